Background: an optimization exercise with open tools, aiming at small area, a short achievable clock period and few clock cycles per item. Do not read the settings as production practice. Only simulation tests tie the RTL to the original design; equivalence was not proved. Runs are listed by start time; runs that overlapped did not see each other's results, and the first one shown may already differ from the original design. Not every run is shown, and edits may drop behaviour that the tests do not exercise. Power and IR drop assume default switching activity.

## run.sh

```bash
#!/bin/bash
# synth_recipe.tcl (not shown) runs the flow's synth.tcl, then flattens the netlist and writes it again
# the make line also repeats each setting of config.mk as NAME=value (left out here)
make -C /OpenROAD-flow-scripts/flow DESIGN_CONFIG=/design/flow/config.mk WORK_HOME=/design/flow/orfs CLKGATE_MAP_FILE= SYNTH_SCRIPT=/design/flow/synth_recipe.tcl finish
```

## config.mk

```make
export PLATFORM = sky130hd
export DESIGN_NAME = fpPipeline
export DESIGN_NICKNAME = fpPipeline
export VERILOG_FILES = /design/flow/design.v
export SDC_FILE = /design/flow/constraint.sdc
export NUM_CORES = 4
export LEC_CHECK = 0
export CAP_MARGIN = 20
export CORE_MARGIN = 2
export CORE_UTILIZATION = 40
export SLEW_MARGIN = 20
```

## constraint.sdc

```tcl
create_clock -name core_clock -period 8.0 [get_ports {CP}]
set_input_delay 1.6000 -clock core_clock [delete_from_list [all_inputs] [get_ports {CP}]]
set_output_delay 1.6000 -clock core_clock [all_outputs]
set_load 0.01 [all_outputs]
```

## design.v

```verilog
package dfpPacketPkg;
    localparam int COLOR_WIDTH = 3;
    localparam int GEN_WIDTH = 8;
    localparam int DEST_WIDTH = 7;
    localparam int LR2_WIDTH = 2;
    localparam int OPERAND_WIDTH = 16;
    localparam int ID_WIDTH = COLOR_WIDTH + GEN_WIDTH + DEST_WIDTH + LR2_WIDTH + 2;
    localparam int IN_PACKET_WIDTH = ID_WIDTH + 6 + 2 + 2 * OPERAND_WIDTH;
    localparam int OUT_PACKET_WIDTH = ID_WIDTH + 2 + OPERAND_WIDTH;
    localparam int MEM_DEPTH = 16;
    localparam int MEM_ADDR_WIDTH = 4;
endpackage
package dfpOpcodePkg;
    localparam int OPCODE_WIDTH = 6;
    localparam logic [OPCODE_WIDTH-1:0] OP_ADD = 6'h00;
    localparam logic [OPCODE_WIDTH-1:0] OP_ADDC = 6'h01;
    localparam logic [OPCODE_WIDTH-1:0] OP_SUB = 6'h02;
    localparam logic [OPCODE_WIDTH-1:0] OP_SUBC = 6'h03;
    localparam logic [OPCODE_WIDTH-1:0] OP_AND = 6'h04;
    localparam logic [OPCODE_WIDTH-1:0] OP_OR = 6'h05;
    localparam logic [OPCODE_WIDTH-1:0] OP_XOR = 6'h06;
    localparam logic [OPCODE_WIDTH-1:0] OP_MUL = 6'h07;
    localparam logic [OPCODE_WIDTH-1:0] OP_SHL = 6'h08;
    localparam logic [OPCODE_WIDTH-1:0] OP_SHR = 6'h09;
    localparam logic [OPCODE_WIDTH-1:0] OP_ROL = 6'h0a;
    localparam logic [OPCODE_WIDTH-1:0] OP_ROR = 6'h0b;
    localparam logic [OPCODE_WIDTH-1:0] OP_BZ = 6'h10;
    localparam logic [OPCODE_WIDTH-1:0] OP_BNZ = 6'h11;
    localparam logic [OPCODE_WIDTH-1:0] OP_BC = 6'h12;
    localparam logic [OPCODE_WIDTH-1:0] OP_BNC = 6'h13;
    localparam logic [OPCODE_WIDTH-1:0] OP_BZL = 6'h14;
    localparam logic [OPCODE_WIDTH-1:0] OP_BNZL = 6'h15;
    localparam logic [OPCODE_WIDTH-1:0] OP_LDM = 6'h18;
    localparam logic [OPCODE_WIDTH-1:0] OP_STM = 6'h19;
    localparam logic [OPCODE_WIDTH-1:0] OP_ABSORB = 6'h20;
    localparam logic [OPCODE_WIDTH-1:0] OP_CHGCOL = 6'h28;
    localparam logic [OPCODE_WIDTH-1:0] OP_ADDGEN = 6'h29;
    localparam logic [OPCODE_WIDTH-1:0] OP_DECGEN = 6'h2a;
endpackage
`timescale 1ns/10ps
module boothMul (
    input  logic [15:0] a,
    input  logic [15:0] b,
    output logic [47:0] rows
);
    wire neg0 = b[1];
    wire one0 = b[0] ^ 1'b0;
    wire two0 = (b[1] & ~b[0] & ~1'b0) | (~b[1] & b[0] & 1'b0);
    wire pp0_0 = ((one0 & a[0]) | (two0 & 1'b0)) ^ neg0;
    wire pp0_1 = ((one0 & a[1]) | (two0 & a[0])) ^ neg0;
    wire pp0_2 = ((one0 & a[2]) | (two0 & a[1])) ^ neg0;
    wire pp0_3 = ((one0 & a[3]) | (two0 & a[2])) ^ neg0;
    wire pp0_4 = ((one0 & a[4]) | (two0 & a[3])) ^ neg0;
    wire pp0_5 = ((one0 & a[5]) | (two0 & a[4])) ^ neg0;
    wire pp0_6 = ((one0 & a[6]) | (two0 & a[5])) ^ neg0;
    wire pp0_7 = ((one0 & a[7]) | (two0 & a[6])) ^ neg0;
    wire pp0_8 = ((one0 & a[8]) | (two0 & a[7])) ^ neg0;
    wire pp0_9 = ((one0 & a[9]) | (two0 & a[8])) ^ neg0;
    wire pp0_10 = ((one0 & a[10]) | (two0 & a[9])) ^ neg0;
    wire pp0_11 = ((one0 & a[11]) | (two0 & a[10])) ^ neg0;
    wire pp0_12 = ((one0 & a[12]) | (two0 & a[11])) ^ neg0;
    wire pp0_13 = ((one0 & a[13]) | (two0 & a[12])) ^ neg0;
    wire pp0_14 = ((one0 & a[14]) | (two0 & a[13])) ^ neg0;
    wire pp0_15 = ((one0 & a[15]) | (two0 & a[14])) ^ neg0;
    wire neg1 = b[3];
    wire one1 = b[2] ^ b[1];
    wire two1 = (b[3] & ~b[2] & ~b[1]) | (~b[3] & b[2] & b[1]);
    wire pp1_0 = ((one1 & a[0]) | (two1 & 1'b0)) ^ neg1;
    wire pp1_1 = ((one1 & a[1]) | (two1 & a[0])) ^ neg1;
    wire pp1_2 = ((one1 & a[2]) | (two1 & a[1])) ^ neg1;
    wire pp1_3 = ((one1 & a[3]) | (two1 & a[2])) ^ neg1;
    wire pp1_4 = ((one1 & a[4]) | (two1 & a[3])) ^ neg1;
    wire pp1_5 = ((one1 & a[5]) | (two1 & a[4])) ^ neg1;
    wire pp1_6 = ((one1 & a[6]) | (two1 & a[5])) ^ neg1;
    wire pp1_7 = ((one1 & a[7]) | (two1 & a[6])) ^ neg1;
    wire pp1_8 = ((one1 & a[8]) | (two1 & a[7])) ^ neg1;
    wire pp1_9 = ((one1 & a[9]) | (two1 & a[8])) ^ neg1;
    wire pp1_10 = ((one1 & a[10]) | (two1 & a[9])) ^ neg1;
    wire pp1_11 = ((one1 & a[11]) | (two1 & a[10])) ^ neg1;
    wire pp1_12 = ((one1 & a[12]) | (two1 & a[11])) ^ neg1;
    wire pp1_13 = ((one1 & a[13]) | (two1 & a[12])) ^ neg1;
    wire neg2 = b[5];
    wire one2 = b[4] ^ b[3];
    wire two2 = (b[5] & ~b[4] & ~b[3]) | (~b[5] & b[4] & b[3]);
    wire pp2_0 = ((one2 & a[0]) | (two2 & 1'b0)) ^ neg2;
    wire pp2_1 = ((one2 & a[1]) | (two2 & a[0])) ^ neg2;
    wire pp2_2 = ((one2 & a[2]) | (two2 & a[1])) ^ neg2;
    wire pp2_3 = ((one2 & a[3]) | (two2 & a[2])) ^ neg2;
    wire pp2_4 = ((one2 & a[4]) | (two2 & a[3])) ^ neg2;
    wire pp2_5 = ((one2 & a[5]) | (two2 & a[4])) ^ neg2;
    wire pp2_6 = ((one2 & a[6]) | (two2 & a[5])) ^ neg2;
    wire pp2_7 = ((one2 & a[7]) | (two2 & a[6])) ^ neg2;
    wire pp2_8 = ((one2 & a[8]) | (two2 & a[7])) ^ neg2;
    wire pp2_9 = ((one2 & a[9]) | (two2 & a[8])) ^ neg2;
    wire pp2_10 = ((one2 & a[10]) | (two2 & a[9])) ^ neg2;
    wire pp2_11 = ((one2 & a[11]) | (two2 & a[10])) ^ neg2;
    wire neg3 = b[7];
    wire one3 = b[6] ^ b[5];
    wire two3 = (b[7] & ~b[6] & ~b[5]) | (~b[7] & b[6] & b[5]);
    wire pp3_0 = ((one3 & a[0]) | (two3 & 1'b0)) ^ neg3;
    wire pp3_1 = ((one3 & a[1]) | (two3 & a[0])) ^ neg3;
    wire pp3_2 = ((one3 & a[2]) | (two3 & a[1])) ^ neg3;
    wire pp3_3 = ((one3 & a[3]) | (two3 & a[2])) ^ neg3;
    wire pp3_4 = ((one3 & a[4]) | (two3 & a[3])) ^ neg3;
    wire pp3_5 = ((one3 & a[5]) | (two3 & a[4])) ^ neg3;
    wire pp3_6 = ((one3 & a[6]) | (two3 & a[5])) ^ neg3;
    wire pp3_7 = ((one3 & a[7]) | (two3 & a[6])) ^ neg3;
    wire pp3_8 = ((one3 & a[8]) | (two3 & a[7])) ^ neg3;
    wire pp3_9 = ((one3 & a[9]) | (two3 & a[8])) ^ neg3;
    wire neg4 = b[9];
    wire one4 = b[8] ^ b[7];
    wire two4 = (b[9] & ~b[8] & ~b[7]) | (~b[9] & b[8] & b[7]);
    wire pp4_0 = ((one4 & a[0]) | (two4 & 1'b0)) ^ neg4;
    wire pp4_1 = ((one4 & a[1]) | (two4 & a[0])) ^ neg4;
    wire pp4_2 = ((one4 & a[2]) | (two4 & a[1])) ^ neg4;
    wire pp4_3 = ((one4 & a[3]) | (two4 & a[2])) ^ neg4;
    wire pp4_4 = ((one4 & a[4]) | (two4 & a[3])) ^ neg4;
    wire pp4_5 = ((one4 & a[5]) | (two4 & a[4])) ^ neg4;
    wire pp4_6 = ((one4 & a[6]) | (two4 & a[5])) ^ neg4;
    wire pp4_7 = ((one4 & a[7]) | (two4 & a[6])) ^ neg4;
    wire neg5 = b[11];
    wire one5 = b[10] ^ b[9];
    wire two5 = (b[11] & ~b[10] & ~b[9]) | (~b[11] & b[10] & b[9]);
    wire pp5_0 = ((one5 & a[0]) | (two5 & 1'b0)) ^ neg5;
    wire pp5_1 = ((one5 & a[1]) | (two5 & a[0])) ^ neg5;
    wire pp5_2 = ((one5 & a[2]) | (two5 & a[1])) ^ neg5;
    wire pp5_3 = ((one5 & a[3]) | (two5 & a[2])) ^ neg5;
    wire pp5_4 = ((one5 & a[4]) | (two5 & a[3])) ^ neg5;
    wire pp5_5 = ((one5 & a[5]) | (two5 & a[4])) ^ neg5;
    wire neg6 = b[13];
    wire one6 = b[12] ^ b[11];
    wire two6 = (b[13] & ~b[12] & ~b[11]) | (~b[13] & b[12] & b[11]);
    wire pp6_0 = ((one6 & a[0]) | (two6 & 1'b0)) ^ neg6;
    wire pp6_1 = ((one6 & a[1]) | (two6 & a[0])) ^ neg6;
    wire pp6_2 = ((one6 & a[2]) | (two6 & a[1])) ^ neg6;
    wire pp6_3 = ((one6 & a[3]) | (two6 & a[2])) ^ neg6;
    wire neg7 = b[15];
    wire one7 = b[14] ^ b[13];
    wire two7 = (b[15] & ~b[14] & ~b[13]) | (~b[15] & b[14] & b[13]);
    wire pp7_0 = ((one7 & a[0]) | (two7 & 1'b0)) ^ neg7;
    wire pp7_1 = ((one7 & a[1]) | (two7 & a[0])) ^ neg7;
    wire s1 = pp0_10 ^ pp1_8;
    wire c2 = pp0_10 & pp1_8;
    wire s3 = pp0_11 ^ pp1_9;
    wire c4 = pp0_11 & pp1_9;
    wire s5 = pp0_12 ^ pp1_10 ^ pp2_8;
    wire c6 = (pp0_12 & pp1_10) | (pp0_12 & pp2_8) | (pp1_10 & pp2_8);
    wire s7 = pp3_6 ^ pp4_4;
    wire c8 = pp3_6 & pp4_4;
    wire s9 = pp0_13 ^ pp1_11 ^ pp2_9;
    wire c10 = (pp0_13 & pp1_11) | (pp0_13 & pp2_9) | (pp1_11 & pp2_9);
    wire s11 = pp3_7 ^ pp4_5;
    wire c12 = pp3_7 & pp4_5;
    wire s13 = pp0_14 ^ pp1_12 ^ pp2_10;
    wire c14 = (pp0_14 & pp1_12) | (pp0_14 & pp2_10) | (pp1_12 & pp2_10);
    wire s15 = pp3_8 ^ pp4_6 ^ pp5_4;
    wire c16 = (pp3_8 & pp4_6) | (pp3_8 & pp5_4) | (pp4_6 & pp5_4);
    wire s17 = pp6_2 ^ pp7_0;
    wire c18 = pp6_2 & pp7_0;
    wire s19 = pp0_15 ^ pp1_13 ^ pp2_11;
    wire c20 = (pp0_15 & pp1_13) | (pp0_15 & pp2_11) | (pp1_13 & pp2_11);
    wire s21 = pp3_9 ^ pp4_7 ^ pp5_5;
    wire c22 = (pp3_9 & pp4_7) | (pp3_9 & pp5_5) | (pp4_7 & pp5_5);
    wire s23 = pp6_3 ^ pp7_1;
    wire c24 = pp6_3 & pp7_1;
    wire s25 = pp0_6 ^ pp1_4;
    wire c26 = pp0_6 & pp1_4;
    wire s27 = pp0_7 ^ pp1_5;
    wire c28 = pp0_7 & pp1_5;
    wire s29 = pp0_8 ^ pp1_6 ^ pp2_4;
    wire c30 = (pp0_8 & pp1_6) | (pp0_8 & pp2_4) | (pp1_6 & pp2_4);
    wire s31 = pp3_2 ^ pp4_0;
    wire c32 = pp3_2 & pp4_0;
    wire s33 = pp0_9 ^ pp1_7 ^ pp2_5;
    wire c34 = (pp0_9 & pp1_7) | (pp0_9 & pp2_5) | (pp1_7 & pp2_5);
    wire s35 = pp3_3 ^ pp4_1;
    wire c36 = pp3_3 & pp4_1;
    wire s37 = s1 ^ pp2_6 ^ pp3_4;
    wire c38 = (s1 & pp2_6) | (s1 & pp3_4) | (pp2_6 & pp3_4);
    wire s39 = pp4_2 ^ pp5_0 ^ neg5;
    wire c40 = (pp4_2 & pp5_0) | (pp4_2 & neg5) | (pp5_0 & neg5);
    wire s41 = s3 ^ pp2_7 ^ pp3_5;
    wire c42 = (s3 & pp2_7) | (s3 & pp3_5) | (pp2_7 & pp3_5);
    wire s43 = pp4_3 ^ pp5_1 ^ c2;
    wire c44 = (pp4_3 & pp5_1) | (pp4_3 & c2) | (pp5_1 & c2);
    wire s45 = s5 ^ s7 ^ pp5_2;
    wire c46 = (s5 & s7) | (s5 & pp5_2) | (s7 & pp5_2);
    wire s47 = pp6_0 ^ neg6 ^ c4;
    wire c48 = (pp6_0 & neg6) | (pp6_0 & c4) | (neg6 & c4);
    wire s49 = s9 ^ s11 ^ pp5_3;
    wire c50 = (s9 & s11) | (s9 & pp5_3) | (s11 & pp5_3);
    wire s51 = pp6_1 ^ c6 ^ c8;
    wire c52 = (pp6_1 & c6) | (pp6_1 & c8) | (c6 & c8);
    wire s53 = s13 ^ s15 ^ s17;
    wire c54 = (s13 & s15) | (s13 & s17) | (s15 & s17);
    wire s55 = neg7 ^ c10 ^ c12;
    wire c56 = (neg7 & c10) | (neg7 & c12) | (c10 & c12);
    wire s57 = s19 ^ s21 ^ s23;
    wire c58 = (s19 & s21) | (s19 & s23) | (s21 & s23);
    wire s59 = c14 ^ c16 ^ c18;
    wire c60 = (c14 & c16) | (c14 & c18) | (c16 & c18);
    wire s61 = pp0_4 ^ pp1_2;
    wire c62 = pp0_4 & pp1_2;
    wire s63 = pp0_5 ^ pp1_3;
    wire c64 = pp0_5 & pp1_3;
    wire s65 = s25 ^ pp2_2 ^ pp3_0;
    wire c66 = (s25 & pp2_2) | (s25 & pp3_0) | (pp2_2 & pp3_0);
    wire s67 = s27 ^ pp2_3 ^ pp3_1;
    wire c68 = (s27 & pp2_3) | (s27 & pp3_1) | (pp2_3 & pp3_1);
    wire s69 = s29 ^ s31 ^ neg4;
    wire c70 = (s29 & s31) | (s29 & neg4) | (s31 & neg4);
    wire s71 = s33 ^ s35 ^ c30;
    wire c72 = (s33 & s35) | (s33 & c30) | (s35 & c30);
    wire s73 = s37 ^ s39 ^ c34;
    wire c74 = (s37 & s39) | (s37 & c34) | (s39 & c34);
    wire s75 = s41 ^ s43 ^ c38;
    wire c76 = (s41 & s43) | (s41 & c38) | (s43 & c38);
    wire s77 = s45 ^ s47 ^ c42;
    wire c78 = (s45 & s47) | (s45 & c42) | (s47 & c42);
    wire s79 = s49 ^ s51 ^ c46;
    wire c80 = (s49 & s51) | (s49 & c46) | (s51 & c46);
    wire s81 = s53 ^ s55 ^ c50;
    wire c82 = (s53 & s55) | (s53 & c50) | (s55 & c50);
    wire s83 = s57 ^ s59 ^ c54;
    wire c84 = (s57 & s59) | (s57 & c54) | (s59 & c54);
    assign rows[15:0] = {s83, s81, s79, s77, s75, s73, s71, s69, s67, s65, s63, s61, pp0_3, pp0_2, pp0_1, pp0_0};
    assign rows[31:16] = {c56, c52, c48, c44, c40, c36, c32, c28, c26, neg3, pp2_1, pp2_0, pp1_1, pp1_0, 1'b0, neg0};
    assign rows[47:32] = {c82, c80, c78, c76, c74, c72, c70, c68, c66, c64, c62, neg2, 1'b0, neg1, 1'b0, 1'b0};
endmodule
`timescale 1ns/10ps
import dfpPacketPkg::*;
import dfpOpcodePkg::*;
module fpPipeline (
    input  logic                                   CP,
    input  logic                                   MR,
    input  logic                                   sendIn,
    output logic                                   ackOut,
    input  logic [dfpPacketPkg::IN_PACKET_WIDTH-1:0]  packetIn,
    output logic                                   sendOut,
    input  logic                                   ackIn,
    output logic [dfpPacketPkg::OUT_PACKET_WIDTH-1:0] packetOut
);
    logic adv;           
    logic v1, v2;        
    logic hv, sv;        
    assign adv = !sv;
    assign ackOut = adv;
    logic [IN_PACKET_WIDTH-1:0] r1;
    always_ff @(posedge CP)
        if (adv)
            r1 <= packetIn;
    logic [2:0]  color;
    logic [7:0]  gen;
    logic [6:0]  dest;
    logic [1:0]  lr2;
    logic        br, cpy;
    logic [5:0]  opcode;
    logic        cIn, zIn;
    logic [15:0] dataL, dataR;
    assign {color, gen, dest, lr2, br, cpy, opcode, cIn, zIn, dataL, dataR} = r1;
    logic opAdd, opSub, opAnd, opOr, opXor, opMul, opShl, opShr;
    logic opBz, opLdm, opStm, opAbsorb, opChgcol, opAddgen, opDecgen;
    assign opAdd    = opcode == OP_ADD;
    assign opSub    = opcode == OP_SUB;
    assign opAnd    = opcode == OP_AND;
    assign opOr     = opcode == OP_OR;
    assign opXor    = opcode == OP_XOR;
    assign opMul    = opcode == OP_MUL;
    assign opShl    = opcode == OP_SHL;
    assign opShr    = opcode == OP_SHR;
    assign opBz     = opcode == OP_BZ;
    assign opLdm    = opcode == OP_LDM;
    assign opStm    = opcode == OP_STM;
    assign opAbsorb = opcode == OP_ABSORB;
    assign opChgcol = opcode == OP_CHGCOL;
    assign opAddgen = opcode == OP_ADDGEN;
    assign opDecgen = opcode == OP_DECGEN;
    logic [47:0] mulRows;
    boothMul mul_i (.a(dataL), .b(dataR), .rows(mulRows));
    logic        bigShift;
    logic [15:0] shlRes, shrRes;
    assign bigShift = |dataR[15:4];
    assign shlRes = bigShift ? 16'd0 : (dataL << dataR[3:0]);
    assign shrRes = bigShift ? 16'd0 : (dataL >> dataR[3:0]);
    logic [15:0] memData [MEM_DEPTH];
    logic [15:0] memValid;
    logic [3:0]  ldAddr;
    logic [15:0] ldData;
    logic        memWrite;
    assign ldAddr = dataL[3:0] + dataR[3:0];
    assign ldData = memValid[ldAddr] ? memData[ldAddr] : 16'd0;
    assign memWrite = adv && v1 && opStm;
    always_ff @(posedge CP)
        if (memWrite)
            memData[dataL[3:0]] <= dataR;
    always_ff @(posedge CP or posedge MR)
        if (MR)
            memValid <= '0;
        else if (memWrite)
            memValid[dataL[3:0]] <= 1'b1;
    logic [15:0] rowA, rowB, rowC, other;
    always_comb
    begin
        other = dataL;
        if (opAnd)
            other = dataL & dataR;
        else if (opOr)
            other = dataL | dataR;
        else if (opXor)
            other = dataL ^ dataR;
        else if (opShl)
            other = shlRes;
        else if (opShr)
            other = shrRes;
        else if (opLdm)
            other = ldData;
        else if (opStm)
            other = dataR;
    end
    always_comb
    begin
        if (opMul)
        begin
            rowA = mulRows[15:0];
            rowB = mulRows[31:16];
            rowC = mulRows[47:32];
        end
        else
        begin
            rowA = other;
            rowB = opAdd ? dataR : opSub ? ~dataR : 16'd0;
            rowC = {15'd0, opSub};
        end
    end
    logic [2:0] newColor;
    logic [7:0] newGen;
    logic [6:0] newDest;
    logic [1:0] newLr2;
    logic       bzTaken;
    assign bzTaken = opBz && zIn;
    assign newColor = opChgcol ? dataR[2:0] : color;
    assign newGen = (opAddgen || opDecgen) ?
        gen + (opDecgen ? 8'hff : dataR[7:0]) : gen;
    assign newDest = bzTaken ? dest + 7'd1 : dest;
    assign newLr2 = bzTaken ? {lr2[0], lr2[1]} : lr2;
    logic aluOp, arithOp, cSel;
    assign aluOp = opAdd || opSub || opAnd || opOr || opXor || opMul || opShl || opShr;
    assign arithOp = opAdd || opSub;
    assign cSel = (opAnd || opOr || opXor) ? 1'b0 : cIn;
    logic [15:0] r2A, r2B, r2C;
    logic [21:0] r2Id;
    logic        r2Alu, r2Arith, r2Sub, r2C0, r2Z0;
    always_ff @(posedge CP)
        if (adv)
        begin
            r2A <= rowA;
            r2B <= rowB;
            r2C <= rowC;
            r2Id <= {newColor, newGen, newDest, newLr2, br, cpy};
            r2Alu <= aluOp;
            r2Arith <= arithOp;
            r2Sub <= opSub;
            r2C0 <= cSel;
            r2Z0 <= zIn;
        end
    always_ff @(posedge CP or posedge MR)
        if (MR)
        begin
            v1 <= 1'b0;
            v2 <= 1'b0;
        end
        else if (adv)
        begin
            v1 <= sendIn;
            v2 <= v1 && !opAbsorb;
        end
    logic [15:0] cs, cc;
    logic [16:0] total;
    logic        outC, outZ;
    logic [OUT_PACKET_WIDTH-1:0] result;
    assign cs = r2A ^ r2B ^ r2C;
    assign cc = (r2A & r2B) | (r2A & r2C) | (r2B & r2C);
    assign total = {1'b0, cs} + {cc, 1'b0};
    assign outC = r2Arith ? (total[16] ^ r2Sub) : r2C0;
    assign outZ = r2Alu ? (total[15:0] == 16'd0) : r2Z0;
    assign result = {r2Id, outC, outZ, total[15:0]};
    logic [OUT_PACKET_WIDTH-1:0] head, skid;
    logic push, pop;
    assign push = adv && v2;
    assign pop = hv && ackIn;
    always_ff @(posedge CP)
    begin
        if (!hv || ackIn)
            head <= sv ? skid : result;
        if (!sv)
            skid <= result;
    end
    always_ff @(posedge CP or posedge MR)
        if (MR)
        begin
            hv <= 1'b0;
            sv <= 1'b0;
        end
        else
        begin
            if (!hv || ackIn)
                hv <= sv || push;
            if (sv)
                sv <= !(!hv || ackIn);
            else
                sv <= push && hv && !ackIn;
        end
    assign sendOut = hv;
    assign packetOut = head;
endmodule
```

==> run_results.csv, run 1 <==
group,metric,value,unit
grt,antenna_found_initial,0,
synth,synth-async-reset-ratio,4.073,%
placement,place_area,0.02746,mm²
placement,port_buffers,107,
power,peakVddDrop,0.2258,mV
setup_path,cp_slowest_cell,"fa_2",
synth,netlist_instances,2014,
grt,grt_util_met3,3.331,%
die,die_h,256.4,µm
routing,routedWlPerCell,24.77,µm
grt,grt_overflow_total,0,
routing,route.antenna.remaining_nets,0,
clocking,cts_made_buffers,54,
synth,synth_ff_type,"edfxtp_1",
clocking,tritoncts,"done",
die,dieWidth,256.4,µm
timing,fmax,219.0,MHz
setup_path,cp-start-kind,"flip-flop",
setup_path,worstPathCellList,"ha_1 -> inv_1 -> fa_2 -> buf_4 -> mux4_2 -> nor2b_1 -> a211oi_1 -> a211oi_1 -> o21ai_1 -> o31ai_1",
setup_path,crit_start,"r1[0]",
placement,dp_hpwl,50.30,mm
grt,busiest_layer,"met2",
final_layout,final_nets,2263,
setup_path,timing.rr.start,"r1[0]",
job,drv_cap,0,
synth,synth.most_common_cell,"edfxtp_1",
synth,synth_edf_count,431,
setup_path,cp_max_fo,41,
synth,synth_top_area_share,50.80,%
placement,gp_congestion,0.9880,
synth,syn-cell-area,0.02548,mm²
clocking,path_clk_slew,0.06,ns
setup_path,crit_family,"adder cells",
timing,setup_tns,0,ns
synth,synth_seq_cells,491,
power,power_density,408.1,mW/mm²
die,initial_core_util,40.39,%
timing,worst_slew_pin_slew,1.190,ns
routing,wirelength,73.70,mm
placement,dp.cells,2872,
setup_path,path_buf_inv,2,
synth,yosysWarnings,1,
clocking,post_cts_buffers,0,
timing,finalSetupViolCount,0,
clocking,cts_max_path_buffers,3,
timing,hold_slack,0.4178,ns
setup_path,cpPeakStageDelay,1.07,ns
timing,hold_viol,0,
timing,timing.final.crit_share,57.07,%
power,leakagePower,10.71,nW
clocking,cts_hold_buf,0,
synth,ys_seq_area_share,55.91,%
routing,drt_first_pass_iters,7,
timing,slew-limit-headroom,20.65,%
synth,synth_area_leaders,"edfxtp_1 (51%), mux4_2 (6.9%), ha_1 (3.6%)",
routing,vias,17450,
setup_path,arrival,4.92,ns
timing,rsz0062_at_grt,"false",
setup_path,cp_common_cell,"a211oi_1",
synth,yosysUniqueCellTypes,83,
grt,grt_use_met1,30.56,%
clocking,clock-root-buffer,"clkbuf_16",
final_layout,drive_above_1_share,13.72,%
synth,avgSynthCellArea,12.65,µm²
final_layout,diodes,0,
clocking,insertion_delay,0.62,ns
grt,grt_pass1_vias,17080,
timing,min_period,4.566,ns
synth,syn_nets,2194,
routing,vias_per_cell,5.867,
die,fp-row-count,92,
die,coreArea,0.06308,mm²
setup_path,cp-end-kind,"flip-flop",
setup_path,crit_required,8.35,ns
clocking,cts_resized,0,
grt,grt_max_degree,72,
outcome,status,"no timing/DRC/antenna violations",
clocking,h-tree-depth,2,
final_layout,area_growth,15.29,%
final_layout,fin_cells,2975,
synth,yosysTopAreaCell,"edfxtp_1",
grt,grt.total_usage,22.19,%
timing,clock_skew,0.04819,ns
synth,netlist_top_cells_count,"edfxtp_1 (431), a21oi_1 (153), nor2_1 (147)",
grt,grtUsageMet2,35.36,%
clocking,cts_sinks,491,
routing,remaining_drc_errors,0,
grt,grt_first_pass_wirelength,110.8,mm
worst_hold_path,min-delay-start,"r1[41]",
timing,timing.final.max_slew_violations,0,
die,fp.dieArea,0.06573,mm²
worst_hold_path,hold_class,"flip-flop to flip-flop",
routing,initialDrtViolationCount,1805,
setup_path,critPathKind,"flip-flop to flip-flop",
die,ioPinCount,108,
final_layout,final_design_area_no_fill,0.02937,mm²
[area by class of cell]
class | instances | area (µm²)
clock buffers | 65 | 1423
clock inverters | 37 | 457.9
fillers | 5739 | 33710
inverters | 75 | 286.5
multi-input cells | 1296 | 10370
flip-flops and latches | 491 | 14240
well taps | 846 | 1059
repair buffers | 165 | 1533
[layout by cell type, fill, tap and decap left out, drive strengths merged, types with 31 or more instances in the layout]
cell type	n
a211oi	57
a21oi	153
buf	58
clkbuf	65
clkdlybuf4s50	107
dfxtp	40
edfxtp	431
fa	40
ha	74
inv	73
mux2	38
mux2i	46
mux4	78
nand2	133
nor2	147
o21ai	137
o22ai	31
xnor2	38
[path summary, 6_finish.rpt]
kind	to	slack, ns	cells past startpoint
worst max register to register	r2A[15]	3.43	10
worst min register to register	r2Id[1]	0.42	0
max in group asynchronous	sv	5.94	2
worst max-delay path	r2A[15]	3.43	10
worst min-delay path	r2Id[1]	0.42	0
min in group asynchronous	sv	1.49	2
[cell families after synthesis]
logic type / share of synthesized area [%]
multiplexers: 10.40
AND/OR/NAND/NOR: 7.695
buffers and inverters: 3.860
flip-flops: 55.91
adder cells (fa/ha/maj): 6.816
AO/OA/AOI/OAI: 13.05
XOR/XNOR: 2.279
[per-stage QoR]
| step | setup slack (ns) | utilization [%] | total power, mW |
|---|---|---|---|
| after floorplan | 1.961 | - | 7.524 |
| after global placement | 3.466 | 43.45 | 9.316 |
| after detailed placement | 3.430 | 43.54 | 9.379 |
| after CTS | 3.401 | 46.52 | 12.01 |
| after global routing | 3.132 | 46.56 | 12.69 |
| final | 3.434 | 46.56 | 11.99 |
[worst register-to-register path, stage by stage, from the launching register on]
cell      delay [ns]
edfxtp_1        0.76
ha_1            0.39
inv_1           0.09
fa_2            1.07
buf_4           0.68
mux4_2          0.41
nor2b_1         0.14
a211oi_1        0.28
a211oi_1        0.15
o21ai_1         0.26
o31ai_1         0.11
[flip-flops by register name, summed over array words and instances (netlist names), 14 cells and up]
register	cells
r2B	16
skid	40
memValid	16
r2C	14
memData	256
r2Id	22
r2A	16
r1	62
head	40
[power breakdown]
| part | switching, mW | internal (mW) |
|---|---|---|
| sequential | 0.327 | 3.53 |
| combinational | 3.30 | 2.26 |
| clock | 1.03 | 1.54 |
| total | 4.66 | 7.33 |
[per-layer routing]
metal | up-vias | routed length, µm
met5 | - | 0
met4 | 0 | 2918
met3 | 154 | 5382
met2 | 825 | 33970
met1 | 8709 | 31430
li1 | 7766 | -
Testbench counts, summed over its fixed seeds: cycles 16,024, items 16,000.
==> run 2: changes to the inputs <==
--- a/config.mk
+++ b/config.mk
@@ -7,2 +7,3 @@
 export LEC_CHECK = 0
+export ABC_AREA = 1
 export CAP_MARGIN = 20
@@ -10,2 +11,3 @@
 export CORE_UTILIZATION = 40
+export SETUP_SLACK_MARGIN = 5
 export SLEW_MARGIN = 20
==> run_results.csv, run 2 <==
group,metric,value,unit
outcome,status,"no timing/DRC/antenna violations",
clocking,insertion_delay,0.62,ns
power,peakVddDrop,0.1778,mV
die,ioPinCount,108,
placement,gp_congestion,0.9613,
clocking,tritoncts,"done",
setup_path,cpPeakStageDelay,0.49,ns
die,dieWidth,254.2,µm
synth,synth_area_leaders,"edfxtp_1 (52%), nand2_1 (13%), ha_1 (3.7%)",
synth,yosysTopAreaCell,"edfxtp_1",
setup_path,worstPathCellList,"buf_12 -> ha_4 -> inv_4 -> fa_2 -> buf_12 -> inv_16 -> buf_12 -> buf_16 -> buf_4 -> o21ai_0 -> nand2_1 -> nand2_2 -> a21oi_2 -> o21ai_2 -> nand2_1 -> nand2_2 -> nand2_1 -> nand2_1 -> nand2_2 -> nand2_1",
timing,hold_viol,0,
die,die_h,254.2,µm
setup_path,critPathKind,"flip-flop to flip-flop",
power,leakagePower,13.14,nW
timing,min_period,3.314,ns
routing,wirelength,86.19,mm
synth,syn_nets,2784,
placement,port_buffers,107,
die,initial_core_util,40.49,%
timing,fmax,301.7,MHz
grt,grt_max_degree,73,
clocking,clock-root-buffer,"clkbuf_16",
setup_path,cp-start-kind,"flip-flop",
routing,vias_per_cell,5.467,
clocking,cts_sinks,491,
final_layout,largest_register_ffs,256,
final_layout,final_nets,3032,
routing,remaining_drc_errors,0,
final_layout,final_design_area_no_fill,0.03177,mm²
routing,route.antenna.remaining_nets,0,
synth,ys_seq_area_share,56.91,%
routing,vias,20410,
clocking,cts_max_path_buffers,3,
placement,dp_hpwl,50.35,mm
grt,grt_first_pass_wirelength,125.9,mm
synth,syn-cell-area,0.02503,mm²
timing,hold_slack,0.4198,ns
synth,synth_ff_type,"edfxtp_1",
clocking,path_clk_slew,0.06,ns
synth,synth-async-reset-ratio,4.073,%
routing,drt_first_pass_iters,8,
timing,slew-limit-headroom,30.66,%
synth,avgSynthCellArea,9.612,µm²
timing,timing.final.crit_share,41.43,%
synth,netlist_instances,2604,
job,drv_cap,0,
timing,timing.final.max_slew_violations,0,
grt,grt_pass1_vias,19690,
worst_hold_path,hold_class,"flip-flop to flip-flop",
synth,synth_edf_count,431,
timing,clock_skew,0.02208,ns
final_layout,final_common_cell,"nand2_1",
timing,setup_tns,0,ns
setup_path,crit_required,8.35,ns
die,fp-row-count,91,
timing,rsz0062_at_grt,"true",
synth,synth_top_area_share,51.71,%
die,coreArea,0.06183,mm²
routing,routedWlPerCell,23.09,µm
power,power_density,413.9,mW/mm²
synth,synth.most_common_cell,"nand2_1",
setup_path,cp-end-kind,"flip-flop",
die,fp.dieArea,0.06459,mm²
setup_path,cp_max_fo,6,
placement,place_area,0.02707,mm²
final_layout,final_cell_mix,"nand2_1 (793), edfxtp_1 (431), nor2_1 (177), nand3_1 (157), buf_4 (135)",
grt,antenna_found_initial,0,
timing,worst_slew_pin_slew,1.036,ns
synth,yosysWarnings,1,
synth,netlist_top_cells_count,"nand2_1 (850), edfxtp_1 (431), nor2_1 (185)",
final_layout,fin_cells,3733,
clocking,cts_made_buffers,52,
final_layout,area_growth,26.92,%
grt,grt.total_usage,26.35,%
final_layout,drive_above_1_share,17.27,%
synth,synth_seq_cells,491,
synth,yosysUniqueCellTypes,47,
setup_path,cp_slowest_cell,"edfxtp_1",
timing,finalSetupViolCount,0,
placement,dp.cells,3477,
setup_path,arrival,3.67,ns
clocking,h-tree-depth,2,
setup_path,cp_common_cell,"nand2_1",
routing,initialDrtViolationCount,2292,
grt,grt_overflow_total,0,
[run 2: cell types whose count changed in the layout (fill, tap and decap cells not counted), sizes merged, moves of 34 or more]
cell	delta
nor2	+41
clkdlybuf4s50	-42
nand3	+154
dlygate4sd2	+41
a21oi	-34
inv	+89
mux2	-36
mux2i	-45
nand2	+720
buf	+128
mux4	-78
xor2	+46
a211oi	-57
[run 2: layer usage]
layer / GRT usage (%) / vias to the layer above / routed length, µm
met5: 0 / - / 62
met4: 10.18 / 2 / 3554
met3: 6.144 / 211 / 9378
met2: 38.70 / 1080 / 37130
met1: 37.80 / 9808 / 36070
li1: - / 9307 / -
[run 2: metrics by stage]
stage / setup WS, ns / power [mW] / util (%)
5_1_grt: 4.605 / 13.91 / 51.38
3_3_place_gp: 2.957 / 9.019 / 43.78
4_1_cts: 4.775 / 12.60 / 50.13
2_1_floorplan: 4.778 / 7.364 / -
3_5_place_dp: 2.898 / 9.079 / 43.78
6_report: 4.686 / 13.15 / 51.38
[run 2: path summary, 6_finish.rpt]
| check | to | cells after the start | slack [ns] | startpoint |
|---|---|---|---|---|
| min in group asynchronous | memValid[7] | 2 | 1.54 | MR |
| setup / recovery | r2A[8] | 20 | 4.69 | r1[0] |
| hold reg to reg | r2Id[0] | 0 | 0.42 | r1[40] |
| hold / removal | r2Id[0] | 0 | 0.42 | r1[40] |
| setup reg to reg | r2A[8] | 20 | 4.69 | r1[0] |
| max in group asynchronous | sv | 2 | 5.77 | MR |
[run 2: power by group]
| group | internal [mW] | switching (mW) |
|---|---|---|
| Sequential | 3.50 | 0.228 |
| Combinational | 2.72 | 4.33 |
| Clock | 1.34 | 1.03 |
| Total | 7.56 | 5.59 |
[run 2: area by class of cell]
| cell class | count | area, µm² |
|---|---|---|
| fillers | 5533 | 30060 |
| repair inverters | 6 | 58.81 |
| multi-input cells | 1820 | 10410 |
| diodes | 1 | 2.502 |
| flip-flops and latches | 491 | 14250 |
| clock inverters | 23 | 193.9 |
| repair buffers | 310 | 3532 |
| clock buffers | 74 | 1456 |
| inverters | 171 | 819.5 |
| well taps | 837 | 1047 |
[run 2: kinds of logic (layout without fill, tap and decap cells)]
group / after synthesis / count (layout) / share of synthesized area, %
compound gates: 382 / 382 / 8.493
xor+xnor: 84 / 84 / 2.969
fa+ha+maj: 114 / 114 / 6.898
buf+inv: 294 / 584 / 4.884
flops: 491 / 491 / 56.91
mux: 3 / 3 / 0.1300
other cells: 0 / 1 / 0
simple gates: 1236 / 1237 / 19.72
[run 2: critical path: cells and delay by family (launching register included)]
family	cells	cell delay, ns
buf+inv	7	0.80
simple gates	8	0.68
fa+ha+maj	2	0.63
flops	1	0.49
compound gates	3	0.41
[run 2: repair_timing]
| action | CTS | global route |
|---|---|---|
| setup endpoints to repair | 81 | 29 |
| setup buffers | 90 | 37 |
| gates cloned | 27 | 4 |
| resized for setup | 282 | 100 |
| pin swaps | 58 | 63 |
| hold buffers | 0 | 0 |
==> run 3: changes to the inputs <==
--- a/design.v
+++ b/design.v
@@ -43,2 +43,4 @@
     input  logic [15:0] b,
+    input  logic [7:0]  one,
+    input  logic [7:0]  two,
     output logic [47:0] rows
@@ -46,4 +48,4 @@
     wire neg0 = b[1];
-    wire one0 = b[0] ^ 1'b0;
-    wire two0 = (b[1] & ~b[0] & ~1'b0) | (~b[1] & b[0] & 1'b0);
+    wire one0 = one[0];
+    wire two0 = two[0];
     wire pp0_0 = ((one0 & a[0]) | (two0 & 1'b0)) ^ neg0;
@@ -65,4 +67,4 @@
     wire neg1 = b[3];
-    wire one1 = b[2] ^ b[1];
-    wire two1 = (b[3] & ~b[2] & ~b[1]) | (~b[3] & b[2] & b[1]);
+    wire one1 = one[1];
+    wire two1 = two[1];
     wire pp1_0 = ((one1 & a[0]) | (two1 & 1'b0)) ^ neg1;
@@ -82,4 +84,4 @@
     wire neg2 = b[5];
-    wire one2 = b[4] ^ b[3];
-    wire two2 = (b[5] & ~b[4] & ~b[3]) | (~b[5] & b[4] & b[3]);
+    wire one2 = one[2];
+    wire two2 = two[2];
     wire pp2_0 = ((one2 & a[0]) | (two2 & 1'b0)) ^ neg2;
@@ -97,4 +99,4 @@
     wire neg3 = b[7];
-    wire one3 = b[6] ^ b[5];
-    wire two3 = (b[7] & ~b[6] & ~b[5]) | (~b[7] & b[6] & b[5]);
+    wire one3 = one[3];
+    wire two3 = two[3];
     wire pp3_0 = ((one3 & a[0]) | (two3 & 1'b0)) ^ neg3;
@@ -110,4 +112,4 @@
     wire neg4 = b[9];
-    wire one4 = b[8] ^ b[7];
-    wire two4 = (b[9] & ~b[8] & ~b[7]) | (~b[9] & b[8] & b[7]);
+    wire one4 = one[4];
+    wire two4 = two[4];
     wire pp4_0 = ((one4 & a[0]) | (two4 & 1'b0)) ^ neg4;
@@ -121,4 +123,4 @@
     wire neg5 = b[11];
-    wire one5 = b[10] ^ b[9];
-    wire two5 = (b[11] & ~b[10] & ~b[9]) | (~b[11] & b[10] & b[9]);
+    wire one5 = one[5];
+    wire two5 = two[5];
     wire pp5_0 = ((one5 & a[0]) | (two5 & 1'b0)) ^ neg5;
@@ -130,4 +132,4 @@
     wire neg6 = b[13];
-    wire one6 = b[12] ^ b[11];
-    wire two6 = (b[13] & ~b[12] & ~b[11]) | (~b[13] & b[12] & b[11]);
+    wire one6 = one[6];
+    wire two6 = two[6];
     wire pp6_0 = ((one6 & a[0]) | (two6 & 1'b0)) ^ neg6;
@@ -137,4 +139,4 @@
     wire neg7 = b[15];
-    wire one7 = b[14] ^ b[13];
-    wire two7 = (b[15] & ~b[14] & ~b[13]) | (~b[15] & b[14] & b[13]);
+    wire one7 = one[7];
+    wire two7 = two[7];
     wire pp7_0 = ((one7 & a[0]) | (two7 & 1'b0)) ^ neg7;
@@ -229,2 +231,24 @@
 endmodule
+module boothEnc (
+    input  logic [15:0] b,
+    output logic [7:0]  one,
+    output logic [7:0]  two
+);
+    assign one[0] = b[0] ^ 1'b0;
+    assign two[0] = (b[1] & ~b[0] & ~1'b0) | (~b[1] & b[0] & 1'b0);
+    assign one[1] = b[2] ^ b[1];
+    assign two[1] = (b[3] & ~b[2] & ~b[1]) | (~b[3] & b[2] & b[1]);
+    assign one[2] = b[4] ^ b[3];
+    assign two[2] = (b[5] & ~b[4] & ~b[3]) | (~b[5] & b[4] & b[3]);
+    assign one[3] = b[6] ^ b[5];
+    assign two[3] = (b[7] & ~b[6] & ~b[5]) | (~b[7] & b[6] & b[5]);
+    assign one[4] = b[8] ^ b[7];
+    assign two[4] = (b[9] & ~b[8] & ~b[7]) | (~b[9] & b[8] & b[7]);
+    assign one[5] = b[10] ^ b[9];
+    assign two[5] = (b[11] & ~b[10] & ~b[9]) | (~b[11] & b[10] & b[9]);
+    assign one[6] = b[12] ^ b[11];
+    assign two[6] = (b[13] & ~b[12] & ~b[11]) | (~b[13] & b[12] & b[11]);
+    assign one[7] = b[14] ^ b[13];
+    assign two[7] = (b[15] & ~b[14] & ~b[13]) | (~b[15] & b[14] & b[13]);
+endmodule
 `timescale 1ns/10ps
@@ -245,8 +269,18 @@
     logic hv, sv;        
+    logic ackReg;        
     assign adv = !sv;
-    assign ackOut = adv;
+    assign ackOut = ackReg;
     logic [IN_PACKET_WIDTH-1:0] r1;
+    logic [3:0]                 r1LdAddr;
+    logic [7:0]                 r1One, r1Two;
+    logic [7:0]                 inOne, inTwo;
+    boothEnc enc_i (.b(packetIn[15:0]), .one(inOne), .two(inTwo));
     always_ff @(posedge CP)
         if (adv)
+        begin
             r1 <= packetIn;
+            r1LdAddr <= packetIn[19:16] + packetIn[3:0];
+            r1One <= inOne;
+            r1Two <= inTwo;
+        end
     logic [2:0]  color;
@@ -278,8 +312,15 @@
     logic [47:0] mulRows;
-    boothMul mul_i (.a(dataL), .b(dataR), .rows(mulRows));
+    boothMul mul_i (.a(dataL), .b(dataR), .one(r1One), .two(r1Two), .rows(mulRows));
     logic        bigShift;
-    logic [15:0] shlRes, shrRes;
+    logic [15:0] shIn, shOut, shRes, dataLRev, shOutRev;
+    always_comb
+        for (int i = 0; i < 16; i++)
+        begin
+            dataLRev[i] = dataL[15-i];
+            shOutRev[i] = shOut[15-i];
+        end
     assign bigShift = |dataR[15:4];
-    assign shlRes = bigShift ? 16'd0 : (dataL << dataR[3:0]);
-    assign shrRes = bigShift ? 16'd0 : (dataL >> dataR[3:0]);
+    assign shIn = opShr ? dataLRev : dataL;
+    assign shOut = shIn << dataR[3:0];
+    assign shRes = bigShift ? 16'd0 : (opShr ? shOutRev : shOut);
     logic [15:0] memData [MEM_DEPTH];
@@ -289,3 +330,3 @@
     logic        memWrite;
-    assign ldAddr = dataL[3:0] + dataR[3:0];
+    assign ldAddr = r1LdAddr;
     assign ldData = memValid[ldAddr] ? memData[ldAddr] : 16'd0;
@@ -310,6 +351,4 @@
             other = dataL ^ dataR;
-        else if (opShl)
-            other = shlRes;
-        else if (opShr)
-            other = shrRes;
+        else if (opShl || opShr)
+            other = shRes;
         else if (opLdm)
@@ -376,3 +415,3 @@
         end
-    logic [15:0] cs, cc;
+    logic [15:0] cs, cc, zp, zk;
     logic [16:0] total;
@@ -384,3 +423,5 @@
     assign outC = r2Arith ? (total[16] ^ r2Sub) : r2C0;
-    assign outZ = r2Alu ? (total[15:0] == 16'd0) : r2Z0;
+    assign zp = cs ^ {cc[14:0], 1'b0};
+    assign zk = {cs[14:0] | {cc[13:0], 1'b0}, 1'b0};
+    assign outZ = r2Alu ? (zp == zk) : r2Z0;
     assign result = {r2Id, outC, outZ, total[15:0]};
@@ -397,2 +438,8 @@
     end
+    logic svNext;
+    always_comb
+        if (sv)
+            svNext = !(!hv || ackIn);
+        else
+            svNext = push && hv && !ackIn;
     always_ff @(posedge CP or posedge MR)
@@ -402,2 +449,3 @@
             sv <= 1'b0;
+            ackReg <= 1'b1;
         end
@@ -407,6 +455,4 @@
                 hv <= sv || push;
-            if (sv)
-                sv <= !(!hv || ackIn);
-            else
-                sv <= push && hv && !ackIn;
+            sv <= svNext;
+            ackReg <= !svNext;
         end
--- a/config.mk
+++ b/config.mk
@@ -11,2 +11,4 @@
 export CORE_UTILIZATION = 40
+export CTS_CLUSTER_DIAMETER = 80
+export CTS_CLUSTER_SIZE = 30
 export SETUP_SLACK_MARGIN = 5
==> run_results.csv, run 3 <==
group,metric,value,unit
outcome,status,"no timing/DRC/antenna violations",
grt,grt_pass1_vias,18470,
setup_path,cp_max_fo,32,
clocking,cts_sinks,515,
die,coreArea,0.06435,mm²
timing,finalSetupViolCount,0,
grt,grt_overflow_total,0,
synth,yosysUniqueCellTypes,48,
final_layout,drive_above_1_share,10.78,%
synth,synth_ff_type,"edfxtp_1",
power,p_sw,4.600,mW
power,power_density,363.5,mW/mm²
power,intPower,6.398,mW
grt,antenna_found_initial,1,
synth,ys_seq_area_share,57.39,%
power,peakVddDrop,0.1941,mV
power,clkPwrFrac,16.5,%
timing,fin_ws,5.028,ns
synth,yosysTopAreaCell,"edfxtp_1",
timing,hold_viol,0,
power,total_power,11.00,mW
setup_path,crit_required,8.39,ns
setup_path,critPathKind,"flip-flop to flip-flop",
clocking,cts_max_path_buffers,3,
setup_path,cp-start-kind,"flip-flop",
timing,rsz0062_at_grt,"true",
routing,wirelength,75.80,mm
clocking,cts_made_buffers,28,
routing,vias_per_cell,5.415,
timing,timing.final.crit_share,37.15,%
routing,vias,19500,
final_layout,seq_area,0.01493,mm²
final_layout,multi_input_area,0.009930,mm²
synth,synth_seq_cells,515,
timing,fmax,336.5,MHz
timing,clock_skew,0.04501,ns
final_layout,final_common_cell,"edfxtp_1",
job,drv_cap,0,
synth,netlist_top_cells_count,"edfxtp_1 (450), nand2_1 (424), nor2_1 (360)",
final_layout,final_nets,2918,
routing,initialDrtViolationCount,2357,
routing,route.antenna.remaining_nets,0,
final_layout,fillers,5884,
power,sequentialPowerShare,35.8,%
setup_path,r2r_setup_slack,5.03,ns
die,ioPinCount,108,
power,leakagePower,11.89,nW
setup_path,arrival,3.36,ns
clocking,tritoncts,"done",
power,combPwrFrac,47.6,%
synth,netlist_instances,2579,
routing,drt_first_pass_iters,5,
setup_path,cpPeakStageDelay,0.37,ns
clocking,path_clk_slew,0.11,ns
placement,gp_congestion,0.9619,
synth,synth_edf_count,450,
grt,grt.total_usage,21.93,%
timing,worst_slew_pin_slew,0.9931,ns
synth,synth.most_common_cell,"edfxtp_1",
final_layout,final_cell_mix,"edfxtp_1 (450), nand2_1 (424), nor2_1 (357), nand3_1 (206), o21ai_0 (190)",
timing,setup_tns,0,ns
synth,avgSynthCellArea,10.08,µm²
die,die_h,259.0,µm
final_layout,diodes,0,
synth,synth-async-reset-ratio,4.078,%
timing,timing.final.max_slew_violations,0,
timing,min_period,2.972,ns
synth,synth_top_area_share,51.97,%
die,dieWidth,259.0,µm
power,switching_share,41.83,%
placement,dp_slack,4.046,ns
die,fp-row-count,93,
die,fp.dieArea,0.06706,mm²
timing,slew-limit-headroom,33.79,%
synth,syn_nets,2771,
worst_hold_path,hold_path_depth,0,
routing,remaining_drc_errors,0,
clocking,h-tree-depth,1,
worst_hold_path,hold_class,"flip-flop to flip-flop",
setup_path,cp_common_cell,"nand2_1",
synth,synth_area_leaders,"edfxtp_1 (52%), nand2_1 (6.1%), nor2_1 (5.2%)",
grt,grt_first_pass_wirelength,113.2,mm
clocking,insertion_delay,0.63,ns
setup_path,worstPathCellList,"buf_4 -> inv_1 -> buf_6 -> nand2_1 -> ha_1 -> a21oi_1 -> nand2_1 -> nand2_1 -> nand2_1 -> a21oi_2 -> nor2_1 -> nor2_1 -> o21bai_1 -> a21oi_1 -> o21ai_1 -> xnor2_1",
placement,dp_hpwl,48.41,mm
setup_path,r2r_cells,16,
placement,port_buffers,107,
final_layout,largest_register_ffs,256,
synth,yosysWarnings,1,
die,initial_core_util,40.41,%
setup_path,cp-end-kind,"flip-flop",
grt,grt_max_degree,97,
clocking,clock-root-buffer,"clkbuf_16",
routing,routedWlPerCell,21.05,µm
final_layout,area_growth,16.36,%
synth,syn-cell-area,0.02600,mm²
setup_path,cp_slowest_cell,"edfxtp_1",
==> run 3: power by group through the flow <==
stage / Clock [mW] / Combinational [mW] / Sequential [mW]
3_5_place_dp: 0 / 4.85 / 4.04
3_3_place_gp: 0 / 4.80 / 4.03
6_report: 1.82 / 5.24 / 3.94
2_1_floorplan: 0 / 3.32 / 4.01
4_1_cts: 1.86 / 4.93 / 3.96
5_1_grt: 1.95 / 5.86 / 4.00
==> run 3: kinds of logic (layout without fill, tap and decap cells) <==
family	count (synthesis)	count (layout)	share of synthesized area, %
AND/OR/NAND/NOR	1034	1035	16.41
flip-flops	515	515	57.39
adder cells (fa/ha/maj)	126	126	7.190
AO/OA/AOI/OAI	453	453	10.02
buffers and inverters	343	509	5.269
XOR/XNOR	100	100	3.369
multiplexers	8	8	0.3465
==> run 3: final timing paths <==
| kind | startpoint | end |
|---|---|---|
| worst max-delay path | r1[2] | r2Id[18] |
| worst min register to register | r1[40] | r2Id[0] |
| worst min-delay path | r1[40] | r2Id[0] |
| min in group asynchronous | MR | memValid[2] |
| max in group asynchronous | MR | sv |
| worst max register to register | r1[2] | r2Id[18] |
==> run 3: per-layer routing <==
| metal | share of wire, % | vias to the layer above | GRT usage, % |
|---|---|---|---|
| met1 | 45 | 9430 | 32.78 |
| li1 | - | 9158 | - |
| met3 | 8.9 | 117 | 3.359 |
| met2 | 44 | 796 | 33.70 |
| met5 | 0 | - | 0 |
| met4 | 2.5 | 0 | 4.801 |
==> run 3: what timing repair did <==
item | CTS | global route
setup buffers | 25 | 63
resized for setup | 87 | 72
pin swaps | 1 | 7
gates cloned | 2 | 6
endpoints found under the setup margin | 265 | 324
hold buffers | 0 | 0
==> run 3: cell type report <==
| type | instances | share of cell area (%) |
|---|---|---|
| flip-flops and latches | 515 | 49.34 |
| multi-input cells | 1722 | 32.82 |
| repair buffers | 248 | 7.610 |
| well taps | 855 | 3.536 |
| inverters | 208 | 3.056 |
| clock buffers | 30 | 2.411 |
| clock inverters | 20 | 1.150 |
| repair inverters | 3 | 0.07858 |
==> run 3: per-stage QoR <==
stage               utilization, %  area (µm²)  cells  hold slack [ns]
floorplan                        -       26070   2579           0.4003
global placement             43.45       27960   3454           0.4034
detailed placement           43.45       27960   3454           0.4194
CTS                          45.64       29370   3531           0.4462
global route                 47.02       30250   3601           0.4475
finish                       47.02       30250   3601           0.4431
==> run 3: worst max-delay path: cells and delay by family, from the launching register on <==
family                     cells  cell delay (ns)
buffers and inverters          3             0.68
DFF                            1             0.37
AOI/OAI and AO/OA              5             0.66
xor gates and xnor gates       1             0.14
adders and majority gates      1             0.33
and+or+nand+nor                6             0.54
Testbench counts for the RTL of run 3, summed over its fixed seeds: cycles 16,024, items 16,000.
==> run 4: changes to the inputs <==
==> flow/run.sh (new file) <==
#!/bin/bash
# The standard layout (standard.sh, standard synthesis unchanged) with
# one change: ports are buffered with sky130_fd_sc_hd__buf_2 cells.
# make's full output goes to flow_make.log; ORFS keeps each step's log under orfs/logs.
set -euo pipefail
bash standard.sh "BUFFER_PORTS_ARGS=-buffer_cell sky130_fd_sc_hd__buf_2" finish > flow_make.log 2>&1
==> standard.sh (new file) <==
#!/bin/bash
# synth_recipe.tcl (not shown) runs the flow's synth.tcl, then flattens the netlist and writes it again
# the make line also repeats each setting of config.mk as NAME=value (left out here)
make -C /OpenROAD-flow-scripts/flow DESIGN_CONFIG=/design/flow/config.mk WORK_HOME=/design/flow/orfs CLKGATE_MAP_FILE= SYNTH_SCRIPT=/design/flow/synth_recipe.tcl "${@:-finish}"
removed: run.sh
==> run_results.csv, run 4 <==
group,metric,value,unit
clocking,cts_max_path_buffers,3,
final_layout,final_common_cell,"edfxtp_1",
die,die_h,259.0,µm
routing,wirelength,76.73,mm
die,coreArea,0.06435,mm²
setup_path,cp_slowest_cell,"edfxtp_1",
synth,synth_edf_count,450,
timing,setup_tns,0,ns
grt,grt_first_pass_wirelength,112.5,mm
synth,syn-cell-area,0.02600,mm²
setup_path,arrival,3.38,ns
synth,avgSynthCellArea,10.08,µm²
final_layout,final_design_area_no_fill,0.02969,mm²
synth,yosysUniqueCellTypes,48,
placement,dp_hpwl,48.50,mm
synth,ys_seq_area_share,57.39,%
clocking,cts_made_buffers,28,
placement,dp.cells,3458,
setup_path,cp-start-kind,"flip-flop",
setup_path,worstPathCellList,"inv_2 -> o22ai_2 -> xor2_1 -> fa_1 -> inv_1 -> fa_2 -> xnor2_2 -> inv_1 -> xor2_1 -> inv_1 -> nand2_1 -> nand2_1 -> nand2_1 -> nand3_1 -> nand2_1",
final_layout,largest_register_ffs,256,
clocking,insertion_delay,0.64,ns
synth,netlist_instances,2579,
power,power_density,366.5,mW/mm²
final_layout,final_cell_mix,"edfxtp_1 (450), nand2_1 (423), nor2_1 (357), nand3_1 (206), o21ai_0 (190)",
routing,route.antenna.remaining_nets,0,
final_layout,fin_cells,3603,
timing,hold_viol,0,
grt,grt_pass1_vias,18090,
timing,fin_ws,4.963,ns
die,fp.dieArea,0.06706,mm²
routing,remaining_drc_errors,0,
synth,synth.most_common_cell,"edfxtp_1",
final_layout,utilization,46.14,%
clocking,cts_sinks,515,
worst_hold_path,hold_class,"flip-flop to flip-flop",
die,fp-row-count,93,
placement,port_buffers,107,
routing,routedWlPerCell,21.30,µm
placement,dp_slack,4.017,ns
die,ioPinCount,108,
timing,clock_skew,0.06511,ns
clocking,h-tree-depth,1,
synth,netlist_top_cells_count,"edfxtp_1 (450), nand2_1 (424), nor2_1 (360)",
grt,grt_overflow_total,0,
clocking,path_clk_slew,0.11,ns
routing,initialDrtViolationCount,2424,
timing,min_period,3.037,ns
clocking,tritoncts,"done",
grt,antenna_found_initial,2,
die,dieWidth,259.0,µm
power,leakagePower,11.78,nW
routing,vias_per_cell,5.465,
final_layout,area_growth,14.19,%
synth,synth-async-reset-ratio,4.078,%
setup_path,cp_common_cell,"nand2_1",
timing,fmax,329.3,MHz
timing,timing.final.crit_share,37.96,%
setup_path,cp-end-kind,"flip-flop",
routing,vias,19690,
grt,grt.total_usage,21.91,%
timing,timing.final.max_slew_violations,0,
placement,gp_congestion,0.9574,
setup_path,cp_max_fo,6,
outcome,status,"no timing/DRC/antenna violations",
timing,finalSetupViolCount,0,
final_layout,final_nets,2917,
final_layout,fillers,6028,
power,total_power,10.88,mW
synth,synth_area_leaders,"edfxtp_1 (52%), nand2_1 (6.1%), nor2_1 (5.2%)",
timing,rsz0062_at_grt,"true",
synth,synth_top_area_share,51.97,%
synth,yosysWarnings,1,
timing,slew-limit-headroom,38.48,%
setup_path,cpPeakStageDelay,0.51,ns
synth,yosysTopAreaCell,"edfxtp_1",
synth,synth_seq_cells,515,
final_layout,drive_above_1_share,14.63,%
power,peakVddDrop,0.2052,mV
placement,place_area,0.02746,mm²
setup_path,crit_required,8.35,ns
clocking,clock-root-buffer,"clkbuf_16",
synth,synth_ff_type,"edfxtp_1",
routing,drt_first_pass_iters,7,
job,drv_cap,0,
setup_path,critPathKind,"flip-flop to flip-flop",
grt,grt_max_degree,93,
timing,worst_slew_pin_slew,0.9228,ns
synth,syn_nets,2771,
timing,hold_slack,0.4364,ns
die,initial_core_util,40.41,%
clocking,cts_hold_buf,0,
==> run 4: final timing paths <==
check | start | end | slack, ns | cells after the start
max | r1[28] | r2A[15] | 4.96 | 15
min | r1[40] | r2Id[0] | 0.44 | 0
max reg2reg | r1[28] | r2A[15] | 4.96 | 15
min reg2reg | r1[40] | r2Id[0] | 0.44 | 0
max in group asynchronous | MR | sv | 6.26 | 2
min in group asynchronous | MR | memValid[6] | 1.15 | 2
==> run 4: critical path, delay by kind of cell, from the launching register on <==
family	cells	cell delay (ns)
AO/OA/AOI/OAI	1	0.14
XOR/XNOR	3	0.47
adder cells (fa/ha/maj)	2	0.86
buffers and inverters	4	0.44
AND/OR/NAND/NOR	5	0.34
flip-flops	1	0.51
==> run 4: cell families (layout without fill, tap and decap cells) <==
family / after synthesis / count (layout) / synth area share [%]
muxes: 8 / 8 / 0.3465
DFF: 515 / 515 / 57.39
xor gates and xnor gates: 100 / 100 / 3.369
buffers and inverters: 343 / 510 / 5.269
other: 0 / 1 / 0
AOI/OAI and AO/OA: 453 / 453 / 10.02
adders and majority gates: 126 / 126 / 7.190
and+or+nand+nor: 1034 / 1035 / 16.41
==> run 4: cell type report <==
type                    instances  area [µm²]  share of cell area [%]
clock inverters                18       271.5                  0.9145
clock buffers                  34       744.5                   2.507
repair buffers                246        1814                   6.111
diodes                          1       2.502                0.008429
multi-input cells            1722        9922                   33.42
repair inverters                4       23.77                 0.08007
flip-flops and latches        515       14930                   50.28
inverters                     208       914.6                   3.081
well taps                     855        1070                   3.603
==> run 4: repair_timing <==
item                       CTS  global route
cloned                       2             9
setup buffers               23            58
resized for setup           47            53
setup endpoints to repair  359           157
pin swaps                    1             8
==> run 4: routing by layer <==
| metal | wire length, µm | track usage (%) |
|---|---|---|
| met5 | 0 | 0 |
| met4 | 2029 | 5.058 |
| met3 | 6925 | 3.085 |
| met2 | 33670 | 32.96 |
| met1 | 34100 | 33.42 |
==> run 4: where the power goes <==
group | total [mW] | switching (mW) | internal (mW) | leakage [nW]
clock network | 1.72 | 0.990 | 0.735 | 0.486
logic | 5.24 | 3.39 | 1.85 | 6.31
registers | 3.91 | 0.243 | 3.67 | 4.98
==> run 5: changes to the inputs <==
--- a/config.mk
+++ b/config.mk
@@ -13,2 +13,3 @@
 export CTS_CLUSTER_SIZE = 30
+export PLACE_DENSITY = 0.75
 export SETUP_SLACK_MARGIN = 5
==> run_results.csv, run 5 <==
group,metric,value,unit
grt,grt_first_pass_wirelength,106.7,mm
synth,avgSynthCellArea,10.08,µm²
routing,routedWlPerCell,19.78,µm
setup_path,critPathKind,"flip-flop to flip-flop",
setup_path,crit_start,"r1[24]",
timing,timing.final.max_slew_violations,0,
setup_path,cp_max_fo,10,
clocking,tritoncts,"done",
clocking,cts_max_path_buffers,3,
die,dieWidth,259.0,µm
setup_path,cp-endpoint,"r2A[14]",
clocking,cts_made_buffers,27,
routing,remaining_drc_errors,0,
die,ioPinCount,108,
die,fp.dieArea,0.06706,mm²
synth,synth_seq_cells,515,
timing,slew-limit-headroom,28.33,%
setup_path,crit_required,8.39,ns
synth,ys_seq_area_share,57.39,%
synth,netlist_top_cells_count,"edfxtp_1 (450), nand2_1 (424), nor2_1 (360)",
synth,synth_ff_type,"edfxtp_1",
die,fp-row-count,93,
die,initial_core_util,40.41,%
placement,dp_hpwl,44.73,mm
grt,grt_overflow_total,0,
timing,fmax,334.2,MHz
timing,setup_tns,0,ns
power,peakVddDrop,0.1966,mV
final_layout,drive_above_1_share,13.44,%
placement,port_buffers,107,
setup_path,arrival,3.38,ns
placement,dp_slack,4.232,ns
die,die_h,259.0,µm
clocking,insertion_delay,0.63,ns
die,coreArea,0.06435,mm²
outcome,status,"no timing/DRC/antenna violations",
timing,hold_viol,0,
final_layout,final_nets,2885,
power,leakagePower,11.56,nW
synth,synth-async-reset-ratio,4.078,%
clocking,cts_sinks,515,
synth,netlist_instances,2579,
synth,synth.most_common_cell,"edfxtp_1",
final_layout,diodes,0,
synth,yosysTopAreaCell,"edfxtp_1",
setup_path,r2r-end,"r2A[14]",
job,drv_cap,0,
synth,yosysWarnings,1,
routing,route.antenna.remaining_nets,0,
clocking,path_clk_slew,0.10,ns
timing,worst_slew_pin_slew,1.075,ns
synth,syn_nets,2771,
routing,drt_first_pass_iters,6,
grt,grt.total_usage,20.40,%
clocking,clock-root-buffer,"clkbuf_16",
clocking,cts_hold_buf,0,
setup_path,r2r_setup_slack,5.01,ns
synth,syn-cell-area,0.02600,mm²
timing,clock_skew,0.07023,ns
final_layout,final_cell_mix,"edfxtp_1 (450), nand2_1 (423), nor2_1 (357), nand3_1 (206), o21ai_0 (189)",
timing,finalSetupViolCount,0,
grt,grt_pass1_vias,18340,
placement,dp.cells,3453,
routing,wirelength,70.51,mm
setup_path,timing.rr.start,"r1[24]",
placement,gp_congestion,0.9450,
grt,antenna_found_initial,0,
routing,initialDrtViolationCount,2532,
synth,synth_area_leaders,"edfxtp_1 (52%), nand2_1 (6.1%), nor2_1 (5.2%)",
synth,synth_top_area_share,51.97,%
timing,rsz0062_at_grt,"true",
timing,min_period,2.992,ns
grt,grt_max_degree,93,
final_layout,final_common_cell,"edfxtp_1",
synth,yosysUniqueCellTypes,48,
worst_hold_path,hold_class,"flip-flop to flip-flop",
final_layout,largest_register_ffs,256,
setup_path,cp-start-kind,"flip-flop",
setup_path,r2r_cells,8,
clocking,h-tree-depth,1,
synth,synth_edf_count,450,
routing,vias_per_cell,5.517,
setup_path,cp-end-kind,"flip-flop",
timing,timing.final.crit_share,37.40,%
final_layout,fin_cells,3564,
timing,fin_ws,5.008,ns
final_layout,area_growth,12.55,%
routing,vias,19660,
power,power_density,365.0,mW/mm²
==> run 5: cell counts after synthesis <==
No cell type changed its count.
==> run 5: per-layer routing <==
layer	routed length (µm)	vias to the layer above	GRT usage (%)
met3	7659	198	4.159
met5	0	-	0
met4	2854	0	7.787
met2	30820	1119	30.73
met1	29170	9273	29.01
li1	-	9074	-
==> run 5: layout make-up <==
cell class,count,area (µm²)
Fill cell,5853,35080
Sequential cell,515,14930
Multi-Input combinational cell,1722,9907
Timing Repair Buffer,216,1451
Tap cell,855,1070
Inverter,208,905.9
Clock buffer,27,675.6
Clock inverter,18,309.0
Timing Repair inverter,3,15.01
==> run 5: worst min-delay path by stage <==
stage	start	end	slack, ns	depth (start not counted)
final	r1[40]	r2Id[0]	0.43	0
after CTS	r1[40]	r2Id[0]	0.43	0
after floorplan	r1[40]	r2Id[0]	0.40	0
after global placement	r1[41]	r2Id[1]	0.40	0
after global routing	r1[40]	r2Id[0]	0.45	0
after detailed placement	r1[40]	r2Id[0]	0.41	0
==> run 5: report_power, final <==
part / total [mW] / switching (mW) / internal [mW]
logic: 5.01 / 3.24 / 1.78
clock network: 1.69 / 0.947 / 0.739
registers: 3.98 / 0.310 / 3.67
==> run 5: stage by stage <==
step,area (µm²),hold WS [ns],power [mW],utilization [%]
after floorplan,26070,0.4003,7.323,-
after global placement,27420,0.4034,8.586,42.61
final,29260,0.4329,10.68,45.48
after detailed placement,27420,0.4061,8.705,42.61
after global routing,29260,0.4538,11.45,45.48
after CTS,28690,0.4311,10.46,44.59
==> run 5: cell families (layout without fill, tap and decap cells) <==
family / count (synthesis) / count (layout) / synth area share (%)
DFF: 515 / 515 / 57.39
xor gates and xnor gates: 100 / 100 / 3.369
buffers and inverters: 343 / 472 / 5.269
and+or+nand+nor: 1034 / 1035 / 16.41
AOI/OAI and AO/OA: 453 / 453 / 10.02
adders and majority gates: 126 / 126 / 7.190
muxes: 8 / 8 / 0.3465
==> run 5: worst max-delay path: stages (launching register included) <==
cell and delay, ns:
edfxtp_1 0.55, inv_4 0.16, o22ai_2 0.22, xor2_1 0.21, fa_1 0.48, fa_2 0.59, fa_1 0.41, nand2_1 0.07
nand2_1 0.06
==> run 5: repair_timing <==
item / CTS / global route
setup buffers: 18 / 43
cloned: 2 / 3
endpoints found under the setup margin: 340 / 93
pin swaps: 0 / 10
resized for setup: 42 / 55
==> run 6: changes to the inputs <==
==> flow/run.sh (replaced) <==
#!/bin/bash
# The standard layout (standard.sh, standard synthesis unchanged) with
# two changes: ports are buffered with sky130_fd_sc_hd__buf_2 cells, and timing
# repair aims for 5.2 ns of setup slack (a 2.8 ns period) instead of 5.
# make's full output goes to flow_make.log; ORFS keeps each step's log under orfs/logs.
set -euo pipefail
bash standard.sh "BUFFER_PORTS_ARGS=-buffer_cell sky130_fd_sc_hd__buf_2" SETUP_SLACK_MARGIN=5.2 finish > flow_make.log 2>&1
==> run_results.csv, run 6 <==
group,metric,value,unit
outcome,status,"no timing/DRC/antenna violations",
grt,antenna_found_initial,2,
die,ioPinCount,108,
timing,worst_slew_pin_slew,0.9974,ns
power,power_density,366.6,mW/mm²
setup_path,cp-start-kind,"flip-flop",
setup_path,critPathKind,"flip-flop to flip-flop",
worst_hold_path,hold_class,"flip-flop to flip-flop",
placement,gp_congestion,0.9532,
power,combPwrFrac,49.5,%
routing,drt_first_pass_iters,6,
synth,yosys.area_share.simple,16.41,%
grt,grt.total_usage,20.55,%
final_layout,multi_input_area,0.01014,mm²
power,intPower,6.315,mW
timing,timing.final.max_slew_violations,0,
setup_path,crit_required,8.39,ns
routing,wirelength,71.01,mm
final_layout,drive_above_1_share,15.65,%
grt,grt_first_pass_wirelength,107.6,mm
power,p_sw,4.610,mW
synth,ys_seq_area_share,57.39,%
synth,synth_fa_ha_area_share,7.190,%
routing,initialDrtViolationCount,2519,
timing,rsz0062_at_grt,"true",
final_layout,final_design_area_no_fill,0.02980,mm²
clocking,cts_max_path_buffers,3,
final_layout,area_growth,14.63,%
clocking,h-tree-depth,1,
die,fp.dieArea,0.06706,mm²
synth,synth_xor_area_share,3.369,%
clocking,insertion_delay,0.64,ns
synth,yosysUniqueCellTypes,48,
timing,slew-limit-headroom,33.50,%
final_layout,final_cell_mix,"edfxtp_1 (450), nand2_1 (421), nor2_1 (354), nand3_1 (205), o21ai_0 (186)",
routing,vias,19720,
synth,synth.most_common_cell,"edfxtp_1",
job,drv_cap,0,
timing,finalSetupViolCount,0,
die,initial_core_util,40.41,%
clocking,path_clk_slew,0.10,ns
grt,grt_overflow_total,0,
final_layout,final_nets,2908,
routing,vias_per_cell,5.492,
final_layout,largest_register_ffs,256,
routing,route.antenna.remaining_nets,0,
power,clkPwrFrac,14.5,%
synth,muxShareOfSynthArea,0.3465,%
routing,remaining_drc_errors,0,
timing,timing.final.crit_share,37.55,%
clocking,cts_hold_buf,0,
clocking,tritoncts,"done",
clocking,clock-root-buffer,"clkbuf_16",
synth,netlist_instances,2579,
timing,fmax,332.9,MHz
synth,syn_nets,2771,
synth,yosysWarnings,1,
final_layout,seq_area,0.01493,mm²
synth,syn-cell-area,0.02600,mm²
routing,routedWlPerCell,19.78,µm
timing,clock_skew,0.07190,ns
power,leakagePower,11.77,nW
placement,dp_hpwl,44.11,mm
synth,synth-async-reset-ratio,4.078,%
power,sequentialPowerShare,36.0,%
grt,grt_pass1_vias,18500,
die,dieWidth,259.0,µm
synth,synth_comb_area_leader,"simple AND/OR/NAND/NOR gates",
placement,port_buffers,107,
timing,setup_tns,0,ns
die,die_h,259.0,µm
setup_path,cp_max_fo,6,
synth,synth_seq_cells,515,
clocking,cts_sinks,515,
setup_path,arrival,3.39,ns
power,switching_share,42.20,%
timing,hold_viol,0,
synth,synth_area_leaders,"edfxtp_1 (52%), nand2_1 (6.1%), nor2_1 (5.2%)",
final_layout,final_common_cell,"edfxtp_1",
synth,netlist_top_cells_count,"edfxtp_1 (450), nand2_1 (424), nor2_1 (360)",
synth,avgSynthCellArea,10.08,µm²
power,peakVddDrop,0.2287,mV
final_layout,fillers,5817,
timing,min_period,3.004,ns
grt,grt_max_degree,96,
synth,synth_compound_area_share,10.02,%
synth,synth_ff_type,"edfxtp_1",
clocking,cts_made_buffers,26,
setup_path,cp-end-kind,"flip-flop",
die,fp-row-count,93,
placement,place_area,0.02742,mm²
synth,synth_top_area_share,51.97,%
die,coreArea,0.06435,mm²
synth,yosysTopAreaCell,"edfxtp_1",
synth,synth_edf_count,450,
[run 6: cell types whose count changed in the layout (fill, tap and decap cells not counted), sizes merged]
| cell | delta |
|---|---|
| clkbuf | +1 |
| bufbuf | +4 |
| clkinv | +4 |
| clkinvlp | -2 |
| diode | +1 |
| buf | +20 |
| bufinv | -2 |
[run 6: area by class of cell]
type / instances / area share, %
antenna: 1 / 0.008396
clock buffer: 28 / 2.208
clock inverter: 18 / 0.8480
inverter: 208 / 3.094
multi-input combinational: 1722 / 34.03
sequential: 515 / 50.08
tap: 855 / 3.589
timing repair buffer: 240 / 6.071
timing repair inverter: 3 / 0.06297
[run 6: metrics by stage]
| stage | worst slack (ns) | cells | utilization [%] | hold slack (ns) | power, mW |
|---|---|---|---|---|---|
| floorplan | 4.760 | 2579 | - | 0.4003 | 7.324 |
| global placement | 4.203 | 3453 | 42.61 | 0.4033 | 8.574 |
| detailed placement | 4.150 | 3453 | 42.61 | 0.4054 | 8.683 |
| CTS | 5.081 | 3552 | 45.33 | 0.4349 | 10.54 |
| global route | 4.904 | 3590 | 46.32 | 0.4596 | 11.69 |
| finish | 4.996 | 3590 | 46.32 | 0.4299 | 10.92 |
[run 6: logic make-up (layout without fill, tap and decap cells)]
group | after synthesis | after routing
XOR/XNOR | 100 | 100
AND/OR/NAND/NOR | 1034 | 1035
adder cells (fa/ha/maj) | 126 | 126
other | 0 | 1
AO/OA/AOI/OAI | 453 | 453
buffers and inverters | 343 | 497
multiplexers | 8 | 8
flip-flops | 515 | 515
[run 6: critical path, cell delays in order, from the launching register on]
cell and delay [ns]:
edfxtp_1 0.50, clkinvlp_4 0.25, o22ai_2 0.20, xor2_1 0.13
fa_1 0.55, inv_1 0.05, fa_2 0.35, xnor2_2 0.14
inv_1 0.07, xor2_1 0.18, inv_1 0.06, nand2_1 0.07
nand3_1 0.07, nand3_1 0.09, nand2_1 0.06
[run 6: final timing paths]
path,from,to,slack (ns),cells after the start
worst max register to register,r1One[2],r2A[15],5.00,14
worst min-delay path,r1[40],r2Id[0],0.43,0
max in group asynchronous,MR,sv,6.26,2
min in group asynchronous,MR,memValid[1],1.11,2
worst min register to register,r1[40],r2Id[0],0.43,0
worst max-delay path,r1One[2],r2A[15],5.00,14
[run 6: power groups by stage]
stage	Combinational [mW]	Clock [mW]	Sequential [mW]
after CTS	4.99	1.61	3.94
after global routing	6.00	1.70	3.99
after floorplan	3.32	0	4.00
after detailed placement	4.67	0	4.01
after global placement	4.57	0	4.00
final	5.41	1.58	3.93
[run 6: layer usage]
metal	global-route usage [%]	share of wire, %
met5	0	0.018
met4	7.980	4.8
met3	3.993	11
met2	30.57	43
met1	29.63	41
[run 6: what timing repair did]
item,in CTS,in global routing
cloned,7,1
setup buffers,46,36
setup endpoints to repair,422,403
resized for setup,93,73
pin swaps,15,19
==> run 7: changes to the inputs <==
==> flow/run.sh (replaced) <==
#!/bin/bash
# The standard layout (standard.sh, standard synthesis unchanged) with
# one change: ports are buffered with sky130_fd_sc_hd__buf_2 cells.
# make's full output goes to flow_make.log; ORFS keeps each step's log under orfs/logs.
set -euo pipefail
bash standard.sh "BUFFER_PORTS_ARGS=-buffer_cell sky130_fd_sc_hd__buf_2" finish > flow_make.log 2>&1
--- a/config.mk
+++ b/config.mk
@@ -10,3 +10,3 @@
 export CORE_MARGIN = 2
-export CORE_UTILIZATION = 40
+export CORE_UTILIZATION = 50
 export CTS_CLUSTER_DIAMETER = 80
==> run_results.csv, run 7 <==
group,metric,value,unit
worst_hold_path,holdPathEnd,"r2Id[0]",
synth,synth_edf_count,450,
synth,synth_top_area_share,51.97,%
setup_path,r2r_cells,9,
timing,fin_ws,4.920,ns
power,switching_share,42.46,%
die,fp-row-count,83,
synth,synth_seq_cells,515,
setup_path,crit_required,8.37,ns
setup_path,r2r_setup_slack,4.92,ns
die,ioPinCount,108,
routing,initialDrtViolationCount,2724,
power,intPower,6.293,mW
synth,yosysWarnings,1,
die,initial_core_util,50.58,%
setup_path,cpPeakStageDelay,0.55,ns
synth,synth-async-reset-ratio,4.078,%
routing,remaining_drc_errors,0,
synth,syn_nets,2771,
placement,gp_congestion,0.9709,
setup_path,cp_max_fo,7,
die,dieWidth,232.0,µm
final_layout,final_design_area_no_fill,0.02921,mm²
grt,grt_first_pass_wirelength,109.4,mm
clocking,tritoncts,"done",
synth,synth.most_common_cell,"edfxtp_1",
final_layout,diodes,0,
final_layout,final_nets,2897,
timing,hold_viol,0,
synth,yosysUniqueCellTypes,48,
synth,synth_ff_type,"edfxtp_1",
grt,antenna_found_initial,3,
routing,route.antenna.remaining_nets,0,
timing,rsz0062_at_grt,"true",
power,combPwrFrac,48.4,%
placement,place_area,0.02722,mm²
clocking,clock-root-buffer,"clkbuf_16",
synth,netlist_top_cells_count,"edfxtp_1 (450), nand2_1 (424), nor2_1 (360)",
final_layout,final_cell_mix,"edfxtp_1 (450), nand2_1 (421), nor2_1 (357), nand3_1 (206), o21ai_0 (190)",
placement,dp_hpwl,45.82,mm
setup_path,cp-end-kind,"flip-flop",
placement,dp_slack,4.462,ns
setup_path,critPathKind,"flip-flop to flip-flop",
clocking,path_clk_slew,0.10,ns
routing,vias_per_cell,5.923,
clocking,insertion_delay,0.62,ns
timing,hold_slack,0.4322,ns
routing,vias,20150,
setup_path,cp_slowest_cell,"fa_1",
setup_path,crit_start,"r1[27]",
outcome,status,"no timing/DRC/antenna violations",
timing,finalSetupViolCount,0,
synth,syn-cell-area,0.02600,mm²
timing,timing.final.crit_share,38.51,%
clocking,h-tree-depth,1,
worst_hold_path,hold_path_depth,0,
timing,timing.final.max_slew_violations,0,
timing,clock_skew,0.05011,ns
setup_path,cp-start-kind,"flip-flop",
setup_path,arrival,3.45,ns
power,clkPwrFrac,15.5,%
synth,yosysTopAreaCell,"edfxtp_1",
die,die_h,232.0,µm
synth,synth_area_leaders,"edfxtp_1 (52%), nand2_1 (6.1%), nor2_1 (5.2%)",
final_layout,largest_register_ffs,256,
power,p_sw,4.645,mW
power,sequentialPowerShare,36.1,%
setup_path,crit_family,"adder cells",
worst_hold_path,min-delay-start,"r1[40]",
routing,drt_first_pass_iters,6,
grt,grt_overflow_total,0,
setup_path,worstPathCellList,"inv_2 -> o22ai_2 -> xor2_1 -> fa_1 -> fa_1 -> inv_2 -> fa_2 -> nand2_2 -> nand2_1",
final_layout,fin_cells,3402,
synth,avgSynthCellArea,10.08,µm²
placement,port_buffers,107,
setup_path,timing.rr.start,"r1[27]",
final_layout,drive_above_1_share,13.89,%
clocking,cts_max_path_buffers,3,
power,leakagePower,11.69,nW
routing,wirelength,73.79,mm
die,coreArea,0.05141,mm²
worst_hold_path,hold_class,"flip-flop to flip-flop",
power,power_density,374.5,mW/mm²
power,peakVddDrop,0.2428,mV
setup_path,r2r-end,"r2A[13]",
synth,netlist_instances,2579,
final_layout,final_common_cell,"edfxtp_1",
grt,grt.total_usage,26.52,%
timing,min_period,3.080,ns
timing,slew-limit-headroom,24.17,%
final_layout,area_growth,12.34,%
timing,setup_tns,0,ns
setup_path,path_buf_inv,2,
timing,worst_slew_pin_slew,1.137,ns
placement,dp.cells,3281,
die,fp.dieArea,0.05384,mm²
timing,fmax,324.6,MHz
clocking,cts_sinks,515,
synth,ys_seq_area_share,57.39,%
grt,grt_max_degree,88,
clocking,cts_made_buffers,27,
routing,routedWlPerCell,21.69,µm
job,drv_cap,0,
grt,grt_pass1_vias,18790,
## run 7: cell counts after synthesis
Identical to the previous run, type by type.
## run 7: final cells by class
| class | count | area (µm²) |
|---|---|---|
| Inverter | 208 | 890.9 |
| Timing Repair Buffer | 229 | 1639 |
| Multi-Input combinational cell | 1721 | 9894 |
| Tap cell | 680 | 850.8 |
| Sequential cell | 515 | 14930 |
| Timing Repair inverter | 3 | 18.77 |
| Clock inverter | 14 | 262.8 |
| Fill cell | 4322 | 22200 |
| Clock buffer | 32 | 725.7 |
## run 7: repair_timing
item | in CTS | in global routing
cloned | 4 | 3
pin swaps | 1 | 5
setup buffers | 28 | 40
setup endpoints to repair | 363 | 67
hold buffers | 0 | 0
resized for setup | 44 | 55
## run 7: worst reg2reg max path: cells and delay by family (launching register included)
family / cells / cell delay (ns)
fa+ha+maj: 3 / 1.48
flops: 1 / 0.50
xor+xnor: 1 / 0.25
compound gates: 1 / 0.24
buf+inv: 2 / 0.22
simple gates: 2 / 0.15
## run 7: worst max-delay path by stage
stage | endpoint | slack (ns) | cells past startpoint
floorplan | r2A[14] | 4.76 | 13
global placement | memData[4][4] | 4.46 | 8
detailed placement | r2A[10] | 4.46 | 14
CTS | r2A[10] | 4.95 | 14
global route | r2A[13] | 4.85 | 9
finish | r2A[13] | 4.92 | 9
## run 7: cells by family after synthesis
logic type	after synthesis	synth area share, %
buffers and inverters	343	5.269
DFF	515	57.39
adders and majority gates	126	7.190
and+or+nand+nor	1034	16.41
xor gates and xnor gates	100	3.369
muxes	8	0.3465
AOI/OAI and AO/OA	453	10.02
## run 7: power by group through the flow
stage | combinational [mW] | sequential, mW | clock [mW]
floorplan | 3.32 | 4.01 | 0
global route | 5.81 | 4.00 | 1.80
global placement | 4.64 | 4.00 | 0
detailed placement | 4.77 | 4.02 | 0
finish | 5.29 | 3.95 | 1.69
CTS | 4.94 | 3.95 | 1.72
## run 7: stage by stage
stage                     utilization (%)  total power, mW
after floorplan                         -            7.323
after global placement              52.95            8.642
after detailed placement            52.95            8.787
after CTS                           55.75            10.61
after global routing                56.82            11.61
final                               56.82            10.94
## run 7: metal layers
layer	track usage, %	routed length (µm)	up-vias
met5	0	26	-
met4	9.155	2695	4
met3	6.631	8911	202
met2	39.73	32490	1206
met1	37.70	29660	9643
li1	-	-	9094
==> run 8: changes to the inputs <==
==> design.v (replaced) <==
package dfpPacketPkg;
    localparam int COLOR_WIDTH = 3;
    localparam int GEN_WIDTH = 8;
    localparam int DEST_WIDTH = 7;
    localparam int LR2_WIDTH = 2;
    localparam int OPERAND_WIDTH = 16;
    localparam int ID_WIDTH = COLOR_WIDTH + GEN_WIDTH + DEST_WIDTH + LR2_WIDTH + 2;
    localparam int IN_PACKET_WIDTH = ID_WIDTH + 6 + 2 + 2 * OPERAND_WIDTH;
    localparam int OUT_PACKET_WIDTH = ID_WIDTH + 2 + OPERAND_WIDTH;
    localparam int MEM_DEPTH = 16;
    localparam int MEM_ADDR_WIDTH = 4;
endpackage
package dfpOpcodePkg;
    localparam int OPCODE_WIDTH = 6;
    localparam logic [OPCODE_WIDTH-1:0] OP_ADD = 6'h00;
    localparam logic [OPCODE_WIDTH-1:0] OP_ADDC = 6'h01;
    localparam logic [OPCODE_WIDTH-1:0] OP_SUB = 6'h02;
    localparam logic [OPCODE_WIDTH-1:0] OP_SUBC = 6'h03;
    localparam logic [OPCODE_WIDTH-1:0] OP_AND = 6'h04;
    localparam logic [OPCODE_WIDTH-1:0] OP_OR = 6'h05;
    localparam logic [OPCODE_WIDTH-1:0] OP_XOR = 6'h06;
    localparam logic [OPCODE_WIDTH-1:0] OP_MUL = 6'h07;
    localparam logic [OPCODE_WIDTH-1:0] OP_SHL = 6'h08;
    localparam logic [OPCODE_WIDTH-1:0] OP_SHR = 6'h09;
    localparam logic [OPCODE_WIDTH-1:0] OP_ROL = 6'h0a;
    localparam logic [OPCODE_WIDTH-1:0] OP_ROR = 6'h0b;
    localparam logic [OPCODE_WIDTH-1:0] OP_BZ = 6'h10;
    localparam logic [OPCODE_WIDTH-1:0] OP_BNZ = 6'h11;
    localparam logic [OPCODE_WIDTH-1:0] OP_BC = 6'h12;
    localparam logic [OPCODE_WIDTH-1:0] OP_BNC = 6'h13;
    localparam logic [OPCODE_WIDTH-1:0] OP_BZL = 6'h14;
    localparam logic [OPCODE_WIDTH-1:0] OP_BNZL = 6'h15;
    localparam logic [OPCODE_WIDTH-1:0] OP_LDM = 6'h18;
    localparam logic [OPCODE_WIDTH-1:0] OP_STM = 6'h19;
    localparam logic [OPCODE_WIDTH-1:0] OP_ABSORB = 6'h20;
    localparam logic [OPCODE_WIDTH-1:0] OP_CHGCOL = 6'h28;
    localparam logic [OPCODE_WIDTH-1:0] OP_ADDGEN = 6'h29;
    localparam logic [OPCODE_WIDTH-1:0] OP_DECGEN = 6'h2a;
endpackage
`timescale 1ns/10ps
module booth8Mul (
    input  logic [15:0] a,
    input  logic [15:0] a3,
    input  logic [4:0]  s1,
    input  logic [4:0]  s2,
    input  logic [4:0]  s3,
    input  logic [4:0]  s4,
    input  logic [4:0]  neg,
    input  logic        odd5,
    output logic [47:0] rows
);
    wire pp0_0 = ((s1[0] & a[0]) | (s2[0] & 1'b0) | (s3[0] & a3[0]) | (s4[0] & 1'b0)) ^ neg[0];
    wire pp0_1 = ((s1[0] & a[1]) | (s2[0] & a[0]) | (s3[0] & a3[1]) | (s4[0] & 1'b0)) ^ neg[0];
    wire pp0_2 = ((s1[0] & a[2]) | (s2[0] & a[1]) | (s3[0] & a3[2]) | (s4[0] & a[0])) ^ neg[0];
    wire pp0_3 = ((s1[0] & a[3]) | (s2[0] & a[2]) | (s3[0] & a3[3]) | (s4[0] & a[1])) ^ neg[0];
    wire pp0_4 = ((s1[0] & a[4]) | (s2[0] & a[3]) | (s3[0] & a3[4]) | (s4[0] & a[2])) ^ neg[0];
    wire pp0_5 = ((s1[0] & a[5]) | (s2[0] & a[4]) | (s3[0] & a3[5]) | (s4[0] & a[3])) ^ neg[0];
    wire pp0_6 = ((s1[0] & a[6]) | (s2[0] & a[5]) | (s3[0] & a3[6]) | (s4[0] & a[4])) ^ neg[0];
    wire pp0_7 = ((s1[0] & a[7]) | (s2[0] & a[6]) | (s3[0] & a3[7]) | (s4[0] & a[5])) ^ neg[0];
    wire pp0_8 = ((s1[0] & a[8]) | (s2[0] & a[7]) | (s3[0] & a3[8]) | (s4[0] & a[6])) ^ neg[0];
    wire pp0_9 = ((s1[0] & a[9]) | (s2[0] & a[8]) | (s3[0] & a3[9]) | (s4[0] & a[7])) ^ neg[0];
    wire pp0_10 = ((s1[0] & a[10]) | (s2[0] & a[9]) | (s3[0] & a3[10]) | (s4[0] & a[8])) ^ neg[0];
    wire pp0_11 = ((s1[0] & a[11]) | (s2[0] & a[10]) | (s3[0] & a3[11]) | (s4[0] & a[9])) ^ neg[0];
    wire pp0_12 = ((s1[0] & a[12]) | (s2[0] & a[11]) | (s3[0] & a3[12]) | (s4[0] & a[10])) ^ neg[0];
    wire pp0_13 = ((s1[0] & a[13]) | (s2[0] & a[12]) | (s3[0] & a3[13]) | (s4[0] & a[11])) ^ neg[0];
    wire pp0_14 = ((s1[0] & a[14]) | (s2[0] & a[13]) | (s3[0] & a3[14]) | (s4[0] & a[12])) ^ neg[0];
    wire pp0_15 = ((s1[0] & a[15]) | (s2[0] & a[14]) | (s3[0] & a3[15]) | (s4[0] & a[13])) ^ neg[0];
    wire pp1_0 = ((s1[1] & a[0]) | (s2[1] & 1'b0) | (s3[1] & a3[0]) | (s4[1] & 1'b0)) ^ neg[1];
    wire pp1_1 = ((s1[1] & a[1]) | (s2[1] & a[0]) | (s3[1] & a3[1]) | (s4[1] & 1'b0)) ^ neg[1];
    wire pp1_2 = ((s1[1] & a[2]) | (s2[1] & a[1]) | (s3[1] & a3[2]) | (s4[1] & a[0])) ^ neg[1];
    wire pp1_3 = ((s1[1] & a[3]) | (s2[1] & a[2]) | (s3[1] & a3[3]) | (s4[1] & a[1])) ^ neg[1];
    wire pp1_4 = ((s1[1] & a[4]) | (s2[1] & a[3]) | (s3[1] & a3[4]) | (s4[1] & a[2])) ^ neg[1];
    wire pp1_5 = ((s1[1] & a[5]) | (s2[1] & a[4]) | (s3[1] & a3[5]) | (s4[1] & a[3])) ^ neg[1];
    wire pp1_6 = ((s1[1] & a[6]) | (s2[1] & a[5]) | (s3[1] & a3[6]) | (s4[1] & a[4])) ^ neg[1];
    wire pp1_7 = ((s1[1] & a[7]) | (s2[1] & a[6]) | (s3[1] & a3[7]) | (s4[1] & a[5])) ^ neg[1];
    wire pp1_8 = ((s1[1] & a[8]) | (s2[1] & a[7]) | (s3[1] & a3[8]) | (s4[1] & a[6])) ^ neg[1];
    wire pp1_9 = ((s1[1] & a[9]) | (s2[1] & a[8]) | (s3[1] & a3[9]) | (s4[1] & a[7])) ^ neg[1];
    wire pp1_10 = ((s1[1] & a[10]) | (s2[1] & a[9]) | (s3[1] & a3[10]) | (s4[1] & a[8])) ^ neg[1];
    wire pp1_11 = ((s1[1] & a[11]) | (s2[1] & a[10]) | (s3[1] & a3[11]) | (s4[1] & a[9])) ^ neg[1];
    wire pp1_12 = ((s1[1] & a[12]) | (s2[1] & a[11]) | (s3[1] & a3[12]) | (s4[1] & a[10])) ^ neg[1];
    wire pp2_0 = ((s1[2] & a[0]) | (s2[2] & 1'b0) | (s3[2] & a3[0]) | (s4[2] & 1'b0)) ^ neg[2];
    wire pp2_1 = ((s1[2] & a[1]) | (s2[2] & a[0]) | (s3[2] & a3[1]) | (s4[2] & 1'b0)) ^ neg[2];
    wire pp2_2 = ((s1[2] & a[2]) | (s2[2] & a[1]) | (s3[2] & a3[2]) | (s4[2] & a[0])) ^ neg[2];
    wire pp2_3 = ((s1[2] & a[3]) | (s2[2] & a[2]) | (s3[2] & a3[3]) | (s4[2] & a[1])) ^ neg[2];
    wire pp2_4 = ((s1[2] & a[4]) | (s2[2] & a[3]) | (s3[2] & a3[4]) | (s4[2] & a[2])) ^ neg[2];
    wire pp2_5 = ((s1[2] & a[5]) | (s2[2] & a[4]) | (s3[2] & a3[5]) | (s4[2] & a[3])) ^ neg[2];
    wire pp2_6 = ((s1[2] & a[6]) | (s2[2] & a[5]) | (s3[2] & a3[6]) | (s4[2] & a[4])) ^ neg[2];
    wire pp2_7 = ((s1[2] & a[7]) | (s2[2] & a[6]) | (s3[2] & a3[7]) | (s4[2] & a[5])) ^ neg[2];
    wire pp2_8 = ((s1[2] & a[8]) | (s2[2] & a[7]) | (s3[2] & a3[8]) | (s4[2] & a[6])) ^ neg[2];
    wire pp2_9 = ((s1[2] & a[9]) | (s2[2] & a[8]) | (s3[2] & a3[9]) | (s4[2] & a[7])) ^ neg[2];
    wire pp3_0 = ((s1[3] & a[0]) | (s2[3] & 1'b0) | (s3[3] & a3[0]) | (s4[3] & 1'b0)) ^ neg[3];
    wire pp3_1 = ((s1[3] & a[1]) | (s2[3] & a[0]) | (s3[3] & a3[1]) | (s4[3] & 1'b0)) ^ neg[3];
    wire pp3_2 = ((s1[3] & a[2]) | (s2[3] & a[1]) | (s3[3] & a3[2]) | (s4[3] & a[0])) ^ neg[3];
    wire pp3_3 = ((s1[3] & a[3]) | (s2[3] & a[2]) | (s3[3] & a3[3]) | (s4[3] & a[1])) ^ neg[3];
    wire pp3_4 = ((s1[3] & a[4]) | (s2[3] & a[3]) | (s3[3] & a3[4]) | (s4[3] & a[2])) ^ neg[3];
    wire pp3_5 = ((s1[3] & a[5]) | (s2[3] & a[4]) | (s3[3] & a3[5]) | (s4[3] & a[3])) ^ neg[3];
    wire pp3_6 = ((s1[3] & a[6]) | (s2[3] & a[5]) | (s3[3] & a3[6]) | (s4[3] & a[4])) ^ neg[3];
    wire pp4_0 = ((s1[4] & a[0]) | (s2[4] & 1'b0) | (s3[4] & a3[0]) | (s4[4] & 1'b0)) ^ neg[4];
    wire pp4_1 = ((s1[4] & a[1]) | (s2[4] & a[0]) | (s3[4] & a3[1]) | (s4[4] & 1'b0)) ^ neg[4];
    wire pp4_2 = ((s1[4] & a[2]) | (s2[4] & a[1]) | (s3[4] & a3[2]) | (s4[4] & a[0])) ^ neg[4];
    wire pp4_3 = ((s1[4] & a[3]) | (s2[4] & a[2]) | (s3[4] & a3[3]) | (s4[4] & a[1])) ^ neg[4];
    wire pp5_0 = a[0] & odd5;
    wire fs1 = pp0_9 ^ pp1_6;
    wire fc2 = pp0_9 & pp1_6;
    wire fs3 = pp0_10 ^ pp1_7;
    wire fc4 = pp0_10 & pp1_7;
    wire fs5 = pp0_11 ^ pp1_8;
    wire fc6 = pp0_11 & pp1_8;
    wire fs7 = pp0_12 ^ pp1_9 ^ pp2_6;
    wire fc8 = (pp0_12 & pp1_9) | (pp0_12 & pp2_6) | (pp1_9 & pp2_6);
    wire fs9 = pp3_3 ^ pp4_0;
    wire fc10 = pp3_3 & pp4_0;
    wire fs11 = pp0_13 ^ pp1_10 ^ pp2_7;
    wire fc12 = (pp0_13 & pp1_10) | (pp0_13 & pp2_7) | (pp1_10 & pp2_7);
    wire fs13 = pp3_4 ^ pp4_1;
    wire fc14 = pp3_4 & pp4_1;
    wire fs15 = pp0_14 ^ pp1_11 ^ pp2_8;
    wire fc16 = (pp0_14 & pp1_11) | (pp0_14 & pp2_8) | (pp1_11 & pp2_8);
    wire fs17 = pp3_5 ^ pp4_2;
    wire fc18 = pp3_5 & pp4_2;
    wire fs19 = pp0_15 ^ pp1_12 ^ pp2_9;
    wire fc20 = (pp0_15 & pp1_12) | (pp0_15 & pp2_9) | (pp1_12 & pp2_9);
    wire fs21 = pp3_6 ^ pp4_3 ^ pp5_0;
    wire fc22 = (pp3_6 & pp4_3) | (pp3_6 & pp5_0) | (pp4_3 & pp5_0);
    wire fs23 = pp0_6 ^ pp1_3;
    wire fc24 = pp0_6 & pp1_3;
    wire fs25 = pp0_7 ^ pp1_4;
    wire fc26 = pp0_7 & pp1_4;
    wire fs27 = pp0_8 ^ pp1_5;
    wire fc28 = pp0_8 & pp1_5;
    wire fs29 = fs1 ^ pp2_3 ^ pp3_0;
    wire fc30 = (fs1 & pp2_3) | (fs1 & pp3_0) | (pp2_3 & pp3_0);
    wire fs31 = fs3 ^ pp2_4 ^ pp3_1;
    wire fc32 = (fs3 & pp2_4) | (fs3 & pp3_1) | (pp2_4 & pp3_1);
    wire fs33 = fs5 ^ pp2_5 ^ pp3_2;
    wire fc34 = (fs5 & pp2_5) | (fs5 & pp3_2) | (pp2_5 & pp3_2);
    wire fs35 = fs7 ^ fs9 ^ neg[4];
    wire fc36 = (fs7 & fs9) | (fs7 & neg[4]) | (fs9 & neg[4]);
    wire fs37 = fs11 ^ fs13 ^ fc8;
    wire fc38 = (fs11 & fs13) | (fs11 & fc8) | (fs13 & fc8);
    wire fs39 = fs15 ^ fs17 ^ fc12;
    wire fc40 = (fs15 & fs17) | (fs15 & fc12) | (fs17 & fc12);
    wire fs41 = fs19 ^ fs21 ^ fc16;
    wire fc42 = (fs19 & fs21) | (fs19 & fc16) | (fs21 & fc16);
    assign rows[15:0] = {fs41, fs39, fs37, fs35, fs33, fs31, fs29, fs27, fs25, fs23, pp0_5, pp0_4, pp0_3, pp0_2, pp0_1, pp0_0};
    assign rows[31:16] = {fc18, fc14, fc10, fc6, fc4, fc2, neg[3], pp2_2, pp2_1, pp2_0, pp1_2, pp1_1, pp1_0, 1'b0, 1'b0, neg[0]};
    assign rows[47:32] = {fc40, fc38, fc36, fc34, fc32, fc30, fc28, fc26, fc24, neg[2], 1'b0, 1'b0, neg[1], 1'b0, 1'b0, 1'b0};
endmodule
module booth8Enc (
    input  logic [15:0] b,
    output logic [4:0]  s1,
    output logic [4:0]  s2,
    output logic [4:0]  s3,
    output logic [4:0]  s4,
    output logic [4:0]  neg,
    output logic        odd5
);
    logic [4:0] m0, m1, m2, m3;
    assign m2[0] = b[1] ^ b[2];
    assign m1[0] = b[0] ^ b[2];
    assign m0[0] = 1'b0 ^ b[2];
    assign s1[0] = ~m2[0] & (m1[0] ^ m0[0]);
    assign s2[0] = (~m2[0] & m1[0] & m0[0]) | (m2[0] & ~m1[0] & ~m0[0]);
    assign s3[0] = m2[0] & (m1[0] ^ m0[0]);
    assign s4[0] = m2[0] & m1[0] & m0[0];
    assign neg[0] = b[2];
    assign m2[1] = b[4] ^ b[5];
    assign m1[1] = b[3] ^ b[5];
    assign m0[1] = b[2] ^ b[5];
    assign s1[1] = ~m2[1] & (m1[1] ^ m0[1]);
    assign s2[1] = (~m2[1] & m1[1] & m0[1]) | (m2[1] & ~m1[1] & ~m0[1]);
    assign s3[1] = m2[1] & (m1[1] ^ m0[1]);
    assign s4[1] = m2[1] & m1[1] & m0[1];
    assign neg[1] = b[5];
    assign m2[2] = b[7] ^ b[8];
    assign m1[2] = b[6] ^ b[8];
    assign m0[2] = b[5] ^ b[8];
    assign s1[2] = ~m2[2] & (m1[2] ^ m0[2]);
    assign s2[2] = (~m2[2] & m1[2] & m0[2]) | (m2[2] & ~m1[2] & ~m0[2]);
    assign s3[2] = m2[2] & (m1[2] ^ m0[2]);
    assign s4[2] = m2[2] & m1[2] & m0[2];
    assign neg[2] = b[8];
    assign m2[3] = b[10] ^ b[11];
    assign m1[3] = b[9] ^ b[11];
    assign m0[3] = b[8] ^ b[11];
    assign s1[3] = ~m2[3] & (m1[3] ^ m0[3]);
    assign s2[3] = (~m2[3] & m1[3] & m0[3]) | (m2[3] & ~m1[3] & ~m0[3]);
    assign s3[3] = m2[3] & (m1[3] ^ m0[3]);
    assign s4[3] = m2[3] & m1[3] & m0[3];
    assign neg[3] = b[11];
    assign m2[4] = b[13] ^ b[14];
    assign m1[4] = b[12] ^ b[14];
    assign m0[4] = b[11] ^ b[14];
    assign s1[4] = ~m2[4] & (m1[4] ^ m0[4]);
    assign s2[4] = (~m2[4] & m1[4] & m0[4]) | (m2[4] & ~m1[4] & ~m0[4]);
    assign s3[4] = m2[4] & (m1[4] ^ m0[4]);
    assign s4[4] = m2[4] & m1[4] & m0[4];
    assign neg[4] = b[14];
    assign odd5 = b[15] ^ b[14];
endmodule
`timescale 1ns/10ps
import dfpPacketPkg::*;
import dfpOpcodePkg::*;
module fpPipeline (
    input  logic                                   CP,
    input  logic                                   MR,
    input  logic                                   sendIn,
    output logic                                   ackOut,
    input  logic [dfpPacketPkg::IN_PACKET_WIDTH-1:0]  packetIn,
    output logic                                   sendOut,
    input  logic                                   ackIn,
    output logic [dfpPacketPkg::OUT_PACKET_WIDTH-1:0] packetOut
);
    logic adv;           
    logic v1, v2;        
    logic hv, sv;        
    logic ackReg;        
    assign adv = !sv;
    assign ackOut = ackReg;
    logic [IN_PACKET_WIDTH-1:0] r1;
    logic [3:0]                 r1LdAddr;
    logic [15:0]                r1A3;
    logic [4:0]                 r1S1, r1S2, r1S3, r1S4;
    logic [4:0]                 inS1, inS2, inS3, inS4, inNeg;
    logic                       inOdd5;
    booth8Enc enc_i (.b(packetIn[15:0]), .s1(inS1), .s2(inS2), .s3(inS3), .s4(inS4),
                     .neg(inNeg), .odd5(inOdd5));
    always_ff @(posedge CP)
        if (adv)
        begin
            r1 <= packetIn;
            r1LdAddr <= packetIn[19:16] + packetIn[3:0];
            r1A3 <= packetIn[31:16] + {packetIn[30:16], 1'b0};
            r1S1 <= inS1;
            r1S2 <= inS2;
            r1S3 <= inS3;
            r1S4 <= inS4;
        end
    logic [2:0]  color;
    logic [7:0]  gen;
    logic [6:0]  dest;
    logic [1:0]  lr2;
    logic        br, cpy;
    logic [5:0]  opcode;
    logic        cIn, zIn;
    logic [15:0] dataL, dataR;
    assign {color, gen, dest, lr2, br, cpy, opcode, cIn, zIn, dataL, dataR} = r1;
    logic opAdd, opSub, opAnd, opOr, opXor, opMul, opShl, opShr;
    logic opBz, opLdm, opStm, opAbsorb, opChgcol, opAddgen, opDecgen;
    assign opAdd    = opcode == OP_ADD;
    assign opSub    = opcode == OP_SUB;
    assign opAnd    = opcode == OP_AND;
    assign opOr     = opcode == OP_OR;
    assign opXor    = opcode == OP_XOR;
    assign opMul    = opcode == OP_MUL;
    assign opShl    = opcode == OP_SHL;
    assign opShr    = opcode == OP_SHR;
    assign opBz     = opcode == OP_BZ;
    assign opLdm    = opcode == OP_LDM;
    assign opStm    = opcode == OP_STM;
    assign opAbsorb = opcode == OP_ABSORB;
    assign opChgcol = opcode == OP_CHGCOL;
    assign opAddgen = opcode == OP_ADDGEN;
    assign opDecgen = opcode == OP_DECGEN;
    logic [47:0] mulRows;
    booth8Mul mul_i (.a(dataL), .a3(r1A3), .s1(r1S1), .s2(r1S2), .s3(r1S3), .s4(r1S4),
                     .neg({dataR[14], dataR[11], dataR[8], dataR[5], dataR[2]}),
                     .odd5(dataR[15] ^ dataR[14]), .rows(mulRows));
    logic        bigShift;
    logic [15:0] shIn, shOut, shRes, dataLRev, shOutRev;
    always_comb
        for (int i = 0; i < 16; i++)
        begin
            dataLRev[i] = dataL[15-i];
            shOutRev[i] = shOut[15-i];
        end
    assign bigShift = |dataR[15:4];
    assign shIn = opShr ? dataLRev : dataL;
    assign shOut = shIn << dataR[3:0];
    assign shRes = bigShift ? 16'd0 : (opShr ? shOutRev : shOut);
    logic [15:0] memData [MEM_DEPTH];
    logic [15:0] memValid;
    logic [3:0]  ldAddr;
    logic [15:0] ldData;
    logic        memWrite;
    assign ldAddr = r1LdAddr;
    assign ldData = memValid[ldAddr] ? memData[ldAddr] : 16'd0;
    assign memWrite = adv && v1 && opStm;
    always_ff @(posedge CP)
        if (memWrite)
            memData[dataL[3:0]] <= dataR;
    always_ff @(posedge CP or posedge MR)
        if (MR)
            memValid <= '0;
        else if (memWrite)
            memValid[dataL[3:0]] <= 1'b1;
    logic [15:0] rowA, rowB, rowC, other;
    always_comb
    begin
        other = dataL;
        if (opAnd)
            other = dataL & dataR;
        else if (opOr)
            other = dataL | dataR;
        else if (opXor)
            other = dataL ^ dataR;
        else if (opShl || opShr)
            other = shRes;
        else if (opLdm)
            other = ldData;
        else if (opStm)
            other = dataR;
    end
    always_comb
    begin
        if (opMul)
        begin
            rowA = mulRows[15:0];
            rowB = mulRows[31:16];
            rowC = mulRows[47:32];
        end
        else
        begin
            rowA = other;
            rowB = opAdd ? dataR : opSub ? ~dataR : 16'd0;
            rowC = {15'd0, opSub};
        end
    end
    logic [2:0] newColor;
    logic [7:0] newGen;
    logic [6:0] newDest;
    logic [1:0] newLr2;
    logic       bzTaken;
    assign bzTaken = opBz && zIn;
    assign newColor = opChgcol ? dataR[2:0] : color;
    assign newGen = (opAddgen || opDecgen) ?
        gen + (opDecgen ? 8'hff : dataR[7:0]) : gen;
    assign newDest = bzTaken ? dest + 7'd1 : dest;
    assign newLr2 = bzTaken ? {lr2[0], lr2[1]} : lr2;
    logic aluOp, arithOp, cSel;
    assign aluOp = opAdd || opSub || opAnd || opOr || opXor || opMul || opShl || opShr;
    assign arithOp = opAdd || opSub;
    assign cSel = (opAnd || opOr || opXor) ? 1'b0 : cIn;
    logic [15:0] r2A, r2B, r2C;
    logic [21:0] r2Id;
    logic        r2Alu, r2Arith, r2Sub, r2C0, r2Z0;
    always_ff @(posedge CP)
        if (adv)
        begin
            r2A <= rowA;
            r2B <= rowB;
            r2C <= rowC;
            r2Id <= {newColor, newGen, newDest, newLr2, br, cpy};
            r2Alu <= aluOp;
            r2Arith <= arithOp;
            r2Sub <= opSub;
            r2C0 <= cSel;
            r2Z0 <= zIn;
        end
    always_ff @(posedge CP or posedge MR)
        if (MR)
        begin
            v1 <= 1'b0;
            v2 <= 1'b0;
        end
        else if (adv)
        begin
            v1 <= sendIn;
            v2 <= v1 && !opAbsorb;
        end
    logic [15:0] cs, cc, zp, zk;
    logic [16:0] total;
    logic        outC, outZ;
    logic [OUT_PACKET_WIDTH-1:0] result;
    assign cs = r2A ^ r2B ^ r2C;
    assign cc = (r2A & r2B) | (r2A & r2C) | (r2B & r2C);
    assign total = {1'b0, cs} + {cc, 1'b0};
    assign outC = r2Arith ? (total[16] ^ r2Sub) : r2C0;
    assign zp = cs ^ {cc[14:0], 1'b0};
    assign zk = {cs[14:0] | {cc[13:0], 1'b0}, 1'b0};
    assign outZ = r2Alu ? (zp == zk) : r2Z0;
    assign result = {r2Id, outC, outZ, total[15:0]};
    logic [OUT_PACKET_WIDTH-1:0] head, skid;
    logic push, pop;
    assign push = adv && v2;
    assign pop = hv && ackIn;
    always_ff @(posedge CP)
    begin
        if (!hv || ackIn)
            head <= sv ? skid : result;
        if (!sv)
            skid <= result;
    end
    logic svNext;
    always_comb
        if (sv)
            svNext = !(!hv || ackIn);
        else
            svNext = push && hv && !ackIn;
    always_ff @(posedge CP or posedge MR)
        if (MR)
        begin
            hv <= 1'b0;
            sv <= 1'b0;
            ackReg <= 1'b1;
        end
        else
        begin
            if (!hv || ackIn)
                hv <= sv || push;
            sv <= svNext;
            ackReg <= !svNext;
        end
    assign sendOut = hv;
    assign packetOut = head;
endmodule
--- a/config.mk
+++ b/config.mk
@@ -10,3 +10,3 @@
 export CORE_MARGIN = 2
-export CORE_UTILIZATION = 50
+export CORE_UTILIZATION = 40
 export CTS_CLUSTER_DIAMETER = 80
==> run_results.csv, run 8 <==
group,metric,value,unit
outcome,status,"no timing/DRC/antenna violations",
synth,yosysUniqueCellTypes,50,
synth,yosys.area_share.simple,14.21,%
setup_path,r2r_setup_slack,4.94,ns
die,coreArea,0.06563,mm²
synth,netlist_top_cells_count,"edfxtp_1 (468), nand2_1 (417), nor2_1 (287)",
final_layout,fillers,6041,
setup_path,cp_max_fo,5,
final_layout,drive_above_1_share,12.36,%
synth,syn-cell-area,0.02647,mm²
timing,timing.final.max_slew_violations,0,
die,initial_core_util,40.33,%
timing,rsz0062_at_grt,"true",
final_layout,final_design_area_no_fill,0.02957,mm²
clocking,path_clk_slew,0.10,ns
timing,hold_slack,0.4323,ns
routing,initialDrtViolationCount,3080,
timing,fin_ws,4.939,ns
power,peakVddDrop,0.1823,mV
clocking,clock-root-buffer,"clkbuf_16",
final_layout,fin_cells,3534,
setup_path,cp-start-kind,"flip-flop",
timing,slew-limit-headroom,29.41,%
synth,synth_edf_count,468,
synth,synth_xor_area_share,3.376,%
synth,synth_fa_ha_area_share,6.713,%
setup_path,crit_required,8.35,ns
synth,ys_seq_area_share,58.42,%
clocking,insertion_delay,0.62,ns
placement,dp.cells,3439,
synth,netlist_instances,2557,
die,fp.dieArea,0.06824,mm²
synth,synth_comb_area_leader,"simple AND/OR/NAND/NOR gates",
clocking,cts_made_buffers,27,
routing,drt_first_pass_iters,6,
die,ioPinCount,108,
timing,hold_viol,0,
synth,synth_area_leaders,"edfxtp_1 (53%), nand2_1 (5.9%), ha_1 (4.8%)",
timing,min_period,3.061,ns
synth,synth_compound_area_share,12.55,%
grt,grt_overflow_total,0,
grt,grt.total_usage,20.24,%
placement,dp_hpwl,46.03,mm
die,fp-row-count,94,
final_layout,area_growth,11.72,%
setup_path,arrival,3.41,ns
synth,synth.most_common_cell,"edfxtp_1",
clocking,h-tree-depth,1,
synth,synth_seq_cells,533,
die,die_h,261.2,µm
clocking,tritoncts,"done",
final_layout,largest_register_ffs,256,
synth,avgSynthCellArea,10.35,µm²
final_layout,final_nets,2842,
setup_path,cp-end-kind,"flip-flop",
grt,grt_max_degree,138,
placement,port_buffers,107,
routing,routedWlPerCell,20.16,µm
grt,grt_pass1_vias,18290,
routing,remaining_drc_errors,0,
job,drv_cap,0,
final_layout,diodes,0,
clocking,cts_max_path_buffers,3,
synth,syn_nets,2750,
timing,setup_tns,0,ns
synth,muxShareOfSynthArea,0,%
routing,route.antenna.remaining_nets,0,
synth,synth-async-reset-ratio,3.940,%
synth,yosysTopAreaCell,"edfxtp_1",
die,dieWidth,261.2,µm
routing,vias_per_cell,5.630,
timing,clock_skew,0.02617,ns
power,leakagePower,11.39,nW
grt,antenna_found_initial,0,
synth,synth_top_area_share,53.10,%
timing,finalSetupViolCount,0,
synth,synth_ff_type,"edfxtp_1",
final_layout,final_common_cell,"edfxtp_1",
synth,yosysWarnings,1,
timing,timing.final.crit_share,38.27,%
routing,vias,19900,
setup_path,critPathKind,"flip-flop to flip-flop",
placement,place_area,0.02794,mm²
routing,wirelength,71.25,mm
timing,fmax,326.6,MHz
placement,dp_slack,4.297,ns
timing,worst_slew_pin_slew,1.055,ns
placement,gp_congestion,0.9970,
clocking,cts_sinks,533,
grt,grt_first_pass_wirelength,107.0,mm
clocking,cts_hold_buf,0,
power,power_density,351.5,mW/mm²
worst_hold_path,hold_class,"flip-flop to flip-flop",
final_layout,final_cell_mix,"edfxtp_1 (468), nand2_1 (413), nor2_1 (280), o21ai_0 (229), nand3_1 (161)",
==> run 8: cell count changes after synthesis, moves of 15 or more <==
cell and change:
nor2_1 -73, nand3_1 -44, edfxtp_1 +18, o21ai_0 +48
o221ai_1 +26, o211ai_1 -45, clkbuf_1 +19, ha_1 +15
inv_1 -18, a221oi_1 +36
==> run 8: worst paths after layout <==
| path | cells after the start | endpoint | from |
|---|---|---|---|
| max reg2reg | 8 | r2A[12] | r1[28] |
| min | 0 | r2Id[0] | r1[40] |
| min in group asynchronous | 2 | v1 | MR |
| min reg2reg | 0 | r2Id[0] | r1[40] |
| max in group asynchronous | 3 | memValid[14] | MR |
| max | 8 | r2A[12] | r1[28] |
==> run 8: layer usage <==
metal / GRT usage [%] / routed length, µm / vias to the layer above
met2: 30.62 / 31280 / 1153
met5: 0 / 0 / -
met3: 3.271 / 6936 / 218
met4: 8.902 / 3541 / 0
li1: - / - / 9184
met1: 28.79 / 29480 / 9343
==> run 8: power by group <==
part | switching, mW | internal [mW] | leakage (nW) | total [mW]
logic | 2.92 | 1.59 | 5.76 | 4.51
registers | 0.385 | 3.82 | 5.18 | 4.21
clock network | 0.979 | 0.698 | 0.453 | 1.68
==> run 8: worst max-delay path, cell delays in order (launching register included) <==
cell      delay (ns)
edfxtp_1        0.55
inv_1           0.28
o22ai_1         0.11
a221oi_1        0.34
xor2_1          0.28
fa_1            0.50
fa_1            0.46
nor2_1          0.19
a21oi_2         0.09
==> run 8: kinds of logic after synthesis <==
kind of cell,count (synthesis)
buf+inv,319
flops,533
simple gates,915
compound gates,561
fa+ha+maj,127
xor+xnor,102
==> run 8: through the flow <==
step           utilization (%)  total power [mW]
3_5_place_dp             42.57             8.433
5_1_grt                  45.05             11.05
3_3_place_gp             42.57             8.319
2_1_floorplan                -             7.048
6_report                 45.05             10.39
4_1_cts                  44.29             10.18
==> run 8: cell type report <==
type	instances	area, µm²	share of cell area, %
clock buffers	34	711.9	2.408
clock inverters	16	229.0	0.7744
inverters	187	768.2	2.598
multi-input cells	1706	10030	33.92
flip-flops and latches	533	15470	52.31
well taps	864	1081	3.656
repair buffers	193	1276	4.316
repair inverters	1	5.005	0.01693
==> run 8: timing repair <==
item | 4_1_cts | 5_1_grt
cloned | 1 | 1
endpoints found under the setup margin | 31 | 244
pin swaps | 2 | 11
setup buffers | 12 | 30
gates resized for setup | 31 | 65
Testbench counts for the RTL of run 8, summed over its fixed seeds: cycles 16,024, items 16,000.
==> run 9: changes to the inputs <==
==> flow/run.sh (replaced) <==
#!/bin/bash
# The standard layout (standard.sh, standard synthesis unchanged) with
# two changes: ports are buffered with sky130_fd_sc_hd__buf_2 cells, and timing
# repair aims for 5.2 ns of setup slack (a 2.8 ns period) instead of 5.
# make's full output goes to flow_make.log; ORFS keeps each step's log under orfs/logs.
set -euo pipefail
bash standard.sh "BUFFER_PORTS_ARGS=-buffer_cell sky130_fd_sc_hd__buf_2" SETUP_SLACK_MARGIN=5.2 finish > flow_make.log 2>&1
==> run_results.csv, run 9 <==
group,metric,value,unit
grt,grt_first_pass_wirelength,107.9,mm
placement,port_buffers,107,
synth,yosysTopAreaCell,"edfxtp_1",
die,dieWidth,261.2,µm
timing,fmax,350.8,MHz
final_layout,final_nets,2896,
power,leakagePower,11.72,nW
clocking,insertion_delay,0.61,ns
setup_path,crit_required,6.40,ns
timing,hold_slack,0.4333,ns
routing,vias_per_cell,5.646,
grt,grt_overflow_total,0,
synth,syn_nets,2750,
setup_path,arrival,1.25,ns
clocking,path_clk_slew,0.10,ns
grt,grt_use_met1,28.95,%
final_layout,largest_register_ffs,256,
setup_path,timing.rr.start,"r2B[6]",
die,fp-row-count,94,
final_layout,final_common_cell,"edfxtp_1",
clocking,h-tree-depth,1,
setup_path,cp-start-kind,"flip-flop",
timing,min_period,2.851,ns
timing,rsz0062_at_grt,"true",
die,die_h,261.2,µm
synth,synth_edf_count,468,
routing,vias,20230,
grt,grt_pass1_vias,18450,
grt,grt_max_degree,141,
timing,worst_slew_pin_slew,0.9309,ns
synth,netlist_instances,2557,
synth,synth_top_area_share,53.10,%
final_layout,area_growth,14.90,%
synth,synth_ff_type,"edfxtp_1",
setup_path,cpPeakStageDelay,0.55,ns
synth,syn-cell-area,0.02647,mm²
synth,synth_fa_ha_area_share,6.713,%
worst_hold_path,hold_class,"flip-flop to flip-flop",
synth,synth_seq_cells,533,
routing,initialDrtViolationCount,2874,
synth,yosys.area_share.simple,14.21,%
final_layout,final_cell_mix,"edfxtp_1 (468), nand2_1 (405), nor2_1 (277), o21ai_0 (222), nand3_1 (157)",
synth,synth.most_common_cell,"edfxtp_1",
grt,grtUsageMet2,31.51,%
die,ioPinCount,108,
synth,synth_comb_area_leader,"simple AND/OR/NAND/NOR gates",
synth,synth_area_leaders,"edfxtp_1 (53%), nand2_1 (5.9%), ha_1 (4.8%)",
clocking,cts_made_buffers,26,
clocking,clock-root-buffer,"clkbuf_16",
synth,synth_xor_area_share,3.376,%
routing,routedWlPerCell,20.49,µm
final_layout,drive_above_1_share,16.59,%
job,drv_cap,0,
power,power_density,356.9,mW/mm²
placement,dp_hpwl,46.49,mm
clocking,cts_hold_buf,0,
setup_path,r2r_cells,11,
setup_path,cp_slowest_cell,"dfstp_2",
outcome,status,"no timing/DRC/antenna violations",
die,coreArea,0.06563,mm²
die,fp.dieArea,0.06824,mm²
worst_hold_path,min-delay-start,"r1[40]",
synth,synth_compound_area_share,12.55,%
setup_path,cp_max_fo,1,
final_layout,utilization,46.33,%
clocking,cts_max_path_buffers,3,
timing,finalSetupViolCount,0,
setup_path,path_depth,1,
clocking,cts_sinks,533,
setup_path,cp-end-kind,"primary output",
timing,hold_viol,0,
setup_path,worstPathCellList,"buf_6",
synth,netlist_top_cells_count,"edfxtp_1 (468), nand2_1 (417), nor2_1 (287)",
placement,gp_congestion,0.9826,
worst_hold_path,holdPathEnd,"r2Id[0]",
grt,grt.total_usage,20.37,%
power,peakVddDrop,0.2017,mV
synth,yosysWarnings,1,
synth,avgSynthCellArea,10.35,µm²
routing,wirelength,73.41,mm
clocking,tritoncts,"done",
synth,muxShareOfSynthArea,0,%
setup_path,critPathKind,"flip-flop to primary output",
setup_path,crit_family,"flip-flops",
synth,ys_seq_area_share,58.42,%
synth,synth-async-reset-ratio,3.940,%
setup_path,r2r_setup_slack,5.18,ns
timing,setup_tns,0,ns
routing,remaining_drc_errors,0,
grt,busiest_layer,"met2",
routing,route.antenna.remaining_nets,0,
timing,timing.final.crit_share,35.63,%
die,initial_core_util,40.33,%
setup_path,path_buf_inv,1,
grt,grt_util_met3,3.184,%
routing,drt_first_pass_iters,7,
grt,antenna_found_initial,0,
worst_hold_path,hold_path_depth,0,
setup_path,r2r-end,"head[15]",
synth,yosysUniqueCellTypes,50,
timing,slew-limit-headroom,37.81,%
timing,clock_skew,0.03666,ns
timing,timing.final.max_slew_violations,0,
run 9: cell families (layout without fill, tap and decap cells):
kind of cell,count (synthesis),in the layout
simple gates,915,917
compound gates,561,561
flops,533,533
buf+inv,319,478
fa+ha+maj,127,127
xor+xnor,102,102
other cells,0,1
run 9: where the power goes:
group          total (mW)  switching, mW  internal [mW]
Clock                1.62          0.932          0.683
Sequential           4.17          0.344           3.82
Combinational        5.07           3.21           1.86
Total                10.9           4.49           6.37
run 9: worst max-delay path by stage:
stage                       startpoint       end  slack (ns)
after global routing            r2A[1]  head[15]        5.04
after floorplan           packetIn[16]  r1A3[15]        4.66
after detailed placement     flip-flop    r2A[6]        4.30
after CTS                       ackReg    ackOut        5.13
final                           ackReg    ackOut        5.15
after global placement    packetIn[17]  r1A3[15]        4.36
run 9: stage by stage:
| stage | area (µm²) | worst slack [ns] | power, mW | cells |
|---|---|---|---|---|
| final | 30410 | 5.149 | 10.85 | 3583 |
| after global routing | 30410 | 5.036 | 11.52 | 3582 |
| after CTS | 29410 | 5.131 | 10.33 | 3518 |
| after detailed placement | 27940 | 4.296 | 8.487 | 3437 |
| after global placement | 27940 | 4.360 | 8.365 | 3437 |
| after floorplan | 26580 | 4.659 | 7.058 | 2557 |
run 9: routing by layer:
layer	wire length [µm]	up-vias	part of all wire (%)
li1	-	9285	-
met1	29650	9544	40
met2	33010	1192	45
met3	7566	207	10
met4	3189	0	4.3
met5	0	-	0
run 9: timing repair:
| action | CTS | global route |
|---|---|---|
| pin swaps | 24 | 45 |
| resized for setup | 80 | 126 |
| setup buffers | 36 | 60 |
| cloned | 2 | 4 |
| setup endpoints to repair | 305 | 312 |
run 9: layout make-up:
class	count	area (µm²)
multi-input combinational	1707	10380
fill	5895	35220
timing repair buffer	246	1755
antenna	1	2.502
timing repair inverter	2	10.01
tap	864	1081
clock buffer	32	708.2
inverter	187	817.0
clock inverter	11	182.7
sequential	533	15470
==> run 10: changes to the inputs <==
--- a/design.v
+++ b/design.v
@@ -216,5 +216,5 @@
     logic hv, sv;        
-    logic ackReg;        
+    logic nackReg;       
     assign adv = !sv;
-    assign ackOut = ackReg;
+    assign ackOut = !nackReg;
     logic [IN_PACKET_WIDTH-1:0] r1;
@@ -335,4 +335,3 @@
     assign newColor = opChgcol ? dataR[2:0] : color;
-    assign newGen = (opAddgen || opDecgen) ?
-        gen + (opDecgen ? 8'hff : dataR[7:0]) : gen;
+    assign newGen = opAddgen ? gen + dataR[7:0] : opDecgen ? gen - 8'd1 : gen;
     assign newDest = bzTaken ? dest + 7'd1 : dest;
@@ -383,3 +382,3 @@
     logic [OUT_PACKET_WIDTH-1:0] head, skid;
-    logic push, pop;
+    logic push, pop, svNext;
     assign push = adv && v2;
@@ -388,2 +387,3 @@
     begin
+        nackReg <= svNext;
         if (!hv || ackIn)
@@ -393,3 +393,2 @@
     end
-    logic svNext;
     always_comb
@@ -404,3 +403,2 @@
             sv <= 1'b0;
-            ackReg <= 1'b1;
         end
@@ -411,3 +409,2 @@
             sv <= svNext;
-            ackReg <= !svNext;
         end
==> run_results.csv, run 10 <==
group,metric,value,unit
outcome,status,"no timing/DRC/antenna violations",
setup_path,critPathKind,"input pin to flip-flop",
die,initial_core_util,40.37,%
clocking,tritoncts,"done",
die,dieWidth,264.1,µm
timing,finalSetupViolCount,0,
setup_path,cp-end-kind,"flip-flop",
final_layout,utilization,45.34,%
timing,min_period,2.872,ns
placement,dp.cells,3573,
job,drv_cap,0,
power,total_power,10.84,mW
die,die_h,264.1,µm
clocking,cts_max_path_buffers,3,
final_layout,fillers,6151,
final_layout,drive_above_1_share,13.62,%
grt,grtUsageMet2,30.76,%
clocking,cts_hold_buf,0,
grt,grt_util_met3,3.216,%
placement,port_buffers,107,
final_layout,diodes,0,
grt,antenna_found_initial,0,
synth,netlist_instances,2690,
final_layout,final_cell_mix,"edfxtp_1 (468), nand2_1 (414), nor2_1 (381), o21ai_0 (219), nand3_1 (215)",
die,fp-row-count,95,
final_layout,area_growth,12.32,%
synth,yosysUniqueCellTypes,50,
routing,vias_per_cell,5.545,
clocking,cts_sinks,533,
synth,avgSynthCellArea,10.06,µm²
worst_hold_path,hold_class,"flip-flop to flip-flop",
die,ioPinCount,108,
grt,grt_pass1_vias,18700,
synth,ys_seq_area_share,57.11,%
clocking,cts_made_buffers,26,
synth,syn_nets,2884,
grt,grt_max_degree,130,
timing,timing.final.max_slew_violations,0,
setup_path,cp_max_fo,5,
synth,yosysWarnings,1,
timing,slew-limit-headroom,29.83,%
routing,initialDrtViolationCount,3029,
timing,clock_skew,0.02527,ns
power,peakVddDrop,0.1866,mV
timing,rsz0062_at_grt,"true",
final_layout,final_nets,2993,
synth,synth_top_area_share,51.93,%
clocking,clock-root-buffer,"clkbuf_16",
grt,busiest_layer,"met2",
synth,synth.most_common_cell,"edfxtp_1",
synth,synth_edf_count,468,
setup_path,cp-start-kind,"input pin",
synth,synth_ff_type,"edfxtp_1",
final_layout,largest_register_ffs,256,
synth,netlist_top_cells_count,"edfxtp_1 (468), nand2_1 (418), nor2_1 (385)",
placement,dp_hpwl,46.85,mm
timing,worst_slew_pin_slew,1.052,ns
routing,vias,20470,
routing,routedWlPerCell,19.68,µm
routing,drt_first_pass_iters,6,
grt,grt.total_usage,19.97,%
clocking,h-tree-depth,1,
die,coreArea,0.06704,mm²
final_layout,fin_cells,3692,
power,leakagePower,11.80,nW
placement,gp_congestion,1.006,
synth,synth_area_leaders,"edfxtp_1 (52%), nand2_1 (5.8%), nor2_1 (5.3%)",
final_layout,final_common_cell,"edfxtp_1",
grt,grt_first_pass_wirelength,109.4,mm
routing,remaining_drc_errors,0,
grt,grt_use_met1,28.34,%
grt,grt_overflow_total,0,
clocking,path_clk_slew,0.11,ns
clocking,insertion_delay,0.60,ns
setup_path,crit_required,8.36,ns
routing,route.antenna.remaining_nets,0,
setup_path,arrival,3.23,ns
timing,fmax,348.2,MHz
power,power_density,356.7,mW/mm²
synth,syn-cell-area,0.02706,mm²
routing,wirelength,72.65,mm
timing,setup_tns,0,ns
timing,hold_viol,0,
synth,synth-async-reset-ratio,3.752,%
synth,synth_seq_cells,533,
die,fp.dieArea,0.06975,mm²
synth,yosysTopAreaCell,"edfxtp_1",
timing,timing.final.crit_share,35.90,%
[run 10: cell types whose count changed after synthesis, sizes merged, moves of 16 or more]
cell,change
o22ai,-36
nor2,+100
clkbuf,-20
o211ai,+38
buf,+24
o21ai,-16
nand3,+60
inv,+16
o221ai,-17
[run 10: through the flow]
stage,cell area (µm²),hold slack (ns),setup slack [ns]
floorplan,27100,0.4003,4.620
global placement,28440,0.4019,4.259
detailed placement,28440,0.4160,4.231
CTS,29740,0.4559,5.040
global route,30400,0.4677,5.010
finish,30400,0.4545,5.128
[run 10: layout make-up]
cell class | instances | area, µm² | area share (%)
Tap cell | 873 | 1092 | 3.594
Sequential cell | 533 | 15460 | 50.86
Clock inverter | 14 | 235.2 | 0.7739
Timing Repair Buffer | 212 | 1446 | 4.759
Clock buffer | 34 | 711.9 | 2.342
Multi-Input combinational cell | 1824 | 10600 | 34.88
Inverter | 199 | 828.3 | 2.725
Timing Repair inverter | 3 | 20.02 | 0.06586
[run 10: where the power goes]
| group | internal [mW] | switching [mW] | total [mW] |
|---|---|---|---|
| clock | 0.745 | 0.926 | 1.67 |
| combinational | 1.73 | 3.23 | 4.96 |
| sequential | 3.82 | 0.390 | 4.21 |
| total | 6.30 | 4.54 | 10.8 |
[run 10: path summary, 6_finish.rpt]
| check | startpoint | end | slack (ns) | cells after the start |
|---|---|---|---|---|
| max | packetIn[17] | r1A3[13] | 5.13 | 14 |
| min | skid[38] | skid[38] | 0.45 | 2 |
| max reg2reg | r2A[11] | head[17] | 5.21 | 12 |
| min reg2reg | skid[38] | skid[38] | 0.45 | 2 |
| max in group asynchronous | MR | sv | 6.32 | 2 |
| min in group asynchronous | MR | v2 | 1.14 | 2 |
[run 10: timing repair]
| action | 4_1_cts | 5_1_grt |
|---|---|---|
| gates resized for setup | 51 | 78 |
| setup buffers | 22 | 44 |
| pin swaps | 15 | 19 |
| cloned | 1 | 4 |
| setup endpoints to repair | 146 | 355 |
[run 10: routing by layer]
layer / wire [µm] / vias to the layer above / part of all wire [%]
met5: 0 / - / 0
met4: 3364 / 0 / 4.6
met3: 7192 / 207 / 9.9
met2: 31740 / 1076 / 44
met1: 30360 / 9600 / 42
li1: - / 9589 / -
[run 10: cell families after synthesis]
family                   Yosys count  synth area share [%]
AO/OA/AOI/OAI                    514                 11.22
flip-flops                       533                 57.11
adder cells (fa/ha/maj)          128                 6.612
buffers and inverters            335                 4.989
AND/OR/NAND/NOR                 1079                 16.81
XOR/XNOR                         101                 3.269
[run 10: critical path, cell delays in order]
cell and delay [ns]:
buf_8 0.09, ha_4 0.13, inv_2 0.03, fa_2 0.34, o21ai_2 0.14, nand2_1 0.08, nand2_2 0.10, a21oi_4 0.07
o21ai_2 0.13, a21oi_1 0.08, o21ai_1 0.19, nand3_1 0.12, nand3_1 0.09, nand2_1 0.05
Testbench counts for the RTL of run 10, summed over its fixed seeds: cycles 16,024, items 16,000.
==> run 11: changes to the inputs <==
==> flow/run.sh (replaced) <==
#!/bin/bash
# The standard layout (standard.sh, standard synthesis unchanged) with
# two changes: ports are buffered with sky130_fd_sc_hd__buf_2 cells, and timing
# repair aims for 5.3 ns of setup slack (a 2.7 ns period) instead of 5.
# make's full output goes to flow_make.log; ORFS keeps each step's log under orfs/logs.
set -euo pipefail
bash standard.sh "BUFFER_PORTS_ARGS=-buffer_cell sky130_fd_sc_hd__buf_2" SETUP_SLACK_MARGIN=5.3 finish > flow_make.log 2>&1
==> run_results.csv, run 11 <==
group,metric,value,unit
outcome,status,"no timing/DRC/antenna violations",
final_layout,final_nets,3046,
synth,avgSynthCellArea,10.06,µm²
final_layout,fillers,6041,
clocking,h-tree-depth,1,
final_layout,final_cell_mix,"edfxtp_1 (468), nand2_1 (409), nor2_1 (379), nand3_1 (214), o21ai_0 (214)",
timing,finalSetupViolCount,0,
setup_path,critPathKind,"input pin to flip-flop",
synth,synth_area_leaders,"edfxtp_1 (52%), nand2_1 (5.8%), nor2_1 (5.3%)",
synth,synth_xor_area_share,3.269,%
grt,antenna_found_initial,1,
synth,muxShareOfSynthArea,0,%
setup_path,arrival,3.24,ns
setup_path,crit_required,8.38,ns
die,fp.dieArea,0.06975,mm²
power,combPwrFrac,48.8,%
grt,grt.total_usage,20.75,%
placement,gp_congestion,0.9707,
synth,yosysWarnings,1,
setup_path,worstPathCellList,"buf_8 -> ha_4 -> inv_2 -> fa_2 -> o21ai_2 -> nand2_1 -> nand2_2 -> a21oi_4 -> o21ai_2 -> a21oi_1 -> o21ai_1 -> nand3_1 -> nand3_1 -> nand2_1",
synth,syn_nets,2884,
final_layout,largest_register_ffs,256,
timing,fin_ws,5.148,ns
power,peakVddDrop,0.1874,mV
die,dieWidth,264.1,µm
timing,setup_tns,0,ns
power,clkPwrFrac,14.1,%
synth,synth_compound_area_share,11.22,%
synth,synth.most_common_cell,"edfxtp_1",
power,intPower,6.518,mW
synth,synth_seq_cells,533,
timing,timing.final.crit_share,35.65,%
setup_path,path_buf_inv,2,
synth,netlist_instances,2690,
synth,synth_ff_type,"edfxtp_1",
routing,route.antenna.remaining_nets,0,
grt,grt_pass1_vias,19240,
grt,grt_first_pass_wirelength,112.6,mm
clocking,insertion_delay,0.62,ns
die,die_h,264.1,µm
final_layout,utilization,46.70,%
synth,ys_seq_area_share,57.11,%
placement,port_buffers,107,
placement,dp_slack,4.256,ns
synth,synth-async-reset-ratio,3.752,%
routing,drt_first_pass_iters,9,
clocking,cts_max_path_buffers,3,
power,leakagePower,12.16,nW
setup_path,crit_family,"compound AO/OA/AOI/OAI gates",
setup_path,cp_slowest_cell,"fa_2",
power,power_density,360.4,mW/mm²
final_layout,drive_above_1_share,17.13,%
synth,synth_comb_area_leader,"simple AND/OR/NAND/NOR gates",
synth,yosysUniqueCellTypes,50,
placement,dp_hpwl,47.61,mm
timing,clock_skew,0.07036,ns
synth,syn-cell-area,0.02706,mm²
routing,vias,20850,
timing,fmax,350.6,MHz
routing,wirelength,76.81,mm
setup_path,cpPeakStageDelay,0.34,ns
setup_path,cp-start-kind,"input pin",
timing,min_period,2.852,ns
grt,grt_overflow_total,0,
timing,worst_slew_pin_slew,0.9161,ns
clocking,tritoncts,"done",
setup_path,cp_max_fo,4,
clocking,clock-root-buffer,"clkbuf_16",
clocking,cts_sinks,533,
setup_path,cp-end-kind,"flip-flop",
timing,timing.final.max_slew_violations,0,
die,initial_core_util,40.37,%
routing,remaining_drc_errors,0,
synth,yosysTopAreaCell,"edfxtp_1",
synth,synth_edf_count,468,
die,coreArea,0.06704,mm²
clocking,path_clk_slew,0.11,ns
timing,rsz0062_at_grt,"true",
synth,yosys.area_share.simple,16.81,%
synth,synth_fa_ha_area_share,6.611,%
die,fp-row-count,95,
timing,hold_viol,0,
synth,synth_top_area_share,51.93,%
die,ioPinCount,108,
routing,vias_per_cell,5.565,
synth,netlist_top_cells_count,"edfxtp_1 (468), nand2_1 (418), nor2_1 (385)",
timing,slew-limit-headroom,38.93,%
worst_hold_path,hold_class,"flip-flop to flip-flop",
routing,initialDrtViolationCount,2850,
final_layout,area_growth,15.70,%
routing,routedWlPerCell,20.50,µm
clocking,cts_made_buffers,26,
power,sequentialPowerShare,37.1,%
grt,grt_max_degree,132,
job,drv_cap,0,
power,switching_share,42.24,%
final_layout,final_common_cell,"edfxtp_1",
power,p_sw,4.765,mW
## run 11: final cells by class
class | count | area [µm²] | area share (%)
Antenna cell | 1 | 2.502 | 0.007992
Clock buffer | 35 | 705.7 | 2.254
Clock inverter | 13 | 196.4 | 0.6274
Inverter | 199 | 858.3 | 2.741
Multi-Input combinational cell | 1823 | 10900 | 34.80
Sequential cell | 533 | 15460 | 49.39
Tap cell | 873 | 1092 | 3.489
Timing Repair Buffer | 268 | 2090 | 6.674
Timing Repair inverter | 1 | 5.005 | 0.01598
## run 11: logic make-up (layout without fill, tap and decap cells)
family / count (synthesis) / after routing
AND/OR/NAND/NOR: 1079 / 1080
flip-flops: 533 / 533
AO/OA/AOI/OAI: 514 / 514
buffers and inverters: 335 / 516
adder cells (fa/ha/maj): 128 / 128
XOR/XNOR: 101 / 101
other: 0 / 1
## run 11: worst paths after layout
check / start / to / slack (ns) / cells after the start
min: r1[41] / r2Id[1] / 0.44 / 0
max in group asynchronous: MR / sv / 6.30 / 2
max reg2reg: r1[28] / r2A[14] / 5.29 / 7
max: packetIn[17] / r1A3[13] / 5.15 / 14
min reg2reg: r1[41] / r2Id[1] / 0.44 / 0
min in group asynchronous: MR / sv / 1.12 / 2
## run 11: per-layer routing
layer	GRT usage [%]	wire (µm)
met1	29.09	31490
met2	31.91	33900
met3	3.412	7741
met4	8.861	3677
met5	0	0
## run 11: worst reg2reg max path, cell delays in order, from the launching register on
cell      delay [ns]
edfxtp_1        0.55
buf_6           0.21
a221oi_4        0.28
xor2_2          0.12
fa_1            0.63
fa_1            0.47
nand2_1         0.09
nand2_1         0.06
## run 11: per-stage QoR
step / cell area [µm²] / total power, mW / hold slack, ns / cells
6_report: 31310 / 11.28 / 0.4412 / 3746
5_1_grt: 31310 / 11.97 / 0.4561 / 3745
4_1_cts: 30190 / 10.59 / 0.4431 / 3675
3_5_place_dp: 28510 / 8.710 / 0.4182 / 3576
3_3_place_gp: 28510 / 8.621 / 0.4041 / 3576
2_1_floorplan: 27150 / 7.201 / 0.4003 / 2690
## run 11: power by group through the flow
stage,clock [mW],sequential [mW],combinational [mW]
6_report,1.59,4.19,5.51
5_1_grt,1.71,4.23,6.03
4_1_cts,1.62,4.21,4.76
3_5_place_dp,0,4.33,4.38
3_3_place_gp,0,4.31,4.31
2_1_floorplan,0,4.18,3.02
## run 11: what timing repair did
action,4_1_cts,5_1_grt
endpoints found under the setup margin,434,201
pin swaps,27,38
gates resized for setup,97,118
setup buffers,49,66
hold buffers,0,0
cloned,2,4
==> run 12: changes to the inputs <==
==> design.v (replaced) <==
package dfpPacketPkg;
    localparam int COLOR_WIDTH = 3;
    localparam int GEN_WIDTH = 8;
    localparam int DEST_WIDTH = 7;
    localparam int LR2_WIDTH = 2;
    localparam int OPERAND_WIDTH = 16;
    localparam int ID_WIDTH = COLOR_WIDTH + GEN_WIDTH + DEST_WIDTH + LR2_WIDTH + 2;
    localparam int IN_PACKET_WIDTH = ID_WIDTH + 6 + 2 + 2 * OPERAND_WIDTH;
    localparam int OUT_PACKET_WIDTH = ID_WIDTH + 2 + OPERAND_WIDTH;
    localparam int MEM_DEPTH = 16;
    localparam int MEM_ADDR_WIDTH = 4;
endpackage
package dfpOpcodePkg;
    localparam int OPCODE_WIDTH = 6;
    localparam logic [OPCODE_WIDTH-1:0] OP_ADD = 6'h00;
    localparam logic [OPCODE_WIDTH-1:0] OP_ADDC = 6'h01;
    localparam logic [OPCODE_WIDTH-1:0] OP_SUB = 6'h02;
    localparam logic [OPCODE_WIDTH-1:0] OP_SUBC = 6'h03;
    localparam logic [OPCODE_WIDTH-1:0] OP_AND = 6'h04;
    localparam logic [OPCODE_WIDTH-1:0] OP_OR = 6'h05;
    localparam logic [OPCODE_WIDTH-1:0] OP_XOR = 6'h06;
    localparam logic [OPCODE_WIDTH-1:0] OP_MUL = 6'h07;
    localparam logic [OPCODE_WIDTH-1:0] OP_SHL = 6'h08;
    localparam logic [OPCODE_WIDTH-1:0] OP_SHR = 6'h09;
    localparam logic [OPCODE_WIDTH-1:0] OP_ROL = 6'h0a;
    localparam logic [OPCODE_WIDTH-1:0] OP_ROR = 6'h0b;
    localparam logic [OPCODE_WIDTH-1:0] OP_BZ = 6'h10;
    localparam logic [OPCODE_WIDTH-1:0] OP_BNZ = 6'h11;
    localparam logic [OPCODE_WIDTH-1:0] OP_BC = 6'h12;
    localparam logic [OPCODE_WIDTH-1:0] OP_BNC = 6'h13;
    localparam logic [OPCODE_WIDTH-1:0] OP_BZL = 6'h14;
    localparam logic [OPCODE_WIDTH-1:0] OP_BNZL = 6'h15;
    localparam logic [OPCODE_WIDTH-1:0] OP_LDM = 6'h18;
    localparam logic [OPCODE_WIDTH-1:0] OP_STM = 6'h19;
    localparam logic [OPCODE_WIDTH-1:0] OP_ABSORB = 6'h20;
    localparam logic [OPCODE_WIDTH-1:0] OP_CHGCOL = 6'h28;
    localparam logic [OPCODE_WIDTH-1:0] OP_ADDGEN = 6'h29;
    localparam logic [OPCODE_WIDTH-1:0] OP_DECGEN = 6'h2a;
endpackage
`timescale 1ns/10ps
module booth8Mul (
    input  logic [15:0] a,
    input  logic [13:0] a3,
    input  logic        one0,
    input  logic        two0,
    input  logic        neg0,
    input  logic [3:0]  s1,
    input  logic [3:0]  s2,
    input  logic [3:0]  s3,
    input  logic [3:0]  s4,
    input  logic [3:0]  neg,
    input  logic        m5one,
    input  logic        m5two,
    input  logic        neg5,
    output logic [47:0] rows
);
    wire pp0_0 = ((one0 & a[0]) | (two0 & 1'b0)) ^ neg0;
    wire pp0_1 = ((one0 & a[1]) | (two0 & a[0])) ^ neg0;
    wire pp0_2 = ((one0 & a[2]) | (two0 & a[1])) ^ neg0;
    wire pp0_3 = ((one0 & a[3]) | (two0 & a[2])) ^ neg0;
    wire pp0_4 = ((one0 & a[4]) | (two0 & a[3])) ^ neg0;
    wire pp0_5 = ((one0 & a[5]) | (two0 & a[4])) ^ neg0;
    wire pp0_6 = ((one0 & a[6]) | (two0 & a[5])) ^ neg0;
    wire pp0_7 = ((one0 & a[7]) | (two0 & a[6])) ^ neg0;
    wire pp0_8 = ((one0 & a[8]) | (two0 & a[7])) ^ neg0;
    wire pp0_9 = ((one0 & a[9]) | (two0 & a[8])) ^ neg0;
    wire pp0_10 = ((one0 & a[10]) | (two0 & a[9])) ^ neg0;
    wire pp0_11 = ((one0 & a[11]) | (two0 & a[10])) ^ neg0;
    wire pp0_12 = ((one0 & a[12]) | (two0 & a[11])) ^ neg0;
    wire pp0_13 = ((one0 & a[13]) | (two0 & a[12])) ^ neg0;
    wire pp0_14 = ((one0 & a[14]) | (two0 & a[13])) ^ neg0;
    wire pp0_15 = ((one0 & a[15]) | (two0 & a[14])) ^ neg0;
    wire pp1_0 = ((s1[0] & a[0]) | (s2[0] & 1'b0) | (s3[0] & a3[0]) | (s4[0] & 1'b0)) ^ neg[0];
    wire pp1_1 = ((s1[0] & a[1]) | (s2[0] & a[0]) | (s3[0] & a3[1]) | (s4[0] & 1'b0)) ^ neg[0];
    wire pp1_2 = ((s1[0] & a[2]) | (s2[0] & a[1]) | (s3[0] & a3[2]) | (s4[0] & a[0])) ^ neg[0];
    wire pp1_3 = ((s1[0] & a[3]) | (s2[0] & a[2]) | (s3[0] & a3[3]) | (s4[0] & a[1])) ^ neg[0];
    wire pp1_4 = ((s1[0] & a[4]) | (s2[0] & a[3]) | (s3[0] & a3[4]) | (s4[0] & a[2])) ^ neg[0];
    wire pp1_5 = ((s1[0] & a[5]) | (s2[0] & a[4]) | (s3[0] & a3[5]) | (s4[0] & a[3])) ^ neg[0];
    wire pp1_6 = ((s1[0] & a[6]) | (s2[0] & a[5]) | (s3[0] & a3[6]) | (s4[0] & a[4])) ^ neg[0];
    wire pp1_7 = ((s1[0] & a[7]) | (s2[0] & a[6]) | (s3[0] & a3[7]) | (s4[0] & a[5])) ^ neg[0];
    wire pp1_8 = ((s1[0] & a[8]) | (s2[0] & a[7]) | (s3[0] & a3[8]) | (s4[0] & a[6])) ^ neg[0];
    wire pp1_9 = ((s1[0] & a[9]) | (s2[0] & a[8]) | (s3[0] & a3[9]) | (s4[0] & a[7])) ^ neg[0];
    wire pp1_10 = ((s1[0] & a[10]) | (s2[0] & a[9]) | (s3[0] & a3[10]) | (s4[0] & a[8])) ^ neg[0];
    wire pp1_11 = ((s1[0] & a[11]) | (s2[0] & a[10]) | (s3[0] & a3[11]) | (s4[0] & a[9])) ^ neg[0];
    wire pp1_12 = ((s1[0] & a[12]) | (s2[0] & a[11]) | (s3[0] & a3[12]) | (s4[0] & a[10])) ^ neg[0];
    wire pp1_13 = ((s1[0] & a[13]) | (s2[0] & a[12]) | (s3[0] & a3[13]) | (s4[0] & a[11])) ^ neg[0];
    wire pp2_0 = ((s1[1] & a[0]) | (s2[1] & 1'b0) | (s3[1] & a3[0]) | (s4[1] & 1'b0)) ^ neg[1];
    wire pp2_1 = ((s1[1] & a[1]) | (s2[1] & a[0]) | (s3[1] & a3[1]) | (s4[1] & 1'b0)) ^ neg[1];
    wire pp2_2 = ((s1[1] & a[2]) | (s2[1] & a[1]) | (s3[1] & a3[2]) | (s4[1] & a[0])) ^ neg[1];
    wire pp2_3 = ((s1[1] & a[3]) | (s2[1] & a[2]) | (s3[1] & a3[3]) | (s4[1] & a[1])) ^ neg[1];
    wire pp2_4 = ((s1[1] & a[4]) | (s2[1] & a[3]) | (s3[1] & a3[4]) | (s4[1] & a[2])) ^ neg[1];
    wire pp2_5 = ((s1[1] & a[5]) | (s2[1] & a[4]) | (s3[1] & a3[5]) | (s4[1] & a[3])) ^ neg[1];
    wire pp2_6 = ((s1[1] & a[6]) | (s2[1] & a[5]) | (s3[1] & a3[6]) | (s4[1] & a[4])) ^ neg[1];
    wire pp2_7 = ((s1[1] & a[7]) | (s2[1] & a[6]) | (s3[1] & a3[7]) | (s4[1] & a[5])) ^ neg[1];
    wire pp2_8 = ((s1[1] & a[8]) | (s2[1] & a[7]) | (s3[1] & a3[8]) | (s4[1] & a[6])) ^ neg[1];
    wire pp2_9 = ((s1[1] & a[9]) | (s2[1] & a[8]) | (s3[1] & a3[9]) | (s4[1] & a[7])) ^ neg[1];
    wire pp2_10 = ((s1[1] & a[10]) | (s2[1] & a[9]) | (s3[1] & a3[10]) | (s4[1] & a[8])) ^ neg[1];
    wire pp3_0 = ((s1[2] & a[0]) | (s2[2] & 1'b0) | (s3[2] & a3[0]) | (s4[2] & 1'b0)) ^ neg[2];
    wire pp3_1 = ((s1[2] & a[1]) | (s2[2] & a[0]) | (s3[2] & a3[1]) | (s4[2] & 1'b0)) ^ neg[2];
    wire pp3_2 = ((s1[2] & a[2]) | (s2[2] & a[1]) | (s3[2] & a3[2]) | (s4[2] & a[0])) ^ neg[2];
    wire pp3_3 = ((s1[2] & a[3]) | (s2[2] & a[2]) | (s3[2] & a3[3]) | (s4[2] & a[1])) ^ neg[2];
    wire pp3_4 = ((s1[2] & a[4]) | (s2[2] & a[3]) | (s3[2] & a3[4]) | (s4[2] & a[2])) ^ neg[2];
    wire pp3_5 = ((s1[2] & a[5]) | (s2[2] & a[4]) | (s3[2] & a3[5]) | (s4[2] & a[3])) ^ neg[2];
    wire pp3_6 = ((s1[2] & a[6]) | (s2[2] & a[5]) | (s3[2] & a3[6]) | (s4[2] & a[4])) ^ neg[2];
    wire pp3_7 = ((s1[2] & a[7]) | (s2[2] & a[6]) | (s3[2] & a3[7]) | (s4[2] & a[5])) ^ neg[2];
    wire pp4_0 = ((s1[3] & a[0]) | (s2[3] & 1'b0) | (s3[3] & a3[0]) | (s4[3] & 1'b0)) ^ neg[3];
    wire pp4_1 = ((s1[3] & a[1]) | (s2[3] & a[0]) | (s3[3] & a3[1]) | (s4[3] & 1'b0)) ^ neg[3];
    wire pp4_2 = ((s1[3] & a[2]) | (s2[3] & a[1]) | (s3[3] & a3[2]) | (s4[3] & a[0])) ^ neg[3];
    wire pp4_3 = ((s1[3] & a[3]) | (s2[3] & a[2]) | (s3[3] & a3[3]) | (s4[3] & a[1])) ^ neg[3];
    wire pp4_4 = ((s1[3] & a[4]) | (s2[3] & a[3]) | (s3[3] & a3[4]) | (s4[3] & a[2])) ^ neg[3];
    wire [1:0] p5 = m5one ? a[1:0] : m5two ? {a[0], 1'b0} : 2'b00;
    wire pp5_0 = p5[0];
    wire pp5_1 = p5[1] ^ (neg5 & p5[0]);
    wire fs1 = pp0_8 ^ pp1_6;
    wire fc2 = pp0_8 & pp1_6;
    wire fs3 = pp0_9 ^ pp1_7;
    wire fc4 = pp0_9 & pp1_7;
    wire fs5 = pp0_10 ^ pp1_8;
    wire fc6 = pp0_10 & pp1_8;
    wire fs7 = pp0_11 ^ pp1_9 ^ pp2_6;
    wire fc8 = (pp0_11 & pp1_9) | (pp0_11 & pp2_6) | (pp1_9 & pp2_6);
    wire fs9 = pp3_3 ^ pp4_0;
    wire fc10 = pp3_3 & pp4_0;
    wire fs11 = pp0_12 ^ pp1_10 ^ pp2_7;
    wire fc12 = (pp0_12 & pp1_10) | (pp0_12 & pp2_7) | (pp1_10 & pp2_7);
    wire fs13 = pp3_4 ^ pp4_1;
    wire fc14 = pp3_4 & pp4_1;
    wire fs15 = pp0_13 ^ pp1_11 ^ pp2_8;
    wire fc16 = (pp0_13 & pp1_11) | (pp0_13 & pp2_8) | (pp1_11 & pp2_8);
    wire fs17 = pp3_5 ^ pp4_2;
    wire fc18 = pp3_5 & pp4_2;
    wire fs19 = pp0_14 ^ pp1_12 ^ pp2_9;
    wire fc20 = (pp0_14 & pp1_12) | (pp0_14 & pp2_9) | (pp1_12 & pp2_9);
    wire fs21 = pp3_6 ^ pp4_3 ^ pp5_0;
    wire fc22 = (pp3_6 & pp4_3) | (pp3_6 & pp5_0) | (pp4_3 & pp5_0);
    wire fs23 = pp0_15 ^ pp1_13 ^ pp2_10;
    wire fc24 = (pp0_15 & pp1_13) | (pp0_15 & pp2_10) | (pp1_13 & pp2_10);
    wire fs25 = pp3_7 ^ pp4_4 ^ pp5_1;
    wire fc26 = (pp3_7 & pp4_4) | (pp3_7 & pp5_1) | (pp4_4 & pp5_1);
    wire fs27 = pp0_5 ^ pp1_3;
    wire fc28 = pp0_5 & pp1_3;
    wire fs29 = pp0_6 ^ pp1_4;
    wire fc30 = pp0_6 & pp1_4;
    wire fs31 = pp0_7 ^ pp1_5;
    wire fc32 = pp0_7 & pp1_5;
    wire fs33 = fs1 ^ pp2_3 ^ pp3_0;
    wire fc34 = (fs1 & pp2_3) | (fs1 & pp3_0) | (pp2_3 & pp3_0);
    wire fs35 = fs3 ^ pp2_4 ^ pp3_1;
    wire fc36 = (fs3 & pp2_4) | (fs3 & pp3_1) | (pp2_4 & pp3_1);
    wire fs37 = fs5 ^ pp2_5 ^ pp3_2;
    wire fc38 = (fs5 & pp2_5) | (fs5 & pp3_2) | (pp2_5 & pp3_2);
    wire fs39 = fs7 ^ fs9 ^ neg[3];
    wire fc40 = (fs7 & fs9) | (fs7 & neg[3]) | (fs9 & neg[3]);
    wire fs41 = fs11 ^ fs13 ^ fc8;
    wire fc42 = (fs11 & fs13) | (fs11 & fc8) | (fs13 & fc8);
    wire fs43 = fs15 ^ fs17 ^ fc12;
    wire fc44 = (fs15 & fs17) | (fs15 & fc12) | (fs17 & fc12);
    wire fs45 = fs19 ^ fs21 ^ fc16;
    wire fc46 = (fs19 & fs21) | (fs19 & fc16) | (fs21 & fc16);
    wire fs47 = fs23 ^ fs25 ^ fc20;
    wire fc48 = (fs23 & fs25) | (fs23 & fc20) | (fs25 & fc20);
    assign rows[15:0] = {fs47, fs45, fs43, fs41, fs39, fs37, fs35, fs33, fs31, fs29, fs27, pp0_4, pp0_3, pp0_2, pp0_1, pp0_0};
    assign rows[31:16] = {fc22, fc18, fc14, fc10, fc6, fc4, fc2, neg[2], pp2_2, pp2_1, pp2_0, pp1_2, pp1_1, pp1_0, 1'b0, neg0};
    assign rows[47:32] = {fc46, fc44, fc42, fc40, fc38, fc36, fc34, fc32, fc30, fc28, neg[1], 1'b0, 1'b0, neg[0], 1'b0, 1'b0};
endmodule
module booth8Enc (
    input  logic [15:0] b,
    output logic        one0,
    output logic        two0,
    output logic        neg0,
    output logic [3:0]  s1,
    output logic [3:0]  s2,
    output logic [3:0]  s3,
    output logic [3:0]  s4,
    output logic [3:0]  neg,
    output logic        m5one,
    output logic        m5two,
    output logic        neg5
);
    logic [3:0] m0, m1, m2;
    assign one0 = b[0];
    assign two0 = b[1] & ~b[0];
    assign neg0 = b[1];
    assign m2[0] = b[3] ^ b[4];
    assign m1[0] = b[2] ^ b[4];
    assign m0[0] = b[1] ^ b[4];
    assign s1[0] = ~m2[0] & (m1[0] ^ m0[0]);
    assign s2[0] = (~m2[0] & m1[0] & m0[0]) | (m2[0] & ~m1[0] & ~m0[0]);
    assign s3[0] = m2[0] & (m1[0] ^ m0[0]);
    assign s4[0] = m2[0] & m1[0] & m0[0];
    assign neg[0] = b[4];
    assign m2[1] = b[6] ^ b[7];
    assign m1[1] = b[5] ^ b[7];
    assign m0[1] = b[4] ^ b[7];
    assign s1[1] = ~m2[1] & (m1[1] ^ m0[1]);
    assign s2[1] = (~m2[1] & m1[1] & m0[1]) | (m2[1] & ~m1[1] & ~m0[1]);
    assign s3[1] = m2[1] & (m1[1] ^ m0[1]);
    assign s4[1] = m2[1] & m1[1] & m0[1];
    assign neg[1] = b[7];
    assign m2[2] = b[9] ^ b[10];
    assign m1[2] = b[8] ^ b[10];
    assign m0[2] = b[7] ^ b[10];
    assign s1[2] = ~m2[2] & (m1[2] ^ m0[2]);
    assign s2[2] = (~m2[2] & m1[2] & m0[2]) | (m2[2] & ~m1[2] & ~m0[2]);
    assign s3[2] = m2[2] & (m1[2] ^ m0[2]);
    assign s4[2] = m2[2] & m1[2] & m0[2];
    assign neg[2] = b[10];
    assign m2[3] = b[12] ^ b[13];
    assign m1[3] = b[11] ^ b[13];
    assign m0[3] = b[10] ^ b[13];
    assign s1[3] = ~m2[3] & (m1[3] ^ m0[3]);
    assign s2[3] = (~m2[3] & m1[3] & m0[3]) | (m2[3] & ~m1[3] & ~m0[3]);
    assign s3[3] = m2[3] & (m1[3] ^ m0[3]);
    assign s4[3] = m2[3] & m1[3] & m0[3];
    assign neg[3] = b[13];
    assign m5one = b[14] ^ b[13];
    assign m5two = (b[15] & ~b[14] & ~b[13]) | (~b[15] & b[14] & b[13]);
    assign neg5 = b[15];
endmodule
`timescale 1ns/10ps
import dfpPacketPkg::*;
import dfpOpcodePkg::*;
module fpPipeline (
    input  logic                                   CP,
    input  logic                                   MR,
    input  logic                                   sendIn,
    output logic                                   ackOut,
    input  logic [dfpPacketPkg::IN_PACKET_WIDTH-1:0]  packetIn,
    output logic                                   sendOut,
    input  logic                                   ackIn,
    output logic [dfpPacketPkg::OUT_PACKET_WIDTH-1:0] packetOut
);
    logic adv;           
    logic v1, v2;        
    logic hv, sv;        
    logic nackReg;       
    assign adv = !sv;
    assign ackOut = !nackReg;
    logic [IN_PACKET_WIDTH-1:0] r1;
    logic [3:0]                 r1LdAddr;
    logic [13:0]                r1A3;
    logic [3:0]                 r1S1, r1S2, r1S3, r1S4;
    logic                       r1One0, r1Two0;
    logic [3:0]                 inS1, inS2, inS3, inS4, inNeg;
    logic                       inOne0, inTwo0, inNeg0, inM5one, inM5two, inNeg5;
    booth8Enc enc_i (.b(packetIn[15:0]), .one0(inOne0), .two0(inTwo0), .neg0(inNeg0),
                     .s1(inS1), .s2(inS2), .s3(inS3), .s4(inS4), .neg(inNeg),
                     .m5one(inM5one), .m5two(inM5two), .neg5(inNeg5));
    always_ff @(posedge CP)
        if (adv)
        begin
            r1 <= packetIn;
            r1LdAddr <= packetIn[19:16] + packetIn[3:0];
            r1A3 <= packetIn[29:16] + {packetIn[28:16], 1'b0};
            r1One0 <= inOne0;
            r1Two0 <= inTwo0;
            r1S1 <= inS1;
            r1S2 <= inS2;
            r1S3 <= inS3;
            r1S4 <= inS4;
        end
    logic [2:0]  color;
    logic [7:0]  gen;
    logic [6:0]  dest;
    logic [1:0]  lr2;
    logic        br, cpy;
    logic [5:0]  opcode;
    logic        cIn, zIn;
    logic [15:0] dataL, dataR;
    assign {color, gen, dest, lr2, br, cpy, opcode, cIn, zIn, dataL, dataR} = r1;
    logic opAdd, opSub, opAnd, opOr, opXor, opMul, opShl, opShr;
    logic opBz, opLdm, opStm, opAbsorb, opChgcol, opAddgen, opDecgen;
    assign opAdd    = opcode == OP_ADD;
    assign opSub    = opcode == OP_SUB;
    assign opAnd    = opcode == OP_AND;
    assign opOr     = opcode == OP_OR;
    assign opXor    = opcode == OP_XOR;
    assign opMul    = opcode == OP_MUL;
    assign opShl    = opcode == OP_SHL;
    assign opShr    = opcode == OP_SHR;
    assign opBz     = opcode == OP_BZ;
    assign opLdm    = opcode == OP_LDM;
    assign opStm    = opcode == OP_STM;
    assign opAbsorb = opcode == OP_ABSORB;
    assign opChgcol = opcode == OP_CHGCOL;
    assign opAddgen = opcode == OP_ADDGEN;
    assign opDecgen = opcode == OP_DECGEN;
    logic [47:0] mulRows;
    booth8Mul mul_i (.a(dataL), .a3(r1A3), .one0(r1One0), .two0(r1Two0), .neg0(dataR[1]),
                     .s1(r1S1), .s2(r1S2), .s3(r1S3), .s4(r1S4),
                     .neg({dataR[13], dataR[10], dataR[7], dataR[4]}),
                     .m5one(dataR[14] ^ dataR[13]),
                     .m5two((dataR[15] & ~dataR[14] & ~dataR[13]) | (~dataR[15] & dataR[14] & dataR[13])),
                     .neg5(dataR[15]), .rows(mulRows));
    logic        bigShift;
    logic [15:0] shIn, shOut, shRes, dataLRev, shOutRev;
    always_comb
        for (int i = 0; i < 16; i++)
        begin
            dataLRev[i] = dataL[15-i];
            shOutRev[i] = shOut[15-i];
        end
    assign bigShift = |dataR[15:4];
    assign shIn = opShr ? dataLRev : dataL;
    assign shOut = shIn << dataR[3:0];
    assign shRes = bigShift ? 16'd0 : (opShr ? shOutRev : shOut);
    logic [15:0] memData [MEM_DEPTH];
    logic [15:0] memValid;
    logic [3:0]  ldAddr;
    logic [15:0] ldData;
    logic        memWrite;
    assign ldAddr = r1LdAddr;
    assign ldData = memValid[ldAddr] ? memData[ldAddr] : 16'd0;
    assign memWrite = adv && v1 && opStm;
    always_ff @(posedge CP)
        if (memWrite)
            memData[dataL[3:0]] <= dataR;
    always_ff @(posedge CP or posedge MR)
        if (MR)
            memValid <= '0;
        else if (memWrite)
            memValid[dataL[3:0]] <= 1'b1;
    logic [15:0] rowA, rowB, rowC, other;
    always_comb
    begin
        other = dataL;
        if (opAnd)
            other = dataL & dataR;
        else if (opOr)
            other = dataL | dataR;
        else if (opXor)
            other = dataL ^ dataR;
        else if (opShl || opShr)
            other = shRes;
        else if (opLdm)
            other = ldData;
        else if (opStm)
            other = dataR;
    end
    always_comb
    begin
        if (opMul)
        begin
            rowA = mulRows[15:0];
            rowB = mulRows[31:16];
            rowC = mulRows[47:32];
        end
        else
        begin
            rowA = other;
            rowB = opAdd ? dataR : opSub ? ~dataR : 16'd0;
            rowC = {15'd0, opSub};
        end
    end
    logic [2:0] newColor;
    logic [7:0] newGen;
    logic [6:0] newDest;
    logic [1:0] newLr2;
    logic       bzTaken;
    assign bzTaken = opBz && zIn;
    assign newColor = opChgcol ? dataR[2:0] : color;
    assign newGen = opAddgen ? gen + dataR[7:0] : opDecgen ? gen - 8'd1 : gen;
    assign newDest = bzTaken ? dest + 7'd1 : dest;
    assign newLr2 = bzTaken ? {lr2[0], lr2[1]} : lr2;
    logic aluOp, arithOp, cSel;
    assign aluOp = opAdd || opSub || opAnd || opOr || opXor || opMul || opShl || opShr;
    assign arithOp = opAdd || opSub;
    assign cSel = (opAnd || opOr || opXor) ? 1'b0 : cIn;
    logic [15:0] r2A, r2B, r2C;
    logic [21:0] r2Id;
    logic        r2Alu, r2Arith, r2Sub, r2C0, r2Z0;
    always_ff @(posedge CP)
        if (adv)
        begin
            r2A <= rowA;
            r2B <= rowB;
            r2C <= rowC;
            r2Id <= {newColor, newGen, newDest, newLr2, br, cpy};
            r2Alu <= aluOp;
            r2Arith <= arithOp;
            r2Sub <= opSub;
            r2C0 <= cSel;
            r2Z0 <= zIn;
        end
    always_ff @(posedge CP or posedge MR)
        if (MR)
        begin
            v1 <= 1'b0;
            v2 <= 1'b0;
        end
        else if (adv)
        begin
            v1 <= sendIn;
            v2 <= v1 && !opAbsorb;
        end
    logic [15:0] cs, cc, zp, zk;
    logic [16:0] total;
    logic        outC, outZ;
    logic [OUT_PACKET_WIDTH-1:0] result;
    assign cs = r2A ^ r2B ^ r2C;
    assign cc = (r2A & r2B) | (r2A & r2C) | (r2B & r2C);
    assign total = {1'b0, cs} + {cc, 1'b0};
    assign outC = r2Arith ? (total[16] ^ r2Sub) : r2C0;
    assign zp = cs ^ {cc[14:0], 1'b0};
    assign zk = {cs[14:0] | {cc[13:0], 1'b0}, 1'b0};
    assign outZ = r2Alu ? (zp == zk) : r2Z0;
    assign result = {r2Id, outC, outZ, total[15:0]};
    logic [OUT_PACKET_WIDTH-1:0] head, skid;
    logic push, pop, svNext;
    assign push = adv && v2;
    assign pop = hv && ackIn;
    always_ff @(posedge CP)
    begin
        nackReg <= svNext;
        if (!hv || ackIn)
            head <= sv ? skid : result;
        if (!sv)
            skid <= result;
    end
    always_comb
        if (sv)
            svNext = !(!hv || ackIn);
        else
            svNext = push && hv && !ackIn;
    always_ff @(posedge CP or posedge MR)
        if (MR)
        begin
            hv <= 1'b0;
            sv <= 1'b0;
        end
        else
        begin
            if (!hv || ackIn)
                hv <= sv || push;
            sv <= svNext;
        end
    assign sendOut = hv;
    assign packetOut = head;
endmodule
==> flow/run.sh (replaced) <==
#!/bin/bash
# The standard layout (standard.sh, standard synthesis unchanged) with
# two changes: ports are buffered with sky130_fd_sc_hd__buf_2 cells, and timing
# repair aims for 5.2 ns of setup slack (a 2.8 ns period) instead of 5.
# make's full output goes to flow_make.log; ORFS keeps each step's log under orfs/logs.
set -euo pipefail
bash standard.sh "BUFFER_PORTS_ARGS=-buffer_cell sky130_fd_sc_hd__buf_2" SETUP_SLACK_MARGIN=5.2 finish > flow_make.log 2>&1
==> run_results.csv, run 12 <==
group,metric,value,unit
outcome,status,"no timing/DRC/antenna violations",
timing,timing.final.max_slew_violations,0,
power,leakagePower,11.81,nW
grt,grt_max_degree,127,
setup_path,critPathKind,"input pin to flip-flop",
synth,yosysTopAreaCell,"edfxtp_1",
grt,grt_pass1_vias,18720,
grt,busiest_layer,"met2",
clocking,clock-root-buffer,"clkbuf_16",
synth,yosysWarnings,1,
die,coreArea,0.06598,mm²
timing,hold_viol,0,
grt,grtUsageMet2,31.74,%
routing,route.antenna.remaining_nets,0,
clocking,path_clk_slew,0.11,ns
worst_hold_path,hold_path_depth,0,
clocking,cts_made_buffers,26,
timing,hold_slack,0.4309,ns
setup_path,r2r_setup_slack,5.21,ns
timing,min_period,2.868,ns
die,fp.dieArea,0.06888,mm²
routing,wirelength,76.37,mm
synth,synth-async-reset-ratio,3.781,%
power,power_density,363.1,mW/mm²
power,peakVddDrop,0.2189,mV
routing,vias,20390,
synth,synth_seq_cells,529,
timing,rsz0062_at_grt,"true",
clocking,tritoncts,"done",
synth,netlist_instances,2646,
setup_path,cp-end-kind,"flip-flop",
timing,timing.final.crit_share,35.85,%
final_layout,area_growth,13.99,%
setup_path,timing.rr.start,"r1S1[1]",
timing,setup_tns,0,ns
timing,fin_ws,5.132,ns
power,combPwrFrac,47.8,%
routing,remaining_drc_errors,0,
worst_hold_path,holdPathEnd,"r2Id[0]",
grt,grt_use_met1,29.54,%
routing,drt_first_pass_iters,6,
worst_hold_path,min-delay-start,"r1[40]",
grt,grt_first_pass_wirelength,112.5,mm
synth,netlist_top_cells_count,"edfxtp_1 (464), nand2_1 (437), nor2_1 (361)",
setup_path,arrival,3.27,ns
power,sequentialPowerShare,37.5,%
timing,slew-limit-headroom,35.82,%
job,drv_cap,0,
die,ioPinCount,108,
worst_hold_path,hold_class,"flip-flop to flip-flop",
timing,clock_skew,0.06919,ns
final_layout,largest_register_ffs,256,
placement,gp_congestion,0.9936,
placement,port_buffers,107,
grt,grt.total_usage,20.88,%
clocking,cts_sinks,529,
power,clkPwrFrac,14.7,%
placement,dp_slack,4.300,ns
timing,worst_slew_pin_slew,0.9568,ns
grt,grt_overflow_total,0,
power,switching_share,42.12,%
power,intPower,6.400,mW
final_layout,final_cell_mix,"edfxtp_1 (464), nand2_1 (429), nor2_1 (354), nand3_1 (199), o21ai_0 (190)",
synth,syn-cell-area,0.02672,mm²
placement,dp_hpwl,46.88,mm
synth,avgSynthCellArea,10.10,µm²
die,dieWidth,262.4,µm
routing,initialDrtViolationCount,2947,
setup_path,r2r_cells,8,
timing,finalSetupViolCount,0,
final_layout,fillers,5871,
setup_path,r2r-end,"r2A[14]",
clocking,h-tree-depth,1,
routing,routedWlPerCell,20.84,µm
synth,synth_area_leaders,"edfxtp_1 (52%), nand2_1 (6.1%), nor2_1 (5.1%)",
synth,synth_edf_count,464,
synth,synth_top_area_share,52.15,%
setup_path,cp_max_fo,5,
setup_path,crit_required,8.40,ns
power,p_sw,4.658,mW
final_layout,drive_above_1_share,15.30,%
die,initial_core_util,40.49,%
clocking,insertion_delay,0.64,ns
final_layout,final_common_cell,"edfxtp_1",
setup_path,cp-start-kind,"input pin",
grt,grt_util_met3,3.739,%
synth,syn_nets,2839,
synth,synth_ff_type,"edfxtp_1",
routing,vias_per_cell,5.562,
die,fp-row-count,94,
power,total_power,11.06,mW
grt,antenna_found_initial,3,
final_layout,final_nets,2971,
die,die_h,262.4,µm
timing,fmax,348.6,MHz
synth,synth.most_common_cell,"edfxtp_1",
synth,ys_seq_area_share,57.39,%
synth,yosysUniqueCellTypes,46,
clocking,cts_max_path_buffers,3,
[run 12: cell types whose count changed after synthesis, moves of 13 or more]
cell / previous run / this run
o21ai_0: 225 / 197
nor2_1: 385 / 361
nand2_1: 418 / 437
xnor2_1: 27 / 43
nand3_1: 218 / 205
[run 12: final cells by class]
| cell class | instances | area, µm² | area share [%] |
|---|---|---|---|
| Timing Repair inverter | 2 | 12.51 | 0.04108 |
| Tap cell | 864 | 1081 | 3.550 |
| Timing Repair Buffer | 239 | 1752 | 5.752 |
| Antenna cell | 3 | 7.507 | 0.02465 |
| Clock buffer | 33 | 698.2 | 2.292 |
| Inverter | 190 | 825.8 | 2.711 |
| Multi-Input combinational cell | 1790 | 10510 | 34.49 |
| Clock inverter | 15 | 231.5 | 0.7600 |
| Sequential cell | 529 | 15340 | 50.38 |
[run 12: kinds of logic (layout without fill, tap and decap cells)]
family / after synthesis / count (layout) / share of synthesized area, %
compound gates: 489 / 489 / 10.79
xor+xnor: 111 / 111 / 3.639
fa+ha+maj: 127 / 127 / 6.734
buf+inv: 328 / 479 / 4.912
flops: 529 / 529 / 57.39
other cells: 0 / 3 / 0
simple gates: 1062 / 1063 / 16.53
[run 12: worst max path at each step]
stage,startpoint,endpoint,cells after the start
after CTS,packetIn[17],r1A3[13],13
after detailed placement,packetIn[17],r1A3[13],13
after global routing,packetIn[18],r1A3[12],10
final,packetIn[18],r1A3[12],10
after global placement,packetIn[17],r1A3[13],13
after floorplan,packetIn[16],r1A3[13],12
[run 12: through the flow]
step	cells	utilization, %	cell area, µm²
finish	3665	46.16	30460
global route	3664	46.15	30450
CTS	3607	44.85	29590
detailed placement	3524	42.62	28120
global placement	3524	42.62	28120
floorplan	2646	-	26760
[run 12: worst max-delay path, cell delays in order]
cell and delay (ns):
buf_4 0.13, ha_1 0.35, a21oi_1 0.16, nand2_1 0.14, a31oi_4 0.23, o21ai_1 0.12
a21boi_2 0.17, o21bai_1 0.09, a21oi_1 0.19, xor2_1 0.10
[run 12: power groups by stage]
stage	combinational, mW	sequential (mW)	clock, mW
6_report	5.29	4.14	1.62
5_1_grt	5.78	4.20	1.75
4_1_cts	4.71	4.14	1.65
3_5_place_dp	4.42	4.24	0
3_3_place_gp	4.35	4.23	0
2_1_floorplan	3.07	4.14	0
[run 12: routing by layer]
| layer | vias up | wire, µm |
|---|---|---|
| met5 | - | 13 |
| met4 | 2 | 3514 |
| met3 | 232 | 8013 |
| met2 | 1103 | 33350 |
| met1 | 9612 | 31480 |
| li1 | 9436 | - |
[run 12: repair_timing]
item / in CTS / in global routing
hold buffers: 0 / 0
pin swaps: 12 / 36
setup buffers: 35 / 49
resized for setup: 65 / 97
endpoints found under the setup margin: 386 / 97
cloned: 0 / 6
Testbench counts for the RTL of run 12, summed over its fixed seeds: cycles 16,024, items 16,000.
==> run 13: changes to the inputs <==
--- a/config.mk
+++ b/config.mk
@@ -10,3 +10,3 @@
 export CORE_MARGIN = 2
-export CORE_UTILIZATION = 40
+export CORE_UTILIZATION = 45
 export CTS_CLUSTER_DIAMETER = 80
==> run_results.csv, run 13 <==
group,metric,value,unit
synth,avgSynthCellArea,10.10,µm²
clocking,h-tree-depth,1,
worst_hold_path,hold_class,"flip-flop to flip-flop",
placement,gp_congestion,0.9661,
outcome,status,"no timing/DRC/antenna violations",
die,dieWidth,247.7,µm
synth,syn-cell-area,0.02672,mm²
grt,antenna_found_initial,0,
routing,route.antenna.remaining_nets,0,
synth,synth.most_common_cell,"edfxtp_1",
power,combPwrFrac,47.2,%
setup_path,arrival,3.22,ns
die,ioPinCount,108,
setup_path,timing.rr.start,"r1[2]",
final_layout,final_cell_mix,"edfxtp_1 (464), nand2_1 (428), nor2_1 (356), nand3_1 (199), o21ai_0 (191)",
final_layout,drive_above_1_share,13.86,%
grt,grt_pass1_vias,19020,
timing,fmax,347.5,MHz
power,p_sw,4.564,mW
routing,initialDrtViolationCount,2790,
setup_path,r2r_cells,11,
timing,setup_tns,0,ns
timing,timing.final.max_slew_violations,0,
grt,grt.total_usage,24.20,%
final_layout,largest_register_ffs,256,
timing,min_period,2.877,ns
worst_hold_path,min-delay-start,"r1[41]",
clocking,clock-root-buffer,"clkbuf_16",
synth,synth_seq_cells,529,
synth,synth_top_area_share,52.15,%
grt,grt_overflow_total,0,
final_layout,final_nets,2942,
final_layout,final_common_cell,"edfxtp_1",
die,coreArea,0.05891,mm²
final_layout,seq_area,0.01535,mm²
clocking,insertion_delay,0.60,ns
timing,hold_viol,0,
routing,routedWlPerCell,21.81,µm
timing,rsz0062_at_grt,"true",
power,leakagePower,11.65,nW
routing,drt_first_pass_iters,7,
setup_path,critPathKind,"input pin to flip-flop",
grt,grt_max_degree,129,
placement,dp_hpwl,48.62,mm
routing,remaining_drc_errors,0,
placement,dp_slack,4.333,ns
synth,synth_ff_type,"edfxtp_1",
placement,dp.cells,3428,
timing,finalSetupViolCount,0,
die,fp-row-count,89,
final_layout,fin_cells,3536,
die,fp.dieArea,0.06134,mm²
die,die_h,247.7,µm
clocking,path_clk_slew,0.10,ns
placement,port_buffers,107,
routing,wirelength,77.13,mm
synth,syn_nets,2839,
grt,grt_first_pass_wirelength,113.1,mm
synth,yosysWarnings,1,
synth,synth_area_leaders,"edfxtp_1 (52%), nand2_1 (6.1%), nor2_1 (5.1%)",
final_layout,fillers,5084,
timing,hold_slack,0.4410,ns
routing,vias_per_cell,5.820,
final_layout,multi_input_area,0.01048,mm²
power,clkPwrFrac,14.2,%
power,sequentialPowerShare,38.6,%
timing,timing.final.crit_share,35.97,%
worst_hold_path,hold_path_depth,0,
routing,vias,20580,
synth,netlist_instances,2646,
timing,clock_skew,0.02873,ns
clocking,cts_sinks,529,
job,drv_cap,0,
final_layout,area_growth,11.96,%
setup_path,r2r_setup_slack,5.22,ns
worst_hold_path,holdPathEnd,"r2Id[1]",
power,intPower,6.306,mW
synth,yosysUniqueCellTypes,46,
clocking,tritoncts,"done",
timing,slew-limit-headroom,27.73,%
timing,fin_ws,5.123,ns
setup_path,cp-end-kind,"flip-flop",
power,peakVddDrop,0.1732,mV
clocking,cts_max_path_buffers,3,
die,initial_core_util,45.36,%
synth,netlist_top_cells_count,"edfxtp_1 (464), nand2_1 (437), nor2_1 (361)",
setup_path,cp-start-kind,"input pin",
clocking,cts_made_buffers,25,
setup_path,r2r-end,"r2A[9]",
setup_path,cp_max_fo,5,
power,switching_share,41.99,%
synth,synth-async-reset-ratio,3.781,%
synth,yosysTopAreaCell,"edfxtp_1",
final_layout,diodes,0,
synth,ys_seq_area_share,57.39,%
timing,worst_slew_pin_slew,1.083,ns
power,power_density,363.4,mW/mm²
setup_path,crit_required,8.35,ns
synth,synth_edf_count,464,
run 13: cell counts after synthesis:
No cell type changed its count.
run 13: metrics by stage:
stage | cell area (µm²) | util, % | power, mW
after floorplan | 26760 | - | 7.215
after global placement | 27970 | 47.48 | 8.494
after detailed placement | 27970 | 47.48 | 8.664
after CTS | 29240 | 49.63 | 10.39
after global routing | 29910 | 50.78 | 11.55
final | 29910 | 50.78 | 10.87
run 13: power groups by stage:
stage,registers (mW),logic [mW],clock network [mW]
after global placement,4.27,4.23,0
after CTS,4.21,4.62,1.57
after global routing,4.25,5.64,1.66
final,4.20,5.13,1.54
after detailed placement,4.29,4.38,0
after floorplan,4.14,3.07,0
run 13: what timing repair did:
item / 4_1_cts / 5_1_grt
pin swaps: 15 / 24
cloned: 0 / 3
setup endpoints to repair: 312 / 51
gates resized for setup: 59 / 77
setup buffers: 24 / 40
hold buffers: 0 / 0
run 13: worst max path at each step:
stage          cells past startpoint          from       end
6_report                          13  packetIn[17]  r1A3[13]
5_1_grt                           15        r2B[5]  head[17]
4_1_cts                           10        r1[19]   r2A[11]
3_5_place_dp                      13  packetIn[17]  r1A3[13]
3_3_place_gp                      13  packetIn[17]  r1A3[13]
2_1_floorplan                     12  packetIn[16]  r1A3[13]
run 13: worst max-delay path, stage by stage:
cell	delay (ns)
buf_8	0.09
ha_4	0.13
inv_2	0.03
fa_2	0.34
nand3b_1	0.16
and2_4	0.16
nor3_4	0.12
nor2_2	0.07
o21ai_2	0.16
a21oi_2	0.08
nor2_1	0.09
nor2_1	0.06
xor2_1	0.13
run 13: logic make-up after synthesis:
group	synth area share, %
fa+ha+maj	6.734
xor+xnor	3.639
simple gates	16.53
compound gates	10.79
flops	57.39
buf+inv	4.912
run 13: per-layer routing:
| metal | track usage, % | part of all wire (%) | vias up |
|---|---|---|---|
| met5 | 0 | 0 | - |
| met4 | 7.661 | 3.4 | 0 |
| met3 | 4.293 | 11 | 185 |
| met2 | 37.87 | 45 | 1179 |
| met1 | 34.33 | 41 | 9835 |
| li1 | - | - | 9382 |
run 13: cell type report:
cell class                 count  share of cell area (%)
tap                          773                   3.233
inverter                     190                   2.664
sequential                   529                   51.30
clock buffer                  27                   2.117
clock inverter                14                  0.6400
timing repair buffer         212                   4.986
timing repair inverter         1                 0.01673
multi-input combinational   1790                   35.04
==> run 14: changes to the inputs <==
--- a/design.v
+++ b/design.v
@@ -248,2 +248,22 @@
                      .m5one(inM5one), .m5two(inM5two), .neg5(inNeg5));
+    logic [13:0] x3In, x3G, x3P, x3Gp, x3Pp, x3Sum;
+    always_comb
+    begin
+        for (int i = 0; i < 14; i++)
+        begin
+            x3G[i] = packetIn[16+i] & (i > 0 ? packetIn[15+i] : 1'b0);
+            x3P[i] = packetIn[16+i] ^ (i > 0 ? packetIn[15+i] : 1'b0);
+        end
+        x3Gp = x3G;
+        x3Pp = x3P;
+        for (int d = 1; d < 14; d = d * 2)
+            for (int i = 13; i >= d; i--)
+            begin
+                x3Gp[i] = x3Gp[i] | (x3Pp[i] & x3Gp[i-d]);
+                x3Pp[i] = x3Pp[i] & x3Pp[i-d];
+            end
+        x3Sum[0] = x3P[0];
+        for (int i = 1; i < 14; i++)
+            x3Sum[i] = x3P[i] ^ x3Gp[i-1];
+    end
     always_ff @(posedge CP)
@@ -253,3 +273,3 @@
             r1LdAddr <= packetIn[19:16] + packetIn[3:0];
-            r1A3 <= packetIn[29:16] + {packetIn[28:16], 1'b0};
+            r1A3 <= x3Sum;
             r1One0 <= inOne0;
==> run_results.csv, run 14 <==
group,metric,value,unit
die,fp-row-count,88,
setup_path,cpPeakStageDelay,0.61,ns
synth,synth-async-reset-ratio,3.781,%
timing,min_period,2.947,ns
setup_path,critPathKind,"flip-flop to flip-flop",
worst_hold_path,hold_path_depth,0,
clocking,path_clk_slew,0.11,ns
timing,clock_skew,0.04546,ns
die,initial_core_util,45.65,%
timing,timing.final.crit_share,36.84,%
power,p_sw,4.540,mW
routing,vias,20440,
power,clkPwrFrac,14.9,%
routing,wirelength,75.46,mm
setup_path,worstPathCellList,"fa_1 -> inv_2 -> ha_4 -> nand2_2 -> o21ai_4 -> buf_6 -> nand3_2 -> nand2_2 -> a21boi_2 -> xor2_2 -> nand2_1 -> o21ai_2 -> o21ai_1",
power,combPwrFrac,47.0,%
grt,grt_first_pass_wirelength,111.4,mm
final_layout,largest_register_ffs,256,
die,ioPinCount,108,
clocking,cts_sinks,529,
routing,drt_first_pass_iters,8,
clocking,h-tree-depth,1,
synth,synth_top_area_share,52.70,%
setup_path,cp-end-kind,"flip-flop",
routing,vias_per_cell,5.866,
synth,syn-cell-area,0.02644,mm²
synth,synth_xor_area_share,3.511,%
timing,finalSetupViolCount,0,
synth,netlist_top_cells_count,"edfxtp_1 (464), nand2_1 (382), nor2_1 (280)",
timing,setup_tns,0,ns
setup_path,crit_required,8.34,ns
synth,synth_fa_ha_area_share,6.805,%
routing,remaining_drc_errors,0,
routing,route.antenna.remaining_nets,0,
timing,fmax,339.3,MHz
setup_path,r2r_cells,13,
power,switching_share,41.59,%
power,power_density,362.4,mW/mm²
grt,grt_pass1_vias,18910,
synth,synth_area_leaders,"edfxtp_1 (53%), nand2_1 (5.4%), o21ai_0 (4.8%)",
setup_path,r2r-end,"head[17]",
grt,grt_max_degree,75,
placement,dp.cells,3329,
synth,synth.most_common_cell,"edfxtp_1",
setup_path,cp_slowest_cell,"fa_1",
synth,synth_ff_type,"edfxtp_1",
clocking,tritoncts,"done",
synth,yosysWarnings,1,
synth,synth_comb_area_leader,"simple AND/OR/NAND/NOR gates",
final_layout,fin_cells,3485,
routing,routedWlPerCell,21.65,µm
setup_path,cp_max_fo,5,
grt,grt_overflow_total,0,
setup_path,timing.rr.start,"r2A[5]",
synth,avgSynthCellArea,10.36,µm²
power,peakVddDrop,0.2371,mV
timing,rsz0062_at_grt,"true",
synth,syn_nets,2744,
worst_hold_path,hold_class,"flip-flop to flip-flop",
die,dieWidth,246.4,µm
synth,yosysUniqueCellTypes,50,
timing,slew-limit-headroom,33.51,%
final_layout,final_common_cell,"edfxtp_1",
routing,initialDrtViolationCount,2940,
die,die_h,246.4,µm
power,sequentialPowerShare,38.1,%
placement,gp_congestion,0.9568,
synth,yosys.area_share.simple,13.87,%
grt,grt.total_usage,23.88,%
worst_hold_path,min-delay-start,"r1[41]",
timing,worst_slew_pin_slew,0.9939,ns
synth,synth_compound_area_share,12.87,%
job,drv_cap,0,
final_layout,final_cell_mix,"edfxtp_1 (464), nand2_1 (375), nor2_1 (273), o21ai_0 (242), nand3_1 (162)",
placement,port_buffers,107,
setup_path,path_buf_inv,2,
synth,muxShareOfSynthArea,0,%
grt,antenna_found_initial,0,
placement,dp_hpwl,47.53,mm
final_layout,diodes,0,
timing,timing.final.max_slew_violations,0,
final_layout,fillers,5086,
clocking,cts_max_path_buffers,3,
final_layout,final_nets,2894,
setup_path,cp-start-kind,"flip-flop",
setup_path,r2r_setup_slack,5.05,ns
synth,yosysTopAreaCell,"edfxtp_1",
worst_hold_path,holdPathEnd,"r2Id[1]",
setup_path,cp_common_cell,"nand2_2",
synth,ys_seq_area_share,58.00,%
power,leakagePower,11.54,nW
final_layout,drive_above_1_share,16.21,%
final_layout,area_growth,13.93,%
synth,synth_edf_count,464,
synth,netlist_instances,2551,
clocking,insertion_delay,0.63,ns
die,fp.dieArea,0.06071,mm²
setup_path,crit_family,"adder cells",
timing,hold_viol,0,
outcome,status,"no timing/DRC/antenna violations",
power,total_power,10.92,mW
power,intPower,6.377,mW
die,coreArea,0.05792,mm²
synth,synth_seq_cells,529,
clocking,cts_made_buffers,25,
setup_path,arrival,3.29,ns
clocking,clock-root-buffer,"clkbuf_16",
run 14: cell type report:
cell class                      count  area, µm²  share of cell area, %
Clock buffer                       34      701.9                  2.330
Clock inverter                     12      188.9                 0.6272
Inverter                          196      847.1                  2.812
Multi-Input combinational cell   1695      10270                  34.10
Sequential cell                   529      15340                  50.94
Tap cell                          765      957.2                  3.178
Timing Repair Buffer              252       1799                  5.973
Timing Repair inverter              2      13.76                0.04569
run 14: cells by family (layout without fill, tap and decap cells):
group	after synthesis	in the layout
AOI/OAI and AO/OA	583	583
xor gates and xnor gates	106	106
adders and majority gates	127	127
buffers and inverters	330	496
DFF	529	529
and+or+nand+nor	876	879
run 14: worst max-delay path by stage:
stage / start / endpoint / depth (start not counted)
after floorplan: packetIn[16] / r1A3[13] / 15
after global placement: packetIn[17] / r1A3[13] / 16
after detailed placement: packetIn[17] / r1A3[13] / 16
after CTS: r2C[2] / head[13] / 16
after global routing: r2A[2] / head[13] / 16
final: r2A[5] / head[17] / 13
run 14: repair_timing:
action	CTS	global route
pin swaps	28	48
hold endpoints to repair	0	0
hold buffers	0	0
setup buffers	53	51
resized for setup	95	70
cloned	3	3
endpoints found under the setup margin	309	58
run 14: stage by stage:
| stage | area (µm²) | setup slack (ns) | hold slack [ns] | utilization [%] |
|---|---|---|---|---|
| finish | 30120 | 5.053 | 0.4350 | 52.01 |
| global route | 30120 | 4.978 | 0.4476 | 52.01 |
| CTS | 29460 | 5.067 | 0.4331 | 50.86 |
| detailed placement | 27730 | 4.270 | 0.4056 | 47.88 |
| global placement | 27730 | 4.238 | 0.4129 | 47.88 |
| floorplan | 26500 | 4.673 | 0.4003 | - |
run 14: power groups by stage:
stage,Clock (mW),Sequential [mW],Combinational (mW)
floorplan,0,4.14,3.01
global placement,0,4.26,4.16
detailed placement,0,4.27,4.30
CTS,1.64,4.17,4.76
global route,1.73,4.20,5.59
finish,1.63,4.16,5.13
run 14: metal layers:
metal | wire length (µm) | part of all wire, % | up-vias | track usage [%]
li1 | - | - | 9271 | -
met1 | 29940 | 40 | 9745 | 33.13
met2 | 34280 | 45 | 1236 | 37.38
met3 | 8764 | 12 | 190 | 5.185
met4 | 2466 | 3.3 | 0 | 7.743
met5 | 0 | 0 | - | 0
Testbench counts for the RTL of run 14, summed over its fixed seeds: cycles 16,024, items 16,000.
==> run 15: changes to the inputs <==
--- a/config.mk
+++ b/config.mk
@@ -10,3 +10,3 @@
 export CORE_MARGIN = 2
-export CORE_UTILIZATION = 45
+export CORE_UTILIZATION = 40
 export CTS_CLUSTER_DIAMETER = 80
==> run_results.csv, run 15 <==
group,metric,value,unit
final_layout,final_design_area_no_fill,0.03020,mm²
synth,synth_ff_type,"edfxtp_1",
routing,route.antenna.remaining_nets,0,
timing,min_period,2.832,ns
routing,routedWlPerCell,20.62,µm
synth,yosysWarnings,1,
die,initial_core_util,40.29,%
final_layout,utilization,46.01,%
timing,rsz0062_at_grt,"true",
timing,slew-limit-headroom,31.93,%
worst_hold_path,hold_class,"flip-flop to flip-flop",
power,intPower,6.423,mW
power,p_sw,4.530,mW
synth,netlist_top_cells_count,"edfxtp_1 (464), nand2_1 (382), nor2_1 (280)",
routing,vias,20140,
grt,grtUsageMet2,32.32,%
grt,grt.total_usage,20.69,%
setup_path,crit_required,8.35,ns
synth,ys_seq_area_share,58.00,%
job,drv_cap,0,
clocking,insertion_delay,0.62,ns
setup_path,arrival,3.18,ns
grt,grt_max_degree,89,
clocking,cts_made_buffers,25,
die,ioPinCount,108,
power,power_density,362.7,mW/mm²
final_layout,final_cell_mix,"edfxtp_1 (464), nand2_1 (374), nor2_1 (273), o21ai_0 (241), nand3_1 (162)",
synth,synth_top_area_share,52.70,%
power,sequentialPowerShare,37.3,%
timing,finalSetupViolCount,0,
synth,synth.most_common_cell,"edfxtp_1",
setup_path,cp-end-kind,"flip-flop",
grt,antenna_found_initial,2,
setup_path,cp_slowest_cell,"fa_1",
routing,remaining_drc_errors,0,
synth,syn-cell-area,0.02644,mm²
die,dieWidth,261.1,µm
clocking,cts_hold_buf,0,
placement,place_area,0.02789,mm²
power,leakagePower,11.46,nW
clocking,path_clk_slew,0.12,ns
power,clkPwrFrac,14.8,%
die,fp-row-count,94,
placement,gp_congestion,0.9648,
placement,port_buffers,107,
final_layout,largest_register_ffs,256,
synth,synth_seq_cells,529,
setup_path,cpPeakStageDelay,0.58,ns
grt,grt_util_met3,4.133,%
routing,drt_first_pass_iters,8,
power,total_power,10.95,mW
final_layout,final_common_cell,"edfxtp_1",
synth,synth_area_leaders,"edfxtp_1 (53%), nand2_1 (5.4%), o21ai_0 (4.8%)",
grt,busiest_layer,"met2",
clocking,h-tree-depth,1,
clocking,tritoncts,"done",
timing,setup_tns,0,ns
final_layout,area_growth,14.20,%
clocking,cts_max_path_buffers,3,
setup_path,r2r_cells,14,
final_layout,drive_above_1_share,16.00,%
grt,grt_use_met1,28.58,%
timing,timing.final.crit_share,35.40,%
synth,syn_nets,2744,
routing,vias_per_cell,5.639,
routing,wirelength,73.64,mm
timing,timing.final.max_slew_violations,0,
setup_path,cp_max_fo,5,
timing,clock_skew,0.05386,ns
synth,avgSynthCellArea,10.36,µm²
synth,yosysTopAreaCell,"edfxtp_1",
timing,worst_slew_pin_slew,1.015,ns
setup_path,cp-start-kind,"flip-flop",
worst_hold_path,hold_path_depth,0,
die,fp.dieArea,0.06817,mm²
grt,grt_first_pass_wirelength,108.9,mm
outcome,status,"no timing/DRC/antenna violations",
timing,hold_viol,0,
die,coreArea,0.06563,mm²
setup_path,critPathKind,"flip-flop to flip-flop",
power,peakVddDrop,0.2205,mV
clocking,clock-root-buffer,"clkbuf_16",
final_layout,diodes,0,
timing,fmax,353.1,MHz
synth,yosysUniqueCellTypes,50,
synth,synth-async-reset-ratio,3.781,%
setup_path,worstPathCellList,"fa_1 -> inv_1 -> ha_4 -> nand2_2 -> o21ai_4 -> inv_2 -> o21ai_4 -> inv_2 -> nor2_4 -> nor2_2 -> o21ai_1 -> nand2_1 -> nand3_1 -> nand2_1",
final_layout,final_nets,2881,
placement,dp_hpwl,46.83,mm
die,die_h,261.1,µm
synth,synth_edf_count,464,
power,combPwrFrac,47.9,%
grt,grt_pass1_vias,18840,
grt,grt_overflow_total,0,
synth,netlist_instances,2551,
power,switching_share,41.36,%
clocking,cts_sinks,529,
routing,initialDrtViolationCount,2759,
[run 15: cell counts after synthesis]
No cell type changed its count.
[run 15: cells by family after synthesis]
group / after synthesis / synth area share, %
compound gates: 583 / 12.87
flops: 529 / 58.00
buf+inv: 330 / 4.950
xor+xnor: 106 / 3.511
fa+ha+maj: 127 / 6.805
simple gates: 876 / 13.87
[run 15: cell type report]
cell class / instances / area (µm²)
Timing Repair inverter: 2 / 16.27
Sequential cell: 529 / 15340
Multi-Input combinational cell: 1695 / 10330
Fill cell: 5985 / 35430
Timing Repair Buffer: 239 / 1678
Clock inverter: 14 / 209.0
Inverter: 196 / 863.3
Clock buffer: 32 / 673.1
Tap cell: 864 / 1081
[run 15: metrics by stage]
| stage | setup WS (ns) | cells | hold slack (ns) |
|---|---|---|---|
| floorplan | 4.673 | 2551 | 0.4003 |
| detailed placement | 4.313 | 3433 | 0.4168 |
| finish | 5.168 | 3571 | 0.4454 |
| CTS | 5.093 | 3521 | 0.4394 |
| global placement | 4.303 | 3433 | 0.4018 |
| global route | 5.044 | 3571 | 0.4508 |
[run 15: worst paths after layout]
| kind | start | end | slack, ns |
|---|---|---|---|
| max | r2C[5] | head[12] | 5.17 |
| min | r1[41] | r2Id[1] | 0.45 |
| max reg2reg | r2C[5] | head[12] | 5.17 |
| min reg2reg | r1[41] | r2Id[1] | 0.45 |
| max in group asynchronous | MR | sv | 6.38 |
| min in group asynchronous | MR | memValid[3] | 1.08 |
[run 15: what timing repair did]
action,CTS,global route
resized for setup,88,82
cloned,3,3
pin swaps,32,34
setup endpoints to repair,313,303
setup buffers,39,47
[run 15: critical path, delay by kind of cell (launching register included)]
kind                     cells  cell delay (ns)
AO/OA/AOI/OAI                3             0.55
adder cells (fa/ha/maj)      2             0.89
buffers and inverters        3             0.23
flip-flops                   1             0.44
AND/OR/NAND/NOR              6             0.48
[run 15: per-layer routing]
metal  vias to the layer above  wire [µm]  part of all wire, %
met3                       198       8061                   11
li1                       9238          -                    -
met1                      9538      29620                   40
met5                         -         23                0.031
met2                      1158      32960                   45
met4                         4       2984                  4.1
[run 15: power by group through the flow]
stage / clock (mW) / combinational (mW) / sequential [mW]
after floorplan: 0 / 3.01 / 4.14
after global placement: 0 / 4.25 / 4.17
after detailed placement: 0 / 4.34 / 4.18
after CTS: 1.64 / 4.80 / 4.09
after global routing: 1.73 / 5.73 / 4.13
final: 1.62 / 5.25 / 4.08
==> run 16: changes to the inputs <==
==> flow/run.sh (replaced) <==
#!/bin/bash
# The standard layout (standard.sh, standard synthesis unchanged) with
# two changes: ports are buffered with sky130_fd_sc_hd__buf_2 cells, and timing
# repair aims for 5.25 ns of setup slack (a 2.75 ns period) instead of 5.
# make's full output goes to flow_make.log; ORFS keeps each step's log under orfs/logs.
set -euo pipefail
bash standard.sh "BUFFER_PORTS_ARGS=-buffer_cell sky130_fd_sc_hd__buf_2" SETUP_SLACK_MARGIN=5.25 finish > flow_make.log 2>&1
==> run_results.csv, run 16 <==
group,metric,value,unit
clocking,cts_sinks,529,
timing,finalSetupViolCount,0,
clocking,clock-root-buffer,"clkbuf_16",
die,fp-row-count,94,
die,die_h,261.1,µm
synth,synth-async-reset-ratio,3.781,%
synth,synth.most_common_cell,"edfxtp_1",
synth,yosysWarnings,1,
die,fp.dieArea,0.06817,mm²
final_layout,final_common_cell,"edfxtp_1",
routing,initialDrtViolationCount,2977,
routing,wirelength,73.42,mm
clocking,tritoncts,"done",
final_layout,multi_input_area,0.01036,mm²
timing,hold_slack,0.4401,ns
final_layout,final_nets,2893,
routing,wl_met1,29.47,mm
final_layout,drive_above_1_share,17.10,%
synth,avgSynthCellArea,10.36,µm²
grt,antenna_found_initial,2,
synth,synth_top_area_share,52.70,%
setup_path,arrival,3.21,ns
timing,timing.final.max_slew_violations,0,
timing,worst_slew_pin_slew,1.039,ns
job,drv_cap,0,
clocking,path_clk_slew,0.11,ns
grt,grt.total_usage,20.61,%
synth,synth_seq_cells,529,
synth,syn_nets,2744,
power,peakVddDrop,0.2429,mV
routing,drt_first_pass_iters,9,
synth,ys_seq_area_share,58.00,%
grt,grt_first_pass_wirelength,109.2,mm
final_layout,diodes,0,
final_layout,seq_area,0.01534,mm²
routing,routed.top_layer,"met5",
routing,vias_per_cell,5.670,
grt,grt_pass1_vias,19180,
die,coreArea,0.06563,mm²
timing,rsz0062_at_grt,"true",
placement,gp_congestion,0.9981,
clocking,cts_max_path_buffers,3,
setup_path,critPathKind,"input pin to flip-flop",
power,power_density,362.3,mW/mm²
die,dieWidth,261.1,µm
synth,yosysUniqueCellTypes,50,
timing,clock_skew,0.05400,ns
grt,grt_max_degree,83,
setup_path,cp_max_fo,3,
clocking,insertion_delay,0.62,ns
final_layout,final_cell_mix,"edfxtp_1 (464), nand2_1 (370), nor2_1 (269), o21ai_0 (241), nand3_1 (160)",
synth,synth_ff_type,"edfxtp_1",
placement,dp_hpwl,46.87,mm
routing,wl_met3,7.949,mm
outcome,status,"no timing/DRC/antenna violations",
final_layout,area_growth,15.51,%
worst_hold_path,hold_class,"flip-flop to flip-flop",
clocking,cts_hold_buf,0,
placement,dp_slack,4.215,ns
setup_path,crit_required,8.35,ns
timing,fmax,349.8,MHz
routing,remaining_drc_errors,0,
routing,wl_met2,32.51,mm
timing,fin_ws,5.142,ns
setup_path,cp-end-kind,"flip-flop",
synth,netlist_instances,2551,
final_layout,fillers,5869,
final_layout,utilization,46.54,%
die,initial_core_util,40.29,%
timing,slew-limit-headroom,30.46,%
synth,netlist_top_cells_count,"edfxtp_1 (464), nand2_1 (382), nor2_1 (280)",
timing,timing.final.crit_share,35.73,%
synth,syn-cell-area,0.02644,mm²
clocking,h-tree-depth,1,
setup_path,cp-start-kind,"input pin",
routing,route.antenna.remaining_nets,0,
clocking,cts_made_buffers,27,
timing,min_period,2.858,ns
final_layout,largest_register_ffs,256,
routing,routedWlPerCell,20.49,µm
synth,synth_edf_count,464,
synth,synth_area_leaders,"edfxtp_1 (53%), nand2_1 (5.4%), o21ai_0 (4.8%)",
timing,hold_viol,0,
placement,port_buffers,107,
grt,grt_overflow_total,0,
die,ioPinCount,108,
synth,yosysTopAreaCell,"edfxtp_1",
power,leakagePower,11.60,nW
routing,vias,20320,
timing,setup_tns,0,ns
run 16: what timing repair did:
action / 4_1_cts / 5_1_grt
gates resized for setup: 110 / 96
pin swaps: 25 / 42
setup buffers: 43 / 53
setup endpoints to repair: 368 / 330
gates cloned: 4 / 1
run 16: worst paths after layout:
path	depth (start not counted)	slack [ns]	from	endpoint
worst max-delay path	16	5.14	packetIn[17]	r1A3[13]
worst min-delay path	0	0.44	r1[40]	r2Id[0]
worst max register to register	13	5.16	r2B[2]	head[11]
worst min register to register	0	0.44	r1[40]	r2Id[0]
max in group asynchronous	3	6.73	MR	memValid[10]
min in group asynchronous	2	0.91	MR	v2
run 16: cell families (layout without fill, tap and decap cells):
family                   after synthesis  count (layout)  synth area share [%]
AND/OR/NAND/NOR                      876             878                 13.87
XOR/XNOR                             106             106                 3.511
buffers and inverters                330             496                 4.950
adder cells (fa/ha/maj)              127             127                 6.805
AO/OA/AOI/OAI                        583             583                 12.87
flip-flops                           529             529                 58.00
run 16: metal layers:
metal	up-vias	track usage, %
met5	-	0
met4	4	9.122
met3	240	5.033
met2	1187	31.40
met1	9617	28.02
li1	9269	-
run 16: area by class of cell:
| type | count | area share, % |
|---|---|---|
| clock buffer | 32 | 2.274 |
| clock inverter | 16 | 0.9381 |
| inverter | 196 | 2.913 |
| multi-input combinational | 1694 | 33.92 |
| sequential | 529 | 50.23 |
| tap | 864 | 3.540 |
| timing repair buffer | 250 | 6.137 |
| timing repair inverter | 2 | 0.05326 |
run 16: per-stage QoR:
step	total power [mW]	std cells	instance area, µm²
6_report	11.07	3583	30540
5_1_grt	11.74	3583	30540
4_1_cts	10.57	3528	29690
3_5_place_dp	8.503	3433	27890
3_3_place_gp	8.405	3433	27890
2_1_floorplan	7.158	2551	26520
run 16: critical path, stage by stage:
cell and delay [ns]:
buf_8 0.08, ha_4 0.13, inv_2 0.03, fa_2 0.33
inv_1 0.06, nand2_1 0.05, nand2_2 0.08, a21oi_4 0.07
o21ai_2 0.16, a21oi_2 0.07, o21bai_1 0.20, nand2_1 0.09
inv_2 0.07, o21ai_2 0.05, nand2_1 0.07, xor2_1 0.06
run 16: power breakdown:
part           internal, mW  leakage [nW]  switching [mW]  total (mW)
combinational          1.98          6.00            3.28        5.25
clock                 0.748         0.464           0.961        1.71
sequential             3.79          5.13           0.315        4.10
==> run 17: changes to the inputs <==
==> flow/run.sh (replaced) <==
#!/bin/bash
# The standard layout (standard.sh, standard synthesis unchanged) with
# two changes: ports are buffered with sky130_fd_sc_hd__buf_2 cells, and timing
# repair aims for 5.2 ns of setup slack (a 2.8 ns period) instead of 5.
# make's full output goes to flow_make.log; ORFS keeps each step's log under orfs/logs.
set -euo pipefail
bash standard.sh "BUFFER_PORTS_ARGS=-buffer_cell sky130_fd_sc_hd__buf_2" SETUP_SLACK_MARGIN=5.2 finish > flow_make.log 2>&1
--- a/config.mk
+++ b/config.mk
@@ -13,3 +13,3 @@
 export CTS_CLUSTER_SIZE = 30
-export PLACE_DENSITY = 0.75
+export PLACE_DENSITY = 0.7
 export SETUP_SLACK_MARGIN = 5
==> run_results.csv, run 17 <==
group,metric,value,unit
outcome,status,"no timing/DRC/antenna violations",
synth,netlist_instances,2551,
die,ioPinCount,108,
setup_path,cpPeakStageDelay,0.60,ns
final_layout,final_common_cell,"edfxtp_1",
setup_path,worstPathCellList,"inv_2 -> fa_2 -> ha_4 -> ha_4 -> o21bai_4 -> a31oi_4 -> o21bai_4 -> nand2_1 -> nand2_1 -> a21oi_2 -> o21ai_2 -> xor2_1 -> o21ai_2",
power,clkPwrFrac,15.7,%
timing,rsz0062_at_grt,"true",
clocking,clock-root-buffer,"clkbuf_16",
synth,synth_area_leaders,"edfxtp_1 (53%), nand2_1 (5.4%), o21ai_0 (4.8%)",
final_layout,diodes,0,
routing,wirelength,73.86,mm
power,power_density,361.1,mW/mm²
final_layout,final_nets,2882,
setup_path,cp_max_fo,3,
synth,ys_seq_area_share,58.00,%
final_layout,final_design_area_no_fill,0.03045,mm²
clocking,cts_made_buffers,27,
synth,synth_edf_count,464,
synth,avgSynthCellArea,10.36,µm²
synth,yosysWarnings,1,
synth,synth_seq_cells,529,
final_layout,drive_above_1_share,16.53,%
timing,worst_slew_pin_slew,1.028,ns
final_layout,final_cell_mix,"edfxtp_1 (464), nand2_1 (371), nor2_1 (270), o21ai_0 (242), nand3_1 (163)",
final_layout,multi_input_area,0.01036,mm²
timing,min_period,2.849,ns
final_layout,area_growth,15.16,%
setup_path,cp-end-kind,"flip-flop",
final_layout,seq_area,0.01534,mm²
routing,vias,20050,
synth,synth_fa_ha_area_share,6.805,%
timing,timing.final.max_slew_violations,0,
routing,vias_per_cell,5.609,
grt,grt_max_degree,97,
job,drv_cap,0,
routing,routedWlPerCell,20.67,µm
timing,setup_tns,0,ns
timing,slew-limit-headroom,31.20,%
synth,synth_comb_area_leader,"simple AND/OR/NAND/NOR gates",
synth,syn-cell-area,0.02644,mm²
setup_path,arrival,3.19,ns
setup_path,cp-start-kind,"flip-flop",
timing,finalSetupViolCount,0,
routing,remaining_drc_errors,0,
grt,grt_first_pass_wirelength,109.1,mm
grt,grt_overflow_total,0,
grt,grt.total_usage,20.73,%
timing,fmax,351.0,MHz
setup_path,crit_required,8.34,ns
power,combPwrFrac,47.0,%
routing,drt_first_pass_iters,7,
power,intPower,6.436,mW
setup_path,critPathKind,"flip-flop to flip-flop",
placement,port_buffers,107,
timing,hold_viol,0,
synth,netlist_top_cells_count,"edfxtp_1 (464), nand2_1 (382), nor2_1 (280)",
clocking,cts_hold_buf,0,
placement,gp_congestion,0.9744,
final_layout,largest_register_ffs,256,
worst_hold_path,hold_class,"flip-flop to flip-flop",
grt,antenna_found_initial,1,
grt,grt_util_met3,4.210,%
synth,synth_ff_type,"edfxtp_1",
die,fp-row-count,94,
synth,syn_nets,2744,
routing,initialDrtViolationCount,2821,
placement,dp_hpwl,46.26,mm
grt,grt_pass1_vias,18820,
power,sequentialPowerShare,37.3,%
grt,busiest_layer,"met2",
clocking,cts_max_path_buffers,3,
die,initial_core_util,40.29,%
setup_path,path_buf_inv,1,
power,p_sw,4.559,mW
setup_path,cp_slowest_cell,"fa_2",
timing,timing.final.crit_share,35.61,%
clocking,tritoncts,"done",
clocking,insertion_delay,0.65,ns
synth,yosysTopAreaCell,"edfxtp_1",
grt,grtUsageMet2,31.93,%
synth,synth_top_area_share,52.70,%
die,dieWidth,261.1,µm
placement,place_area,0.02790,mm²
synth,muxShareOfSynthArea,0,%
power,peakVddDrop,0.2676,mV
die,fp.dieArea,0.06817,mm²
synth,synth_compound_area_share,12.87,%
routing,route.antenna.remaining_nets,0,
synth,synth_xor_area_share,3.511,%
clocking,cts_sinks,529,
power,leakagePower,11.56,nW
timing,clock_skew,0.05849,ns
clocking,h-tree-depth,1,
setup_path,crit_family,"adder cells",
grt,grt_use_met1,28.69,%
synth,synth-async-reset-ratio,3.781,%
final_layout,fillers,5984,
die,die_h,261.1,µm
clocking,path_clk_slew,0.11,ns
die,coreArea,0.06563,mm²
synth,yosysUniqueCellTypes,50,
synth,synth.most_common_cell,"edfxtp_1",
power,switching_share,41.46,%
synth,yosys.area_share.simple,13.87,%
run 17: cell counts after synthesis:
Identical to the previous run, type by type.
run 17: layout make-up:
class                           count  area share (%)
Clock buffer                       35           2.457
Clock inverter                     15          0.7931
Inverter                          196           2.868
Multi-Input combinational cell   1694           34.02
Sequential cell                   529           50.38
Tap cell                          864           3.550
Timing Repair Buffer              240           5.905
Timing Repair inverter              1         0.02466
run 17: through the flow:
stage | std cells | util, % | setup WS [ns] | hold slack (ns) | power [mW]
2_1_floorplan | 2551 | - | 4.673 | 0.4003 | 7.151
3_3_place_gp | 3435 | 42.52 | 4.241 | 0.4026 | 8.462
4_1_cts | 3525 | 45.08 | 5.118 | 0.4305 | 10.58
5_1_grt | 3574 | 46.39 | 5.003 | 0.4380 | 11.67
3_5_place_dp | 3435 | 42.52 | 4.194 | 0.4054 | 8.547
6_report | 3574 | 46.39 | 5.151 | 0.4369 | 10.99
run 17: kinds of logic (layout without fill, tap and decap cells):
logic type / after synthesis / after routing
AND/OR/NAND/NOR: 876 / 878
AO/OA/AOI/OAI: 583 / 583
flip-flops: 529 / 529
buffers and inverters: 330 / 487
adder cells (fa/ha/maj): 127 / 127
XOR/XNOR: 106 / 106
run 17: timing repair:
action                                  4_1_cts  5_1_grt
gates resized for setup                      88      114
pin swaps                                    32       40
hold endpoints to repair                      0        0
setup buffers                                38       44
endpoints found under the setup margin      300      198
gates cloned                                  2        4
run 17: power groups by stage:
stage               logic (mW)  registers [mW]  clock network (mW)
floorplan                 3.01            4.14                   0
global placement          4.28            4.18                   0
detailed placement        4.35            4.19                   0
CTS                       4.73            4.12                1.73
global route              5.68            4.15                1.84
finish                    5.17            4.10                1.72
run 17: metal layers:
metal	share of wire, %	routed length, µm
met1	41	30100
met2	45	33050
met3	10	7513
met4	4.3	3184
met5	0.018	13
run 17: final timing paths:
check	endpoint	depth (start not counted)	slack, ns	startpoint
max	head[11]	13	5.15	r2A[2]
max in group asynchronous	memValid[5]	3	6.67	MR
min reg2reg	r2Id[0]	0	0.44	r1[40]
min in group asynchronous	v2	2	0.91	MR
min	r2Id[0]	0	0.44	r1[40]
max reg2reg	head[11]	13	5.15	r2A[2]
run 17: worst register-to-register path, cell delays in order, from the launching register on:
cell and delay (ns):
edfxtp_1 0.35, inv_2 0.04, fa_2 0.60, ha_4 0.21, ha_4 0.15, o21bai_4 0.18, a31oi_4 0.27, o21bai_4 0.10
nand2_1 0.06, nand2_1 0.06, a21oi_2 0.18, o21ai_2 0.09, xor2_1 0.21, o21ai_2 0.10

-- port drivers added, routing unchanged --
No port has a modelled driver above. Below, the same layouts with a new extraction and two added sets of constraints. Step 1 (the two cells are an assumption about what drives the block):
set clk [get_ports {CP}]
set_driving_cell -lib_cell sky130_fd_sc_hd__clkbuf_16 $clk
set_driving_cell -lib_cell sky130_fd_sc_hd__buf_2 [delete_from_list [all_inputs] $clk]
Step 2 also shifts input and output timing later by t, the mid clock arrival at the registers, as if the neighbouring blocks saw the same clock. Slacks: ideal / step 1 / step 2; pairs: ideal / step 1.
run	t (ns)	setup WS [ns]	pins driven straight from the clock port
run 1	0.657	3.434 / 3.434 / 3.434	1
run 2	0.676	4.686 / 4.686 / 4.686	1
run 3	0.663	5.028 / 4.991 / 4.654	1
run 4	0.666	4.963 / 4.963 / 4.963	1
run 5	0.655	5.008 / 5.008 / 5.008	1
run 6	0.656	4.996 / 4.996 / 4.757	1
run 7	0.656	4.920 / 4.920 / 4.920	1
run 8	0.667	4.939 / 4.939 / 4.446	1
run 9	0.645	5.149 / 5.093 / 4.514	1
run 10	0.650	5.128 / 5.131 / 4.481	1
run 11	0.637	5.148 / 5.156 / 4.518	1
run 12	0.663	5.132 / 5.137 / 4.473	1
run 13	0.635	5.123 / 5.126 / 4.491	1
run 14	0.660	5.053 / 5.053 / 4.481	1
run 15	0.651	5.168 / 5.168 / 4.571	1
run 16	0.646	5.142 / 5.137 / 4.491	1
run 17	0.676	5.151 / 5.138 / 4.529	1
After both steps setup and hold are still met in every run listed. The setup slack of run 12, which loses most, moves by +0.005 ns with the drivers and by -0.659 ns with both steps.
